Context: an optimization exercise on an open-source flow, tuned for small area, a short achievable clock period and few clock cycles per item. The choices shown serve that exercise and are no tape-out recipe. Where RTL was checked, it was by simulation tests only, not by an equivalence proof against the original. The runs stand in the order in which they began. Some may have run side by side, so a run need not build on the results above it, and the first need not be the original design. Not every run is shown, and edits may drop behaviour that the tests do not exercise. Function not checked in runs 6, 8, 9 and 11 to 15: the RTL went through the layout flow alone.

==> flow/design.v <==
package ex_pkg;
	typedef logic [32-1:0]     word_t;
	typedef logic [2*32-1:0]   dword_t;
	typedef logic [5-1:0] reg_addr_t;
	typedef logic [8-1:0]    aluop_t;
	typedef logic [3-1:0]   alusel_t;
	typedef enum logic [1:0] {
		UNIT_ALU,
		UNIT_MUL,
		UNIT_HI_LO_WRITE,
		UNIT_NONE
	} unit_e;
	typedef enum logic [1:0] {
		ST_IDLE,
		ST_MUL_WAIT,
		ST_ACK
	} res_state_e;
endpackage
`timescale 1ns/1ps
module ex_decode (
	input  ex_pkg::alusel_t alusel_i,
	input  ex_pkg::aluop_t  aluop_i,
	output ex_pkg::unit_e   unit_o,
	output ex_pkg::aluop_t  alu_kind_o,
	output logic    mul_signed_o,
	output logic    mul_to_hilo_o,
	output logic    hilo_sel_o
);
	always_comb begin
		unit_o        = ex_pkg::UNIT_NONE;
		alu_kind_o    = 8'b0000_0000;
		mul_signed_o  = 1'b0;
		mul_to_hilo_o = 1'b0;
		hilo_sel_o    = 1'b0;
		case (alusel_i)
			3'b001: begin
				case (aluop_i)
					8'b0010_0101, 8'b0101_1010, 8'b0010_0100, 8'b0101_1001,
					8'b0010_0110, 8'b0101_1011, 8'b0010_0111, 8'b0101_1100: begin
						unit_o     = ex_pkg::UNIT_ALU;
						alu_kind_o = aluop_i;
					end
					default: ;
				endcase
			end
			3'b010: begin
				case (aluop_i)
					8'b0111_1100, 8'b0000_0100, 8'b0000_0010, 8'b0000_0110, 8'b0000_0011, 8'b0000_0111: begin
						unit_o     = ex_pkg::UNIT_ALU;
						alu_kind_o = aluop_i;
					end
					default: ;
				endcase
			end
			3'b011: begin
				case (aluop_i)
					8'b0001_0000, 8'b0001_0010, 8'b0000_1011, 8'b0000_1010: begin
						unit_o     = ex_pkg::UNIT_ALU;
						alu_kind_o = aluop_i;
					end
					8'b0001_0001: begin
						unit_o     = ex_pkg::UNIT_HI_LO_WRITE;
						hilo_sel_o = 1'b1;
					end
					8'b0001_0011: unit_o = ex_pkg::UNIT_HI_LO_WRITE;
					default: ;
				endcase
			end
			3'b100: begin
				case (aluop_i)
					8'b0010_0000, 8'b0101_0101, 8'b0010_0001, 8'b0101_0110, 8'b0010_0010, 8'b0010_0011,
					8'b0010_1010, 8'b0101_0111, 8'b0010_1011, 8'b0101_1000, 8'b1011_0000, 8'b1011_0001: begin
						unit_o     = ex_pkg::UNIT_ALU;
						alu_kind_o = aluop_i;
					end
					8'b0001_1000: begin
						unit_o        = ex_pkg::UNIT_MUL;
						mul_signed_o  = 1'b1;
						mul_to_hilo_o = 1'b1;
					end
					8'b0001_1001: begin
						unit_o        = ex_pkg::UNIT_MUL;
						mul_to_hilo_o = 1'b1;
					end
					8'b1010_1001: begin
						unit_o       = ex_pkg::UNIT_MUL;
						mul_signed_o = 1'b1;
					end
					default: ;
				endcase
			end
			default: ;
		endcase
	end
endmodule
`timescale 1ns/1ps
module alu_core (
	input  ex_pkg::aluop_t alu_kind_i,
	input  ex_pkg::word_t  reg1_i,
	input  ex_pkg::word_t  reg2_i,
	input  ex_pkg::word_t  hi_i,
	input  ex_pkg::word_t  lo_i,
	output ex_pkg::word_t  result_o,
	output logic   overflow_o,
	output logic   write_ok_o
);
	logic [4:0] shamt;
	ex_pkg::word_t      sum;
	ex_pkg::word_t      diff;
	logic       add_ovf;
	logic       sub_ovf;
	function automatic ex_pkg::word_t lead_zeros(input ex_pkg::word_t v);
		ex_pkg::word_t n;
		logic  hit;
		n   = '0;
		hit = 1'b0;
		for (int i = 32 - 1; i >= 0; i = i - 1) begin
			if (v[i])
				hit = 1'b1;
			else if (!hit)
				n = n + 1'b1;
		end
		lead_zeros = n;
	endfunction
	assign shamt = reg1_i[4:0];
	assign sum   = reg1_i + reg2_i;
	assign diff  = reg1_i - reg2_i;
	assign add_ovf = (reg1_i[31] == reg2_i[31]) && (sum[31] != reg1_i[31]);
	assign sub_ovf = (reg1_i[31] != reg2_i[31]) && (diff[31] != reg1_i[31]);
	always_comb begin
		result_o   = '0;
		overflow_o = 1'b0;
		write_ok_o = 1'b1;
		case (alu_kind_i)
			8'b0010_0101, 8'b0101_1010:        result_o = reg1_i | reg2_i;
			8'b0010_0100, 8'b0101_1001:      result_o = reg1_i & reg2_i;
			8'b0010_0110, 8'b0101_1011:      result_o = reg1_i ^ reg2_i;
			8'b0010_0111:                result_o = ~(reg1_i | reg2_i);
			8'b0101_1100:                result_o = reg1_i;
			8'b0111_1100, 8'b0000_0100:      result_o = reg2_i << shamt;
			8'b0000_0010, 8'b0000_0110:      result_o = reg2_i >> shamt;
			8'b0000_0011, 8'b0000_0111:      result_o = 32'($signed(reg2_i) >>> shamt);
			8'b0010_0001, 8'b0101_0110:    result_o = sum;
			8'b0010_0011:               result_o = diff;
			8'b0010_0000, 8'b0101_0101: begin
				result_o   = sum;
				overflow_o = add_ovf;
			end
			8'b0010_0010: begin
				result_o   = diff;
				overflow_o = sub_ovf;
			end
			8'b0010_1010, 8'b0101_0111:      result_o = 32'($signed(reg1_i) < $signed(reg2_i));
			8'b0010_1011, 8'b0101_1000:    result_o = 32'(reg1_i < reg2_i);
			8'b1011_0000:                result_o = lead_zeros(reg1_i);
			8'b1011_0001:                result_o = lead_zeros(~reg1_i);
			8'b0001_0000:               result_o = hi_i;
			8'b0001_0010:               result_o = lo_i;
			8'b0000_1011: begin
				result_o   = reg1_i;
				write_ok_o = (reg2_i != '0);
			end
			8'b0000_1010: begin
				result_o   = reg1_i;
				write_ok_o = (reg2_i == '0);
			end
			default: ;
		endcase
		if (overflow_o)
			write_ok_o = 1'b0;
	end
endmodule
`timescale 1ns/1ps
module mul_iter (
	input  logic   clk,
	input  logic   rst,
	input  logic   start_i,
	input  logic   signed_i,
	input  ex_pkg::word_t  a_i,
	input  ex_pkg::word_t  b_i,
	output logic   done_o,
	output ex_pkg::dword_t product_o
);
	localparam int CNT_W = $clog2(32);
	localparam logic [CNT_W-1:0] LAST_STEP = CNT_W'(32 - 1);
	ex_pkg::word_t            a_mag;
	ex_pkg::word_t            b_mag;
	ex_pkg::dword_t           acc;
	ex_pkg::dword_t           mcand;
	ex_pkg::word_t            mplier;
	logic [CNT_W-1:0] step_cnt;
	logic             sign_diff;
	logic             busy;
	logic             finish;
	logic             wait_low;
	assign a_mag = (signed_i && a_i[31]) ? (~a_i + 1'b1) : a_i;
	assign b_mag = (signed_i && b_i[31]) ? (~b_i + 1'b1) : b_i;
	always_ff @(posedge clk) begin
		if (rst) begin
			busy     <= 1'b0;
			finish   <= 1'b0;
			wait_low <= 1'b0;
			done_o   <= 1'b0;
		end else begin
			done_o <= 1'b0;
			finish <= 1'b0;
			if (busy) begin
				if (mplier[0])
					acc <= acc + mcand;
				mcand    <= mcand << 1;
				mplier   <= mplier >> 1;
				step_cnt <= step_cnt + 1'b1;
				if (step_cnt == LAST_STEP) begin
					busy   <= 1'b0;
					finish <= 1'b1;
				end
			end else if (finish) begin
				product_o <= sign_diff ? (~acc + 1'b1) : acc;
				done_o    <= 1'b1;
				wait_low  <= 1'b1;
			end else if (wait_low) begin
				if (!start_i)
					wait_low <= 1'b0;
			end else if (start_i) begin
				acc       <= '0;
				mcand     <= (2*32)'(a_mag);
				mplier    <= b_mag;
				sign_diff <= signed_i & (a_i[31] ^ b_i[31]);
				step_cnt  <= '0;
				busy      <= 1'b1;
			end
		end
	end
endmodule
`timescale 1ns/1ps
module ex_result (
	input  logic      clk,
	input  logic      rst,
	input  logic      req_i,
	input  ex_pkg::unit_e     unit_i,
	input  logic      mul_to_hilo_i,
	input  logic      hilo_sel_i,
	input  ex_pkg::word_t     alu_result_i,
	input  logic      alu_overflow_i,
	input  logic      alu_write_ok_i,
	input  logic      mul_done_i,
	input  ex_pkg::dword_t    mul_product_i,
	input  ex_pkg::word_t     reg1_i,
	input  ex_pkg::reg_addr_t wd_i,
	input  logic      wreg_i,
	output logic      mul_start_o,
	output ex_pkg::word_t     hi_o,
	output ex_pkg::word_t     lo_o,
	output logic      ack_o,
	output ex_pkg::word_t     wdata_o,
	output ex_pkg::reg_addr_t wd_o,
	output logic      wreg_o,
	output logic      overflow_o
);
	ex_pkg::res_state_e state;
	logic       wb_en;
	ex_pkg::word_t      wb_data;
	logic       wb_ovf;
	always_comb begin
		wb_en   = 1'b0;
		wb_data = alu_result_i;
		wb_ovf  = 1'b0;
		case (unit_i)
			ex_pkg::UNIT_ALU: begin
				wb_en  = wreg_i & alu_write_ok_i;
				wb_ovf = alu_overflow_i;
			end
			ex_pkg::UNIT_MUL: begin
				wb_en   = wreg_i & ~mul_to_hilo_i;
				wb_data = mul_product_i[32-1:0];
			end
			default: ;
		endcase
	end
	always_ff @(posedge clk) begin
		if (rst) begin
			state       <= ex_pkg::ST_IDLE;
			ack_o       <= 1'b0;
			wreg_o      <= 1'b0;
			overflow_o  <= 1'b0;
			mul_start_o <= 1'b0;
			hi_o        <= '0;
			lo_o        <= '0;
		end else begin
			case (state)
				ex_pkg::ST_IDLE: begin
					if (req_i && unit_i == ex_pkg::UNIT_MUL) begin
						mul_start_o <= 1'b1;
						state       <= ex_pkg::ST_MUL_WAIT;
					end else if (req_i) begin
						if (unit_i == ex_pkg::UNIT_HI_LO_WRITE && hilo_sel_i)
							hi_o <= reg1_i;
						else if (unit_i == ex_pkg::UNIT_HI_LO_WRITE)
							lo_o <= reg1_i;
						wdata_o    <= wb_data;
						wreg_o     <= wb_en;
						wd_o       <= wb_en ? wd_i : '0;
						overflow_o <= wb_ovf;
						ack_o      <= 1'b1;
						state      <= ex_pkg::ST_ACK;
					end
				end
				ex_pkg::ST_MUL_WAIT: begin
					if (mul_done_i) begin
						if (mul_to_hilo_i)
							{hi_o, lo_o} <= mul_product_i;
						mul_start_o <= 1'b0;
						wdata_o     <= wb_data;
						wreg_o      <= wb_en;
						wd_o        <= wb_en ? wd_i : '0;
						overflow_o  <= 1'b0;
						ack_o       <= 1'b1;
						state       <= ex_pkg::ST_ACK;
					end
				end
				ex_pkg::ST_ACK: begin
					if (!req_i) begin
						ack_o <= 1'b0;
						state <= ex_pkg::ST_IDLE;
					end
				end
				default: state <= ex_pkg::ST_IDLE;
			endcase
		end
	end
endmodule
`timescale 1ns/1ps
module ex_unit (
	input  logic      clk,
	input  logic      rst,
	input  logic      req_i,
	output logic      ack_o,
	input  ex_pkg::alusel_t   alusel_i,
	input  ex_pkg::aluop_t    aluop_i,
	input  ex_pkg::word_t     reg1_i,
	input  ex_pkg::word_t     reg2_i,
	input  ex_pkg::reg_addr_t wd_i,
	input  logic      wreg_i,
	output ex_pkg::word_t     wdata_o,
	output ex_pkg::reg_addr_t wd_o,
	output logic      wreg_o,
	output logic      overflow_o
);
	ex_pkg::unit_e  unit;
	ex_pkg::aluop_t alu_kind;
	logic   mul_signed;
	logic   mul_to_hilo;
	logic   hilo_sel;
	ex_pkg::word_t  alu_result;
	logic   alu_overflow;
	logic   alu_write_ok;
	logic   mul_start;
	logic   mul_done;
	ex_pkg::dword_t mul_product;
	ex_pkg::word_t  hi_q;
	ex_pkg::word_t  lo_q;
	ex_decode u_decode (
		.alusel_i      (alusel_i),
		.aluop_i       (aluop_i),
		.unit_o        (unit),
		.alu_kind_o    (alu_kind),
		.mul_signed_o  (mul_signed),
		.mul_to_hilo_o (mul_to_hilo),
		.hilo_sel_o    (hilo_sel)
	);
	alu_core u_alu (
		.alu_kind_i (alu_kind),
		.reg1_i     (reg1_i),
		.reg2_i     (reg2_i),
		.hi_i       (hi_q),
		.lo_i       (lo_q),
		.result_o   (alu_result),
		.overflow_o (alu_overflow),
		.write_ok_o (alu_write_ok)
	);
	mul_iter u_mul (
		.clk       (clk),
		.rst       (rst),
		.start_i   (mul_start),
		.signed_i  (mul_signed),
		.a_i       (reg1_i),
		.b_i       (reg2_i),
		.done_o    (mul_done),
		.product_o (mul_product)
	);
	ex_result u_result (
		.clk            (clk),
		.rst            (rst),
		.req_i          (req_i),
		.unit_i         (unit),
		.mul_to_hilo_i  (mul_to_hilo),
		.hilo_sel_i     (hilo_sel),
		.alu_result_i   (alu_result),
		.alu_overflow_i (alu_overflow),
		.alu_write_ok_i (alu_write_ok),
		.mul_done_i     (mul_done),
		.mul_product_i  (mul_product),
		.reg1_i         (reg1_i),
		.wd_i           (wd_i),
		.wreg_i         (wreg_i),
		.mul_start_o    (mul_start),
		.hi_o           (hi_q),
		.lo_o           (lo_q),
		.ack_o          (ack_o),
		.wdata_o        (wdata_o),
		.wd_o           (wd_o),
		.wreg_o         (wreg_o),
		.overflow_o     (overflow_o)
	);
endmodule
==> flow/run.sh <==
#!/bin/bash
# synth_recipe.tcl (not shown) runs the flow's synth.tcl, then flattens the netlist and writes it again
# the make line also repeats each setting of config.mk as NAME=value (left out here)
make -C /OpenROAD-flow-scripts/flow DESIGN_CONFIG=/design/flow/config.mk WORK_HOME=/design/flow/orfs CLKGATE_MAP_FILE= SYNTH_SCRIPT=/design/flow/synth_recipe.tcl finish
==> flow/config.mk <==
export PLATFORM = sky130hd
export DESIGN_NAME = ex_unit
export DESIGN_NICKNAME = ex_unit
export VERILOG_FILES = /design/flow/design.v
export SDC_FILE = /design/flow/constraint.sdc
export NUM_CORES = 4
export LEC_CHECK = 0
export CAP_MARGIN = 20
export CORE_MARGIN = 2
export CORE_UTILIZATION = 40
export SLEW_MARGIN = 20
==> flow/constraint.sdc <==
create_clock -name core_clock -period 26.0 [get_ports {clk}]
set_input_delay 5.2000 -clock core_clock [delete_from_list [all_inputs] [get_ports {clk}]]
set_output_delay 5.2000 -clock core_clock [all_outputs]
set_load 0.01 [all_outputs]
==> results by group, run 1 <==
Run status
  – Status: complete, no violations

Drt
  – Post-DRT Antenna Nets: 0
  – Total wire length: 141,100 um
  – DR vias/cell: around 6.2
  – DR DRC count: 0
  – Starting DRT DRC Count: slightly above 4,000
  – Post-DR wirelength/cell: about 25 um
  – Pre-antenna DRT Iters: 8
  – Via count: between 30,000 and 40,000

GRT
  – Initial antenna violation count: 5
  – Global-route wire length before repair: 208,300 um
  – Total global routing overflow: 0
  – Vias in the first global route: 32,520
  – Total Routing Usage GR: 30.15%
  – Largest net degree at the start of global routing: about 100

Synth
  – Synth Net Count: 4,766
  – Post-synth EDFFs: 267
  – Main combinational cell family by area after synthesis: compound AO/OA/AOI/OAI gates
  – Ys async rst share: 0%
  – Area share of and/or/nand/nor cells after synthesis: 21.84%
  – Synth cell types: 122
  – Post-synthesis xor/xnor area fraction: between 10 and 15%
  – Post-Synthesis Cell Area: 35,490 um^2
  – Adder-Cell Fraction of Synth Area: 8.180%
  – Post-synthesis mux area share: 4.083%
  – Yosys warns: 4
  – Cells after Synth: 4,459
  – Compound-gate portion of the synthesized area: 24.37%
  – Syn avg cell area: 7.958 um^2
  – Flops & latches, synth: roughly 340
  – Post-synthesis sequential area ratio: 26.77%
  – Most used flip-flop cell after synthesis: edfxtp_1

Layout
  – Util after Layout: 44.64%
  – Commonest non-fill, non-tap cell in the layout: nor2_1
  – Fraction of layout cells with a size suffix above 1: 6.320%
  – Post-route insts no fill: 5,662
  – Area Overhead vs Synth: 10.82%
  – Nets: 4,767
  – Most frequent cells in the layout: nor2_1, nand2_1, a21oi_1

STA
  – Post-Route Skew: around 0.039 ns
  – RSZ-0062 raised after global routing: false
  – Final period util: 93.36%
  – Min cycle time layout: between 20 and 25 ns
  – Worst slew pin tran: 1.202 ns
  – Final Hold Viols: 0
  – Slew HR: 19.26%
  – Highest Clock Rate: 0.04120 GHz
  – Final setup viols: 0
  – Sum Neg Setup Slack: 0 ns
  – Hold slack: ~0.48 ns
  – Max-slew violations: 0

Clock tree
  – Clock Sinks: 341
  – Max H-tree Level: 2
  – Total CTS buffers: 42
  – Clock Latency Late Sink: 0.62 ns
  – Hold_buf cts: 0
  – Clk slew on worst S/H paths: 0.06 ns
  – Longest Clk Path Bufs: 3
  – CTS root buf: clkbuf_16
  – CTS tree: built

Floorplan
  – Io pins: 124
  – Core Region: slightly below 90,000 um^2
  – Row cnt: 109
  – Die H: 301.9 um
  – Starting Density: 40.28%
  – Die Span X: 301.9 um
  – Die ar.: roughly 91,000 um^2

Worst hold path
  – Hold path cells: 2
  – HP Class: reg -> reg

Run
  – Max Cap Viol: 0

Setup path
  – Crit-path max cell delay: 0.60 ns
  – Worst setup SP type: input pin
  – Worst path required time: 26.29 ns
  – Cell with the most instances on the worst path: ha_1
  – Crit-path max FO: 18
  – R2R cell count: 26
  – CP Class: in -> reg
  – Worst path slowest cell: nor3_1
  – Crit path DAT: 24.56 ns
  – CP endpoint kind: flip-flop

Place
  – Port buffer count: 123
  – Number of instances in the placed design: 5,580
  – HPWL after DPL: 107,700 um
  – Placer Congestion: 1.063
==> synth_stat cells (all sizes together) (41+ instances only) <==
| master | n | area share, % |
|---|---|---|
| ha | 220 | 7.8 |
| nor2 | 567 | 6.0 |
| edfxtp | 267 | 23 |
| xor2 | 89 | 2.5 |
| a21o | 52 | 1.1 |
| a22oi | 41 | 0.87 |
| dfxtp | 74 | 4.2 |
| mux2i | 122 | 3.5 |
| xnor2 | 265 | 6.8 |
| nor2b | 43 | 0.76 |
| nand2b | 41 | 0.73 |
| and2 | 72 | 1.3 |
| a21oi | 336 | 4.7 |
| nand3 | 109 | 1.6 |
| o211ai | 43 | 0.92 |
| nand2 | 455 | 4.8 |
| nand4 | 54 | 0.99 |
| o21ai | 331 | 4.7 |
| a211oi | 99 | 2.1 |
| inv | 155 | 1.6 |
| clkbuf | 195 | 2.1 |
| o31ai | 41 | 0.87 |
| buf | 50 | 0.73 |
| nor3 | 113 | 1.7 |
==> worst max-delay path: cells and delay by family <==
family | cells | cell delay, ns
adder cells (fa/ha/maj) | 26 | 8.11
AO/OA/AOI/OAI | 27 | 4.76
AND/OR/NAND/NOR | 25 | 3.29
multiplexers | 11 | 1.82
buffers and inverters | 8 | 1.17
XOR/XNOR | 1 | 0.18
==> registers in the layout, indices dropped and copies added, names as in the netlist, 2 cells and up <==
register / count
u_result.state: 2
u_mul.mcand: 64
u_result.hi_o: 32
u_mul.step_cnt: 5
u_mul.product_o: 64
u_mul.acc: 64
u_result.lo_o: 32
u_result.wd_o: 5
u_result.wdata_o: 32
u_mul.mplier: 32
==> final cells by class <==
class,instances,area (um^2)
well taps,1165,1458
clock inverters,21,292.8
clock buffers,57,1169
diodes,3,7.507
flip-flops and latches,341,9503
repair buffers,202,1799
multi-input cells,3711,24490
inverters,162,608.1
fillers,8940,48780
==> kinds of logic (layout without fill, tap and decap cells) <==
family                     count (synthesis)  count (layout)
muxes                                    138             138
AOI/OAI and AO/OA                       1324            1324
buffers and inverters                    407             442
DFF                                      341             341
and+or+nand+nor                         1649            1649
xor gates and xnor gates                 368             368
adders and majority gates                232             232
other                                      0               3
==> worst paths after layout <==
kind	from	end	slack, ns
hold / removal	u_result.overflow_o	u_result.overflow_o	0.48
hold reg to reg	u_result.overflow_o	u_result.overflow_o	0.48
setup reg to reg	u_mul.acc[0]	u_mul.acc[62]	19.24
setup / recovery	reg1_i[31]	u_result.wdata_o[6]	1.73
==> timing repair <==
| action | 4_1_cts | 5_1_grt |
|---|---|---|
| setup buffers | 0 | 1 |
| gates resized for setup | 0 | 8 |
| setup endpoints to repair | 0 | 8 |
==> per-stage QoR <==
| stage | worst slack [ns] | instance area (um^2) |
|---|---|---|
| finish | 1.727 | 39330 |
| global placement | 0.7800 | 37830 |
| global route | 0.03485 | 39320 |
| floorplan | 3.235 | 35490 |
| CTS | 0.9866 | 39290 |
| detailed placement | 0.4358 | 37830 |
==> layer usage <==
metal	vias to the layer above	share of wire, %	track usage (%)
met3	357	9.6	6.263
met2	1735	43	45.84
met5	-	0.038	0.2588
met1	16720	41	40.10
met4	8	6.1	16.18
li1	16420	-	-
Testbench counts, summed over its fixed seeds: cycles 42,920, ops 4,800.
Power of run 1 is not shown: the default activity estimate is doubtful for this run.
==> run 2: changes to the inputs <==
==> flow/design.v (replaced) <==
package ex_pkg;
	typedef logic [32-1:0]     word_t;
	typedef logic [2*32-1:0]   dword_t;
	typedef logic [5-1:0] reg_addr_t;
	typedef logic [8-1:0]    aluop_t;
	typedef logic [3-1:0]   alusel_t;
	typedef enum logic [1:0] {
		UNIT_ALU,
		UNIT_MUL,
		UNIT_HI_LO_WRITE,
		UNIT_NONE
	} unit_e;
	typedef enum logic [1:0] {
		ST_IDLE,
		ST_MUL_WAIT,
		ST_ACK
	} res_state_e;
endpackage
`timescale 1ns/1ps
module ex_decode (
	input  logic [2:0] alusel_i,
	input  logic [7:0] aluop_i,
	output logic       plain_o,      
	output logic       movz_o,
	output logic       movn_o,
	output logic       addov_o,      
	output logic       mthi_o,
	output logic       mtlo_o,
	output logic       mul_o,        
	output logic       mul_hilo_o,   
	output logic       mul_wr_o      
);
	always_comb begin
		plain_o    = 1'b0;
		movz_o     = 1'b0;
		movn_o     = 1'b0;
		addov_o    = 1'b0;
		mthi_o     = 1'b0;
		mtlo_o     = 1'b0;
		mul_o      = 1'b0;
		mul_hilo_o = 1'b0;
		mul_wr_o   = 1'b0;
		case (alusel_i)
			3'b001: begin
				case (aluop_i)
					8'b0010_0101, 8'b0101_1010, 8'b0010_0100, 8'b0101_1001,
					8'b0010_0110, 8'b0101_1011, 8'b0010_0111, 8'b0101_1100: plain_o = 1'b1;
					default: ;
				endcase
			end
			3'b010: begin
				case (aluop_i)
					8'b0111_1100, 8'b0000_0100, 8'b0000_0010, 8'b0000_0110, 8'b0000_0011, 8'b0000_0111: plain_o = 1'b1;
					default: ;
				endcase
			end
			3'b011: begin
				case (aluop_i)
					8'b0001_0000, 8'b0001_0010: plain_o = 1'b1;
					8'b0000_1010:           movz_o  = 1'b1;
					8'b0000_1011:           movn_o  = 1'b1;
					8'b0001_0001:           mthi_o  = 1'b1;
					8'b0001_0011:           mtlo_o  = 1'b1;
					default: ;
				endcase
			end
			3'b100: begin
				case (aluop_i)
					8'b0010_0001, 8'b0101_0110, 8'b0010_0011, 8'b0010_1010, 8'b0101_0111,
					8'b0010_1011, 8'b0101_1000, 8'b1011_0000, 8'b1011_0001: plain_o = 1'b1;
					8'b0010_0000, 8'b0101_0101, 8'b0010_0010:            addov_o = 1'b1;
					8'b0001_1000, 8'b0001_1001: begin
						mul_o      = 1'b1;
						mul_hilo_o = 1'b1;
					end
					8'b1010_1001: begin
						mul_o    = 1'b1;
						mul_wr_o = 1'b1;
					end
					default: ;
				endcase
			end
			default: ;
		endcase
	end
endmodule
`timescale 1ns/1ps
module alu_core (
	input  logic [2:0]  alusel_i,
	input  logic [7:0]  aluop_i,
	input  logic [31:0] reg1_i,
	input  logic [31:0] reg2_i,
	input  logic [31:0] hi_i,
	input  logic [31:0] lo_i,
	output logic [31:0] result_o,
	output logic        ovf_o,       
	output logic        b_zero_o     
);
	logic [7:0]  op;
	logic [31:0] a;
	logic [31:0] b;
	assign op = aluop_i;
	assign a  = reg1_i;
	assign b  = reg2_i;
	logic        sub;
	logic        slt_sel;
	logic        slt_uns;
	logic [31:0] bx;
	logic [33:0] sum_w;
	logic [31:0] r;
	logic        cout;
	logic        lt;
	assign sub     = op[6] ? (op[3] | (op[1] & op[0])) : op[1];
	assign slt_sel = op[6] ? (op[3] | (op[1] & op[0])) : op[3];
	assign slt_uns = op[6] ? op[3] : op[0];
	assign bx    = b ^ {32{sub}};
	assign sum_w = {1'b0, a, 1'b1} + {1'b0, bx, sub};
	assign r     = sum_w[32:1];
	assign cout  = sum_w[33];
	assign ovf_o = (a[31] == bx[31]) && (r[31] != a[31]);
	assign lt    = slt_uns ? ~cout : ((a[31] ^ b[31]) ? a[31] : r[31]);
	logic [1:0]  lc;
	logic        lui;
	logic [31:0] lres;
	assign lc  = op[6] ? (op[1:0] - 2'd1) : op[1:0];
	assign lui = op[6] & op[2];
	always_comb begin
		case (lc)
			2'd0:    lres = a & b;
			2'd1:    lres = a | b;
			2'd2:    lres = a ^ b;
			default: lres = ~(a | b);
		endcase
		if (lui)
			lres = a;
	end
	logic        left;
	logic        fill;
	logic [4:0]  s;
	logic [4:0]  rot;
	logic [31:0] y;
	logic [31:0] sres;
	assign left = ~op[1];
	assign s    = a[4:0];
	assign rot  = left ? (5'd0 - s) : s;
	assign fill = ~left & op[0] & b[31];
	always_comb begin
		logic [31:0] t;
		t = b;
		for (int k = 0; k < 5; k++)
			if (rot[k])
				t = (t >> (1 << k)) | (t << (32 - (1 << k)));
		y = t;
	end
	always_comb begin
		for (int i = 0; i < 32; i++) begin
			logic keep;
			keep = left ? (5'(i) >= s) : (5'(i) <= ~s);
			sres[i] = keep ? y[i] : fill;
		end
	end
	logic [31:0] cv;
	logic [7:0]  nz;         
	logic [1:0]  np [8];     
	logic [5:0]  cnt;
	assign cv = op[0] ? ~a : a;
	always_comb begin
		for (int k = 0; k < 8; k++) begin
			logic [3:0] n;
			n = cv[31 - 4*k -: 4];
			nz[k] = (n == 4'd0);
			np[k] = n[3] ? 2'd0 : n[2] ? 2'd1 : n[1] ? 2'd2 : 2'd3;
		end
		cnt = 6'd32;
		for (int k = 7; k >= 0; k--)
			if (!nz[k])
				cnt = {1'b0, 3'(k), np[k]};
	end
	always_comb begin
		if (alusel_i[2]) begin
			if (op[7])
				result_o = {26'd0, cnt};
			else if (slt_sel)
				result_o = {31'd0, lt};
			else
				result_o = r;
		end else if (!alusel_i[1]) begin
			result_o = lres;
		end else if (!alusel_i[0]) begin
			result_o = sres;
		end else begin
			if (op[4] & ~op[0])
				result_o = op[1] ? lo_i : hi_i;
			else
				result_o = a;
		end
	end
	assign b_zero_o = (b == 32'd0);
endmodule
`timescale 1ns/1ps
module mul_iter (
	input  logic        clk,
	input  logic        first_i,     
	input  logic        last_i,      
	input  logic [1:0]  step_i,      
	input  logic        signed_i,
	input  logic [31:0] a_i,
	input  logic [31:0] b_i,
	output logic [7:0]  lo_bits_o,   
	output logic [31:0] hi_o         
);
	localparam int D = 4;            
	localparam int T = 34 + 2*D;     
	localparam logic [63:0] KSUM = (64'd1 << 33) + (64'd1 << 33) + (64'd1 << 35) +
		(64'd1 << 37) + (64'd1 << 39);
	localparam logic [T-1:0] K = T'(64'd0 - KSUM);
	logic [33:0] acc;
	logic [33:0] acc_in;
	logic [32:0] am;                  
	logic [33:0] am1;
	logic [33:0] am2;
	logic [8:0]  bw;                  
	assign am  = {signed_i & a_i[31], a_i};
	assign am1 = {am[32], am};
	assign am2 = {am, 1'b0};
	assign acc_in = first_i ? 34'd0 : acc;
	always_comb begin
		case (step_i)
			2'd0:    bw = {b_i[7:0], 1'b0};
			2'd1:    bw = b_i[15:7];
			2'd2:    bw = b_i[23:15];
			default: bw = b_i[31:23];
		endcase
	end
	logic [33:0] pp  [D];
	logic [D-1:0] neg;
	always_comb begin
		for (int j = 0; j < D; j++) begin
			logic one, two;
			logic [2:0] g;
			g      = bw[2*j +: 3];
			one    = g[0] ^ g[1];
			two    = (g[2] & ~g[1] & ~g[0]) | (~g[2] & g[1] & g[0]);
			neg[j] = g[2];
			pp[j]  = ({34{one}} & am1) | ({34{two}} & am2);
			pp[j]  = pp[j] ^ {34{neg[j]}};
		end
	end
	logic corr;
	assign corr = last_i & ~signed_i & b_i[31];
	logic [T-1:0] r0, r1, r2, r3, r4, r5;
	assign r0 = {K[T-1:34], ~acc_in[33], acc_in[32:0]};
	assign r1 = T'({~pp[0][33], pp[0][32:0]});
	assign r2 = T'({~pp[1][33], pp[1][32:0]}) << 2;
	assign r3 = T'({~pp[2][33], pp[2][32:0]}) << 4;
	assign r4 = T'({~pp[3][33], pp[3][32:0]}) << 6;
	assign r5 = (T'({32{corr}} & a_i) << 8) |
		T'({1'b0, neg[3], 1'b0, neg[2], 1'b0, neg[1], 1'b0, neg[0]});
	function automatic logic [2*T-1:0] csa(input logic [T-1:0] x, input logic [T-1:0] y,
			input logic [T-1:0] z);
		logic [T-1:0] s, c;
		s = x ^ y ^ z;
		c = ((x & y) | (x & z) | (y & z)) << 1;
		csa = {c, s};
	endfunction
	logic [T-1:0] s1a, c1a, s1b, c1b, s2, c2, s3, c3, tree;
	assign {c1a, s1a} = csa(r0, r1, r2);
	assign {c1b, s1b} = csa(r3, r4, r5);
	assign {c2, s2}   = csa(s1a, c1a, s1b);
	assign {c3, s3}   = csa(s2, c2, c1b);
	assign tree       = s3 + c3;
	assign lo_bits_o = tree[7:0];
	assign hi_o      = tree[39:8];
	always_ff @(posedge clk)
		acc <= tree[T-1:8];
endmodule
`timescale 1ns/1ps
module ex_result (
	input  logic        clk,
	input  logic        rst,
	input  logic        req_i,
	input  logic        plain_i,
	input  logic        movz_i,
	input  logic        movn_i,
	input  logic        addov_i,
	input  logic        mthi_i,
	input  logic        mtlo_i,
	input  logic        mul_i,
	input  logic        mul_hilo_i,
	input  logic        mul_wr_i,
	input  logic [31:0] alu_result_i,
	input  logic        alu_ovf_i,
	input  logic        b_zero_i,
	input  logic [7:0]  mul_lo_bits_i,
	input  logic [31:0] mul_hi_i,
	input  logic [31:0] reg1_i,
	input  logic [4:0]  wd_i,
	input  logic        wreg_i,
	output logic        mul_first_o,
	output logic        mul_last_o,
	output logic [1:0]  mul_step_o,
	output logic [31:0] hi_o,
	output logic [31:0] lo_o,
	output logic        ack_o,
	output logic [31:0] wdata_o,
	output logic [4:0]  wd_o,
	output logic        wreg_o,
	output logic        overflow_o
);
	logic        busy;
	logic [1:0]  step;
	logic        last;
	logic        start;
	logic        wb_en;
	logic [31:0] wdata_d;
	logic        hi_we;
	logic        lo_we;
	assign last        = busy & (step == 2'd3);
	assign start       = ~ack_o & ~busy & req_i;
	assign mul_first_o = ~busy;
	assign mul_last_o  = last;
	assign mul_step_o  = step;
	assign wb_en = wreg_i & (plain_i | mul_wr_i | (movz_i & b_zero_i) |
		(movn_i & ~b_zero_i) | (addov_i & ~alu_ovf_i));
	assign wdata_d = mul_i ? {mul_lo_bits_i, wdata_o[31:8]} : alu_result_i;
	assign hi_we = (start & mthi_i) | (last & mul_hilo_i);
	assign lo_we = (start & mtlo_i) | (last & mul_hilo_i);
	always_ff @(posedge clk) begin
		if (rst) begin
			ack_o <= 1'b0;
			busy  <= 1'b0;
			step  <= 2'd0;
			hi_o  <= '0;
			lo_o  <= '0;
		end else begin
			if (ack_o) begin
				if (!req_i)
					ack_o <= 1'b0;
			end else if (busy) begin
				step <= step + 2'd1;
				if (last) begin
					busy  <= 1'b0;
					ack_o <= 1'b1;
				end
			end else if (req_i) begin
				if (mul_i) begin
					busy <= 1'b1;
					step <= 2'd1;
				end else begin
					ack_o <= 1'b1;
				end
			end
			if (hi_we)
				hi_o <= mthi_i ? reg1_i : mul_hi_i;
			if (lo_we)
				lo_o <= wdata_d;
		end
	end
	always_ff @(posedge clk) begin
		if (!ack_o) begin
			wdata_o    <= wdata_d;
			wreg_o     <= wb_en;
			wd_o       <= wb_en ? wd_i : 5'd0;
			overflow_o <= addov_i & alu_ovf_i;
		end
	end
endmodule
`timescale 1ns/1ps
module ex_unit (
	input  logic      clk,
	input  logic      rst,
	input  logic      req_i,
	output logic      ack_o,
	input  ex_pkg::alusel_t   alusel_i,
	input  ex_pkg::aluop_t    aluop_i,
	input  ex_pkg::word_t     reg1_i,
	input  ex_pkg::word_t     reg2_i,
	input  ex_pkg::reg_addr_t wd_i,
	input  logic      wreg_i,
	output ex_pkg::word_t     wdata_o,
	output ex_pkg::reg_addr_t wd_o,
	output logic      wreg_o,
	output logic      overflow_o
);
	logic        plain, movz, movn, addov, mthi, mtlo, mul, mul_hilo, mul_wr;
	logic [31:0] alu_result;
	logic        alu_ovf;
	logic        b_zero;
	logic        mul_first;
	logic        mul_last;
	logic [1:0]  mul_step;
	logic        mul_signed;
	logic [7:0]  mul_lo_bits;
	logic [31:0] mul_hi;
	logic [31:0] hi_q;
	logic [31:0] lo_q;
	ex_decode u_decode (
		.alusel_i   (alusel_i),
		.aluop_i    (aluop_i),
		.plain_o    (plain),
		.movz_o     (movz),
		.movn_o     (movn),
		.addov_o    (addov),
		.mthi_o     (mthi),
		.mtlo_o     (mtlo),
		.mul_o      (mul),
		.mul_hilo_o (mul_hilo),
		.mul_wr_o   (mul_wr)
	);
	alu_core u_alu (
		.alusel_i (alusel_i),
		.aluop_i  (aluop_i),
		.reg1_i   (reg1_i),
		.reg2_i   (reg2_i),
		.hi_i     (hi_q),
		.lo_i     (lo_q),
		.result_o (alu_result),
		.ovf_o    (alu_ovf),
		.b_zero_o (b_zero)
	);
	assign mul_signed = ~aluop_i[0] | aluop_i[7];
	mul_iter u_mul (
		.clk       (clk),
		.first_i   (mul_first),
		.last_i    (mul_last),
		.step_i    (mul_step),
		.signed_i  (mul_signed),
		.a_i       (reg1_i),
		.b_i       (reg2_i),
		.lo_bits_o (mul_lo_bits),
		.hi_o      (mul_hi)
	);
	ex_result u_result (
		.clk           (clk),
		.rst           (rst),
		.req_i         (req_i),
		.plain_i       (plain),
		.movz_i        (movz),
		.movn_i        (movn),
		.addov_i       (addov),
		.mthi_i        (mthi),
		.mtlo_i        (mtlo),
		.mul_i         (mul),
		.mul_hilo_i    (mul_hilo),
		.mul_wr_i      (mul_wr),
		.alu_result_i  (alu_result),
		.alu_ovf_i     (alu_ovf),
		.b_zero_i      (b_zero),
		.mul_lo_bits_i (mul_lo_bits),
		.mul_hi_i      (mul_hi),
		.reg1_i        (reg1_i),
		.wd_i          (wd_i),
		.wreg_i        (wreg_i),
		.mul_first_o   (mul_first),
		.mul_last_o    (mul_last),
		.mul_step_o    (mul_step),
		.hi_o          (hi_q),
		.lo_o          (lo_q),
		.ack_o         (ack_o),
		.wdata_o       (wdata_o),
		.wd_o          (wd_o),
		.wreg_o        (wreg_o),
		.overflow_o    (overflow_o)
	);
endmodule
==> results by group, run 2 <==
Clock tree
  – Total CTS buffers: 17 (was 42)
  – Clk slew on worst S/H paths: 0.07 ns (was 0.06 ns)
  – Clock Sinks: 141 (was 341)
  – CTS root buf: clkbuf_16 (unchanged)
  – Hold_buf cts: 0 (unchanged)
  – Max H-tree Level: 4 (was 2)
  – CTS resizes: 0 (unchanged)
  – Longest Clk Path Bufs: 2 (was 3)
  – Clock Latency Late Sink: 0.47 ns (was 0.62 ns)
  – CTS tree: built (unchanged)
  – Post-CTS Setup Bufs: 0 (unchanged)

Layout
  – Commonest non-fill, non-tap cell in the layout: nor2_1 (unchanged)
  – Filler Cell Count: 6,572 (was 8,940)
  – Max FFs per register: 34
  – Most frequent cells in the layout: nor2_1, nand2_1, a21oi_1 (unchanged)
  – Fin area: 28,020 um^2 (was 39,330 um^2)
  – Nets: 3,823 (was 4,767)
  – Fraction of layout cells with a size suffix above 1: 7.606% (was 6.320%)
  – Area Overhead vs Synth: 10.31% (was 10.82%)
  – Most flop-heavy register: u_mul.acc
  – Post-route insts no fill: 4,306 (was 5,662)

Setup path
  – R2r setup slk: 17.10 ns (was 19.24 ns)
  – CP endpoint kind: flip-flop (unchanged)
  – Worst path slowest cell: a222oi_1 (was nor3_1)
  – Worst Setup EP: u_mul.acc[33] (was u_result.wdata_o[6])
  – CP delay by family, top: compound AO/OA/AOI/OAI gates (was adder cells)
  – Worst setup SP type: input pin (unchanged)
  – CP Depth: 25 (was 98)
  – Worst r2r src: u_result.step[0] (was u_mul.acc[0])
  – Reg2reg end: u_mul.acc[33] (was u_mul.acc[62])
  – R2R cell count: 26 (unchanged)
  – Crit-path max FO: 61 (was 18)
  – Cell with the most instances on the worst path: fa_1 (was ha_1)
  – Worst path required time: 26.33 ns (was 26.29 ns)
  – Crit path DAT: 13.52 ns (was 24.56 ns)
  – Crit-path max cell delay: 0.79 ns (was 0.60 ns)
  – CP Buf/Inv Count: 5 (was 8)
  – CP Class: in -> reg (unchanged)
  – CP Launch Point: reg2_i[19] (was reg1_i[31])

STA
  – Max-slew violations: 0 (unchanged)
  – Highest Clock Rate: 0.07586 GHz (was 0.04120 GHz)
  – Final Hold Viols: 0 (unchanged)
  – Worst slew pin tran: 1.245 ns (was 1.202 ns)
  – Final period util: 50.70% (was 93.36%)
  – Final setup viols: 0 (unchanged)
  – Post-Route Skew: 0.01646 ns (was 0.03886 ns)
  – Sum Neg Setup Slack: 0 ns (unchanged)
  – RSZ-0062 raised after global routing: false (unchanged)
  – Slew HR: 16.13% (was 19.26%)
  – Min cycle time layout: 13.18 ns (was 24.27 ns)

Run
  – Max Cap Viol: 0 (unchanged)

Floorplan
  – Die H: 256 um (was 301.9 um)
  – Io pins: 124 (unchanged)
  – Die ar.: 65,540 um^2 (was 91,110 um^2)
  – Die Span X: 256 um (was 301.9 um)
  – Row cnt: 92 (was 109)
  – Starting Density: 40.34% (was 40.28%)
  – Core Region: 62,970 um^2 (was 88,100 um^2)

Drt
  – Post-DRT Antenna Nets: 0 (unchanged)
  – Post-DR wirelength/cell: 30.12 um (was 24.92 um)
  – Total wire length: 129,700 um (was 141,100 um)
  – Starting DRT DRC Count: 4,062 (was 4,032)
  – DR DRC count: 0 (unchanged)
  – Pre-antenna DRT Iters: 7 (was 8)
  – Via count: 28,650 (was 35,230)
  – DR vias/cell: 6.653 (was 6.223)

Synth
  – Count leader, synth: nor2_1 (unchanged)
  – Post-synth EDFFs: 39 (was 267)
  – Flops & latches, synth: 141 (was 341)
  – Ys async rst share: 0% (unchanged)
  – Synth Net Count: 3,874 (was 4,766)
  – Synth cell types: 82 (was 122)
  – Cells after Synth: 3,496 (was 4,459)
  – Synth top area share: 10.17% (was 22.59%)
  – Syn avg cell area: 7.266 um^2 (was 7.958 um^2)
  – Yosys warns: 6 (was 4)
  – Leading area contributor after synthesis: fa_1 (was edfxtp_1)
  – Most used flip-flop cell after synthesis: dfxtp_1 (was edfxtp_1)
  – Post-Synthesis Cell Area: 25,400 um^2 (was 35,490 um^2)
  – Post-synthesis sequential area ratio: 12.65% (was 26.77%)
  – Main area contributors after synthesis: fa_1, ha_1, dfxtp_1 (was edfxtp_1, ha_1, xnor2_1)
  – Most frequent cells after synthesis: nor2_1, nand2_1, clkbuf_1, a21oi_1, inv_1 (was nor2_1, nand2_1, a21oi_1, o21ai_0, edfxtp_1)

Worst hold path
  – HP Class: reg -> reg (unchanged)

Place
  – Port buffer count: 123 (unchanged)
  – Number of instances in the placed design: 4,271 (was 5,580)
  – Placer Congestion: 1.067 (was 1.063)
  – Instance area after placement: 27,440 um^2 (was 37,830 um^2)
  – HPWL after DPL: 96,440 um (was 107,700 um)

GRT
  – Initial antenna violation count: 8 (was 5)
  – Global-route wire length before repair: 186,300 um (was 208,300 um)
  – Vias in the first global route: 26,230 (was 32,520)
  – Total Routing Usage GR: 38.38% (was 30.15%)
  – Total global routing overflow: 0 (unchanged)
  – Largest net degree at the start of global routing: 68 (was 102)

Run status
  – Status: complete, no violations (unchanged)
==> run 2: kinds of logic (layout without fill, tap and decap cells) <==
family / count (synthesis) / count (layout) / synth area share, %
other cells: 0 / 2 / 0
mux: 142 / 142 / 7.255
xor+xnor: 90 / 90 / 3.103
simple gates: 1085 / 1085 / 19.28
fa+ha+maj: 296 / 296 / 18.37
buf+inv: 575 / 537 / 8.689
compound gates: 1167 / 1167 / 30.65
flops: 141 / 141 / 12.65
==> run 2: metal layers <==
| layer | vias to the layer above | part of all wire [%] | GRT usage [%] | wire [um] |
|---|---|---|---|---|
| met2 | 2084 | 41 | 56.70 | 53540 |
| li1 | 12520 | - | - | - |
| met3 | 512 | 13 | 10.12 | 16910 |
| met1 | 13520 | 38 | 49.76 | 49500 |
| met5 | - | 0.056 | 0 | 73 |
| met4 | 10 | 7.5 | 23.81 | 9683 |
==> run 2: layout make-up <==
| cell class | count | area, um^2 | share of cell area, % |
|---|---|---|---|
| Inverter | 265 | 994.7 | 3.550 |
| Sequential cell | 141 | 3213 | 11.47 |
| Clock inverter | 13 | 135.1 | 0.4822 |
| Antenna cell | 2 | 5.005 | 0.01786 |
| Timing Repair Buffer | 240 | 2069 | 7.385 |
| Multi-Input combinational cell | 2780 | 20110 | 71.78 |
| Clock buffer | 19 | 432.9 | 1.545 |
| Tap cell | 846 | 1059 | 3.777 |
==> run 2: worst min path at each step <==
stage / from / end / slack (ns) / cells after the start
2_1_floorplan: u_result.lo_o[0] / u_result.lo_o[0] / 0.42 / 2
3_3_place_gp: u_result.lo_o[3] / u_result.lo_o[3] / 0.45 / 2
3_5_place_dp: u_result.lo_o[3] / u_result.lo_o[3] / 0.45 / 2
4_1_cts: u_result.lo_o[3] / u_result.lo_o[3] / 0.46 / 2
5_1_grt: u_result.hi_o[19] / u_result.hi_o[19] / 0.49 / 2
6_report: u_result.lo_o[3] / u_result.lo_o[3] / 0.46 / 2
==> run 2: stage by stage <==
stage | hold slack, ns | utilization (%) | worst slack [ns]
floorplan | 0.4248 | - | 15.09
global placement | 0.4494 | 43.58 | 12.71
detailed placement | 0.4542 | 43.58 | 12.58
CTS | 0.4635 | 44.48 | 13.02
global route | 0.4925 | 44.50 | 12.41
finish | 0.4622 | 44.50 | 12.82
==> run 2: worst min-delay path, stage by stage, from the launching register on <==
cell,delay (ns)
dfxtp_1,0.31
nand2_1,0.05
a21oi_1,0.05
Testbench counts for the RTL of run 2, summed over its fixed seeds: cycles 12,456, ops 4,800.
Power of run 2 is not shown: the default activity estimate is doubtful for this run.
==> run 3: changes to the inputs <==
--- a/flow/design.v
+++ b/flow/design.v
@@ -181,3 +181,5 @@
 			if (op[7])
-				result_o = {26'd0, cnt};
+				result_o = op[4] ? {26'd0, cnt} : b;
+			else if (op[4] & ~op[6])
+				result_o = b;
 			else if (slt_sel)
@@ -202,8 +204,8 @@
 	input  logic        clk,
+	input  logic        busy_i,      
 	input  logic        first_i,     
 	input  logic        last_i,      
-	input  logic [1:0]  step_i,      
 	input  logic        signed_i,
-	input  logic [31:0] a_i,
-	input  logic [31:0] b_i,
+	input  logic [31:0] a_i,         
+	input  logic [7:0]  bits_i,      
 	output logic [7:0]  lo_bits_o,   
@@ -221,15 +223,14 @@
 	logic [33:0] am2;
-	logic [8:0]  bw;                  
-	assign am  = {signed_i & a_i[31], a_i};
-	assign am1 = {am[32], am};
-	assign am2 = {am, 1'b0};
-	assign acc_in = first_i ? 34'd0 : acc;
-	always_comb begin
-		case (step_i)
-			2'd0:    bw = {b_i[7:0], 1'b0};
-			2'd1:    bw = b_i[15:7];
-			2'd2:    bw = b_i[23:15];
-			default: bw = b_i[31:23];
-		endcase
+	logic        sgn;                 
+	logic        prev;                
+	logic [8:0]  bw;
+	always_ff @(posedge clk) begin
+		am   <= {signed_i & a_i[31], a_i};
+		sgn  <= signed_i;
+		prev <= busy_i & bits_i[7];
 	end
+	assign am1    = {am[32], am};
+	assign am2    = {am, 1'b0};
+	assign acc_in = first_i ? 34'd0 : acc;
+	assign bw     = {bits_i, prev};
 	logic [33:0] pp  [D];
@@ -249,3 +250,3 @@
 	logic corr;
-	assign corr = last_i & ~signed_i & b_i[31];
+	assign corr = last_i & ~sgn & bits_i[7];
 	logic [T-1:0] r0, r1, r2, r3, r4, r5;
@@ -256,3 +257,3 @@
 	assign r4 = T'({~pp[3][33], pp[3][32:0]}) << 6;
-	assign r5 = (T'({32{corr}} & a_i) << 8) |
+	assign r5 = (T'({32{corr}} & am[31:0]) << 8) |
 		T'({1'b0, neg[3], 1'b0, neg[2], 1'b0, neg[1], 1'b0, neg[0]});
@@ -298,5 +299,5 @@
 	input  logic        wreg_i,
+	output logic        mul_busy_o,
 	output logic        mul_first_o,
 	output logic        mul_last_o,
-	output logic [1:0]  mul_step_o,
 	output logic [31:0] hi_o,
@@ -319,8 +320,8 @@
 	assign start       = ~ack_o & ~busy & req_i;
-	assign mul_first_o = ~busy;
+	assign mul_busy_o  = busy;
+	assign mul_first_o = (step == 2'd0);
 	assign mul_last_o  = last;
-	assign mul_step_o  = step;
 	assign wb_en = wreg_i & (plain_i | mul_wr_i | (movz_i & b_zero_i) |
 		(movn_i & ~b_zero_i) | (addov_i & ~alu_ovf_i));
-	assign wdata_d = mul_i ? {mul_lo_bits_i, wdata_o[31:8]} : alu_result_i;
+	assign wdata_d = busy ? {mul_lo_bits_i, wdata_o[31:8]} : alu_result_i;
 	assign hi_we = (start & mthi_i) | (last & mul_hilo_i);
@@ -347,3 +348,3 @@
 					busy <= 1'b1;
-					step <= 2'd1;
+					step <= 2'd0;
 				end else begin
@@ -388,5 +389,5 @@
 	logic        b_zero;
+	logic        mul_busy;
 	logic        mul_first;
 	logic        mul_last;
-	logic [1:0]  mul_step;
 	logic        mul_signed;
@@ -423,8 +424,8 @@
 		.clk       (clk),
+		.busy_i    (mul_busy),
 		.first_i   (mul_first),
 		.last_i    (mul_last),
-		.step_i    (mul_step),
 		.signed_i  (mul_signed),
 		.a_i       (reg1_i),
-		.b_i       (reg2_i),
+		.bits_i    (wdata_o[7:0]),
 		.lo_bits_o (mul_lo_bits),
@@ -453,5 +454,5 @@
 		.wreg_i        (wreg_i),
+		.mul_busy_o    (mul_busy),
 		.mul_first_o   (mul_first),
 		.mul_last_o    (mul_last),
-		.mul_step_o    (mul_step),
 		.hi_o          (hi_q),
==> results by group, run 3 <==
Setup path
  – Worst path slowest cell: a2111oi_0 (was a222oi_1)
  – Worst setup SP type: input pin (unchanged)
  – Crit-path max cell delay: 0.68 ns (was 0.79 ns)
  – Worst r2r src: u_result.wdata_o[5] (was u_result.step[0])
  – Worst Setup EP: u_result.wd_o[1] (was u_mul.acc[33])
  – CP Launch Point: aluop_i[0] (was reg2_i[19])
  – Crit-path max FO: 36 (was 61)
  – CP Buf/Inv Count: 4 (was 5)
  – CP Depth: 19 (was 25)
  – Reg2reg end: u_result.hi_o[31] (was u_mul.acc[33])
  – Cell Chain, Critical Path: clkdlybuf4s50_1 -> buf_4 -> ha_1 -> buf_4 -> nor3b_2 -> nor2_4 -> buf_4 -> xnor2_1 -> ha_1 -> a21oi_1 -> nor2_1 -> a211oi_1 -> nand3_1 -> a2111oi_0 -> nor3_2 -> xnor2_1 -> o21bai_1 -> a21boi_1 -> and2_1
  – Crit path DAT: 10.70 ns (was 13.52 ns)
  – CP delay by family, top: compound AO/OA/AOI/OAI gates (unchanged)
  – R2r setup slk: 18.76 ns (was 17.10 ns)
  – R2R cell count: 22 (was 26)
  – Cell with the most instances on the worst path: buf_4 (was fa_1)
  – CP Class: in -> reg (unchanged)
  – Worst path required time: 26.35 ns (was 26.33 ns)
  – CP endpoint kind: flip-flop (unchanged)

Synth
  – Adder-Cell Fraction of Synth Area: 19.99% (was 18.37%)
  – Syn avg cell area: 7.392 um^2 (was 7.266 um^2)
  – Yosys warns: 6 (unchanged)
  – Post-Synthesis Cell Area: 27,720 um^2 (was 25,400 um^2)
  – Most used flip-flop cell after synthesis: dfxtp_1 (unchanged)
  – Cells after Synth: 3,750 (was 3,496)
  – Count leader, synth: nand2_1 (was nor2_1)
  – Post-synth EDFFs: 39 (unchanged)
  – Leading area contributor after synthesis: dfxtp_1 (was fa_1)
  – Most frequent cells after synthesis: nand2_1, a21oi_1, clkbuf_1, nor2_1, inv_1 (was nor2_1, nand2_1, clkbuf_1, a21oi_1, inv_1)
  – Synth cell types: 88 (was 82)
  – Post-synthesis mux area share: 7.831% (was 7.255%)
  – Synth Net Count: 4,125 (was 3,874)
  – Post-synthesis xor/xnor area fraction: 3.182% (was 3.103%)
  – Post-synthesis sequential area ratio: 14.12% (was 12.65%)
  – Ys async rst share: 0% (unchanged)
  – Main combinational cell family by area after synthesis: compound AO/OA/AOI/OAI gates (unchanged)
  – Synth top area share: 9.893% (was 10.17%)
  – Area share of and/or/nand/nor cells after synthesis: 18.36% (was 19.28%)
  – Flops & latches, synth: 176 (was 141)
  – Main area contributors after synthesis: dfxtp_1, fa_1, ha_1 (was fa_1, ha_1, dfxtp_1)
  – Compound-gate portion of the synthesized area: 27.78% (was 30.65%)

Clock tree
  – Longest Clk Path Bufs: 2 (unchanged)
  – CTS tree: built (unchanged)
  – Clock Latency Late Sink: 0.49 ns (was 0.47 ns)
  – Post-CTS Setup Bufs: 0 (unchanged)
  – Clk slew on worst S/H paths: 0.07 ns (about the same)
  – Clock Sinks: 176 (was 141)
  – Max H-tree Level: 4 (unchanged)
  – Hold_buf cts: 0 (unchanged)
  – CTS resizes: 0 (unchanged)
  – Total CTS buffers: 17 (unchanged)
  – CTS root buf: clkbuf_16 (unchanged)

STA
  – Worst setup margin: 15.65 ns (was 12.82 ns)
  – Final period util: 39.80% (was 50.70%)
  – Max-slew violations: 0 (unchanged)
  – Post-Route Skew: 0.01792 ns (was 0.01646 ns)
  – Final Hold Viols: 0 (unchanged)
  – Highest Clock Rate: 0.09663 GHz (was 0.07586 GHz)
  – Slew HR: 32.56% (was 16.13%)
  – Worst slew pin tran: 1.001 ns (was 1.245 ns)
  – Hold slack: 0.4608 ns (was 0.4622 ns)
  – RSZ-0062 raised after global routing: false (unchanged)
  – Min cycle time layout: 10.35 ns (was 13.18 ns)
  – Sum Neg Setup Slack: 0 ns (unchanged)
  – Final setup viols: 0 (unchanged)

Drt
  – Starting DRT DRC Count: 3,710 (was 4,062)
  – DR DRC count: 0 (unchanged)
  – DR vias/cell: 6.307 (was 6.653)
  – Post-DRT Antenna Nets: 0 (unchanged)
  – Post-DR wirelength/cell: 25.51 um (was 30.12 um)
  – Pre-antenna DRT Iters: 6 (was 7)
  – Total wire length: 116,400 um (was 129,700 um)
  – Via count: 28,780 (was 28,650)

GRT
  – Largest net degree at the start of global routing: 89 (was 68)
  – Global-route wire length before repair: 173,400 um (was 186,300 um)
  – Total global routing overflow: 0 (unchanged)
  – Total Routing Usage GR: 32.32% (was 38.38%)
  – Initial antenna violation count: 3 (was 8)
  – Vias in the first global route: 26,120 (was 26,230)

Place
  – Port buffer count: 123 (unchanged)
  – Setup WS pre-CTS: 15.35 ns (was 12.58 ns)
  – Number of instances in the placed design: 4,526 (was 4,271)
  – HPWL after DPL: 85,530 um (was 96,440 um)
  – Placer Congestion: 1.062 (was 1.067)

Floorplan
  – Die ar.: 71,430 um^2 (was 65,540 um^2)
  – Row cnt: 96 (was 92)
  – Core Region: 68,590 um^2 (was 62,970 um^2)
  – Die H: 267.3 um (was 256 um)
  – Starting Density: 40.42% (was 40.34%)
  – Io pins: 124 (unchanged)
  – Die Span X: 267.3 um (was 256 um)

Worst hold path
  – HP Class: reg -> reg (unchanged)

Layout
  – Most flop-heavy register: u_mul.acc (unchanged)
  – Post-route insts no fill: 4,563 (was 4,306)
  – Nets: 3,989 (was 3,823)
  – Area Overhead vs Synth: 8.282% (was 10.31%)
  – Largest registers: u_mul.acc (34), u_mul.am (33)
  – Commonest non-fill, non-tap cell in the layout: nand2_1 (was nor2_1)
  – Max FFs per register: 34 (unchanged)
  – Fraction of layout cells with a size suffix above 1: 6.176% (was 7.606%)
  – Most frequent cells in the layout: nand2_1, a21oi_1, nor2_1 (was nor2_1, nand2_1, a21oi_1)

Run
  – Max Cap Viol: 0 (unchanged)

Run status
  – Status: complete, no violations (unchanged)
run 3: cell count changes after synthesis, moves of 25 or more:
cell	previous run	this run
a211oi_1	147	75
a21oi_1	260	366
a221oi_1	76	28
a22oi_1	76	44
and2_1	59	26
dfxtp_1	102	137
maj3_1	2	93
nand2_1	352	423
nor2_1	366	281
nor2b_1	26	105
o21ai_0	243	204
o22ai_1	20	133
o311a_1	3	28
run 3: worst min-delay path by stage:
stage | startpoint | to | slack, ns | cells after the start
CTS | u_result.lo_o[26] | u_result.lo_o[26] | 0.46 | 2
finish | u_result.lo_o[26] | u_result.lo_o[26] | 0.46 | 2
global placement | u_result.lo_o[26] | u_result.lo_o[26] | 0.44 | 2
global route | u_result.lo_o[12] | u_result.lo_o[12] | 0.48 | 2
detailed placement | u_result.lo_o[26] | u_result.lo_o[26] | 0.45 | 2
floorplan | u_result.lo_o[15] | u_result.lo_o[15] | 0.43 | 2
run 3: logic make-up (layout without fill, tap and decap cells):
logic type,Yosys count,after routing
AO/OA/AOI/OAI,1207,1207
XOR/XNOR,99,99
multiplexers,156,156
AND/OR/NAND/NOR,1106,1106
other,0,5
flip-flops,176,176
buffers and inverters,622,499
adder cells (fa/ha/maj),384,384
run 3: final cells by class:
cell class	count	area [um^2]
fillers	7042	38570
flip-flops and latches	176	3918
clock inverters	12	118.9
multi-input cells	2952	21490
diodes	5	12.51
repair buffers	211	1879
well taps	931	1165
clock buffers	20	478.0
inverters	256	960.9
run 3: layer usage:
layer	vias up	GRT usage, %	wire, um
met5	-	0	27
met4	4	18.78	7842
met3	312	5.232	10680
met2	1588	49.25	50340
met1	13680	43.15	47520
li1	13200	-	-
run 3: metrics by stage:
stage	utilization, %	instance area (um^2)
3_5_place_dp	42.87	29410
4_1_cts	43.74	30000
5_1_grt	43.75	30010
6_report	43.77	30020
3_3_place_gp	42.87	29410
2_1_floorplan	-	27720
run 3: worst register-to-register path, stage by stage, from the launching register on:
cell and delay (ns):
edfxtp_1 0.33, buf_4 0.66, buf_4 0.74, nor2b_1 0.58, nand2_1 0.10, o21ai_0 0.10, nand2_1 0.07, o221ai_1 0.18
fa_1 0.48, fa_1 0.50, inv_1 0.06, fa_1 0.44, ha_1 0.45, nand4_1 0.26, nor4_1 0.32, a221oi_1 0.14
a31oi_1 0.37, a21oi_1 0.26, o21ai_1 0.31, a21oi_1 0.11, o21ai_1 0.16, xor2_1 0.37, a211o_1 0.19
Testbench counts for the RTL of run 3, summed over its fixed seeds: cycles 13,408, ops 4,800.
Power of run 3 is not shown: the default activity estimate is doubtful for this run.
==> run 4: changes to the inputs <==
--- a/flow/design.v
+++ b/flow/design.v
@@ -26,2 +26,3 @@
 	output logic       addov_o,      
+	output logic       hilo_rd_o,    
 	output logic       mthi_o,
@@ -37,2 +38,3 @@
 		addov_o    = 1'b0;
+		hilo_rd_o  = 1'b0;
 		mthi_o     = 1'b0;
@@ -58,3 +60,6 @@
 				case (aluop_i)
-					8'b0001_0000, 8'b0001_0010: plain_o = 1'b1;
+					8'b0001_0000, 8'b0001_0010: begin
+						plain_o   = 1'b1;
+						hilo_rd_o = 1'b1;
+					end
 					8'b0000_1010:           movz_o  = 1'b1;
@@ -107,6 +112,4 @@
 	logic        slt_uns;
-	logic [31:0] bx;
-	logic [33:0] sum_w;
-	logic [31:0] r;
-	logic        cout;
+	logic [31:0] g0, p0, r;
+	logic [32:0] c;              
 	logic        lt;
@@ -115,22 +118,37 @@
 	assign slt_uns = op[6] ? op[3] : op[0];
-	assign bx    = b ^ {32{sub}};
-	assign sum_w = {1'b0, a, 1'b1} + {1'b0, bx, sub};
-	assign r     = sum_w[32:1];
-	assign cout  = sum_w[33];
-	assign ovf_o = (a[31] == bx[31]) && (r[31] != a[31]);
-	assign lt    = slt_uns ? ~cout : ((a[31] ^ b[31]) ? a[31] : r[31]);
-	logic [1:0]  lc;
-	logic        lui;
+	logic [33:0] sum_w;
+	assign p0 = (a ^ b) ^ {32{sub}};
+	assign g0 = '0;
+	assign sum_w = {1'b0, a, 1'b1} + {1'b0, b ^ {32{sub}}, sub};
+	assign c[31:0] = sum_w[32:1] ^ p0;
+	assign c[32] = sum_w[33];
+	assign r = p0 ^ c[31:0];
+	assign ovf_o = c[31] ^ c[32];
+	assign lt    = slt_uns ? ~c[32] : (r[31] ^ ovf_o);
+	logic [3:0]  tt;
 	logic [31:0] lres;
-	assign lc  = op[6] ? (op[1:0] - 2'd1) : op[1:0];
-	assign lui = op[6] & op[2];
 	always_comb begin
-		case (lc)
-			2'd0:    lres = a & b;
-			2'd1:    lres = a | b;
-			2'd2:    lres = a ^ b;
-			default: lres = ~(a | b);
+		case (alusel_i[1:0])
+			2'b01: begin
+				if (op[6]) begin
+					case (op[2:0])
+						3'b001:  tt = 4'b1000;   
+						3'b010:  tt = 4'b1110;   
+						3'b011:  tt = 4'b0110;   
+						default: tt = 4'b1100;   
+					endcase
+				end else begin
+					case (op[1:0])
+						2'b00:   tt = 4'b1000;   
+						2'b01:   tt = 4'b1110;   
+						2'b10:   tt = 4'b0110;   
+						default: tt = 4'b0001;   
+					endcase
+				end
+			end
+			2'b11:   tt = 4'b1100;               
+			default: tt = 4'b1010;               
 		endcase
-		if (lui)
-			lres = a;
+		for (int i = 0; i < 32; i++)
+			lres[i] = tt[{a[i], b[i]}];
 	end
@@ -141,2 +159,4 @@
 	logic [31:0] y;
+	logic [31:0] ml;             
+	logic [31:0] keep;
 	logic [31:0] sres;
@@ -155,6 +175,21 @@
 	always_comb begin
+		logic [31:0] m;
+		m = 32'd0;
+		m[0] = ~s[0];
+		m[1] = 1'b1;
+		for (int k = 1; k < 5; k++) begin
+			logic [31:0] nm;
+			nm = 32'd0;
+			for (int i = 0; i < (1 << k); i++) begin
+				nm[i]            = ~s[k] & m[i];
+				nm[i + (1 << k)] = ~s[k] | m[i];
+			end
+			m = nm;
+		end
+		ml = m;
+	end
+	always_comb begin
 		for (int i = 0; i < 32; i++) begin
-			logic keep;
-			keep = left ? (5'(i) >= s) : (5'(i) <= ~s);
-			sres[i] = keep ? y[i] : fill;
+			keep[i] = left ? ml[i] : ml[31 - i];
+			sres[i] = keep[i] ? y[i] : fill;
 		end
@@ -178,23 +213,40 @@
 	end
+	logic sel_lu, sel_sh, sel_add, sel_lt, sel_cnt, sel_hl;
 	always_comb begin
-		if (alusel_i[2]) begin
-			if (op[7])
-				result_o = op[4] ? {26'd0, cnt} : b;
-			else if (op[4] & ~op[6])
-				result_o = b;
-			else if (slt_sel)
-				result_o = {31'd0, lt};
-			else
-				result_o = r;
-		end else if (!alusel_i[1]) begin
-			result_o = lres;
-		end else if (!alusel_i[0]) begin
-			result_o = sres;
-		end else begin
-			if (op[4] & ~op[0])
-				result_o = op[1] ? lo_i : hi_i;
-			else
-				result_o = a;
-		end
+		sel_lu  = 1'b0;
+		sel_sh  = 1'b0;
+		sel_add = 1'b0;
+		sel_lt  = 1'b0;
+		sel_cnt = 1'b0;
+		sel_hl  = 1'b0;
+		case (alusel_i[1:0])
+			2'b01: sel_lu = 1'b1;
+			2'b10: sel_sh = 1'b1;
+			2'b11: begin
+				if (op[4] & ~op[0])
+					sel_hl = 1'b1;
+				else
+					sel_lu = 1'b1;
+			end
+			default: begin
+				if (op[7]) begin
+					if (op[4])
+						sel_cnt = 1'b1;
+					else
+						sel_lu = 1'b1;
+				end else if (op[4] & ~op[6])
+					sel_lu = 1'b1;
+				else if (slt_sel)
+					sel_lt = 1'b1;
+				else
+					sel_add = 1'b1;
+			end
+		endcase
 	end
+	assign result_o = ({32{sel_lu}}  & lres) |
+	                  ({32{sel_sh}}  & sres) |
+	                  ({32{sel_add}} & r) |
+	                  ({32{sel_hl}}  & (op[1] ? lo_i : hi_i)) |
+	                  {26'd0, {6{sel_cnt}} & cnt} |
+	                  {31'd0, sel_lt & lt};
 	assign b_zero_o = (b == 32'd0);
@@ -227,4 +279,6 @@
 	always_ff @(posedge clk) begin
-		am   <= {signed_i & a_i[31], a_i};
-		sgn  <= signed_i;
+		if (!busy_i) begin
+			am  <= {signed_i & a_i[31], a_i};
+			sgn <= signed_i;
+		end
 		prev <= busy_i & bits_i[7];
@@ -286,2 +340,3 @@
 	input  logic        addov_i,
+	input  logic        hilo_rd_i,
 	input  logic        mthi_i,
@@ -302,2 +357,3 @@
 	output logic        mul_last_o,
+	output logic [7:0]  mul_bits_o,
 	output logic [31:0] hi_o,
@@ -310,6 +366,7 @@
 );
-	logic        busy;
+	logic        busy;       
+	logic        fg;         
 	logic [1:0]  step;
 	logic        last;
-	logic        start;
+	logic        go;         
 	logic        wb_en;
@@ -319,3 +376,4 @@
 	assign last        = busy & (step == 2'd3);
-	assign start       = ~ack_o & ~busy & req_i;
+	assign go          = ~ack_o & req_i &
+		(~busy | (~fg & ~(mul_i | hilo_rd_i | mthi_i | mtlo_i)));
 	assign mul_busy_o  = busy;
@@ -323,7 +381,8 @@
 	assign mul_last_o  = last;
+	assign mul_bits_o  = fg ? wdata_o[7:0] : lo_o[7:0];
 	assign wb_en = wreg_i & (plain_i | mul_wr_i | (movz_i & b_zero_i) |
 		(movn_i & ~b_zero_i) | (addov_i & ~alu_ovf_i));
-	assign wdata_d = busy ? {mul_lo_bits_i, wdata_o[31:8]} : alu_result_i;
-	assign hi_we = (start & mthi_i) | (last & mul_hilo_i);
-	assign lo_we = (start & mtlo_i) | (last & mul_hilo_i);
+	assign wdata_d = (busy & fg) ? {mul_lo_bits_i, wdata_o[31:8]} : alu_result_i;
+	assign hi_we = (go & mthi_i) | (last & ~fg);
+	assign lo_we = (go & (mtlo_i | mul_hilo_i)) | (busy & ~fg);
 	always_ff @(posedge clk) begin
@@ -332,2 +391,3 @@
 			busy  <= 1'b0;
+			fg    <= 1'b0;
 			step  <= 2'd0;
@@ -339,15 +399,15 @@
 					ack_o <= 1'b0;
-			end else if (busy) begin
+			end else if (go) begin
+				ack_o <= ~mul_wr_i;
+			end else if (last & fg) begin
+				ack_o <= 1'b1;
+			end
+			if (busy) begin
 				step <= step + 2'd1;
-				if (last) begin
-					busy  <= 1'b0;
-					ack_o <= 1'b1;
-				end
-			end else if (req_i) begin
-				if (mul_i) begin
-					busy <= 1'b1;
-					step <= 2'd0;
-				end else begin
-					ack_o <= 1'b1;
-				end
+				if (last)
+					busy <= 1'b0;
+			end else if (go & mul_i) begin
+				busy <= 1'b1;
+				fg   <= mul_wr_i;
+				step <= 2'd0;
 			end
@@ -356,3 +416,3 @@
 			if (lo_we)
-				lo_o <= wdata_d;
+				lo_o <= busy ? {mul_lo_bits_i, lo_o[31:8]} : alu_result_i;
 		end
@@ -360,8 +420,7 @@
 	always_ff @(posedge clk) begin
-		if (!ack_o) begin
-			wdata_o    <= wdata_d;
-			wreg_o     <= wb_en;
-			wd_o       <= wb_en ? wd_i : 5'd0;
-			overflow_o <= addov_i & alu_ovf_i;
-		end
+		if (!ack_o)
+			wdata_o <= wdata_d;
+		wreg_o     <= wb_en;
+		wd_o       <= wb_en ? wd_i : 5'd0;
+		overflow_o <= addov_i & alu_ovf_i;
 	end
@@ -385,3 +444,3 @@
 );
-	logic        plain, movz, movn, addov, mthi, mtlo, mul, mul_hilo, mul_wr;
+	logic        plain, movz, movn, addov, hilo_rd, mthi, mtlo, mul, mul_hilo, mul_wr;
 	logic [31:0] alu_result;
@@ -392,2 +451,3 @@
 	logic        mul_last;
+	logic [7:0]  mul_bits;
 	logic        mul_signed;
@@ -404,2 +464,3 @@
 		.addov_o    (addov),
+		.hilo_rd_o  (hilo_rd),
 		.mthi_o     (mthi),
@@ -429,3 +490,3 @@
 		.a_i       (reg1_i),
-		.bits_i    (wdata_o[7:0]),
+		.bits_i    (mul_bits),
 		.lo_bits_o (mul_lo_bits),
@@ -441,2 +502,3 @@
 		.addov_i       (addov),
+		.hilo_rd_i     (hilo_rd),
 		.mthi_i        (mthi),
@@ -457,2 +519,3 @@
 		.mul_last_o    (mul_last),
+		.mul_bits_o    (mul_bits),
 		.hi_o          (hi_q),
--- a/flow/config.mk
+++ b/flow/config.mk
@@ -7,2 +7,3 @@
 export LEC_CHECK = 0
+export ABC_AREA = 1
 export CAP_MARGIN = 20
==> results by group, run 4 <==
Drt
  – Via count: 25,040 (was 28,780)
  – Pre-antenna DRT Iters: 6 (unchanged)
  – Post-DRT Antenna Nets: 0 (unchanged)
  – Starting DRT DRC Count: 2,789 (was 3,710)
  – Post-DR wirelength/cell: 23.41 um (was 25.51 um)
  – DR vias/cell: 5.771 (was 6.307)
  – DR DRC count: 0 (unchanged)
  – Total wire length: 101,600 um (was 116,400 um)

STA
  – Final period util: 36.10% (was 39.80%)
  – Worst slew pin tran: 1.095 ns (was 1.001 ns)
  – Hold slack: 0.4876 ns (was 0.4608 ns)
  – Min cycle time layout: 9.386 ns (was 10.35 ns)
  – Max-slew violations: 0 (unchanged)
  – RSZ-0062 raised after global routing: false (unchanged)
  – Final setup viols: 0 (unchanged)
  – Highest Clock Rate: 0.1065 GHz (was 0.09663 GHz)
  – Sum Neg Setup Slack: 0 ns (unchanged)
  – Post-Route Skew: 0.01829 ns (was 0.01792 ns)
  – Slew HR: 26.89% (was 32.56%)
  – Final Hold Viols: 0 (unchanged)

Synth
  – Post-synthesis sequential area ratio: 17.82% (was 14.12%)
  – Main area contributors after synthesis: fa_1, nand2_1, dfxtp_1 (was dfxtp_1, fa_1, ha_1)
  – Ys async rst share: 0% (unchanged)
  – Post-Synthesis Cell Area: 23,590 um^2 (was 27,720 um^2)
  – Yosys warns: 6 (unchanged)
  – Synth Net Count: 3,855 (was 4,125)
  – Most frequent cells after synthesis: nand2_1, inv_1, nor2_1, a21oi_1, o21ai_0 (was nand2_1, a21oi_1, clkbuf_1, nor2_1, inv_1)
  – Syn avg cell area: 6.651 um^2 (was 7.392 um^2)
  – Post-synth EDFFs: 66 (was 39)
  – Cells after Synth: 3,547 (was 3,750)
  – Synth cell types: 65 (was 88)
  – Synth top area share: 10.95% (was 9.893%)
  – Flops & latches, synth: 177 (was 176)
  – Leading area contributor after synthesis: fa_1 (was dfxtp_1)
  – Most used flip-flop cell after synthesis: dfxtp_1 (unchanged)
  – Count leader, synth: nand2_1 (unchanged)

Place
  – Instance area after placement: 25,230 um^2 (was 29,410 um^2)
  – Port buffer count: 123 (unchanged)
  – Placer Congestion: 1.018 (was 1.062)
  – HPWL after DPL: 79,180 um (was 85,530 um)

Setup path
  – CP Launch Point: aluop_i[1] (was aluop_i[0])
  – CP Class: in -> reg (unchanged)
  – Worst setup SP type: input pin (unchanged)
  – Worst r2r src: u_result.fg (was u_result.wdata_o[5])
  – Worst path required time: 26.22 ns (was 26.35 ns)
  – CP endpoint kind: flip-flop (unchanged)
  – Crit-path max FO: 56 (was 36)
  – Crit path DAT: 9.61 ns (was 10.70 ns)

Clock tree
  – Clock Sinks: 177 (was 176)
  – CTS tree: built (unchanged)
  – Max H-tree Level: 4 (unchanged)
  – Hold_buf cts: 0 (unchanged)
  – Clock Latency Late Sink: 0.48 ns (was 0.49 ns)
  – Post-CTS Setup Bufs: 0 (unchanged)
  – Clk slew on worst S/H paths: 0.07 ns (about the same)
  – Longest Clk Path Bufs: 2 (unchanged)
  – Total CTS buffers: 17 (unchanged)
  – CTS resizes: 0 (unchanged)
  – CTS root buf: clkbuf_16 (unchanged)

Floorplan
  – Core Region: 58,690 um^2 (was 68,590 um^2)
  – Die H: 246.9 um (was 267.3 um)
  – Row cnt: 89 (was 96)
  – Die Span X: 246.9 um (was 267.3 um)
  – Die ar.: 60,940 um^2 (was 71,430 um^2)
  – Starting Density: 40.20% (was 40.42%)
  – Io pins: 124 (unchanged)

GRT
  – Total Routing Usage GR: 33.15% (was 32.32%)
  – Total global routing overflow: 0 (unchanged)
  – Vias in the first global route: 23,650 (was 26,120)
  – Global-route wire length before repair: 150,100 um (was 173,400 um)
  – Initial antenna violation count: 2 (was 3)
  – Largest net degree at the start of global routing: 79 (was 89)

Layout
  – Most frequent cells in the layout: nand2_1, inv_1, nor2_1 (was nand2_1, a21oi_1, nor2_1)
  – Commonest non-fill, non-tap cell in the layout: nand2_1 (unchanged)
  – Max FFs per register: 34 (unchanged)
  – Filler Cell Count: 6,342 (was 7,042)
  – FF+latch area: 4204 um^2 (was 3918 um^2)
  – Multi-input logic area: 16,650 um^2 (was 21,490 um^2)
  – Largest registers: u_mul.acc (34), u_mul.am (33) (unchanged)
  – Area Overhead vs Synth: 9.398% (was 8.282%)
  – Nets: 3,862 (was 3,989)
  – Most flop-heavy register: u_mul.acc (unchanged)
  – Number of diodes: 0 (was 5)
  – Fraction of layout cells with a size suffix above 1: 4.570% (was 6.176%)
  – Fin area: 25,810 um^2 (was 30,020 um^2)

Run status
  – Status: complete, no violations (unchanged)

Run
  – Max Cap Viol: 0 (unchanged)

Worst hold path
  – Min-delay src: u_result.step[1] (was u_result.lo_o[26])
  – HP Class: reg -> reg (unchanged)
==> run 4: stage by stage <==
step	setup slack (ns)	util, %	cells
after floorplan	17.75	-	3547
after global placement	16.26	42.99	4308
after detailed placement	16.18	42.99	4308
after CTS	16.70	43.97	4340
after global routing	16.32	43.98	4340
final	16.61	43.98	4340
==> run 4: per-layer routing <==
metal,global-route usage [%],up-vias,part of all wire [%]
li1,-,11790,-
met1,41.49,11770,39
met2,53.77,1227,45
met3,4.537,260,8.0
met4,20.92,0,7.3
met5,0,-,0
==> run 4: final cells by class <==
| type | count | area share [%] |
|---|---|---|
| multi-input combinational | 2688 | 64.50 |
| sequential | 177 | 16.29 |
| inverter | 511 | 7.471 |
| timing repair buffer | 159 | 5.759 |
| tap | 773 | 3.748 |
| clock buffer | 19 | 1.677 |
| clock inverter | 13 | 0.5575 |
==> run 4: worst paths after layout <==
kind                          endpoint  slack (ns)  cells after the start
setup reg to reg     u_result.hi_o[20]       18.97                     27
hold reg to reg       u_result.step[1]        0.49                      2
setup / recovery  u_result.wdata_o[14]       16.61                     17
hold / removal        u_result.step[1]        0.49                      2
==> run 4: logic make-up after synthesis <==
family / count (synthesis) / synth area share, %
AND/OR/NAND/NOR: 1314 / 23.50
AO/OA/AOI/OAI: 929 / 22.57
buffers and inverters: 682 / 11.73
adder cells (fa/ha/maj): 224 / 15.99
XOR/XNOR: 209 / 7.871
flip-flops: 177 / 17.82
multiplexers: 12 / 0.5304
==> run 4: worst max-delay path: stages <==
cell and delay [ns]:
buf_2 0.08, buf_4 0.59, ha_1 0.52, nor2_2 0.06
nand2_2 0.08, nand2_4 0.35, xor2_1 0.29, ha_1 0.38
a21oi_1 0.21, o21ai_0 0.15, a21oi_1 0.21, nand2_1 0.15
nand2_1 0.08, nand2_1 0.07, o21ai_0 0.44, nand3_1 0.34
mux2_2 0.35
Testbench counts for the RTL of run 4, summed over its fixed seeds: cycles 11,588, ops 4,800.
Power of run 4 is not shown: the default activity estimate is doubtful for this run.
==> run 5: changes to the inputs <==
==> flow/flow/run.sh (new file) <==
#!/bin/bash
# The standard layout, except that the port buffers are buf_2 cells
# (ORFS's default choice is a clkdlybuf4s50_1 delay cell on every port)
bash standard.sh BUFFER_PORTS_ARGS="-buffer_cell sky130_fd_sc_hd__buf_2" finish > standard.log 2>&1
==> flow/standard.sh (new file) <==
#!/bin/bash
# synth_recipe.tcl (not shown) runs the flow's synth.tcl, then flattens the netlist and writes it again
# the make line also repeats each setting of config.mk as NAME=value (left out here)
make -C /OpenROAD-flow-scripts/flow DESIGN_CONFIG=/design/flow/config.mk WORK_HOME=/design/flow/orfs CLKGATE_MAP_FILE= SYNTH_SCRIPT=/design/flow/synth_recipe.tcl "${@:-finish}"
removed: flow/run.sh
==> results by group, run 5 <==
Drt
  – DR DRC count: 0 (unchanged)
  – Via count: 25,070 (was 25,040)
  – Post-DR wirelength/cell: 23.70 um (was 23.41 um)
  – Starting DRT DRC Count: 2,850 (was 2,789)
  – DR vias/cell: 5.777 (was 5.771)
  – Pre-antenna DRT Iters: 9 (was 6)
  – Post-DRT Antenna Nets: 0 (unchanged)
  – Total wire length: 102,800 um (was 101,600 um)

Synth
  – Post-synthesis sequential area ratio: 17.82% (unchanged)
  – Yosys warns: 6 (unchanged)
  – Synth cell types: 65 (unchanged)
  – Most frequent cells after synthesis: nand2_1, inv_1, nor2_1, a21oi_1, o21ai_0 (unchanged)
  – Cells after Synth: 3,547 (unchanged)
  – Most used flip-flop cell after synthesis: dfxtp_1 (unchanged)
  – Synth top area share: 10.95% (unchanged)
  – Post-synth EDFFs: 66 (unchanged)
  – Ys async rst share: 0% (unchanged)
  – Synth Net Count: 3,855 (unchanged)
  – Leading area contributor after synthesis: fa_1 (unchanged)
  – Main area contributors after synthesis: fa_1, nand2_1, dfxtp_1 (unchanged)
  – Post-Synthesis Cell Area: 23,590 um^2 (unchanged)
  – Syn avg cell area: 6.651 um^2 (unchanged)
  – Count leader, synth: nand2_1 (unchanged)
  – Flops & latches, synth: 177 (unchanged)

Setup path
  – CP endpoint kind: flip-flop (unchanged)
  – Worst setup SP type: input pin (unchanged)
  – Crit-path max FO: 39 (was 56)
  – CP Class: in -> reg (unchanged)
  – CP Launch Point: aluop_i[0] (was aluop_i[1])
  – Crit path DAT: 9.57 ns (was 9.61 ns)
  – Worst r2r src: u_result.fg (unchanged)
  – Worst path required time: 26.37 ns (was 26.22 ns)

GRT
  – Total global routing overflow: 0 (unchanged)
  – Total Routing Usage GR: 33.55% (was 33.15%)
  – Vias in the first global route: 23,410 (was 23,650)
  – Initial antenna violation count: 0 (was 2)
  – Global-route wire length before repair: 150,400 um (was 150,100 um)
  – Largest net degree at the start of global routing: 79 (unchanged)

Floorplan
  – Io pins: 124 (unchanged)
  – Starting Density: 40.20% (unchanged)
  – Die ar.: 60,940 um^2 (unchanged)
  – Row cnt: 89 (unchanged)
  – Die Span X: 246.9 um (unchanged)
  – Core Region: 58,690 um^2 (unchanged)
  – Die H: 246.9 um (unchanged)

STA
  – Sum Neg Setup Slack: 0 ns (unchanged)
  – RSZ-0062 raised after global routing: false (unchanged)
  – Final Hold Viols: 0 (unchanged)
  – Min cycle time layout: 9.197 ns (was 9.386 ns)
  – Final period util: 35.37% (was 36.10%)
  – Worst setup margin: 16.80 ns (was 16.61 ns)
  – Post-Route Skew: 0.01334 ns (was 0.01829 ns)
  – Worst slew pin tran: 1.052 ns (was 1.095 ns)
  – Final setup viols: 0 (unchanged)
  – Max-slew violations: 0 (unchanged)
  – Hold slack: 0.4770 ns (was 0.4876 ns)
  – Highest Clock Rate: 0.1087 GHz (was 0.1065 GHz)
  – Slew HR: 29.74% (was 26.89%)

Worst hold path
  – HP Class: reg -> reg (unchanged)
  – Min-delay src: u_result.lo_o[1] (was u_result.step[1])

Clock tree
  – Clock Sinks: 177 (unchanged)
  – Clk slew on worst S/H paths: 0.08 ns (was 0.07 ns)
  – Max H-tree Level: 4 (unchanged)
  – Longest Clk Path Bufs: 2 (unchanged)
  – CTS tree: built (unchanged)
  – CTS root buf: clkbuf_16 (unchanged)
  – Total CTS buffers: 17 (unchanged)
  – Clock Latency Late Sink: 0.49 ns (was 0.48 ns)
  – CTS resizes: 0 (unchanged)
  – Hold_buf cts: 0 (unchanged)
  – Post-CTS Setup Bufs: 0 (unchanged)

Layout
  – Util after Layout: 42.98% (was 43.98%)
  – Max FFs per register: 34 (unchanged)
  – Number of diodes: 0 (unchanged)
  – Commonest non-fill, non-tap cell in the layout: nand2_1 (unchanged)
  – Nets: 3,861 (was 3,862)
  – Largest registers: u_mul.acc (34), u_mul.am (33) (unchanged)
  – Fraction of layout cells with a size suffix above 1: 7.936% (was 4.570%)
  – Area Overhead vs Synth: 6.905% (was 9.398%)
  – Most flop-heavy register: u_mul.acc (unchanged)
  – Most frequent cells in the layout: nand2_1, inv_1, nor2_1 (unchanged)

Place
  – HPWL after DPL: 80,550 um (was 79,180 um)
  – Port buffer count: 123 (unchanged)
  – Placer Congestion: 1.017 (was 1.018)
  – Setup WS pre-CTS: 16.38 ns (was 16.18 ns)

Run
  – Max Cap Viol: 0 (unchanged)

Run status
  – Status: complete, no violations (unchanged)
run 5: area by class of cell:
cell class              instances  area [um^2]
fillers                      6372        33460
multi-input cells            2688        16640
flip-flops and latches        177         4204
inverters                     511         1928
well taps                     773        967.2
repair buffers                158        878.3
clock buffers                  18        429.2
clock inverters                14        172.7
run 5: worst paths after layout:
kind	end	slack, ns	cells after the start
max	u_result.wd_o[3]	16.80	21
min	u_result.lo_o[1]	0.48	2
max reg2reg	u_result.hi_o[15]	18.45	25
min reg2reg	u_result.lo_o[1]	0.48	2
run 5: metal layers:
metal	global-route usage [%]	vias to the layer above	share of wire [%]
met5	0	-	0
met4	21.24	0	7.2
met3	4.927	273	7.7
met2	54.93	1229	46
met1	41.33	11780	39
li1	-	11780	-
run 5: cells by family after synthesis:
kind of cell    share of synthesized area (%)
simple gates                            23.50
compound gates                          22.57
buf+inv                                 11.73
fa+ha+maj                               15.99
xor+xnor                                7.871
flops                                   17.82
mux                                    0.5304
run 5: worst max-delay path, cell delays in order:
cell,delay (ns)
buf_2,0.08
buf_4,0.42
ha_1,0.48
nor2_2,0.06
nand2_2,0.08
nand2_4,0.35
xor2_1,0.30
ha_1,0.40
a21o_1,0.22
a31oi_1,0.28
o21ai_0,0.24
a21oi_1,0.35
nand2_1,0.13
nand2_1,0.10
nand3_1,0.09
nand3_1,0.21
nand2_1,0.15
nand2_1,0.08
nand2_1,0.07
nand2_2,0.13
nor2_1,0.06
run 5: metrics by stage:
step                      cell area (um^2)  instances
after floorplan                      23590       3547
after global placement               24620       4307
final                                25220       4339
after detailed placement             24620       4307
after CTS                            25220       4339
after global routing                 25220       4339
Power of run 5 is not shown: the default activity estimate is doubtful for this run.
==> run 6: changes to the inputs <==
--- a/flow/design.v
+++ b/flow/design.v
@@ -162,3 +162,3 @@
 	logic [31:0] sres;
-	assign left = ~op[1];
+	assign left = ~op[1] & alusel_i[1] & ~alusel_i[0];
 	assign s    = a[4:0];
@@ -200,3 +200,5 @@
 	logic [5:0]  cnt;
-	assign cv = op[0] ? ~a : a;
+	logic clo;
+	assign clo = op[0] & op[7] & alusel_i[2];
+	assign cv  = clo ? ~a : a;
 	always_comb begin
@@ -214,2 +216,3 @@
 	logic sel_lu, sel_sh, sel_add, sel_lt, sel_cnt, sel_hl;
+	logic sel_hi, sel_lo;
 	always_comb begin
@@ -245,2 +248,4 @@
 	end
+	assign sel_hi = sel_hl & ~op[1];
+	assign sel_lo = sel_hl & op[1];
 	assign result_o = ({32{sel_lu}}  & lres) |
@@ -248,3 +253,4 @@
 	                  ({32{sel_add}} & r) |
-	                  ({32{sel_hl}}  & (op[1] ? lo_i : hi_i)) |
+	                  ({32{sel_hi}}  & hi_i) |
+	                  ({32{sel_lo}}  & lo_i) |
 	                  {26'd0, {6{sel_cnt}} & cnt} |
==> flow/run.sh (new file) <==
#!/bin/bash
# synth_recipe.tcl (not shown) runs the flow's synth.tcl, then flattens the netlist and writes it again
# the make line also repeats each setting of config.mk as NAME=value (left out here)
make -C /OpenROAD-flow-scripts/flow DESIGN_CONFIG=/design/flow/config.mk WORK_HOME=/design/flow/orfs CLKGATE_MAP_FILE= SYNTH_SCRIPT=/design/flow/synth_recipe.tcl finish
removed: flow/flow/run.sh
removed: flow/standard.sh
==> results by group, run 6 <==
Run
  – Max Cap Viol: 0 (unchanged)

Synth
  – Post-synth EDFFs: 66 (unchanged)
  – Post-synthesis xor/xnor area fraction: 8.005% (was 7.871%)
  – Yosys warns: 6 (unchanged)
  – Area share of and/or/nand/nor cells after synthesis: 24.14% (was 23.50%)
  – Flops & latches, synth: 177 (unchanged)
  – Synth cell types: 60 (was 65)
  – Synth top area share: 11.02% (was 10.95%)
  – Synth Net Count: 3,842 (was 3,855)
  – Cells after Synth: 3,534 (was 3,547)
  – Ys async rst share: 0% (unchanged)
  – Post-synthesis mux area share: 0.1282% (was 0.5304%)
  – Post-synthesis sequential area ratio: 17.94% (was 17.82%)
  – Post-Synthesis Cell Area: 23,430 um^2 (was 23,590 um^2)
  – Leading area contributor after synthesis: fa_1 (unchanged)
  – Most frequent cells after synthesis: nand2_1, inv_1, a21oi_1, nor2_1, o21ai_0 (was nand2_1, inv_1, nor2_1, a21oi_1, o21ai_0)
  – Adder-Cell Fraction of Synth Area: 16.10% (was 15.99%)
  – Most used flip-flop cell after synthesis: dfxtp_1 (unchanged)
  – Main combinational cell family by area after synthesis: simple AND/OR/NAND/NOR gates (unchanged)
  – Syn avg cell area: 6.630 um^2 (was 6.651 um^2)
  – Compound-gate portion of the synthesized area: 22.22% (was 22.57%)
  – Main area contributors after synthesis: fa_1, nand2_1, dfxtp_1 (unchanged)
  – Count leader, synth: nand2_1 (unchanged)

Worst hold path
  – Min-delay src: u_result.lo_o[28] (was u_result.lo_o[1])
  – HP Class: reg -> reg (unchanged)
  – Worst Hold Path EP: u_result.lo_o[28] (was u_result.lo_o[1])
  – Hold path cells: 2 (unchanged)

Clock tree
  – CTS root buf: clkbuf_16 (unchanged)
  – Total CTS buffers: 17 (unchanged)
  – Post-CTS Setup Bufs: 0 (unchanged)
  – Clk slew on worst S/H paths: 0.09 ns (was 0.08 ns)
  – CTS resizes: 0 (unchanged)
  – Max H-tree Level: 4 (unchanged)
  – Clock Sinks: 177 (unchanged)
  – Longest Clk Path Bufs: 2 (unchanged)
  – Clock Latency Late Sink: 0.48 ns (was 0.49 ns)
  – CTS tree: built (unchanged)
  – Hold_buf cts: 0 (unchanged)

Run status
  – Status: complete, no violations (unchanged)

Setup path
  – Crit-path max cell delay: 0.64 ns (was 0.48 ns)
  – CP Launch Point: aluop_i[0] (unchanged)
  – Worst r2r src: u_result.fg (unchanged)
  – Worst setup SP type: input pin (unchanged)
  – Worst path slowest cell: clkdlybuf4s50_1 (was ha_1)
  – R2R cell count: 26 (was 25)
  – Cell with the most instances on the worst path: a21oi_1 (was nand2_1)
  – CP Class: in -> reg (unchanged)
  – Cell Chain, Critical Path: clkdlybuf4s50_1 -> ha_1 -> inv_1 -> nand3_1 -> nand2_2 -> buf_4 -> xor2_1 -> ha_1 -> a21oi_1 -> o21ai_0 -> a21oi_1 -> o21ai_0 -> or2_2 -> a21oi_1 -> o21ai_1 -> nand2_1 -> nand2_1 (was buf_2 -> buf_4 -> ha_1 -> nor2_2 -> nand2_2 -> nand2_4 -> xor2_1 -> ha_1 -> a21o_1 -> a31oi_1 -> o21ai_0 -> a21oi_1 -> nand2_1 -> nand2_1 -> nand3_1 -> nand3_1 -> nand2_1 -> nand2_1 -> nand2_1 -> nand2_2 -> nor2_1)
  – R2r setup slk: 18.45 ns (about the same)
  – Crit path DAT: 9.78 ns (was 9.57 ns)
  – Reg2reg end: u_result.hi_o[19] (was u_result.hi_o[15])
  – CP endpoint kind: flip-flop (unchanged)
  – Crit-path max FO: 35 (was 39)
  – Worst path required time: 26.24 ns (was 26.37 ns)

STA
  – Highest Clock Rate: 0.1048 GHz (was 0.1087 GHz)
  – Post-Route Skew: 0.01694 ns (was 0.01334 ns)
  – Max-slew violations: 0 (unchanged)
  – Hold slack: 0.4744 ns (was 0.4770 ns)
  – RSZ-0062 raised after global routing: false (unchanged)
  – Final Hold Viols: 0 (unchanged)
  – Min cycle time layout: 9.539 ns (was 9.197 ns)
  – Worst setup margin: 16.46 ns (was 16.80 ns)
  – Sum Neg Setup Slack: 0 ns (unchanged)
  – Final period util: 36.69% (was 35.37%)
  – Slew HR: 17.66% (was 29.74%)
  – Final setup viols: 0 (unchanged)
  – Worst slew pin tran: 1.231 ns (was 1.052 ns)

Drt
  – DR DRC count: 0 (unchanged)
  – Pre-antenna DRT Iters: 7 (was 9)
  – Starting DRT DRC Count: 2,503 (was 2,850)
  – Total wire length: 103,700 um (was 102,800 um)
  – DR vias/cell: 5.840 (was 5.777)
  – Via count: 25,320 (was 25,070)
  – Post-DR wirelength/cell: 23.92 um (was 23.70 um)
  – Post-DRT Antenna Nets: 0 (unchanged)

GRT
  – Global-route wire length before repair: 152,700 um (was 150,400 um)
  – Largest net degree at the start of global routing: 69 (was 79)
  – Initial antenna violation count: 2 (was 0)
  – Total global routing overflow: 0 (unchanged)
  – Total Routing Usage GR: 33.96% (was 33.55%)
  – Vias in the first global route: 23,820 (was 23,410)

Layout
  – Most frequent cells in the layout: nand2_1, inv_1, a21oi_1 (was nand2_1, inv_1, nor2_1)
  – Fraction of layout cells with a size suffix above 1: 4.285% (was 7.936%)
  – Fin area: 25,850 um^2 (was 25,220 um^2)
  – Area Overhead vs Synth: 10.32% (was 6.905%)
  – Largest registers: u_mul.acc (34), u_mul.am (33) (unchanged)
  – Nets: 3,866 (was 3,861)
  – Number of diodes: 0 (unchanged)
  – Most flop-heavy register: u_mul.acc (unchanged)
  – Max FFs per register: 34 (unchanged)
  – Commonest non-fill, non-tap cell in the layout: nand2_1 (unchanged)

Floorplan
  – Io pins: 124 (unchanged)
  – Die Span X: 246.0 um (was 246.9 um)
  – Core Region: 57,810 um^2 (was 58,690 um^2)
  – Row cnt: 88 (was 89)
  – Die H: 246.0 um (was 246.9 um)
  – Starting Density: 40.53% (was 40.20%)
  – Die ar.: 60,520 um^2 (was 60,940 um^2)

Place
  – Port buffer count: 123 (unchanged)
  – HPWL after DPL: 82,390 um (was 80,550 um)
  – Placer Congestion: 1.083 (was 1.017)
  – Setup WS pre-CTS: 16.07 ns (was 16.38 ns)
  – Instance area after placement: 25,230 um^2 (was 24,620 um^2)
[run 6: cell count changes after synthesis, sizes merged, moves of 7 or more]
cell,delta
a22o,+10
o221ai,+7
buf,-15
nand3b,+9
o211ai,-37
o21ai,+14
a31oi,-13
nor2,-37
inv,+12
nand3,+25
a21oi,+10
[run 6: area by class of cell]
class                   instances  area [um^2]
fillers                      6197        31960
clock inverters                14        192.7
well taps                     765        957.2
inverters                     524         1972
multi-input cells            2676        16570
clock buffers                  18        429.2
repair buffers                162         1519
flip-flops and latches        177         4204
[run 6: how the worst max path moves through the flow]
stage	to	slack, ns	cells past startpoint
floorplan	u_result.wdata_o[24]	17.78	18
global placement	u_result.wdata_o[24]	16.08	19
detailed placement	u_result.wdata_o[24]	16.07	19
CTS	u_result.wdata_o[24]	16.58	19
global route	u_result.wdata_o[24]	16.13	21
finish	u_result.wdata_o[10]	16.46	17
[run 6: stage by stage]
stage,instances,util [%]
2_1_floorplan,3534,-
3_3_place_gp,4304,43.64
3_5_place_dp,4304,43.64
4_1_cts,4336,44.71
5_1_grt,4336,44.71
6_report,4336,44.71
[run 6: logic make-up after synthesis]
| family | count (synthesis) |
|---|---|
| buf+inv | 681 |
| xor+xnor | 212 |
| fa+ha+maj | 224 |
| mux | 3 |
| simple gates | 1315 |
| compound gates | 922 |
| flops | 177 |
[run 6: layer usage]
| metal | wire, um | global-route usage [%] |
|---|---|---|
| met5 | 0 | 0 |
| met1 | 39530 | 40.86 |
| met3 | 8110 | 4.542 |
| met4 | 7718 | 21.71 |
| met2 | 48350 | 56.98 |
[run 6: worst max-delay path, delay by kind of cell]
kind / cells / cell delay (ns)
AOI/OAI and AO/OA: 6 / 1.62
xor gates and xnor gates: 1 / 0.14
adders and majority gates: 2 / 0.79
buffers and inverters: 3 / 1.28
and+or+nand+nor: 5 / 0.69
Power of run 6 is not shown: the default activity estimate is doubtful for this run.
==> run 7: changes to the inputs <==
--- a/flow/design.v
+++ b/flow/design.v
@@ -162,3 +162,3 @@
 	logic [31:0] sres;
-	assign left = ~op[1] & alusel_i[1] & ~alusel_i[0];
+	assign left = ~op[1];
 	assign s    = a[4:0];
@@ -200,5 +200,3 @@
 	logic [5:0]  cnt;
-	logic clo;
-	assign clo = op[0] & op[7] & alusel_i[2];
-	assign cv  = clo ? ~a : a;
+	assign cv = op[0] ? ~a : a;
 	always_comb begin
@@ -216,3 +214,2 @@
 	logic sel_lu, sel_sh, sel_add, sel_lt, sel_cnt, sel_hl;
-	logic sel_hi, sel_lo;
 	always_comb begin
@@ -248,4 +245,2 @@
 	end
-	assign sel_hi = sel_hl & ~op[1];
-	assign sel_lo = sel_hl & op[1];
 	assign result_o = ({32{sel_lu}}  & lres) |
@@ -253,4 +248,3 @@
 	                  ({32{sel_add}} & r) |
-	                  ({32{sel_hi}}  & hi_i) |
-	                  ({32{sel_lo}}  & lo_i) |
+	                  ({32{sel_hl}}  & (op[1] ? lo_i : hi_i)) |
 	                  {26'd0, {6{sel_cnt}} & cnt} |
==> flow/flow/run.sh (new file) <==
#!/bin/bash
# The standard layout, except that the port buffers are buf_2 cells
# (ORFS's default choice is a clkdlybuf4s50_1 delay cell on every port),
# and the timing repair aims for setup slack well above zero
bash standard.sh BUFFER_PORTS_ARGS="-buffer_cell sky130_fd_sc_hd__buf_2" \
	SETUP_SLACK_MARGIN=17.5 finish > standard.log 2>&1
==> flow/standard.sh (new file) <==
#!/bin/bash
# synth_recipe.tcl (not shown) runs the flow's synth.tcl, then flattens the netlist and writes it again
# the make line also repeats each setting of config.mk as NAME=value (left out here)
make -C /OpenROAD-flow-scripts/flow DESIGN_CONFIG=/design/flow/config.mk WORK_HOME=/design/flow/orfs CLKGATE_MAP_FILE= SYNTH_SCRIPT=/design/flow/synth_recipe.tcl "${@:-finish}"
removed: flow/run.sh
==> results by group, run 7 <==
Clock tree
  – Max H-tree Level: 4 (unchanged)
  – Hold_buf cts: 0 (unchanged)
  – Total CTS buffers: 17 (unchanged)
  – Longest Clk Path Bufs: 2 (unchanged)
  – Clock Sinks: 177 (unchanged)
  – Clk slew on worst S/H paths: 0.08 ns (was 0.09 ns)
  – Clock Latency Late Sink: 0.49 ns (was 0.48 ns)
  – CTS tree: built (unchanged)
  – CTS root buf: clkbuf_16 (unchanged)

GRT
  – Total global routing overflow: 0 (unchanged)
  – Vias in the first global route: 23,490 (was 23,820)
  – Total Routing Usage GR: 33.58% (was 33.96%)
  – Largest net degree at the start of global routing: 79 (was 69)
  – Global-route wire length before repair: 150,600 um (was 152,700 um)
  – Initial antenna violation count: 0 (was 2)

Drt
  – DR vias/cell: 5.809 (was 5.840)
  – DR DRC count: 0 (unchanged)
  – Via count: 25,260 (was 25,320)
  – Pre-antenna DRT Iters: 7 (unchanged)
  – Total wire length: 104,300 um (was 103,700 um)
  – Post-DRT Antenna Nets: 0 (unchanged)
  – Post-DR wirelength/cell: 23.99 um (was 23.92 um)
  – Starting DRT DRC Count: 2,762 (was 2,503)

Worst hold path
  – HP Class: reg -> reg (unchanged)

Floorplan
  – Die H: 246.9 um (was 246.0 um)
  – Core Region: 58,690 um^2 (was 57,810 um^2)
  – Io pins: 124 (unchanged)
  – Starting Density: 40.20% (was 40.53%)
  – Die ar.: 60,940 um^2 (was 60,520 um^2)
  – Die Span X: 246.9 um (was 246.0 um)
  – Row cnt: 89 (was 88)

Synth
  – Flops & latches, synth: 177 (unchanged)
  – Post-synth EDFFs: 66 (unchanged)
  – Main area contributors after synthesis: fa_1, nand2_1, dfxtp_1 (unchanged)
  – Count leader, synth: nand2_1 (unchanged)
  – Cells after Synth: 3,547 (was 3,534)
  – Most used flip-flop cell after synthesis: dfxtp_1 (unchanged)
  – Ys async rst share: 0% (unchanged)
  – Yosys warns: 6 (unchanged)
  – Syn avg cell area: 6.651 um^2 (was 6.630 um^2)
  – Post-Synthesis Cell Area: 23,590 um^2 (was 23,430 um^2)
  – Most frequent cells after synthesis: nand2_1, inv_1, nor2_1, a21oi_1, o21ai_0 (was nand2_1, inv_1, a21oi_1, nor2_1, o21ai_0)
  – Synth top area share: 10.95% (was 11.02%)
  – Leading area contributor after synthesis: fa_1 (unchanged)
  – Synth Net Count: 3,855 (was 3,842)
  – Post-synthesis sequential area ratio: 17.82% (was 17.94%)
  – Synth cell types: 65 (was 60)

Place
  – Number of instances in the placed design: 4,307 (was 4,304)
  – Port buffer count: 123 (unchanged)
  – Setup WS pre-CTS: 16.38 ns (was 16.07 ns)
  – Placer Congestion: 1.017 (was 1.083)
  – HPWL after DPL: 80,550 um (was 82,390 um)
  – Instance area after placement: 24,620 um^2 (was 25,230 um^2)

Layout
  – Largest registers: u_mul.acc (34), u_mul.am (33) (unchanged)
  – Most frequent cells in the layout: nand2_1, inv_1, nor2_1 (was nand2_1, inv_1, a21oi_1)
  – Filler Cell Count: 6,345 (was 6,197)
  – Area Overhead vs Synth: 7.998% (was 10.32%)
  – Multi-input logic area: 16,770 um^2 (was 16,570 um^2)
  – Fraction of layout cells with a size suffix above 1: 8.557% (was 4.285%)
  – FF+latch area: 4204 um^2 (unchanged)
  – Post-route insts no fill: 4,349 (was 4,336)
  – Most flop-heavy register: u_mul.acc (unchanged)
  – Number of diodes: 0 (unchanged)
  – Commonest non-fill, non-tap cell in the layout: nand2_1 (unchanged)
  – Nets: 3,871 (was 3,866)
  – Max FFs per register: 34 (unchanged)
  – Fin area: 25,480 um^2 (was 25,850 um^2)

STA
  – Final period util: 32.70% (was 36.69%)
  – Worst slew pin tran: 1.052 ns (was 1.231 ns)
  – Final Hold Viols: 0 (unchanged)
  – Worst setup margin: 17.50 ns (was 16.46 ns)
  – Highest Clock Rate: 0.1176 GHz (was 0.1048 GHz)
  – RSZ-0062 raised after global routing: false (unchanged)
  – Max-slew violations: 0 (unchanged)
  – Final setup viols: 0 (unchanged)
  – Slew HR: 29.77% (was 17.66%)
  – Sum Neg Setup Slack: 0 ns (unchanged)
  – Min cycle time layout: 8.502 ns (was 9.539 ns)
  – Post-Route Skew: 0.01497 ns (was 0.01694 ns)

Run status
  – Status: complete, no violations (unchanged)

Setup path
  – Worst setup SP type: input pin (unchanged)
  – Worst path required time: 26.25 ns (was 26.24 ns)
  – Crit path DAT: 8.75 ns (was 9.78 ns)
  – CP endpoint kind: flip-flop (unchanged)
  – CP Class: in -> reg (unchanged)
  – Crit-path max FO: 10 (was 35)

Run
  – Max Cap Viol: 0 (unchanged)
==> run 7: changes by cell type in the layout (fill, tap and decap cells not counted), sizes merged, moves of 13 or more <==
cell / previous run / this run
o21ai: 330 / 317
nor2: 277 / 314
buf: 40 / 162
inv: 523 / 508
a31oi: 33 / 46
clkdlybuf4s50: 122 / 0
o211ai: 39 / 76
nand3: 205 / 180
==> run 7: final timing paths <==
path / startpoint / end / slack, ns / cells after the start
worst max-delay path: aluop_i[0] / u_result.wdata_o[2] / 17.50 / 15
worst min-delay path: u_result.lo_o[1] / u_result.lo_o[1] / 0.48 / 2
worst max register to register: u_result.fg / u_result.hi_o[15] / 18.49 / 25
worst min register to register: u_result.lo_o[1] / u_result.lo_o[1] / 0.48 / 2
==> run 7: what timing repair did <==
action / CTS / global route
setup buffers: 0 / 5
pin swaps: 1 / 2
gates resized for setup: 11 / 24
setup endpoints to repair: 98 / 53
gates cloned: 1 / 4
==> run 7: final cells by class <==
| type | count | share of cell area, % |
|---|---|---|
| clock buffer | 18 | 1.684 |
| clock inverter | 14 | 0.6777 |
| inverter | 511 | 7.646 |
| multi-input combinational | 2691 | 65.82 |
| sequential | 177 | 16.50 |
| tap | 773 | 3.796 |
| timing repair buffer | 165 | 3.875 |
==> run 7: cell families after synthesis <==
logic type | count (synthesis) | synth area share [%]
simple gates | 1314 | 23.50
fa+ha+maj | 224 | 15.99
compound gates | 929 | 22.57
flops | 177 | 17.82
buf+inv | 682 | 11.73
xor+xnor | 209 | 7.871
mux | 12 | 0.5304
==> run 7: worst max-delay path, cell delays in order <==
cell,delay (ns)
buf_4,0.21
buf_12,0.20
ha_4,0.22
nor2_2,0.06
nand2_4,0.20
nand2_4,0.18
xor2_1,0.18
ha_1,0.35
a21oi_1,0.20
nand2_1,0.15
o21ai_0,0.68
o31ai_1,0.17
a31oi_1,0.28
nand3_1,0.14
mux2_2,0.29
==> run 7: stage by stage <==
step	utilization, %	hold WS, ns
after CTS	43.08	0.4762
after global routing	43.42	0.4929
after global placement	41.95	0.4541
final	43.42	0.4791
after detailed placement	41.95	0.4646
after floorplan	-	0.4436
==> run 7: layer usage <==
metal	wire, um	share of wire, %	GRT usage, %
met2	47770	46	54.97
met4	7940	7.6	21.16
met3	8167	7.8	4.938
met5	0	0	0
met1	40460	39	41.41
Testbench counts for the RTL of run 7, summed over its fixed seeds: cycles 11,588, ops 4,800.
Power of run 7 is not shown: the default activity estimate is doubtful for this run.
==> run 8: changes to the inputs <==
--- a/flow/design.v
+++ b/flow/design.v
@@ -112,4 +112,9 @@
 	logic        slt_uns;
-	logic [31:0] g0, p0, r;
-	logic [32:0] c;              
+	logic [31:0] sum;
+	logic [31:0] dif;
+	logic        c31;            
+	logic        d31;            
+	logic [32:0] dif_w;
+	logic        ovf_add;
+	logic        ovf_sub;
 	logic        lt;
@@ -118,11 +123,13 @@
 	assign slt_uns = op[6] ? op[3] : op[0];
-	logic [33:0] sum_w;
-	assign p0 = (a ^ b) ^ {32{sub}};
-	assign g0 = '0;
-	assign sum_w = {1'b0, a, 1'b1} + {1'b0, b ^ {32{sub}}, sub};
-	assign c[31:0] = sum_w[32:1] ^ p0;
-	assign c[32] = sum_w[33];
-	assign r = p0 ^ c[31:0];
-	assign ovf_o = c[31] ^ c[32];
-	assign lt    = slt_uns ? ~c[32] : (r[31] ^ ovf_o);
+	assign {c31, sum[30:0]} = {1'b0, a[30:0]} + {1'b0, b[30:0]};
+	assign sum[31]          = a[31] ^ b[31] ^ c31;
+	assign dif_w            = {1'b0, a[30:0], 1'b1} + {1'b0, ~b[30:0], 1'b1};
+	assign dif[30:0]        = dif_w[31:1];
+	assign d31              = dif_w[32];
+	assign dif[31]          = ~(a[31] ^ b[31]) ^ d31;
+	assign ovf_add = ~(a[31] ^ b[31]) & (c31 ^ a[31]);
+	assign ovf_sub = (a[31] ^ b[31]) & (d31 ^ a[31]);
+	assign ovf_o   = sub ? ovf_sub : ovf_add;
+	assign lt = slt_uns ? ~((a[31] & ~b[31]) | (~(a[31] ^ b[31]) & d31)) :
+		((a[31] ^ b[31]) ? a[31] : ~d31);
 	logic [3:0]  tt;
@@ -162,3 +169,3 @@
 	logic [31:0] sres;
-	assign left = ~op[1];
+	assign left = ~op[1] & alusel_i[1] & ~alusel_i[0];
 	assign s    = a[4:0];
@@ -200,3 +207,5 @@
 	logic [5:0]  cnt;
-	assign cv = op[0] ? ~a : a;
+	logic clo;
+	assign clo = op[0] & op[7] & alusel_i[2];
+	assign cv  = clo ? ~a : a;
 	always_comb begin
@@ -214,2 +223,3 @@
 	logic sel_lu, sel_sh, sel_add, sel_lt, sel_cnt, sel_hl;
+	logic sel_hi, sel_lo, sel_sum, sel_dif;
 	always_comb begin
@@ -245,6 +255,12 @@
 	end
+	assign sel_sum = sel_add & ~sub;
+	assign sel_dif = sel_add & sub;
+	assign sel_hi  = sel_hl & ~op[1];
+	assign sel_lo = sel_hl & op[1];
 	assign result_o = ({32{sel_lu}}  & lres) |
 	                  ({32{sel_sh}}  & sres) |
-	                  ({32{sel_add}} & r) |
-	                  ({32{sel_hl}}  & (op[1] ? lo_i : hi_i)) |
+	                  ({32{sel_sum}} & sum) |
+	                  ({32{sel_dif}} & dif) |
+	                  ({32{sel_hi}}  & hi_i) |
+	                  ({32{sel_lo}}  & lo_i) |
 	                  {26'd0, {6{sel_cnt}} & cnt} |
==> flow/flow/run.sh (replaced) <==
#!/bin/bash
# The standard layout, except that the port buffers are buf_2 cells
# (ORFS's default choice is a clkdlybuf4s50_1 delay cell on every port)
bash standard.sh BUFFER_PORTS_ARGS="-buffer_cell sky130_fd_sc_hd__buf_2" finish > standard.log 2>&1
==> results by group, run 8 <==
Layout
  – FF+latch area: 4204 um^2 (unchanged)
  – Commonest non-fill, non-tap cell in the layout: nand2_1 (unchanged)
  – Filler Cell Count: 6,864 (was 6,345)
  – Area Overhead vs Synth: 7.291% (was 7.998%)
  – Max FFs per register: 34 (unchanged)
  – Largest registers: u_mul.acc (34), u_mul.am (33) (unchanged)
  – Multi-input logic area: 18,120 um^2 (was 16,770 um^2)
  – Most flop-heavy register: u_mul.acc (unchanged)
  – Most frequent cells in the layout: nand2_1, inv_1, nor2_1, o21ai_0, a21oi_1 (was nand2_1, inv_1, nor2_1)
  – Fraction of layout cells with a size suffix above 1: 6.256% (was 8.557%)
  – Nets: 4,261 (was 3,871)

Synth
  – Post-Synthesis Cell Area: 25,280 um^2 (was 23,590 um^2)
  – Synth Net Count: 4,264 (was 3,855)
  – Syn avg cell area: 6.445 um^2 (was 6.651 um^2)
  – Count leader, synth: nand2_1 (unchanged)
  – Synth top area share: 11.34% (was 10.95%)
  – Post-synthesis sequential area ratio: 16.63% (was 17.82%)
  – Post-synth EDFFs: 66 (unchanged)
  – Flops & latches, synth: 177 (unchanged)
  – Main area contributors after synthesis: nand2_1, fa_1, dfxtp_1 (was fa_1, nand2_1, dfxtp_1)
  – Leading area contributor after synthesis: nand2_1 (was fa_1)
  – Ys async rst share: 0% (unchanged)
  – Most used flip-flop cell after synthesis: dfxtp_1 (unchanged)
  – Cells after Synth: 3,922 (was 3,547)
  – Synth cell types: 58 (was 65)
  – Yosys warns: 6 (unchanged)
  – Most frequent cells after synthesis: nand2_1, inv_1, o21ai_0, nor2_1, a21oi_1 (was nand2_1, inv_1, nor2_1, a21oi_1, o21ai_0)

Drt
  – Post-DR wirelength/cell: 25.16 um (was 23.99 um)
  – Starting DRT DRC Count: 3,522 (was 2,762)
  – Total wire length: 120,200 um (was 104,300 um)
  – Via count: 28,110 (was 25,260)
  – Pre-antenna DRT Iters: 6 (was 7)
  – Post-DRT Antenna Nets: 0 (unchanged)
  – DR vias/cell: 5.881 (was 5.809)
  – DR DRC count: 0 (unchanged)

STA
  – Sum Neg Setup Slack: 0 ns (unchanged)
  – Worst slew pin tran: 1.124 ns (was 1.052 ns)
  – Max-slew violations: 0 (unchanged)
  – Post-Route Skew: 0.02143 ns (was 0.01497 ns)
  – RSZ-0062 raised after global routing: false (unchanged)
  – Highest Clock Rate: 0.1068 GHz (was 0.1176 GHz)
  – Final period util: 36.02% (was 32.70%)
  – Final setup viols: 0 (unchanged)
  – Slew HR: 24.82% (was 29.77%)
  – Final Hold Viols: 0 (unchanged)
  – Min cycle time layout: 9.366 ns (was 8.502 ns)

Clock tree
  – Hold_buf cts: 0 (unchanged)
  – CTS resizes: 0 (was 11)
  – Clock Latency Late Sink: 0.47 ns (was 0.49 ns)
  – Max H-tree Level: 4 (unchanged)
  – Clk slew on worst S/H paths: 0.08 ns (about the same)
  – Post-CTS Setup Bufs: 0 (unchanged)
  – Longest Clk Path Bufs: 2 (unchanged)
  – CTS tree: built (unchanged)
  – CTS root buf: clkbuf_16 (unchanged)
  – Clock Sinks: 177 (unchanged)
  – Total CTS buffers: 17 (unchanged)

Setup path
  – Worst path slowest cell: a21boi_0 (was o21ai_0)
  – Cell with the most instances on the worst path: a21oi_1 (was nand2_4)
  – Crit path DAT: 9.71 ns (was 8.75 ns)
  – Cell Chain, Critical Path: buf_2 -> inv_1 -> ha_1 -> inv_1 -> a21oi_1 -> o21ai_0 -> a21boi_0 -> o21ai_0 -> xor2_1 -> a21oi_1 -> nand3_1 -> nand2_1 -> a21oi_1 (was buf_4 -> buf_12 -> ha_4 -> nor2_2 -> nand2_4 -> nand2_4 -> xor2_1 -> ha_1 -> a21oi_1 -> nand2_1 -> o21ai_0 -> o31ai_1 -> a31oi_1 -> nand3_1 -> mux2_2)
  – CP Class: in -> reg (unchanged)
  – CP Buf/Inv Count: 3 (was 2)
  – Worst setup SP type: input pin (unchanged)
  – Crit-path max FO: 7 (was 10)
  – Crit-path max cell delay: 0.93 ns (was 0.68 ns)
  – CP delay by family, top: compound AO/OA/AOI/OAI gates (unchanged)
  – Worst path required time: 26.34 ns (was 26.25 ns)
  – CP endpoint kind: flip-flop (unchanged)

Worst hold path
  – HP Class: reg -> reg (unchanged)

Floorplan
  – Starting Density: 40.29% (was 40.20%)
  – Core Region: 62,740 um^2 (was 58,690 um^2)
  – Die H: 255.4 um (was 246.9 um)
  – Die ar.: 65,220 um^2 (was 60,940 um^2)
  – Row cnt: 92 (was 89)
  – Io pins: 124 (unchanged)
  – Die Span X: 255.4 um (was 246.9 um)

Place
  – Placer Congestion: 1.028 (was 1.017)
  – Port buffer count: 123 (unchanged)
  – HPWL after DPL: 96,250 um (was 80,550 um)

GRT
  – Largest net degree at the start of global routing: 73 (was 79)
  – Global-route wire length before repair: 175,600 um (was 150,600 um)
  – Total Routing Usage GR: 35.93% (was 33.58%)
  – Total global routing overflow: 0 (unchanged)
  – Initial antenna violation count: 4 (was 0)
  – Vias in the first global route: 26,290 (was 23,490)

Run status
  – Status: complete, no violations (unchanged)

Run
  – Max Cap Viol: 0 (unchanged)
run 8: cell types whose count changed in the layout (fill, tap and decap cells not counted), moves of 17 or more:
cell and change:
ha_1 +32, o21ai_1 -47, nand2_1 +89, inv_1 +92, nand3_1 +116, o211ai_1 -19
o21ai_0 +83, a21oi_1 +31, or2_1 -20, nor2_1 +17, nand4_1 +23
run 8: layout make-up:
type | count | share of cell area (%)
clock inverter | 14 | 0.7105
clock buffer | 18 | 1.582
inverter | 597 | 8.263
multi-input combinational | 2969 | 66.81
tap | 846 | 3.903
antenna | 2 | 0.01845
sequential | 177 | 15.50
timing repair buffer | 157 | 3.211
run 8: path summary, 6_finish.rpt:
path | start | to | slack (ns) | cells past startpoint
setup reg to reg | u_result.fg | u_result.hi_o[20] | 18.55 | 25
hold / removal | u_result.hi_o[16] | u_result.hi_o[16] | 0.47 | 2
hold reg to reg | u_result.hi_o[16] | u_result.hi_o[16] | 0.47 | 2
setup / recovery | reg2_i[2] | u_result.lo_o[13] | 16.63 | 13
run 8: layer usage:
layer / track usage [%] / wire length, um / vias to the layer above / part of all wire (%)
met5: 0 / 10 / - / 0.0083
met4: 24.05 / 9347 / 2 / 7.8
met3: 4.335 / 9379 / 293 / 7.8
met2: 57.00 / 53070 / 1472 / 44
met1: 45.91 / 48440 / 13320 / 40
li1: - / - / 13020 / -
run 8: kinds of logic after synthesis:
group / after synthesis / share of synthesized area (%)
buffers and inverters: 776 / 11.83
DFF: 177 / 16.63
adders and majority gates: 258 / 16.69
and+or+nand+nor: 1522 / 25.48
muxes: 11 / 0.4653
AOI/OAI and AO/OA: 990 / 22.35
xor gates and xnor gates: 188 / 6.544
run 8: worst min-delay path, cell delays in order (launching register included):
cell and delay, ns:
dfxtp_1 0.32, nand2_1 0.06, a21oi_1 0.05
run 8: through the flow:
step	worst slack, ns	util (%)	hold slack (ns)	instance area [um^2]	instances
global placement	16.65	42.23	0.4527	26490	4746
detailed placement	16.64	42.23	0.4560	26490	4746
CTS	17.14	43.22	0.4736	27120	4778
floorplan	18.18	-	0.4445	25280	3922
finish	16.63	43.23	0.4701	27120	4780
global route	16.58	43.22	0.4887	27120	4778
Power of run 8 is not shown: the default activity estimate is doubtful for this run.
==> run 9: changes to the inputs <==
--- a/flow/design.v
+++ b/flow/design.v
@@ -112,9 +112,4 @@
 	logic        slt_uns;
-	logic [31:0] sum;
-	logic [31:0] dif;
-	logic        c31;            
-	logic        d31;            
-	logic [32:0] dif_w;
-	logic        ovf_add;
-	logic        ovf_sub;
+	logic [31:0] g0, p0, r;
+	logic [32:0] c;              
 	logic        lt;
@@ -123,13 +118,11 @@
 	assign slt_uns = op[6] ? op[3] : op[0];
-	assign {c31, sum[30:0]} = {1'b0, a[30:0]} + {1'b0, b[30:0]};
-	assign sum[31]          = a[31] ^ b[31] ^ c31;
-	assign dif_w            = {1'b0, a[30:0], 1'b1} + {1'b0, ~b[30:0], 1'b1};
-	assign dif[30:0]        = dif_w[31:1];
-	assign d31              = dif_w[32];
-	assign dif[31]          = ~(a[31] ^ b[31]) ^ d31;
-	assign ovf_add = ~(a[31] ^ b[31]) & (c31 ^ a[31]);
-	assign ovf_sub = (a[31] ^ b[31]) & (d31 ^ a[31]);
-	assign ovf_o   = sub ? ovf_sub : ovf_add;
-	assign lt = slt_uns ? ~((a[31] & ~b[31]) | (~(a[31] ^ b[31]) & d31)) :
-		((a[31] ^ b[31]) ? a[31] : ~d31);
+	logic [33:0] sum_w;
+	assign p0 = (a ^ b) ^ {32{sub}};
+	assign g0 = '0;
+	assign sum_w = {1'b0, a, 1'b1} + {1'b0, b ^ {32{sub}}, sub};
+	assign c[31:0] = sum_w[32:1] ^ p0;
+	assign c[32] = sum_w[33];
+	assign r = p0 ^ c[31:0];
+	assign ovf_o = c[31] ^ c[32];
+	assign lt    = slt_uns ? ~c[32] : (r[31] ^ ovf_o);
 	logic [3:0]  tt;
@@ -169,3 +162,3 @@
 	logic [31:0] sres;
-	assign left = ~op[1] & alusel_i[1] & ~alusel_i[0];
+	assign left = ~op[1];
 	assign s    = a[4:0];
@@ -207,5 +200,3 @@
 	logic [5:0]  cnt;
-	logic clo;
-	assign clo = op[0] & op[7] & alusel_i[2];
-	assign cv  = clo ? ~a : a;
+	assign cv = op[0] ? ~a : a;
 	always_comb begin
@@ -223,3 +214,2 @@
 	logic sel_lu, sel_sh, sel_add, sel_lt, sel_cnt, sel_hl;
-	logic sel_hi, sel_lo, sel_sum, sel_dif;
 	always_comb begin
@@ -255,12 +245,6 @@
 	end
-	assign sel_sum = sel_add & ~sub;
-	assign sel_dif = sel_add & sub;
-	assign sel_hi  = sel_hl & ~op[1];
-	assign sel_lo = sel_hl & op[1];
 	assign result_o = ({32{sel_lu}}  & lres) |
 	                  ({32{sel_sh}}  & sres) |
-	                  ({32{sel_sum}} & sum) |
-	                  ({32{sel_dif}} & dif) |
-	                  ({32{sel_hi}}  & hi_i) |
-	                  ({32{sel_lo}}  & lo_i) |
+	                  ({32{sel_add}} & r) |
+	                  ({32{sel_hl}}  & (op[1] ? lo_i : hi_i)) |
 	                  {26'd0, {6{sel_cnt}} & cnt} |
@@ -341,3 +325,28 @@
 	assign {c3, s3}   = csa(s2, c2, c1b);
-	assign tree       = s3 + c3;
+	always_comb begin
+		logic [T-1:0] g, p, gn, pn;
+		g = s3 & c3;
+		p = s3 ^ c3;
+		for (int l = 0; l < 6; l++) begin
+			gn = g;
+			pn = p;
+			for (int i = (2 << l) - 1; i < T; i += (2 << l)) begin
+				gn[i] = g[i] | (p[i] & g[i - (1 << l)]);
+				pn[i] = p[i] & p[i - (1 << l)];
+			end
+			g = gn;
+			p = pn;
+		end
+		for (int l = 4; l >= 0; l--) begin
+			gn = g;
+			pn = p;
+			for (int i = 3 * (1 << l) - 1; i < T; i += (2 << l)) begin
+				gn[i] = g[i] | (p[i] & g[i - (1 << l)]);
+				pn[i] = p[i] & p[i - (1 << l)];
+			end
+			g = gn;
+			p = pn;
+		end
+		tree = (s3 ^ c3) ^ {g[T-2:0], 1'b0};
+	end
 	assign lo_bits_o = tree[7:0];
@@ -430,3 +439,3 @@
 			if (hi_we)
-				hi_o <= mthi_i ? reg1_i : mul_hi_i;
+				hi_o <= busy ? mul_hi_i : reg1_i;
 			if (lo_we)
==> flow/flow/run.sh (replaced) <==
#!/bin/bash
# The standard layout, except that the port buffers are buf_2 cells
# (ORFS's default choice is a clkdlybuf4s50_1 delay cell on every port),
# and the timing repair aims for setup slack well above zero
bash standard.sh BUFFER_PORTS_ARGS="-buffer_cell sky130_fd_sc_hd__buf_2" \
	SETUP_SLACK_MARGIN=17.5 finish > standard.log 2>&1
==> results by group, run 9 <==
Floorplan
  – Die Span X: 243.0 um (was 255.4 um)
  – Row cnt: 87 (was 92)
  – Io pins: 124 (unchanged)
  – Starting Density: 40.53% (was 40.29%)
  – Core Region: 56,390 um^2 (was 62,740 um^2)
  – Die H: 243.0 um (was 255.4 um)
  – Die ar.: 59,060 um^2 (was 65,220 um^2)

STA
  – Final Hold Viols: 0 (unchanged)
  – Sum Neg Setup Slack: 0 ns (unchanged)
  – Highest Clock Rate: 0.1198 GHz (was 0.1068 GHz)
  – Final setup viols: 0 (unchanged)
  – Slew HR: 32.11% (was 24.82%)
  – Post-Route Skew: 0.01580 ns (was 0.02143 ns)
  – Worst slew pin tran: 1.018 ns (was 1.124 ns)
  – Min cycle time layout: 8.350 ns (was 9.366 ns)
  – Max-slew violations: 0 (unchanged)
  – Worst setup margin: 17.65 ns (was 16.63 ns)
  – Final period util: 32.12% (was 36.02%)
  – RSZ-0062 raised after global routing: true (was false)

Place
  – Port buffer count: 123 (unchanged)
  – HPWL after DPL: 73,290 um (was 96,250 um)
  – Placer Congestion: 1.023 (was 1.028)
  – Setup WS pre-CTS: 16.60 ns (was 16.64 ns)
  – Number of instances in the placed design: 4,043 (was 4,746)

Synth
  – Post-synthesis mux area share: 0.4599% (was 0.4653%)
  – Synth Net Count: 3,619 (was 4,264)
  – Flops & latches, synth: 177 (unchanged)
  – Post-synthesis xor/xnor area fraction: 7.769% (was 6.544%)
  – Main combinational cell family by area after synthesis: simple AND/OR/NAND/NOR gates (unchanged)
  – Post-Synthesis Cell Area: 22,850 um^2 (was 25,280 um^2)
  – Synth cell types: 69 (was 58)
  – Main area contributors after synthesis: fa_1, nand2_1, dfxtp_1 (was nand2_1, fa_1, dfxtp_1)
  – Area share of and/or/nand/nor cells after synthesis: 23.84% (was 25.48%)
  – Post-synthesis sequential area ratio: 18.40% (was 16.63%)
  – Compound-gate portion of the synthesized area: 20.32% (was 22.35%)
  – Most frequent cells after synthesis: nand2_1, inv_1, nor2_1, nand3_1, xor2_1 (was nand2_1, inv_1, o21ai_0, nor2_1, a21oi_1)
  – Cells after Synth: 3,294 (was 3,922)
  – Count leader, synth: nand2_1 (unchanged)
  – Synth top area share: 12.96% (was 11.34%)
  – Post-synth EDFFs: 66 (unchanged)
  – Syn avg cell area: 6.938 um^2 (was 6.445 um^2)
  – Ys async rst share: 0% (unchanged)
  – Adder-Cell Fraction of Synth Area: 18.06% (was 16.69%)
  – Most used flip-flop cell after synthesis: dfxtp_1 (unchanged)
  – Yosys warns: 6 (unchanged)
  – Leading area contributor after synthesis: fa_1 (was nand2_1)

Layout
  – Util after Layout: 43.65% (was 43.23%)
  – Most frequent cells in the layout: nand2_1, inv_1, nor2_1 (was nand2_1, inv_1, nor2_1, o21ai_0, a21oi_1)
  – Largest registers: u_mul.acc (34), u_mul.am (33) (unchanged)
  – Most flop-heavy register: u_mul.acc (unchanged)
  – Nets: 3,640 (was 4,261)
  – Commonest non-fill, non-tap cell in the layout: nand2_1 (unchanged)
  – Fraction of layout cells with a size suffix above 1: 9.976% (was 6.256%)
  – Post-route insts no fill: 4,084 (was 4,780)
  – Number of diodes: 0 (was 2)
  – Area Overhead vs Synth: 7.698% (was 7.291%)
  – Max FFs per register: 34 (unchanged)

Drt
  – Starting DRT DRC Count: 2,855 (was 3,522)
  – DR DRC count: 0 (unchanged)
  – Via count: 23,590 (was 28,110)
  – Total wire length: 94,100 um (was 120,200 um)
  – Post-DR wirelength/cell: 23.04 um (was 25.16 um)
  – Pre-antenna DRT Iters: 8 (was 6)
  – DR vias/cell: 5.775 (was 5.881)
  – Post-DRT Antenna Nets: 0 (unchanged)

Setup path
  – Crit-path max cell delay: 0.37 ns (was 0.93 ns)
  – Worst path slowest cell: ha_1 (was a21boi_0)
  – Worst path required time: 26.23 ns (was 26.34 ns)
  – Crit path DAT: 8.59 ns (was 9.71 ns)
  – CP delay by family, top: simple AND/OR/NAND/NOR gates (was compound AO/OA/AOI/OAI gates)
  – CP Class: in -> reg (unchanged)
  – Cell with the most instances on the worst path: nand2_1 (was a21oi_1)
  – CP Buf/Inv Count: 3 (unchanged)
  – Cell Chain, Critical Path: buf_2 -> buf_8 -> ha_2 -> nor2_1 -> nand2_2 -> nand2_8 -> xor2_1 -> ha_1 -> nand2_1 -> nor2_1 -> inv_1 -> nor2_1 -> nand3_1 -> o21ai_1 -> nand2_1 -> nand2_1 -> o21ai_0 -> nand3_1 -> nand3_1 -> nand2_1 -> nand2_1 (was buf_2 -> inv_1 -> ha_1 -> inv_1 -> a21oi_1 -> o21ai_0 -> a21boi_0 -> o21ai_0 -> xor2_1 -> a21oi_1 -> nand3_1 -> nand2_1 -> a21oi_1)
  – Worst setup SP type: input pin (unchanged)
  – Crit-path max FO: 29 (was 7)
  – CP endpoint kind: flip-flop (unchanged)

Clock tree
  – Max H-tree Level: 4 (unchanged)
  – Clock Sinks: 177 (unchanged)
  – CTS root buf: clkbuf_16 (unchanged)
  – Clk slew on worst S/H paths: 0.08 ns (about the same)
  – Longest Clk Path Bufs: 2 (unchanged)
  – CTS tree: built (unchanged)
  – Clock Latency Late Sink: 0.48 ns (was 0.47 ns)
  – Total CTS buffers: 17 (unchanged)

GRT
  – Initial antenna violation count: 0 (was 4)
  – Largest net degree at the start of global routing: 84 (was 73)
  – Vias in the first global route: 21,990 (was 26,290)
  – Global-route wire length before repair: 140,200 um (was 175,600 um)
  – Total Routing Usage GR: 31.45% (was 35.93%)
  – Total global routing overflow: 0 (unchanged)

Run status
  – Status: complete, no violations (unchanged)

Worst hold path
  – HP Class: reg -> reg (unchanged)

Run
  – Max Cap Viol: 0 (unchanged)
run 9: cell type report:
cell class | instances | area [um^2]
Tap cell | 756 | 945.9
Fill cell | 6150 | 31770
Inverter | 459 | 1732
Clock buffer | 18 | 439.2
Clock inverter | 14 | 157.7
Multi-Input combinational cell | 2496 | 16180
Sequential cell | 177 | 4205
Timing Repair Buffer | 164 | 950.9
run 9: final timing paths:
path / start / to / slack [ns] / cells after the start
setup / recovery: aluop_i[1] / u_result.wdata_o[0] / 17.65 / 21
hold reg to reg: u_result.lo_o[31] / u_result.lo_o[31] / 0.47 / 2
setup reg to reg: u_result.fg / u_result.hi_o[15] / 18.07 / 30
hold / removal: u_result.lo_o[31] / u_result.lo_o[31] / 0.47 / 2
run 9: metrics by stage:
step / instance area, um^2 / hold slack [ns]
after floorplan: 22850 / 0.4445
after global placement: 23890 / 0.4572
after detailed placement: 23890 / 0.4560
after CTS: 24520 / 0.4683
after global routing: 24610 / 0.4953
final: 24610 / 0.4698
run 9: cells by family (layout without fill, tap and decap cells):
logic type,Yosys count,after routing
xor gates and xnor gates,201,201
muxes,8,8
and+or+nand+nor,1277,1278
DFF,177,177
buffers and inverters,623,655
adders and majority gates,241,241
AOI/OAI and AO/OA,767,768
run 9: worst reg2reg max path, delay by kind of cell (launching register included):
family                     cells  cell delay (ns)
adders and majority gates      5             2.25
AOI/OAI and AO/OA              9             2.19
buffers and inverters          9             1.75
and+or+nand+nor                5             0.91
xor gates and xnor gates       2             0.45
DFF                            1             0.31
run 9: timing repair:
item                       in CTS  in global routing
cloned                          1                  1
pin swaps                       1                  2
gates resized for setup         5                 11
hold buffers                    0                  0
setup buffers                   0                  7
setup endpoints to repair      58                 64
run 9: layer usage:
layer / part of all wire (%) / GRT usage (%) / up-vias
met3: 9.1 / 4.312 / 213
met1: 41 / 42.98 / 11120
met2: 43 / 47.69 / 1259
met5: 0 / 0 / -
li1: - / - / 10990
met4: 6.4 / 17.70 / 0
Power of run 9 is not shown: the default activity estimate is doubtful for this run.
==> run 10: changes to the inputs <==
--- a/flow/design.v
+++ b/flow/design.v
@@ -325,28 +325,3 @@
 	assign {c3, s3}   = csa(s2, c2, c1b);
-	always_comb begin
-		logic [T-1:0] g, p, gn, pn;
-		g = s3 & c3;
-		p = s3 ^ c3;
-		for (int l = 0; l < 6; l++) begin
-			gn = g;
-			pn = p;
-			for (int i = (2 << l) - 1; i < T; i += (2 << l)) begin
-				gn[i] = g[i] | (p[i] & g[i - (1 << l)]);
-				pn[i] = p[i] & p[i - (1 << l)];
-			end
-			g = gn;
-			p = pn;
-		end
-		for (int l = 4; l >= 0; l--) begin
-			gn = g;
-			pn = p;
-			for (int i = 3 * (1 << l) - 1; i < T; i += (2 << l)) begin
-				gn[i] = g[i] | (p[i] & g[i - (1 << l)]);
-				pn[i] = p[i] & p[i - (1 << l)];
-			end
-			g = gn;
-			p = pn;
-		end
-		tree = (s3 ^ c3) ^ {g[T-2:0], 1'b0};
-	end
+	assign tree       = s3 + c3;
 	assign lo_bits_o = tree[7:0];
==> results by group, run 10 <==
Run status
  – Status: complete, no violations (unchanged)

Setup path
  – Worst setup SP type: input pin (unchanged)
  – Crit-path max FO: 39 (was 29)
  – Worst path slowest cell: a41oi_1 (was ha_1)
  – Worst path required time: 26.26 ns (was 26.23 ns)
  – Cell Chain, Critical Path: buf_2 -> buf_12 -> ha_4 -> nor2_2 -> nand2_4 -> nand2_4 -> xor2_1 -> ha_1 -> nand2_1 -> nor2_1 -> inv_1 -> nor2_1 -> inv_1 -> nor2_1 -> nor2_1 -> nand2_1 -> or2_2 -> nand3_1 -> a41oi_1 (was buf_2 -> buf_8 -> ha_2 -> nor2_1 -> nand2_2 -> nand2_8 -> xor2_1 -> ha_1 -> nand2_1 -> nor2_1 -> inv_1 -> nor2_1 -> nand3_1 -> o21ai_1 -> nand2_1 -> nand2_1 -> o21ai_0 -> nand3_1 -> nand3_1 -> nand2_1 -> nand2_1)
  – CP delay by family, top: simple AND/OR/NAND/NOR gates (unchanged)
  – CP endpoint kind: flip-flop (unchanged)
  – R2R cell count: 29 (was 30)
  – Crit-path max cell delay: 0.51 ns (was 0.37 ns)
  – Crit path DAT: 8.71 ns (was 8.59 ns)
  – CP Class: in -> reg (unchanged)
  – CP Depth: 19 (was 21)
  – Cell with the most instances on the worst path: nor2_1 (was nand2_1)
  – CP Buf/Inv Count: 4 (was 3)

Synth
  – Synth Net Count: 3,845 (was 3,619)
  – Synth top area share: 10.85% (was 12.96%)
  – Flops & latches, synth: 177 (unchanged)
  – Syn avg cell area: 6.728 um^2 (was 6.938 um^2)
  – Synth cell types: 69 (unchanged)
  – Ys async rst share: 0% (unchanged)
  – Most frequent cells after synthesis: nand2_1, inv_1, nor2_1, a21oi_1, o21ai_0 (was nand2_1, inv_1, nor2_1, nand3_1, xor2_1)
  – Main area contributors after synthesis: fa_1, nand2_1, dfxtp_1 (unchanged)
  – Leading area contributor after synthesis: fa_1 (unchanged)
  – Post-Synthesis Cell Area: 23,800 um^2 (was 22,850 um^2)
  – Count leader, synth: nand2_1 (unchanged)
  – Yosys warns: 6 (unchanged)
  – Post-synth EDFFs: 66 (unchanged)
  – Post-synthesis sequential area ratio: 17.67% (was 18.40%)
  – Most used flip-flop cell after synthesis: dfxtp_1 (unchanged)
  – Cells after Synth: 3,537 (was 3,294)

Drt
  – Post-DR wirelength/cell: 23.11 um (was 23.04 um)
  – Metal2 WL: 45,210 um (was 40,560 um)
  – Met3 WL: 7599 um (was 8547 um)
  – DR DRC count: 0 (unchanged)
  – Post-DRT Antenna Nets: 0 (unchanged)
  – DR vias/cell: 5.752 (was 5.775)
  – M1 WL: 40,080 um (was 39,000 um)
  – Starting DRT DRC Count: 2,704 (was 2,855)
  – Total wire length: 100,200 um (was 94,100 um)
  – Via count: 24,950 (was 23,590)
  – Pre-antenna DRT Iters: 6 (was 8)
  – DR top layer: met4 (unchanged)

GRT
  – Total Routing Usage GR: 32.20% (was 31.45%)
  – Vias in the first global route: 23,190 (was 21,990)
  – Largest net degree at the start of global routing: 72 (was 84)
  – Initial antenna violation count: 4 (was 0)
  – Total global routing overflow: 0 (unchanged)
  – Global-route wire length before repair: 146,600 um (was 140,200 um)

Place
  – Instance area after placement: 24,730 um^2 (was 23,890 um^2)
  – HPWL after DPL: 77,740 um (was 73,290 um)
  – Setup WS pre-CTS: 16.36 ns (was 16.60 ns)
  – Port buffer count: 123 (unchanged)
  – Placer Congestion: 1.028 (was 1.023)

STA
  – Max-slew violations: 0 (unchanged)
  – Final setup viols: 0 (unchanged)
  – Slew HR: 30.14% (was 32.11%)
  – Worst slew pin tran: 1.047 ns (was 1.018 ns)
  – Final period util: 32.49% (was 32.12%)
  – Worst setup margin: 17.55 ns (was 17.65 ns)
  – Hold slack: 0.4733 ns (was 0.4698 ns)
  – Min cycle time layout: 8.447 ns (was 8.350 ns)
  – RSZ-0062 raised after global routing: true (unchanged)
  – Final Hold Viols: 0 (unchanged)
  – Post-Route Skew: 0.01659 ns (was 0.01580 ns)
  – Highest Clock Rate: 0.1184 GHz (was 0.1198 GHz)
  – Sum Neg Setup Slack: 0 ns (unchanged)

Worst hold path
  – HP Class: reg -> reg (unchanged)
  – Hold path cells: 2 (unchanged)

Clock tree
  – Clock Latency Late Sink: 0.49 ns (was 0.48 ns)
  – Longest Clk Path Bufs: 2 (unchanged)
  – Total CTS buffers: 17 (unchanged)
  – CTS root buf: clkbuf_16 (unchanged)
  – Clk slew on worst S/H paths: 0.08 ns (about the same)
  – Hold_buf cts: 0 (unchanged)
  – CTS tree: built (unchanged)
  – Max H-tree Level: 4 (unchanged)
  – Clock Sinks: 177 (unchanged)

Layout
  – Most flop-heavy register: u_mul.acc (unchanged)
  – Filler Cell Count: 6,336 (was 6,150)
  – Most frequent cells in the layout: nand2_1, inv_1, nor2_1 (unchanged)
  – FF+latch area: 4205 um^2 (unchanged)
  – Multi-input logic area: 16,900 um^2 (was 16,180 um^2)
  – Commonest non-fill, non-tap cell in the layout: nand2_1 (unchanged)
  – Fraction of layout cells with a size suffix above 1: 9.514% (was 9.976%)
  – Max FFs per register: 34 (unchanged)
  – Fin area: 25,540 um^2 (was 24,610 um^2)
  – Largest registers: u_mul.acc (34), u_mul.am (33) (unchanged)
  – Nets: 3,858 (was 3,640)
  – Area Overhead vs Synth: 7.324% (was 7.698%)

Floorplan
  – Die ar.: 61,460 um^2 (was 59,060 um^2)
  – Starting Density: 40.40% (was 40.53%)
  – Die Span X: 247.9 um (was 243.0 um)
  – Io pins: 124 (unchanged)
  – Row cnt: 89 (was 87)
  – Core Region: 58,910 um^2 (was 56,390 um^2)
  – Die H: 247.9 um (was 243.0 um)

Run
  – Max Cap Viol: 0 (unchanged)
## run 10: worst min-delay path: stages, from the launching register on
cell and delay [ns]:
dfxtp_1 0.32, nand2_1 0.06, a21oi_1 0.06
## run 10: path summary, 6_finish.rpt
kind | from | endpoint | slack, ns
max | aluop_i[0] | u_result.wdata_o[18] | 17.55
max reg2reg | u_result.fg | u_result.hi_o[18] | 18.48
min reg2reg | u_result.lo_o[17] | u_result.lo_o[17] | 0.47
min | u_result.lo_o[17] | u_result.lo_o[17] | 0.47
## run 10: cells by family (layout without fill, tap and decap cells)
kind of cell	Yosys count	after routing	share of synthesized area, %
AO/OA/AOI/OAI	914	915	22.26
XOR/XNOR	211	211	7.829
adder cells (fa/ha/maj)	224	224	15.85
buffers and inverters	674	697	11.86
flip-flops	177	177	17.67
multiplexers	14	14	0.6572
other	0	1	0
AND/OR/NAND/NOR	1323	1325	23.89
## run 10: through the flow
| step | util, % | cells |
|---|---|---|
| 5_1_grt | 43.36 | 4337 |
| 3_5_place_dp | 41.98 | 4294 |
| 2_1_floorplan | - | 3537 |
| 3_3_place_gp | 41.98 | 4294 |
| 4_1_cts | 43.10 | 4328 |
| 6_report | 43.36 | 4337 |
## run 10: final cells by class
type | count | share of cell area, %
Antenna cell | 1 | 0.009798
Clock inverter | 14 | 0.6711
Timing Repair Buffer | 162 | 3.748
Multi-Input combinational cell | 2689 | 66.15
Clock buffer | 18 | 1.680
Tap cell | 773 | 3.787
Sequential cell | 177 | 16.47
Inverter | 502 | 7.471
Timing Repair inverter | 1 | 0.01960
## run 10: layer usage
layer / global-route usage, % / vias up
met5: 0 / -
met1: 40.74 / 11700
li1: - / 11770
met2: 51.88 / 1224
met4: 20.18 / 0
met3: 4.217 / 256
## run 10: repair_timing
| item | in CTS | in global routing |
|---|---|---|
| resized for setup | 12 | 15 |
| cloned | 2 | 2 |
| pin swaps | 1 | 2 |
| setup endpoints to repair | 69 | 45 |
| setup buffers | 0 | 5 |
Testbench counts for the RTL of run 10, summed over its fixed seeds: cycles 11,588, ops 4,800.
Power of run 10 is not shown: the default activity estimate is doubtful for this run.
==> run 11: changes to the inputs <==
--- a/flow/design.v
+++ b/flow/design.v
@@ -325,3 +325,28 @@
 	assign {c3, s3}   = csa(s2, c2, c1b);
-	assign tree       = s3 + c3;
+	always_comb begin
+		logic [T-1:0] g, p, gn, pn;
+		g = s3 & c3;
+		p = s3 ^ c3;
+		for (int l = 0; l < 6; l++) begin
+			gn = g;
+			pn = p;
+			for (int i = (2 << l) - 1; i < T; i += (2 << l)) begin
+				gn[i] = g[i] | (p[i] & g[i - (1 << l)]);
+				pn[i] = p[i] & p[i - (1 << l)];
+			end
+			g = gn;
+			p = pn;
+		end
+		for (int l = 4; l >= 0; l--) begin
+			gn = g;
+			pn = p;
+			for (int i = 3 * (1 << l) - 1; i < T; i += (2 << l)) begin
+				gn[i] = g[i] | (p[i] & g[i - (1 << l)]);
+				pn[i] = p[i] & p[i - (1 << l)];
+			end
+			g = gn;
+			p = pn;
+		end
+		tree = (s3 ^ c3) ^ {g[T-2:0], 1'b0};
+	end
 	assign lo_bits_o = tree[7:0];
--- a/flow/flow/run.sh
+++ b/flow/flow/run.sh
@@ -5,2 +5,2 @@
 bash standard.sh BUFFER_PORTS_ARGS="-buffer_cell sky130_fd_sc_hd__buf_2" \
-	SETUP_SLACK_MARGIN=17.5 finish > standard.log 2>&1
+	SETUP_SLACK_MARGIN=18 finish > standard.log 2>&1
==> results by group, run 11 <==
Floorplan
  – Io pins: 124 (unchanged)
  – Row cnt: 87 (was 89)
  – Die Span X: 243.0 um (was 247.9 um)
  – Starting Density: 40.53% (was 40.40%)
  – Die H: 243.0 um (was 247.9 um)
  – Die ar.: 59,060 um^2 (was 61,460 um^2)
  – Core Region: 56,390 um^2 (was 58,910 um^2)

Synth
  – Yosys warns: 6 (unchanged)
  – Post-Synthesis Cell Area: 22,850 um^2 (was 23,800 um^2)
  – Main area contributors after synthesis: fa_1, nand2_1, dfxtp_1 (unchanged)
  – Synth cell types: 69 (unchanged)
  – Synth top area share: 12.96% (was 10.85%)
  – Most frequent cells after synthesis: nand2_1, inv_1, nor2_1, nand3_1, xor2_1 (was nand2_1, inv_1, nor2_1, a21oi_1, o21ai_0)
  – Syn avg cell area: 6.938 um^2 (was 6.728 um^2)
  – Most used flip-flop cell after synthesis: dfxtp_1 (unchanged)
  – Leading area contributor after synthesis: fa_1 (unchanged)
  – Count leader, synth: nand2_1 (unchanged)
  – Post-synthesis sequential area ratio: 18.40% (was 17.67%)
  – Flops & latches, synth: 177 (unchanged)
  – Ys async rst share: 0% (unchanged)
  – Post-synth EDFFs: 66 (unchanged)
  – Synth Net Count: 3,619 (was 3,845)
  – Cells after Synth: 3,294 (was 3,537)

Place
  – Setup WS pre-CTS: 16.65 ns (was 16.36 ns)
  – Port buffer count: 123 (unchanged)
  – Placer Congestion: 1.016 (was 1.028)
  – HPWL after DPL: 73,060 um (was 77,740 um)

Drt
  – Via count: 23,820 (was 24,950)
  – DR vias/cell: 5.814 (was 5.752)
  – Pre-antenna DRT Iters: 6 (unchanged)
  – Post-DR wirelength/cell: 23.22 um (was 23.11 um)
  – Starting DRT DRC Count: 2,951 (was 2,704)
  – Post-DRT Antenna Nets: 0 (unchanged)
  – Total wire length: 95,130 um (was 100,200 um)
  – DR DRC count: 0 (unchanged)

STA
  – Highest Clock Rate: 0.1258 GHz (was 0.1184 GHz)
  – Sum Neg Setup Slack: 0 ns (unchanged)
  – Min cycle time layout: 7.952 ns (was 8.447 ns)
  – Worst slew pin tran: 1.144 ns (was 1.047 ns)
  – Final Hold Viols: 0 (unchanged)
  – Post-Route Skew: 0.01486 ns (was 0.01659 ns)
  – Final setup viols: 0 (unchanged)
  – Slew HR: 23.77% (was 30.14%)
  – Hold slack: 0.4691 ns (was 0.4733 ns)
  – Max-slew violations: 0 (unchanged)
  – Worst setup margin: 18.05 ns (was 17.55 ns)
  – RSZ-0062 raised after global routing: true (unchanged)
  – Final period util: 30.59% (was 32.49%)

GRT
  – Initial antenna violation count: 2 (was 4)
  – Vias in the first global route: 22,030 (was 23,190)
  – Largest net degree at the start of global routing: 94 (was 72)
  – Global-route wire length before repair: 140,200 um (was 146,600 um)
  – Total global routing overflow: 0 (unchanged)
  – Total Routing Usage GR: 31.36% (was 32.20%)

Setup path
  – CP Class: in -> reg (unchanged)
  – Cell Chain, Critical Path: buf_4 -> ha_4 -> nor2_2 -> nand2_4 -> nand2_8 -> xor2_1 -> ha_1 -> a21oi_2 -> nor2_1 -> nor2_1 -> nand2_1 -> a21oi_1 -> inv_1 -> o21ai_0 -> nand3_1 -> nand2_1 -> nand2_1 (was buf_2 -> buf_12 -> ha_4 -> nor2_2 -> nand2_4 -> nand2_4 -> xor2_1 -> ha_1 -> nand2_1 -> nor2_1 -> inv_1 -> nor2_1 -> inv_1 -> nor2_1 -> nor2_1 -> nand2_1 -> or2_2 -> nand3_1 -> a41oi_1)
  – Worst path required time: 26.23 ns (was 26.26 ns)
  – Worst setup SP type: input pin (unchanged)
  – Crit-path max cell delay: 0.30 ns (was 0.51 ns)
  – Crit path DAT: 8.19 ns (was 8.71 ns)
  – Worst path slowest cell: o21ai_0 (was a41oi_1)
  – CP Buf/Inv Count: 2 (was 4)
  – CP endpoint kind: flip-flop (unchanged)
  – R2r setup slk: 18.36 ns (was 18.48 ns)
  – CP delay by family, top: simple AND/OR/NAND/NOR gates (unchanged)
  – Cell with the most instances on the worst path: nand2_1 (was nor2_1)
  – Crit-path max FO: 9 (was 39)

Layout
  – Util after Layout: 44.47% (was 43.36%)
  – FF+latch area: 4205 um^2 (unchanged)
  – Largest registers: u_mul.acc (34), u_mul.am (33) (unchanged)
  – Commonest non-fill, non-tap cell in the layout: nand2_1 (unchanged)
  – Most flop-heavy register: u_mul.acc (unchanged)
  – Max FFs per register: 34 (unchanged)
  – Multi-input logic area: 16,470 um^2 (was 16,900 um^2)
  – Nets: 3,651 (was 3,858)
  – Area Overhead vs Synth: 9.713% (was 7.324%)
  – Filler Cell Count: 6,018 (was 6,336)
  – Fraction of layout cells with a size suffix above 1: 11.80% (was 9.514%)
  – Most frequent cells in the layout: nand2_1, inv_1, nor2_1 (unchanged)

Clock tree
  – Total CTS buffers: 17 (unchanged)
  – CTS root buf: clkbuf_16 (unchanged)
  – Max H-tree Level: 4 (unchanged)
  – Clk slew on worst S/H paths: 0.07 ns (was 0.08 ns)
  – Longest Clk Path Bufs: 2 (unchanged)
  – Clock Sinks: 177 (unchanged)
  – Hold_buf cts: 0 (unchanged)
  – CTS tree: built (unchanged)
  – Clock Latency Late Sink: 0.48 ns (was 0.49 ns)

Worst hold path
  – HP Class: reg -> reg (unchanged)

Run status
  – Status: complete, no violations (unchanged)

Run
  – Max Cap Viol: 0 (unchanged)
==> run 11: cell count changes after synthesis, moves of 17 or more <==
cell,previous run,this run
a31oi_1,48,65
nand2_1,681,721
inv_1,477,422
o21ai_0,234,176
nand3_1,175,195
fa_1,129,148
nor2_1,297,220
o21ai_1,59,40
a21oi_1,288,180
==> run 11: path summary, 6_finish.rpt <==
check,endpoint,from,depth (start not counted)
hold reg to reg,u_result.lo_o[29],u_result.lo_o[29],2
setup reg to reg,u_result.hi_o[31],u_result.fg,29
setup / recovery,u_result.wdata_o[8],aluop_i[1],17
hold / removal,u_result.lo_o[29],u_result.lo_o[29],2
==> run 11: worst register-to-register path: cells and delay by family, from the launching register on <==
kind	cells	cell delay (ns)
simple gates	9	2.09
fa+ha+maj	5	2.05
buf+inv	9	1.60
compound gates	4	0.98
xor+xnor	2	0.54
flops	1	0.31
==> run 11: final cells by class <==
class	instances	area share, %
repair buffers	173	4.426
clock inverters	12	0.5040
flip-flops and latches	177	16.77
diodes	1	0.009981
multi-input cells	2498	65.69
clock buffers	20	1.826
inverters	459	6.996
well taps	756	3.773
==> run 11: through the flow <==
stage | cell area [um^2] | cells
floorplan | 22860 | 3294
global placement | 23880 | 4041
detailed placement | 23880 | 4041
CTS | 24620 | 4080
global route | 25070 | 4095
finish | 25070 | 4096
==> run 11: per-layer routing <==
layer / vias up / global-route usage [%] / routed length [um]
met3: 257 / 5.429 / 8965
met4: 2 / 18.91 / 6602
met5: - / 0 / 8
li1: 11010 / - / -
met1: 11180 / 42.02 / 38840
met2: 1364 / 47.11 / 40710
==> run 11: timing repair <==
action,in CTS,in global routing
pin swaps,2,12
hold endpoints to repair,0,0
cloned,2,4
setup endpoints to repair,107,85
setup buffers,5,11
gates resized for setup,26,73
==> run 11: logic make-up after synthesis <==
kind of cell | count (synthesis) | share of synthesized area [%]
simple gates | 1277 | 23.84
compound gates | 767 | 20.32
buf+inv | 623 | 11.16
fa+ha+maj | 241 | 18.06
xor+xnor | 201 | 7.769
flops | 177 | 18.40
mux | 8 | 0.4599
Power of run 11 is not shown: the default activity estimate is doubtful for this run.
==> run 12: changes to the inputs <==
--- a/flow/design.v
+++ b/flow/design.v
@@ -99,2 +99,4 @@
 	input  logic [31:0] lo_i,
+	input  logic        hi_ok_i,     
+	input  logic        lo_ok_i,
 	output logic [31:0] result_o,
@@ -115,3 +117,3 @@
 	logic        lt;
-	assign sub     = op[6] ? (op[3] | (op[1] & op[0])) : op[1];
+	assign sub     = op[1] ? (~op[6] | op[0]) : (op[6] & op[3]);
 	assign slt_sel = op[6] ? (op[3] | (op[1] & op[0])) : op[3];
@@ -162,3 +164,3 @@
 	logic [31:0] sres;
-	assign left = ~op[1];
+	assign left = ~op[1] & alusel_i[1] & ~alusel_i[0];
 	assign s    = a[4:0];
@@ -200,3 +202,5 @@
 	logic [5:0]  cnt;
-	assign cv = op[0] ? ~a : a;
+	logic clo;
+	assign clo = op[0] & op[7] & alusel_i[2];
+	assign cv  = clo ? ~a : a;
 	always_comb begin
@@ -214,2 +218,3 @@
 	logic sel_lu, sel_sh, sel_add, sel_lt, sel_cnt, sel_hl;
+	logic sel_hi, sel_lo;
 	always_comb begin
@@ -245,2 +250,4 @@
 	end
+	assign sel_hi = sel_hl & ~op[1] & hi_ok_i;
+	assign sel_lo = sel_hl & op[1] & lo_ok_i;
 	assign result_o = ({32{sel_lu}}  & lres) |
@@ -248,3 +255,4 @@
 	                  ({32{sel_add}} & r) |
-	                  ({32{sel_hl}}  & (op[1] ? lo_i : hi_i)) |
+	                  ({32{sel_hi}}  & hi_i) |
+	                  ({32{sel_lo}}  & lo_i) |
 	                  {26'd0, {6{sel_cnt}} & cnt} |
@@ -385,2 +393,4 @@
 	output logic [31:0] lo_o,
+	output logic        hi_ok_o,     
+	output logic        lo_ok_o,     
 	output logic        ack_o,
@@ -418,4 +428,4 @@
 			step  <= 2'd0;
-			hi_o  <= '0;
-			lo_o  <= '0;
+			hi_ok_o <= 1'b0;
+			lo_ok_o <= 1'b0;
 		end else begin
@@ -439,5 +449,5 @@
 			if (hi_we)
-				hi_o <= busy ? mul_hi_i : reg1_i;
+				hi_ok_o <= 1'b1;
 			if (lo_we)
-				lo_o <= busy ? {mul_lo_bits_i, lo_o[31:8]} : alu_result_i;
+				lo_ok_o <= 1'b1;
 		end
@@ -445,2 +455,8 @@
 	always_ff @(posedge clk) begin
+		if (hi_we)
+			hi_o <= busy ? mul_hi_i : reg1_i;
+		if (lo_we)
+			lo_o <= busy ? {mul_lo_bits_i, lo_o[31:8]} : alu_result_i;
+	end
+	always_ff @(posedge clk) begin
 		if (!ack_o)
@@ -482,2 +498,4 @@
 	logic [31:0] lo_q;
+	logic        hi_ok;
+	logic        lo_ok;
 	ex_decode u_decode (
@@ -503,2 +521,4 @@
 		.lo_i     (lo_q),
+		.hi_ok_i  (hi_ok),
+		.lo_ok_i  (lo_ok),
 		.result_o (alu_result),
@@ -547,2 +567,4 @@
 		.lo_o          (lo_q),
+		.hi_ok_o       (hi_ok),
+		.lo_ok_o       (lo_ok),
 		.ack_o         (ack_o),
--- a/flow/flow/run.sh
+++ b/flow/flow/run.sh
@@ -5,2 +5,2 @@
 bash standard.sh BUFFER_PORTS_ARGS="-buffer_cell sky130_fd_sc_hd__buf_2" \
-	SETUP_SLACK_MARGIN=18 finish > standard.log 2>&1
+	SETUP_SLACK_MARGIN=17.5 finish > standard.log 2>&1
==> results by group, run 12 <==
Run status
  – Status: complete, no violations (unchanged)

Setup path
  – Crit path DAT: 8.79 ns (was 8.19 ns)
  – Worst setup SP type: input pin (unchanged)
  – Cell with the most instances on the worst path: nand2_1 (unchanged)
  – Crit-path max cell delay: 0.43 ns (was 0.30 ns)
  – Worst path required time: 26.35 ns (was 26.23 ns)
  – CP Buf/Inv Count: 3 (was 2)
  – CP Class: in -> reg (unchanged)
  – Cell Chain, Critical Path: buf_2 -> inv_1 -> nand3_4 -> nand2_8 -> xor2_1 -> inv_1 -> ha_1 -> a21oi_1 -> o21ai_0 -> a21oi_1 -> nand2_1 -> nand2_1 -> nand2_2 -> a21boi_0 -> o21ai_0 -> a21oi_1 -> nand3b_1 -> nand2_1 -> nand2_1 (was buf_4 -> ha_4 -> nor2_2 -> nand2_4 -> nand2_8 -> xor2_1 -> ha_1 -> a21oi_2 -> nor2_1 -> nor2_1 -> nand2_1 -> a21oi_1 -> inv_1 -> o21ai_0 -> nand3_1 -> nand2_1 -> nand2_1)
  – Worst path slowest cell: a21oi_1 (was o21ai_0)
  – CP endpoint kind: flip-flop (unchanged)
  – Crit-path max FO: 18 (was 9)
  – CP delay by family, top: compound AO/OA/AOI/OAI gates (was simple AND/OR/NAND/NOR gates)

STA
  – Min cycle time layout: 8.434 ns (was 7.952 ns)
  – Sum Neg Setup Slack: 0 ns (unchanged)
  – Final period util: 32.44% (was 30.59%)
  – Slew HR: 42.09% (was 23.77%)
  – Final setup viols: 0 (unchanged)
  – RSZ-0062 raised after global routing: true (unchanged)
  – Worst slew pin tran: 0.8620 ns (was 1.144 ns)
  – Hold slack: 0.4996 ns (was 0.4691 ns)
  – Final Hold Viols: 0 (unchanged)
  – Highest Clock Rate: 0.1186 GHz (was 0.1258 GHz)
  – Max-slew violations: 0 (unchanged)
  – Post-Route Skew: 0.01729 ns (was 0.01486 ns)

Clock tree
  – CTS root buf: clkbuf_16 (unchanged)
  – Clk slew on worst S/H paths: 0.08 ns (was 0.07 ns)
  – Max H-tree Level: 4 (unchanged)
  – Clock Latency Late Sink: 0.48 ns (about the same)
  – Clock Sinks: 179 (was 177)
  – CTS tree: built (unchanged)
  – Longest Clk Path Bufs: 2 (unchanged)
  – Total CTS buffers: 17 (unchanged)

Worst hold path
  – HP Class: reg -> reg (unchanged)

Synth
  – Post-synth EDFFs: 130 (was 66)
  – Post-synthesis sequential area ratio: 21.95% (was 18.40%)
  – Main area contributors after synthesis: edfxtp_1, fa_1, nand2_1 (was fa_1, nand2_1, dfxtp_1)
  – Cells after Synth: 3,131 (was 3,294)
  – Synth cell types: 54 (was 69)
  – Flops & latches, synth: 179 (was 177)
  – Count leader, synth: nand2_1 (unchanged)
  – Synth top area share: 17.54% (was 12.96%)
  – Synth Net Count: 3,456 (was 3,619)
  – Post-Synthesis Cell Area: 22,260 um^2 (was 22,850 um^2)
  – Syn avg cell area: 7.108 um^2 (was 6.938 um^2)
  – Leading area contributor after synthesis: edfxtp_1 (was fa_1)
  – Most frequent cells after synthesis: nand2_1, inv_1, o21ai_0, xor2_1, nand3_1 (was nand2_1, inv_1, nor2_1, nand3_1, xor2_1)
  – Yosys warns: 6 (unchanged)
  – Most used flip-flop cell after synthesis: edfxtp_1 (was dfxtp_1)
  – Ys async rst share: 0% (unchanged)

Drt
  – Total wire length: 93,000 um (was 95,130 um)
  – Starting DRT DRC Count: 2,378 (was 2,951)
  – DR vias/cell: 5.720 (was 5.814)
  – Post-DRT Antenna Nets: 0 (unchanged)
  – Via count: 22,540 (was 23,820)
  – Post-DR wirelength/cell: 23.60 um (was 23.22 um)
  – DR DRC count: 0 (unchanged)
  – Pre-antenna DRT Iters: 5 (was 6)

Floorplan
  – Io pins: 124 (unchanged)
  – Core Region: 55,090 um^2 (was 56,390 um^2)
  – Die ar.: 57,540 um^2 (was 59,060 um^2)
  – Die H: 239.9 um (was 243.0 um)
  – Row cnt: 86 (was 87)
  – Die Span X: 239.9 um (was 243.0 um)
  – Starting Density: 40.40% (was 40.53%)

GRT
  – Largest net degree at the start of global routing: 71 (was 94)
  – Initial antenna violation count: 0 (was 2)
  – Total global routing overflow: 0 (unchanged)
  – Total Routing Usage GR: 32.27% (was 31.36%)
  – Global-route wire length before repair: 136,500 um (was 140,200 um)
  – Vias in the first global route: 21,220 (was 22,030)

Layout
  – Max FFs per register: 34 (unchanged)
  – Most frequent cells in the layout: nand2_1, inv_1, o21ai_0 (was nand2_1, inv_1, nor2_1)
  – Largest registers: u_mul.acc (34), u_mul.am (33) (unchanged)
  – Commonest non-fill, non-tap cell in the layout: nand2_1 (unchanged)
  – Number of diodes: 0 (was 1)
  – Area Overhead vs Synth: 9.602% (was 9.713%)
  – Fraction of layout cells with a size suffix above 1: 8.801% (was 11.80%)
  – Most flop-heavy register: u_mul.acc (unchanged)
  – Nets: 3,505 (was 3,651)

Place
  – Placer Congestion: 1.058 (was 1.016)
  – Port buffer count: 123 (unchanged)
  – HPWL after DPL: 71,840 um (was 73,060 um)

Run
  – Max Cap Viol: 0 (unchanged)
==> run 12: repair_timing <==
item                       in CTS  in global routing
setup endpoints to repair      78                 95
cloned                          1                  3
pin swaps                       1                  4
setup buffers                   0                 14
resized for setup               5                 32
hold buffers                    0                  0
==> run 12: metal layers <==
metal  share of wire [%]  wire [um]  up-vias  global-route usage [%]
met5                   0          0        -                       0
met4                 7.5       7012        0                   19.67
met3                 8.9       8255      272                   5.396
met2                  44      41160     1183                   50.45
met1                  39      36570    10640                   41.79
li1                    -          -    10450                       -
==> run 12: cells by family (layout without fill, tap and decap cells) <==
logic type	Yosys count	count (layout)	share of synthesized area, %
flops	179	179	21.95
xor+xnor	205	205	8.067
fa+ha+maj	241	241	18.54
mux	6	6	0.2699
buf+inv	632	691	11.01
compound gates	689	690	17.88
simple gates	1179	1181	22.28
==> run 12: area by class of cell <==
type	instances	area [um^2]
timing repair inverter	1	5.005
tap	748	935.9
clock inverter	15	171.4
timing repair buffer	174	1015
inverter	484	1837
multi-input combinational	2323	15120
sequential	179	4887
fill	5835	30700
clock buffer	17	425.4
==> run 12: stage by stage <==
stage | utilization (%) | cell area (um^2) | std cells | setup WS, ns
6_report | 44.28 | 24390 | 3941 | 17.57
5_1_grt | 44.28 | 24390 | 3941 | 17.44
4_1_cts | 43.83 | 24150 | 3924 | 17.46
3_5_place_dp | 42.71 | 23530 | 3891 | 16.72
3_3_place_gp | 42.71 | 23530 | 3891 | 16.73
2_1_floorplan | - | 22260 | 3131 | 17.58
==> run 12: worst min-delay path: stages, from the launching register on <==
cell     delay [ns]
dfxtp_1        0.33
nand2_1        0.07
a21oi_1        0.05
==> run 12: final timing paths <==
kind                                       start                end  slack, ns  cells after the start
worst max-delay path                  aluop_i[0]  u_result.lo_o[19]      17.57                     19
worst min-delay path            u_result.step[1]   u_result.step[1]       0.50                      2
worst max register to register       u_result.fg  u_result.hi_o[30]      18.23                     30
worst min register to register  u_result.step[1]   u_result.step[1]       0.50                      2
Power of run 12 is not shown: the default activity estimate is doubtful for this run.
==> run 13: changes to the inputs <==
--- a/flow/flow/run.sh
+++ b/flow/flow/run.sh
@@ -5,2 +5,2 @@
 bash standard.sh BUFFER_PORTS_ARGS="-buffer_cell sky130_fd_sc_hd__buf_2" \
-	SETUP_SLACK_MARGIN=17.5 finish > standard.log 2>&1
+	SETUP_SLACK_MARGIN=18.5 finish > standard.log 2>&1
==> results by group, run 13 <==
Run status
  – Status: complete, no violations (unchanged)

Drt
  – Post-DR wirelength/cell: 24.52 um (was 23.60 um)
  – DR DRC count: 0 (unchanged)
  – Total wire length: 98,760 um (was 93,000 um)
  – Pre-antenna DRT Iters: 6 (was 5)
  – Starting DRT DRC Count: 2,984 (was 2,378)
  – Post-DRT Antenna Nets: 0 (unchanged)
  – DR vias/cell: 5.851 (was 5.720)
  – Via count: 23,570 (was 22,540)

Layout
  – Most flop-heavy register: u_mul.acc (unchanged)
  – Most frequent cells in the layout: nand2_1, inv_1, o21ai_0 (unchanged)
  – Area Overhead vs Synth: 23.17% (was 9.602%)
  – Largest registers: u_mul.acc (34), u_mul.am (33) (unchanged)
  – Commonest non-fill, non-tap cell in the layout: nand2_1 (unchanged)
  – Nets: 3,591 (was 3,505)
  – Fraction of layout cells with a size suffix above 1: 20.19% (was 8.801%)
  – Max FFs per register: 34 (unchanged)

GRT
  – Initial antenna violation count: 1 (was 0)
  – Total Routing Usage GR: 33.47% (was 32.27%)
  – Met1 Usage GRT: 43.19% (was 41.79%)
  – Total global routing overflow: 0 (unchanged)
  – Global-route wire length before repair: 141,300 um (was 136,500 um)
  – Largest net degree at the start of global routing: 94 (was 71)
  – GRT Max-Usage Layer: met2 (unchanged)
  – Met3 GRT Util: 5.132% (was 5.396%)
  – Routing usage on met2: 51.71% (was 50.45%)
  – Vias in the first global route: 21,800 (was 21,220)

Setup path
  – Crit-path max cell delay: 0.32 ns (was 0.43 ns)
  – R2r setup slk: 19.12 ns (was 18.23 ns)
  – Cell Chain, Critical Path: buf_12 -> clkinv_8 -> nand3_4 -> buf_12 -> nand2_8 -> buf_8 -> xor2_1 -> inv_1 -> ha_4 -> nand2_2 -> o21bai_4 -> a21oi_2 -> o21ai_2 -> nand2_1 -> nand2_2 -> nand4_1 -> nand2_1 -> nand2_1 -> nand3_2 -> nand3_1 -> nand2_1 -> nand2_1 (was buf_2 -> inv_1 -> nand3_4 -> nand2_8 -> xor2_1 -> inv_1 -> ha_1 -> a21oi_1 -> o21ai_0 -> a21oi_1 -> nand2_1 -> nand2_1 -> nand2_2 -> a21boi_0 -> o21ai_0 -> a21oi_1 -> nand3b_1 -> nand2_1 -> nand2_1)
  – CP Buf/Inv Count: 5 (was 3)
  – R2R cell count: 32 (was 30)
  – CP delay by family, top: simple AND/OR/NAND/NOR gates (was compound AO/OA/AOI/OAI gates)
  – Worst setup SP type: input pin (unchanged)
  – Crit-path max FO: 5 (was 18)
  – Reg2reg end: u_result.hi_o[30] (unchanged)
  – Crit path DAT: 8.01 ns (was 8.79 ns)
  – Cell with the most instances on the worst path: nand2_1 (unchanged)
  – Worst path slowest cell: ha_4 (was a21oi_1)
  – Worst r2r src: u_result.fg (unchanged)
  – CP Class: in -> reg (unchanged)
  – CP endpoint kind: flip-flop (unchanged)
  – Worst path required time: 26.24 ns (was 26.35 ns)

Synth
  – Post-synthesis sequential area ratio: 21.95% (unchanged)
  – Most used flip-flop cell after synthesis: edfxtp_1 (unchanged)
  – Flops & latches, synth: 179 (unchanged)
  – Compound-gate portion of the synthesized area: 17.88% (unchanged)
  – Most frequent cells after synthesis: nand2_1, inv_1, o21ai_0, xor2_1, nand3_1 (unchanged)
  – Yosys warns: 6 (unchanged)
  – Post-synthesis mux area share: 0.2698% (unchanged)
  – Area share of and/or/nand/nor cells after synthesis: 22.28% (unchanged)
  – Count leader, synth: nand2_1 (unchanged)
  – Post-synthesis xor/xnor area fraction: 8.067% (unchanged)
  – Cells after Synth: 3,131 (unchanged)
  – Adder-Cell Fraction of Synth Area: 18.54% (unchanged)
  – Main area contributors after synthesis: edfxtp_1, fa_1, nand2_1 (unchanged)
  – Main combinational cell family by area after synthesis: simple AND/OR/NAND/NOR gates (unchanged)
  – Syn avg cell area: 7.108 um^2 (unchanged)
  – Synth Net Count: 3,456 (unchanged)
  – Synth cell types: 54 (unchanged)
  – Ys async rst share: 0% (unchanged)
  – Post-Synthesis Cell Area: 22,260 um^2 (unchanged)
  – Post-synth EDFFs: 130 (unchanged)
  – Synth top area share: 17.54% (unchanged)
  – Leading area contributor after synthesis: edfxtp_1 (unchanged)

Worst hold path
  – Min-delay src: u_result.step[1] (unchanged)
  – Worst Hold Path EP: u_result.step[1] (unchanged)
  – HP Class: reg -> reg (unchanged)
  – Hold path cells: 2 (unchanged)

Clock tree
  – Longest Clk Path Bufs: 2 (unchanged)
  – Clock Latency Late Sink: 0.48 ns (about the same)
  – Clock Sinks: 179 (unchanged)
  – Max H-tree Level: 4 (unchanged)
  – Clk slew on worst S/H paths: 0.08 ns (about the same)
  – CTS root buf: clkbuf_16 (unchanged)
  – CTS tree: built (unchanged)
  – Total CTS buffers: 17 (unchanged)

Floorplan
  – Die Span X: 239.9 um (unchanged)
  – Core Region: 55,090 um^2 (unchanged)
  – Row cnt: 86 (unchanged)
  – Die H: 239.9 um (unchanged)
  – Io pins: 124 (unchanged)
  – Die ar.: 57,540 um^2 (unchanged)
  – Starting Density: 40.40% (unchanged)

Place
  – HPWL after DPL: 71,740 um (was 71,840 um)
  – Port buffer count: 123 (unchanged)
  – Placer Congestion: 1.024 (was 1.058)

Run
  – Max Cap Viol: 0 (unchanged)

STA
  – Post-Route Skew: 0.01645 ns (was 0.01729 ns)
  – Final Hold Viols: 0 (unchanged)
  – Slew HR: 29.43% (was 42.09%)
  – Max-slew violations: 0 (unchanged)
  – Final setup viols: 0 (unchanged)
  – Highest Clock Rate: 0.1288 GHz (was 0.1186 GHz)
  – Worst slew pin tran: 1.057 ns (was 0.8620 ns)
  – Final period util: 29.86% (was 32.44%)
  – Min cycle time layout: 7.764 ns (was 8.434 ns)
  – RSZ-0062 raised after global routing: true (unchanged)
  – Sum Neg Setup Slack: 0 ns (unchanged)
## run 13: final cells by class
| cell class | count | area, um^2 |
|---|---|---|
| well taps | 748 | 935.9 |
| repair buffers | 252 | 1917 |
| flip-flops and latches | 179 | 4890 |
| clock buffers | 19 | 464.2 |
| fillers | 5500 | 27680 |
| diodes | 1 | 2.502 |
| inverters | 484 | 1932 |
| multi-input cells | 2329 | 17100 |
| clock inverters | 13 | 151.4 |
| repair inverters | 3 | 23.77 |
## run 13: cell families after synthesis
| kind of cell | after synthesis |
|---|---|
| buffers and inverters | 632 |
| AO/OA/AOI/OAI | 689 |
| AND/OR/NAND/NOR | 1179 |
| XOR/XNOR | 205 |
| adder cells (fa/ha/maj) | 241 |
| multiplexers | 6 |
| flip-flops | 179 |
## run 13: worst max path at each step
| stage | from | endpoint | slack (ns) | cells after the start |
|---|---|---|---|---|
| after floorplan | aluop_i[6] | u_result.lo_o[20] | 18.19 | 21 |
| after global placement | reg1_i[0] | u_result.lo_o[16] | 16.80 | 16 |
| after detailed placement | reg1_i[0] | u_result.lo_o[16] | 16.80 | 16 |
| after CTS | aluop_i[0] | u_result.wdata_o[12] | 18.40 | 22 |
| after global routing | aluop_i[0] | u_result.wdata_o[26] | 18.11 | 22 |
| final | aluop_i[0] | u_result.wdata_o[26] | 18.24 | 22 |
## run 13: timing repair
action,in CTS,in global routing
hold buffers,0,0
setup buffers,64,33
setup endpoints to repair,131,100
gates resized for setup,296,235
gates cloned,9,6
pin swaps,72,90
endpoints found under the hold margin,0,0
## run 13: per-stage QoR
step                      area (um^2)  hold slack (ns)  setup WS, ns  instances  util (%)
after global placement          23620           0.4713         16.80       3883     42.86
after detailed placement        23620           0.4850         16.80       3883     42.86
after global routing            27410           0.5259         18.11       4027     49.75
after floorplan                 22450           0.4475         18.19       3131         -
after CTS                       26090           0.4964         18.40       3988     47.35
final                           27410           0.4906         18.24       4028     49.76
## run 13: worst reg2reg max path: cells and delay by family, from the launching register on
kind            cells  cell delay [ns]
buf+inv             7             1.13
compound gates      6             1.20
fa+ha+maj           5             2.17
simple gates       13             1.45
xor+xnor            1             0.21
flops               1             0.45
## run 13: routing by layer
| layer | vias to the layer above | part of all wire [%] |
|---|---|---|
| li1 | 10620 | - |
| met1 | 11190 | 38 |
| met2 | 1400 | 44 |
| met3 | 366 | 9.1 |
| met4 | 0 | 8.9 |
| met5 | - | 0 |
Power of run 13 is not shown: the default activity estimate is doubtful for this run.
==> run 14: changes to the inputs <==
--- a/flow/flow/run.sh
+++ b/flow/flow/run.sh
@@ -5,2 +5,2 @@
 bash standard.sh BUFFER_PORTS_ARGS="-buffer_cell sky130_fd_sc_hd__buf_2" \
-	SETUP_SLACK_MARGIN=18.5 finish > standard.log 2>&1
+	SETUP_SLACK_MARGIN=18 finish > standard.log 2>&1
--- a/flow/config.mk
+++ b/flow/config.mk
@@ -10,3 +10,3 @@
 export CORE_MARGIN = 2
-export CORE_UTILIZATION = 40
+export CORE_UTILIZATION = 55
 export SLEW_MARGIN = 20
==> results by group, run 14 <==
Synth
  – Ys async rst share: 0% (unchanged)
  – Flops & latches, synth: 179 (unchanged)
  – Synth top area share: 17.54% (unchanged)
  – Post-synthesis sequential area ratio: 21.95% (unchanged)
  – Count leader, synth: nand2_1 (unchanged)
  – Leading area contributor after synthesis: edfxtp_1 (unchanged)
  – Syn avg cell area: 7.108 um^2 (unchanged)
  – Post-Synthesis Cell Area: 22,260 um^2 (unchanged)
  – Main area contributors after synthesis: edfxtp_1, fa_1, nand2_1 (unchanged)
  – Synth cell types: 54 (unchanged)
  – Synth Net Count: 3,456 (unchanged)
  – Most frequent cells after synthesis: nand2_1, inv_1, o21ai_0, xor2_1, nand3_1 (unchanged)
  – Most used flip-flop cell after synthesis: edfxtp_1 (unchanged)
  – Cells after Synth: 3,131 (unchanged)
  – Post-synth EDFFs: 130 (unchanged)
  – Yosys warns: 6 (unchanged)

Drt
  – DR vias/cell: 6.415 (was 5.851)
  – Via count: 24,030 (was 23,570)
  – Post-DR wirelength/cell: 25.88 um (was 24.52 um)
  – Post-DRT Antenna Nets: 0 (unchanged)
  – Pre-antenna DRT Iters: 9 (was 6)
  – DR DRC count: 0 (unchanged)
  – Starting DRT DRC Count: 3,427 (was 2,984)
  – Total wire length: 96,950 um (was 98,760 um)

Run
  – Max Cap Viol: 0 (unchanged)

Layout
  – Area Overhead vs Synth: 12.42% (was 23.17%)
  – Filler Cell Count: 3,530 (was 5,500)
  – Commonest non-fill, non-tap cell in the layout: nand2_1 (unchanged)
  – Most frequent cells in the layout: nand2_1, inv_1, o21ai_0 (unchanged)
  – FF+latch area: 4890 um^2 (unchanged)
  – Multi-input logic area: 15,700 um^2 (was 17,100 um^2)
  – Most flop-heavy register: u_mul.acc (unchanged)
  – Largest registers: u_mul.acc (34), u_mul.am (33) (unchanged)
  – Max FFs per register: 34 (unchanged)
  – Nets: 3,529 (was 3,591)
  – Fraction of layout cells with a size suffix above 1: 12.68% (was 20.19%)

STA
  – Worst slew pin tran: 1.067 ns (was 1.057 ns)
  – Sum Neg Setup Slack: 0 ns (unchanged)
  – RSZ-0062 raised after global routing: true (unchanged)
  – Highest Clock Rate: 0.1259 GHz (was 0.1288 GHz)
  – Final Hold Viols: 0 (unchanged)
  – Final setup viols: 0 (unchanged)
  – Max-slew violations: 0 (unchanged)
  – Worst setup margin: 18.05 ns (was 18.24 ns)
  – Min cycle time layout: 7.946 ns (was 7.764 ns)
  – Slew HR: 28.76% (was 29.43%)
  – Post-Route Skew: 0.01276 ns (was 0.01645 ns)
  – Final period util: 30.56% (was 29.86%)

Floorplan
  – Die H: 205.2 um (was 239.9 um)
  – Io pins: 124 (unchanged)
  – Core Region: 39,820 um^2 (was 55,090 um^2)
  – Row cnt: 73 (was 86)
  – Die Span X: 205.2 um (was 239.9 um)
  – Die ar.: 42,090 um^2 (was 57,540 um^2)
  – Starting Density: 55.89% (was 40.40%)

Setup path
  – Reg2reg end: u_result.hi_o[31] (was u_result.hi_o[30])
  – R2R cell count: 34 (was 32)
  – Worst path required time: 26.24 ns (about the same)
  – CP endpoint kind: flip-flop (unchanged)
  – Worst setup SP type: input pin (unchanged)
  – CP Class: in -> reg (unchanged)
  – Worst r2r src: u_result.fg (unchanged)
  – Crit-path max FO: 8 (was 5)
  – Crit path DAT: 8.19 ns (was 8.01 ns)
  – R2r setup slk: 18.41 ns (was 19.12 ns)

Clock tree
  – Longest Clk Path Bufs: 2 (unchanged)
  – CTS root buf: clkbuf_16 (unchanged)
  – Max H-tree Level: 4 (unchanged)
  – Total CTS buffers: 17 (unchanged)
  – Clk slew on worst S/H paths: 0.08 ns (about the same)
  – Clock Sinks: 179 (unchanged)
  – CTS tree: built (unchanged)
  – Clock Latency Late Sink: 0.48 ns (about the same)

GRT
  – Initial antenna violation count: 3 (was 1)
  – Largest net degree at the start of global routing: 71 (was 94)
  – Total Routing Usage GR: 45.90% (was 33.47%)
  – Vias in the first global route: 22,840 (was 21,800)
  – Global-route wire length before repair: 142,000 um (was 141,300 um)
  – Total global routing overflow: 0 (unchanged)

Place
  – Port buffer count: 123 (unchanged)
  – HPWL after DPL: 72,550 um (was 71,740 um)
  – Placer Congestion: 1.083 (was 1.024)
  – Setup WS pre-CTS: 16.57 ns (was 16.80 ns)

Worst hold path
  – Min-delay src: u_result.step[1] (unchanged)
  – Worst Hold Path EP: u_result.step[1] (unchanged)
  – Hold path cells: 2 (unchanged)
  – HP Class: reg -> reg (unchanged)

Run status
  – Status: complete, no violations (unchanged)
-- run 14: changes by cell type in the layout (fill, tap and decap cells not counted), moves of 21 or more --
| cell | change |
|---|---|
| nand2_1 | +56 |
| nand2_2 | -37 |
| buf_4 | -36 |
| nand3_1 | +24 |
| nand3_4 | -22 |
| a21oi_1 | +21 |
-- run 14: per-layer routing --
layer  vias to the layer above  share of wire, %  global-route usage, %
li1                      10510                 -                      -
met1                     11230                35                  56.73
met2                      1831                44                  70.95
met3                       448                13                  10.55
met4                         4               8.8                  32.12
met5                         -             0.025                      0
-- run 14: how the worst max path moves through the flow --
stage | startpoint | end | cells after the start
floorplan | aluop_i[3] | u_result.lo_o[20] | 21
global placement | reg1_i[0] | u_result.wdata_o[14] | 16
detailed placement | reg1_i[0] | u_result.lo_o[14] | 16
CTS | aluop_i[0] | u_result.wdata_o[0] | 19
global route | aluop_i[0] | u_result.lo_o[28] | 22
finish | aluop_i[0] | u_result.wdata_o[12] | 21
-- run 14: cells by family after synthesis --
family / synth area share, %
muxes: 0.2699
xor gates and xnor gates: 8.067
buffers and inverters: 11.01
AOI/OAI and AO/OA: 17.88
adders and majority gates: 18.54
DFF: 21.95
and+or+nand+nor: 22.28
-- run 14: timing repair --
| item | in CTS | in global routing |
|---|---|---|
| hold buffers | 0 | 0 |
| endpoints found under the setup margin | 123 | 82 |
| pin swaps | 10 | 15 |
| resized for setup | 64 | 129 |
| setup buffers | 21 | 19 |
| gates cloned | 5 | 2 |
-- run 14: area by class of cell --
| class | instances | area share (%) |
|---|---|---|
| Tap cell | 525 | 2.625 |
| Inverter | 484 | 7.426 |
| Sequential cell | 179 | 19.54 |
| Multi-Input combinational cell | 2324 | 62.75 |
| Timing Repair inverter | 2 | 0.05000 |
| Clock inverter | 12 | 0.5501 |
| Timing Repair Buffer | 196 | 5.236 |
| Clock buffer | 20 | 1.785 |
| Antenna cell | 4 | 0.04000 |
-- run 14: stage by stage --
step                      util, %  hold slack, ns  cell area [um^2]  std cells
after floorplan                 -          0.4475             22280       3131
after global placement      58.28          0.4618             23210       3662
after detailed placement    58.28          0.4797             23210       3662
after CTS                   61.00          0.4912             24290       3720
after global routing        62.81          0.5319             25010       3743
final                       62.83          0.5046             25020       3746
-- run 14: worst max-delay path: stages --
cell and delay, ns:
clkbuf_4 0.18, inv_4 0.10, nand3_4 0.12, nand2_8 0.12, buf_12 0.16, xor2_1 0.16, inv_1 0.06, ha_2 0.30
nand2_1 0.08, nand2_1 0.05, o21bai_2 0.19, nand2_1 0.08, nand2_1 0.05, or2_2 0.33, inv_1 0.09, o21ai_2 0.10
or2_2 0.33, a21oi_4 0.20, o21ai_1 0.13, nand2_1 0.10, nand2_1 0.06
Power of run 14 is not shown: the default activity estimate is doubtful for this run.
==> run 15: changes to the inputs <==
--- a/flow/config.mk
+++ b/flow/config.mk
@@ -10,3 +10,3 @@
 export CORE_MARGIN = 2
-export CORE_UTILIZATION = 55
+export CORE_UTILIZATION = 40
 export SLEW_MARGIN = 20
==> results by group, run 15 <==
Place
  – Placer Congestion: 1.058 (was 1.083)
  – HPWL after DPL: 70,220 um (was 72,550 um)
  – Port buffer count: 123 (unchanged)

GRT
  – Largest net degree at the start of global routing: 71 (unchanged)
  – Total global routing overflow: 0 (unchanged)
  – Total Routing Usage GR: 32.63% (was 45.90%)
  – Global-route wire length before repair: 138,100 um (was 142,000 um)
  – Initial antenna violation count: 3 (unchanged)
  – Vias in the first global route: 21,400 (was 22,840)

Synth
  – Most frequent cells after synthesis: nand2_1, inv_1, o21ai_0, xor2_1, nand3_1 (unchanged)
  – Main area contributors after synthesis: edfxtp_1, fa_1, nand2_1 (unchanged)
  – Yosys warns: 6 (unchanged)
  – Post-synth EDFFs: 130 (unchanged)
  – Post-Synthesis Cell Area: 22,260 um^2 (unchanged)
  – Syn avg cell area: 7.108 um^2 (unchanged)
  – Flops & latches, synth: 179 (unchanged)
  – Leading area contributor after synthesis: edfxtp_1 (unchanged)
  – Synth top area share: 17.54% (unchanged)
  – Cells after Synth: 3,131 (unchanged)
  – Ys async rst share: 0% (unchanged)
  – Most used flip-flop cell after synthesis: edfxtp_1 (unchanged)
  – Post-synthesis sequential area ratio: 21.95% (unchanged)
  – Synth cell types: 54 (unchanged)
  – Count leader, synth: nand2_1 (unchanged)
  – Synth Net Count: 3,456 (unchanged)

Setup path
  – CP endpoint kind: flip-flop (unchanged)
  – Crit-path max FO: 9 (was 8)
  – Worst path slowest cell: or2_1 (was or2_2)
  – R2r setup slk: 18.59 ns (was 18.41 ns)
  – R2R cell count: 32 (was 34)
  – Worst path required time: 26.24 ns (about the same)
  – Worst setup SP type: input pin (unchanged)
  – CP Class: in -> reg (unchanged)
  – Crit-path max cell delay: 0.33 ns (about the same)
  – Crit path DAT: 8.19 ns (about the same)
  – Cell Chain, Critical Path: buf_2 -> clkinvlp_4 -> ha_1 -> ha_1 -> inv_1 -> o21ai_4 -> buf_4 -> buf_4 -> nand2_1 -> o21ai_0 -> or2_1 -> nand3_1 -> nand3b_1 -> nand3_1 -> nand3_1 -> nand2_1 -> nand2_1 (was clkbuf_4 -> inv_4 -> nand3_4 -> nand2_8 -> buf_12 -> xor2_1 -> inv_1 -> ha_2 -> nand2_1 -> nand2_1 -> o21bai_2 -> nand2_1 -> nand2_1 -> or2_2 -> inv_1 -> o21ai_2 -> or2_2 -> a21oi_4 -> o21ai_1 -> nand2_1 -> nand2_1)

Run
  – Max Cap Viol: 0 (unchanged)

Drt
  – DR vias/cell: 5.772 (was 6.415)
  – Post-DR wirelength/cell: 23.72 um (was 25.88 um)
  – Post-DRT Antenna Nets: 0 (unchanged)
  – Pre-antenna DRT Iters: 7 (was 9)
  – Starting DRT DRC Count: 3,079 (was 3,427)
  – Via count: 22,920 (was 24,030)
  – Total wire length: 94,210 um (was 96,950 um)
  – DR DRC count: 0 (unchanged)

STA
  – RSZ-0062 raised after global routing: true (unchanged)
  – Final period util: 30.56% (about the same)
  – Final Hold Viols: 0 (unchanged)
  – Final setup viols: 0 (unchanged)
  – Slew HR: 32.98% (was 28.76%)
  – Sum Neg Setup Slack: 0 ns (unchanged)
  – Highest Clock Rate: 0.1258 GHz (was 0.1259 GHz)
  – Max-slew violations: 0 (unchanged)
  – Worst slew pin tran: 1.004 ns (was 1.067 ns)
  – Min cycle time layout: 7.946 ns (about the same)
  – Post-Route Skew: 0.01514 ns (was 0.01276 ns)

Floorplan
  – Row cnt: 86 (was 73)
  – Die H: 239.9 um (was 205.2 um)
  – Die Span X: 239.9 um (was 205.2 um)
  – Core Region: 55,090 um^2 (was 39,820 um^2)
  – Starting Density: 40.40% (was 55.89%)
  – Die ar.: 57,540 um^2 (was 42,090 um^2)
  – Io pins: 124 (unchanged)

Layout
  – Area Overhead vs Synth: 13.09% (was 12.42%)
  – FF+latch area: 4890 um^2 (unchanged)
  – Max FFs per register: 34 (unchanged)
  – Most flop-heavy register: u_mul.acc (unchanged)
  – Nets: 3,534 (was 3,529)
  – Filler Cell Count: 5,767 (was 3,530)
  – Fraction of layout cells with a size suffix above 1: 11.95% (was 12.68%)
  – Commonest non-fill, non-tap cell in the layout: nand2_1 (unchanged)
  – Multi-input logic area: 15,550 um^2 (was 15,700 um^2)
  – Largest registers: u_mul.acc (34), u_mul.am (33) (unchanged)
  – Most frequent cells in the layout: nand2_1, inv_1, o21ai_0 (unchanged)

Clock tree
  – CTS tree: built (unchanged)
  – Longest Clk Path Bufs: 2 (unchanged)
  – Total CTS buffers: 17 (unchanged)
  – Clock Latency Late Sink: 0.49 ns (was 0.48 ns)
  – CTS root buf: clkbuf_16 (unchanged)
  – Clock Sinks: 179 (unchanged)
  – Clk slew on worst S/H paths: 0.08 ns (about the same)
  – Max H-tree Level: 4 (unchanged)

Run status
  – Status: complete, no violations (unchanged)

Worst hold path
  – HP Class: reg -> reg (unchanged)
  – Hold path cells: 2 (unchanged)
run 15: what timing repair did:
item | CTS | global route
setup endpoints to repair | 116 | 96
gates resized for setup | 51 | 111
cloned | 3 | 1
pin swaps | 8 | 20
hold buffers | 0 | 0
setup buffers | 20 | 26
run 15: worst max-delay path: cells and delay by family:
| family | cells | cell delay, ns |
|---|---|---|
| adder cells (fa/ha/maj) | 2 | 0.54 |
| buffers and inverters | 5 | 1.05 |
| AO/OA/AOI/OAI | 2 | 0.39 |
| AND/OR/NAND/NOR | 8 | 0.98 |
run 15: layout make-up:
cell class | instances | share of cell area (%)
Inverter | 484 | 7.362
Clock inverter | 15 | 0.7457
Antenna cell | 1 | 0.009942
Sequential cell | 179 | 19.43
Multi-Input combinational cell | 2323 | 61.79
Timing Repair Buffer | 203 | 5.230
Tap cell | 748 | 3.718
Timing Repair inverter | 1 | 0.02983
Clock buffer | 17 | 1.690
run 15: cell families (layout without fill, tap and decap cells):
| logic type | after synthesis | count (layout) | share of synthesized area [%] |
|---|---|---|---|
| compound gates | 689 | 690 | 17.88 |
| mux | 6 | 6 | 0.2699 |
| buf+inv | 632 | 720 | 11.01 |
| fa+ha+maj | 241 | 241 | 18.54 |
| other cells | 0 | 1 | 0 |
| xor+xnor | 205 | 205 | 8.067 |
| flops | 179 | 179 | 21.95 |
| simple gates | 1179 | 1181 | 22.28 |
run 15: per-layer routing:
metal / routed length, um / GRT usage [%]
met1: 36160 / 42.28
met2: 40740 / 49.86
met3: 9347 / 5.614
met4: 7969 / 22.00
met5: 0 / 0
run 15: metrics by stage:
| stage | hold WS, ns | setup WS (ns) | util, % | cell area, um^2 | std cells |
|---|---|---|---|---|---|
| final | 0.4861 | 18.05 | 45.68 | 25170 | 3971 |
| after global routing | 0.5200 | 17.98 | 45.68 | 25170 | 3970 |
| after CTS | 0.4905 | 17.99 | 44.51 | 24520 | 3943 |
| after detailed placement | 0.4798 | 16.76 | 42.69 | 23520 | 3888 |
| after global placement | 0.4752 | 16.79 | 42.69 | 23520 | 3888 |
| after floorplan | 0.4475 | 17.98 | - | 22280 | 3131 |
run 15: path summary, 6_finish.rpt:
| kind | start | end |
|---|---|---|
| worst min register to register | u_result.step[1] | u_result.step[1] |
| worst max-delay path | reg1_i[1] | u_result.wdata_o[15] |
| worst max register to register | u_result.fg | u_result.hi_o[31] |
| worst min-delay path | u_result.step[1] | u_result.step[1] |
Power of run 15 is not shown: the default activity estimate is doubtful for this run.
==> run 16: changes to the inputs <==
--- a/flow/design.v
+++ b/flow/design.v
@@ -166,3 +166,7 @@
 	assign s    = a[4:0];
-	assign rot  = left ? (5'd0 - s) : s;
+	assign rot[0] = s[0];
+	assign rot[1] = s[1] ^ (left & s[0]);
+	assign rot[2] = s[2] ^ (left & (|s[1:0]));
+	assign rot[3] = s[3] ^ (left & (|s[2:0]));
+	assign rot[4] = s[4] ^ (left & (|s[3:0]));
 	assign fill = ~left & op[0] & b[31];
==> results by group, run 16 <==
Run status
  – Status: complete, no violations (unchanged)

Setup path
  – Worst path required time: 26.26 ns (was 26.24 ns)
  – Crit path DAT: 8.16 ns (was 8.19 ns)
  – CP Class: in -> reg (unchanged)
  – R2R cell count: 33 (was 32)
  – R2r setup slk: 18.47 ns (was 18.59 ns)
  – Reg2reg end: u_result.hi_o[31] (unchanged)
  – Worst setup SP type: input pin (unchanged)
  – Worst r2r src: u_result.fg (unchanged)
  – Crit-path max FO: 8 (was 9)
  – Crit-path max cell delay: 0.37 ns (was 0.33 ns)
  – Worst path slowest cell: ha_2 (was or2_1)
  – Cell Chain, Critical Path: buf_2 -> inv_4 -> nand3_4 -> nand2_8 -> xor2_1 -> inv_1 -> ha_2 -> nand2_1 -> inv_1 -> nand3_1 -> nand2_2 -> inv_1 -> o21ai_4 -> a21o_1 -> nand2_1 -> nand2_1 -> nand2_1 -> nand3_1 -> nand3_1 -> nand2_1 -> nand2_1 (was buf_2 -> clkinvlp_4 -> ha_1 -> ha_1 -> inv_1 -> o21ai_4 -> buf_4 -> buf_4 -> nand2_1 -> o21ai_0 -> or2_1 -> nand3_1 -> nand3b_1 -> nand3_1 -> nand3_1 -> nand2_1 -> nand2_1)
  – Cell with the most instances on the worst path: nand2_1
  – CP endpoint kind: flip-flop (unchanged)

Floorplan
  – Starting Density: 40.43% (was 40.40%)
  – Row cnt: 86 (unchanged)
  – Core Region: 55,090 um^2 (unchanged)
  – Die H: 240.0 um (was 239.9 um)
  – Io pins: 124 (unchanged)
  – Die Span X: 240.0 um (was 239.9 um)
  – Die ar.: 57,580 um^2 (was 57,540 um^2)

Synth
  – Most frequent cells after synthesis: nand2_1, inv_1, nand3_1, o21ai_0, xor2_1 (was nand2_1, inv_1, o21ai_0, xor2_1, nand3_1)
  – Count leader, synth: nand2_1 (unchanged)
  – Main area contributors after synthesis: edfxtp_1, fa_1, nand2_1 (unchanged)
  – Most used flip-flop cell after synthesis: edfxtp_1 (unchanged)
  – Synth top area share: 17.53% (was 17.54%)
  – Flops & latches, synth: 179 (unchanged)
  – Cells after Synth: 3,126 (was 3,131)
  – Yosys warns: 6 (unchanged)
  – Ys async rst share: 0% (unchanged)
  – Leading area contributor after synthesis: edfxtp_1 (unchanged)
  – Synth cell types: 56 (was 54)
  – Post-Synthesis Cell Area: 22,270 um^2 (was 22,260 um^2)
  – Post-synth EDFFs: 130 (unchanged)
  – Syn avg cell area: 7.125 um^2 (was 7.108 um^2)
  – Synth Net Count: 3,447 (was 3,456)
  – Post-synthesis sequential area ratio: 21.93% (was 21.95%)

Clock tree
  – Clock Latency Late Sink: 0.51 ns (was 0.49 ns)
  – Total CTS buffers: 17 (unchanged)
  – CTS root buf: clkbuf_16 (unchanged)
  – Clock Sinks: 179 (unchanged)
  – Hold_buf cts: 0 (unchanged)
  – Clk slew on worst S/H paths: 0.09 ns (was 0.08 ns)
  – CTS tree: built (unchanged)
  – Longest Clk Path Bufs: 2 (unchanged)
  – Max H-tree Level: 4 (unchanged)

Place
  – Instance area after placement: 23,540 um^2 (was 23,520 um^2)
  – Port buffer count: 123 (unchanged)
  – Placer Congestion: 1.046 (was 1.058)
  – HPWL after DPL: 72,360 um (was 70,220 um)

STA
  – Highest Clock Rate: 0.1265 GHz (was 0.1258 GHz)
  – Min cycle time layout: 7.903 ns (was 7.946 ns)
  – Worst slew pin tran: 0.9820 ns (was 1.004 ns)
  – RSZ-0062 raised after global routing: true (unchanged)
  – Final setup viols: 0 (unchanged)
  – Sum Neg Setup Slack: 0 ns (unchanged)
  – Final period util: 30.40% (was 30.56%)
  – Slew HR: 34.54% (was 32.98%)
  – Final Hold Viols: 0 (unchanged)
  – Hold slack: 0.4899 ns (was 0.4861 ns)
  – Max-slew violations: 0 (unchanged)
  – Post-Route Skew: 0.02468 ns (was 0.01514 ns)

Layout
  – FF+latch area: 4886 um^2 (was 4890 um^2)
  – Most flop-heavy register: u_mul.acc (unchanged)
  – Max FFs per register: 34 (unchanged)
  – Most frequent cells in the layout: nand2_1, inv_1, nand3_1 (was nand2_1, inv_1, o21ai_0)
  – Fin area: 24,980 um^2 (was 25,170 um^2)
  – Commonest non-fill, non-tap cell in the layout: nand2_1 (unchanged)
  – Multi-input logic area: 15,620 um^2 (was 15,550 um^2)
  – Largest registers: u_mul.acc (34), u_mul.am (33) (unchanged)
  – Area Overhead vs Synth: 12.16% (was 13.09%)
  – Number of diodes: 0 (was 1)
  – Fraction of layout cells with a size suffix above 1: 11.26% (was 11.95%)
  – Nets: 3,505 (was 3,534)
  – Filler Cell Count: 5,705 (was 5,767)

Worst hold path
  – HP Class: reg -> reg (unchanged)
  – Hold path cells: 2 (unchanged)
  – Worst Hold Path EP: u_result.step[1] (unchanged)
  – Min-delay src: u_result.step[1] (unchanged)

GRT
  – Met1 Usage GRT: 43.34% (was 42.28%)
  – GRT Max-Usage Layer: met2 (unchanged)
  – Initial antenna violation count: 2 (was 3)
  – Total Routing Usage GR: 32.91% (was 32.63%)
  – Vias in the first global route: 21,700 (was 21,400)
  – Global-route wire length before repair: 138,500 um (was 138,100 um)
  – Largest net degree at the start of global routing: 89 (was 71)
  – Met3 GRT Util: 5.419% (was 5.614%)
  – Total global routing overflow: 0 (unchanged)
  – Routing usage on met2: 51.30% (was 49.86%)

Drt
  – DR DRC count: 0 (unchanged)
  – Pre-antenna DRT Iters: 7 (unchanged)
  – Post-DRT Antenna Nets: 0 (unchanged)
  – DR vias/cell: 5.785 (was 5.772)
  – Total wire length: 94,430 um (was 94,210 um)
  – Post-DR wirelength/cell: 23.94 um (was 23.72 um)
  – Starting DRT DRC Count: 2,617 (was 3,079)
  – Via count: 22,820 (was 22,920)

Run
  – Max Cap Viol: 0 (unchanged)
[run 16: cells by family after synthesis]
group / Yosys count / synth area share, %
AOI/OAI and AO/OA: 662 / 17.26
xor gates and xnor gates: 203 / 8.017
adders and majority gates: 237 / 18.30
buffers and inverters: 630 / 11.01
DFF: 179 / 21.93
muxes: 4 / 0.1798
and+or+nand+nor: 1211 / 23.30
[run 16: repair_timing]
item	4_1_cts	5_1_grt
setup buffers	9	14
endpoints found under the setup margin	82	78
gates resized for setup	29	104
gates cloned	4	1
pin swaps	5	15
[run 16: cell type report]
| class | count | area share, % |
|---|---|---|
| Sequential cell | 179 | 19.56 |
| Timing Repair Buffer | 182 | 4.388 |
| Multi-Input combinational cell | 2322 | 62.53 |
| Inverter | 482 | 7.318 |
| Tap cell | 748 | 3.747 |
| Clock inverter | 15 | 0.7564 |
| Clock buffer | 17 | 1.703 |
[run 16: how the worst max path moves through the flow]
stage               startpoint                    to  slack (ns)  depth (start not counted)
detailed placement  aluop_i[1]  u_result.wdata_o[13]       17.03                         15
CTS                 aluop_i[0]  u_result.wdata_o[16]       17.98                         21
finish              aluop_i[0]  u_result.wdata_o[17]       18.10                         21
global route        aluop_i[0]  u_result.wdata_o[23]       17.98                         20
floorplan           aluop_i[6]     u_result.lo_o[22]       18.01                         19
global placement    aluop_i[1]  u_result.wdata_o[13]       17.00                         15
[run 16: per-layer routing]
metal | up-vias | share of wire, %
met5 | - | 0
met4 | 0 | 6.6
met3 | 258 | 9.2
met2 | 1269 | 44
met1 | 10830 | 40
li1 | 10460 | -
[run 16: worst max-delay path: cells and delay by family]
kind | cells | cell delay (ns)
and+or+nand+nor | 12 | 1.48
buffers and inverters | 5 | 0.47
AOI/OAI and AO/OA | 2 | 0.46
adders and majority gates | 1 | 0.37
xor gates and xnor gates | 1 | 0.15
[run 16: metrics by stage]
stage,setup slack (ns),util [%],instances
after global routing,17.98,45.34,3945
after floorplan,18.01,-,3126
final,18.10,45.34,3945
after CTS,17.98,44.25,3930
after global placement,17.00,42.73,3885
after detailed placement,17.03,42.73,3885
Testbench counts for the RTL of run 16, summed over its fixed seeds: cycles 11,588, ops 4,800.
Power of run 16 is not shown: the default activity estimate is doubtful for this run.
==> run 17: changes to the inputs <==
==> flow/run.sh (new file) <==
#!/bin/bash
# synth_recipe.tcl (not shown) runs the flow's synth.tcl, then flattens the netlist and writes it again
# the make line also repeats each setting of config.mk as NAME=value (left out here)
make -C /OpenROAD-flow-scripts/flow DESIGN_CONFIG=/design/flow/config.mk WORK_HOME=/design/flow/orfs CLKGATE_MAP_FILE= SYNTH_SCRIPT=/design/flow/synth_recipe.tcl finish
removed: flow/flow/run.sh
removed: flow/standard.sh
==> results by group, run 17 <==
Clock tree
  – Longest Clk Path Bufs: 2 (unchanged)
  – Clock Latency Late Sink: 0.50 ns (was 0.51 ns)
  – Clk slew on worst S/H paths: 0.08 ns (was 0.09 ns)
  – CTS tree: built (unchanged)
  – Hold_buf cts: 0 (unchanged)
  – Post-CTS Setup Bufs: 0 (was 9)
  – Total CTS buffers: 17 (unchanged)
  – CTS root buf: clkbuf_16 (unchanged)
  – Max H-tree Level: 4 (unchanged)
  – CTS resizes: 0 (was 29)
  – Clock Sinks: 179 (unchanged)

STA
  – Worst slew pin tran: 1.061 ns (was 0.9820 ns)
  – Final period util: 37.60% (was 30.40%)
  – Final Hold Viols: 0 (unchanged)
  – Min cycle time layout: 9.777 ns (was 7.903 ns)
  – Slew HR: 28.50% (was 34.54%)
  – Max-slew violations: 0 (unchanged)
  – Post-Route Skew: 0.02025 ns (was 0.02468 ns)
  – RSZ-0062 raised after global routing: false (was true)
  – Final setup viols: 0 (unchanged)
  – Highest Clock Rate: 0.1023 GHz (was 0.1265 GHz)
  – Sum Neg Setup Slack: 0 ns (unchanged)

Synth
  – Synth Net Count: 3,447 (unchanged)
  – Most frequent cells after synthesis: nand2_1, inv_1, nand3_1, o21ai_0, xor2_1 (unchanged)
  – Post-synth EDFFs: 130 (unchanged)
  – Cells after Synth: 3,126 (unchanged)
  – Count leader, synth: nand2_1 (unchanged)
  – Most used flip-flop cell after synthesis: edfxtp_1 (unchanged)
  – Post-synthesis sequential area ratio: 21.93% (unchanged)
  – Synth cell types: 56 (unchanged)
  – Main area contributors after synthesis: edfxtp_1, fa_1, nand2_1 (unchanged)
  – Yosys warns: 6 (unchanged)
  – Leading area contributor after synthesis: edfxtp_1 (unchanged)
  – Flops & latches, synth: 179 (unchanged)
  – Ys async rst share: 0% (unchanged)
  – Syn avg cell area: 7.125 um^2 (unchanged)
  – Post-Synthesis Cell Area: 22,270 um^2 (unchanged)
  – Synth top area share: 17.53% (unchanged)

Drt
  – Total wire length: 95,130 um (was 94,430 um)
  – Via count: 23,050 (was 22,820)
  – DR vias/cell: 5.874 (was 5.785)
  – DR DRC count: 0 (unchanged)
  – Pre-antenna DRT Iters: 6 (was 7)
  – Post-DRT Antenna Nets: 0 (unchanged)
  – Post-DR wirelength/cell: 24.24 um (was 23.94 um)
  – Starting DRT DRC Count: 2,817 (was 2,617)

Setup path
  – Worst setup SP type: input pin (unchanged)
  – Crit path DAT: 10.01 ns (was 8.16 ns)
  – Crit-path max FO: 35 (was 8)
  – CP Class: in -> reg (unchanged)
  – Worst path required time: 26.23 ns (was 26.26 ns)
  – CP endpoint kind: flip-flop (unchanged)

GRT
  – Initial antenna violation count: 2 (unchanged)
  – Total global routing overflow: 0 (unchanged)
  – Global-route wire length before repair: 139,600 um (was 138,500 um)
  – Vias in the first global route: 22,130 (was 21,700)
  – Total Routing Usage GR: 32.95% (was 32.91%)
  – Largest net degree at the start of global routing: 89 (unchanged)

Layout
  – Most flop-heavy register: u_mul.acc (unchanged)
  – Nets: 3,483 (was 3,505)
  – Fin area: 24,800 um^2 (was 24,980 um^2)
  – Area Overhead vs Synth: 11.34% (was 12.16%)
  – Max FFs per register: 34 (unchanged)
  – Commonest non-fill, non-tap cell in the layout: nand2_1 (unchanged)
  – Most frequent cells in the layout: nand2_1, inv_1, nand3_1 (unchanged)
  – Fraction of layout cells with a size suffix above 1: 4.409% (was 11.26%)
  – Largest registers: u_mul.acc (34), u_mul.am (33) (unchanged)

Floorplan
  – Row cnt: 86 (unchanged)
  – Die Span X: 240.0 um (unchanged)
  – Io pins: 124 (unchanged)
  – Starting Density: 40.43% (unchanged)
  – Die ar.: 57,580 um^2 (unchanged)
  – Die H: 240.0 um (unchanged)
  – Core Region: 55,090 um^2 (unchanged)

Place
  – Port buffer count: 123 (unchanged)
  – Placer Congestion: 1.031 (was 1.046)
  – Instance area after placement: 24,170 um^2 (was 23,540 um^2)
  – HPWL after DPL: 74,370 um (was 72,360 um)

Run
  – Max Cap Viol: 0 (unchanged)

Run status
  – Status: complete, no violations (unchanged)

Worst hold path
  – HP Class: reg -> reg (unchanged)
[run 17: logic make-up after synthesis]
logic type	count (synthesis)	share of synthesized area, %
mux	4	0.1798
fa+ha+maj	237	18.30
flops	179	21.93
buf+inv	630	11.01
simple gates	1211	23.30
xor+xnor	203	8.017
compound gates	662	17.26
[run 17: worst paths after layout]
path | startpoint | endpoint | slack [ns] | cells after the start
setup / recovery | aluop_i[1] | u_result.lo_o[16] | 16.22 | 21
hold / removal | u_result.step[1] | u_result.step[1] | 0.50 | 2
setup reg to reg | u_result.fg | u_result.hi_o[30] | 17.40 | 33
hold reg to reg | u_result.step[1] | u_result.step[1] | 0.50 | 2
[run 17: metrics by stage]
stage          hold slack [ns]  setup WS [ns]  std cells  utilization [%]
3_5_place_dp            0.4739          15.86       3891            43.88
2_1_floorplan           0.4473          17.58       3126                -
5_1_grt                 0.5449          16.14       3923            45.01
6_report                0.4956          16.22       3924            45.01
4_1_cts                 0.4956          16.35       3923            45.01
3_3_place_gp            0.4655          15.83       3891            43.88
[run 17: worst max-delay path, cell delays in order]
cell             delay [ns]
clkdlybuf4s50_1        0.72
inv_2                  0.30
nand2_2                0.09
nand2_4                0.44
xor2_1                 0.19
inv_1                  0.06
ha_1                   0.39
nand2_1                0.13
nor2_1                 0.26
inv_1                  0.10
nor2_1                 0.13
inv_1                  0.05
nor3_1                 0.56
a21oi_1                0.28
or2_2                  0.33
nand3_1                0.15
nand4_1                0.13
inv_1                  0.10
o21ai_1                0.17
nand2_1                0.11
nand2_1                0.07
[run 17: layout make-up]
cell class	count	area [um^2]
antenna	1	2.502
sequential	179	4886
clock inverter	15	195.2
timing repair buffer	165	1541
fill	5720	30300
tap	748	935.9
multi-input combinational	2317	15000
clock buffer	17	425.4
inverter	482	1809
[run 17: layer usage]
layer	vias to the layer above	track usage, %	share of wire, %
met5	-	0	0.027
met4	4	16.47	5.6
met3	227	5.786	10
met2	1377	52.72	45
met1	11040	42.85	39
li1	10400	-	-
Power of run 17 is not shown: the default activity estimate is doubtful for this run.

[afterwards: timing with drivers on the ports]
Ports are ideal in the flow. The routed layouts listed here were re-timed in OpenROAD. Step 1, drivers: a clkbuf_16 drives clk and a buf_2 each remaining input, both assumed. Step 2 also shifts input and output timing later by t, the mid clock arrival at the registers, as if the neighbouring blocks saw the same clock. Three values: ideal ports, drivers, drivers and shift; two values: the first two.
run | shift t [ns] | setup WS [ns] | latest minus earliest clock arrival (ns)
run 1 | 0.667 | 1.727 / 1.758 / 1.091 | 0.043 / 0.044
run 2 | 0.522 | 12.818 / 12.852 / 12.330 | 0.017 / 0.017
run 3 | 0.548 | 15.652 / 15.689 / 15.142 | 0.019 / 0.019
run 4 | 0.530 | 16.614 / 16.651 / 16.121 | 0.018 / 0.019
run 5 | 0.536 | 16.803 / 16.816 / 16.280 | 0.015 / 0.015
run 6 | 0.529 | 16.461 / 16.504 / 15.975 | 0.017 / 0.018
run 7 | 0.540 | 17.498 / 17.512 / 16.971 | 0.016 / 0.017
run 8 | 0.514 | 16.634 / 16.663 / 16.149 | 0.022 / 0.022
run 9 | 0.527 | 17.650 / 17.667 / 17.140 | 0.017 / 0.016
run 10 | 0.539 | 17.553 / 17.591 / 17.052 | 0.018 / 0.018
run 11 | 0.526 | 18.048 / 17.950 / 17.424 | 0.015 / 0.015
run 12 | 0.538 | 17.566 / 17.606 / 17.069 | 0.017 / 0.017
run 13 | 0.536 | 18.236 / 18.238 / 17.701 | 0.017 / 0.017
run 14 | 0.532 | 18.054 / 18.085 / 17.553 | 0.013 / 0.013
run 15 | 0.536 | 18.054 / 18.076 / 17.540 | 0.015 / 0.015
run 16 | 0.550 | 18.097 / 18.128 / 17.579 | 0.025 / 0.025
run 17 | 0.552 | 16.223 / 16.245 / 15.693 | 0.021 / 0.021
After both steps every run listed still meets setup and hold. For run 1, which loses most, drivers alone change the setup slack by +0.031 ns; drivers and shift together by -0.636 ns.
